What follows belongs to an exercise in optimizing a design on an open flow for small area and a short achievable clock period; a production flow would make more cautious choices.
RTL that was checked went through simulation tests only; none was proved equivalent to the original.
The runs stand in the order in which they began. Some may have run side by side, so a run need not build on the results above it, and the first need not be the original design.
Some runs may be left out. An edit can pass the tests and still lose a function that they never use.
Only the layout flow was run in run 9; the RTL was not checked for function there.
Power figures rest on the tool's default switching activity, not on a simulated workload.

[flow/run.sh]
#!/bin/bash
# synth_recipe.tcl (not shown) runs the flow's synth.tcl, then flattens the netlist and writes it again
# the make line also repeats each setting of config.mk as NAME=value (left out here)
make -C /OpenROAD-flow-scripts/flow DESIGN_CONFIG=/design/flow/config.mk WORK_HOME=/design/flow/orfs CLKGATE_MAP_FILE= SYNTH_SCRIPT=/design/flow/synth_recipe.tcl finish
[flow/config.mk]
export PLATFORM = sky130hd
export DESIGN_NAME = step_top
export DESIGN_NICKNAME = step_top
export VERILOG_FILES = /design/flow/design.v
export SDC_FILE = /design/flow/constraint.sdc
export NUM_CORES = 4
export LEC_CHECK = 0
export CAP_MARGIN = 20
export CORE_MARGIN = 2
export CORE_UTILIZATION = 40
export SLEW_MARGIN = 20
[flow/constraint.sdc]
create_clock -name core_clock -period 7.0 [get_ports {clk}]
set_input_delay 1.4000 -clock core_clock [delete_from_list [all_inputs] [get_ports {clk}]]
set_output_delay 1.4000 -clock core_clock [all_outputs]
set_load 0.01 [all_outputs]
[flow/design.v]
package step_pkg;
  typedef enum logic [1:0]
  {
    ST_IDLE   = 2'd0,
    ST_MOVE   = 2'd1,  
    ST_MOVE_N = 2'd2   
  } axis_state_e;
  typedef enum logic [3:0]
  {
    REG_CTRL   = 4'd0,
    REG_STATE  = 4'd2,
    REG_COUNT  = 4'd4,
    REG_PERIOD = 4'd5,
    REG_PULSES = 4'd6,
    REG_DIR    = 4'd7
  } reg_off_e;
  typedef struct packed
  {
    logic [32-1:0] period;        
    logic [32-1:0] pulse_number;  
    logic                   dir;
  } axis_cfg_t;
  typedef struct packed
  {
    logic start;
    logic start_n;
    logic stop;
  } axis_cmd_t;
  typedef struct packed
  {
    axis_state_e            state;
    logic [32-1:0] step_count;
  } axis_stat_t;
  localparam int CFG_W  = 2 * 32 + 1;
  localparam int CMD_W  = 3;
  localparam int STAT_W = 2 + 32;
endpackage
import step_pkg::*;
module step_csr
(
  input  logic                                clk,
  input  logic                                rst,
  input  logic [7:0]                          address,
  input  logic [31:0]                         writedata,
  input  logic                                write,
  output logic [4*CFG_W-1:0]     cfg,
  output logic [4*CMD_W-1:0]     cmd,
  output logic                                wr_err
);
  logic [3:0] axis_sel;
  logic [3:0] off;
  logic       axis_ok;
  logic       off_ok;
  logic [4-1:0][32-1:0] period_q;
  logic [4-1:0][32-1:0] pulses_q;
  logic [4-1:0]                  dir_q;
  logic [4-1:0]                  stop_q;
  logic [4-1:0]                  start_q;
  logic [4-1:0]                  start_n_q;
  assign axis_sel = address[7:4];
  assign off      = address[3:0];
  assign axis_ok  = axis_sel < 4'(4);
  assign off_ok = (off == 4'd0) || (off == 4'd5) ||
                  (off == 4'd6) || (off == 4'd7);
  always_ff @(posedge clk)
  begin
    if (rst)
    begin
      period_q  <= '0;
      pulses_q  <= '0;
      dir_q     <= '0;
      stop_q    <= '0;
      start_q   <= '0;
      start_n_q <= '0;
      wr_err    <= 1'b0;
    end
    else
    begin
      stop_q    <= '0;
      start_q   <= '0;
      start_n_q <= '0;
      if (write && !(axis_ok && off_ok))
        wr_err <= 1'b1;  
      for (int i = 0; i < 4; i++)
      begin
        if (write && axis_sel == 4'(i))
        begin
          case (off)
            4'd0:
            begin
              stop_q[i]    <= writedata[0];
              start_q[i]   <= writedata[1];
              start_n_q[i] <= writedata[2];
            end
            4'd5:
              period_q[i] <= writedata;
            4'd6:
              pulses_q[i] <= writedata;
            4'd7:
              dir_q[i] <= writedata[0];
            default:
            begin
            end
          endcase
        end
      end
    end
  end
  for (genvar i = 0; i < 4; i++)
  begin : g_pack
    assign cfg[i*CFG_W +: CFG_W] = {period_q[i], pulses_q[i], dir_q[i]};
    assign cmd[i*CMD_W +: CMD_W] = {start_q[i], start_n_q[i], stop_q[i]};
  end
endmodule
import step_pkg::*;
module step_axis
(
  input  logic       clk,
  input  logic       rst,
  input  step_pkg::axis_cfg_t  cfg,
  input  step_pkg::axis_cmd_t  cmd,
  output step_pkg::axis_stat_t stat,
  output logic       step,
  output logic       dir,
  output logic       enable
);
  step_pkg::axis_state_e  state;
  step_pkg::axis_state_e  next_state;
  logic [32-1:0] timer;
  logic [32-1:0] step_count;
  logic [32-1:0] period_eff;
  logic                   moving;
  logic                   entry;
  logic                   done_n;
  logic                   dir_q;
  assign period_eff = (cfg.period < 32'(2)) ? 32'(2) : cfg.period;
  assign moving = (state != ST_IDLE);
  assign entry  = (state == ST_IDLE) && (next_state != ST_IDLE);
  assign step   = (timer == period_eff);  
  assign done_n = (cfg.pulse_number == '0) ||
                  (step && (step_count + 1'b1 >= cfg.pulse_number));
  always_comb
  begin
    case (state)
      ST_IDLE:
      begin
        if (cmd.start)
          next_state = ST_MOVE;  
        else if (cmd.start_n)
          next_state = ST_MOVE_N;
        else
          next_state = ST_IDLE;
      end
      ST_MOVE:
        next_state = cmd.stop ? ST_IDLE : ST_MOVE;
      ST_MOVE_N:
        next_state = (cmd.stop || done_n) ? ST_IDLE : ST_MOVE_N;
      default:
        next_state = ST_IDLE;
    endcase
  end
  always_ff @(posedge clk)
  begin
    if (rst)
    begin
      state      <= ST_IDLE;
      timer      <= '0;
      step_count <= '0;
      dir_q      <= 1'b0;
    end
    else
    begin
      state <= next_state;
      if (entry)
      begin
        timer      <= '0;
        step_count <= '0;
        dir_q      <= cfg.dir;  
      end
      else if (moving)
      begin
        if (step)
        begin
          timer      <= 32'(1);
          step_count <= step_count + 1'b1;
        end
        else
          timer <= timer + 1'b1;
        if (next_state == ST_IDLE)
          timer <= '0;  
      end
    end
  end
  assign enable = (next_state != ST_IDLE);
  assign dir    = dir_q;
  assign stat.state      = state;
  assign stat.step_count = step_count;
endmodule
import step_pkg::*;
module step_readback
(
  input  logic                            clk,
  input  logic                            rst,
  input  logic [7:0]                      address,
  input  logic                            read,
  input  logic                            write,
  input  logic [4*CFG_W-1:0]  cfg,
  input  logic [4*STAT_W-1:0] stat,
  input  logic                            wr_err,
  output logic [31:0]                     readdata
);
  logic [3:0] axis_sel;
  step_pkg::reg_off_e off;
  step_pkg::axis_cfg_t  sel_cfg;
  step_pkg::axis_stat_t sel_stat;
  logic [31:0] rd_mux;
  assign axis_sel = address[7:4];
  assign off      = step_pkg::reg_off_e'(address[3:0]);
  always_comb
  begin
    sel_cfg  = '0;
    sel_stat = '0;
    for (int i = 0; i < 4; i++)
    begin
      if (axis_sel == 4'(i))
      begin
        sel_cfg  = cfg[i*CFG_W +: CFG_W];
        sel_stat = stat[i*STAT_W +: STAT_W];
      end
    end
  end
  always_comb
  begin
    rd_mux = '0;  
    if (axis_sel == 4'd15)
    begin
      if (off == REG_CTRL)
        rd_mux = {31'b0, wr_err};
    end
    else if (axis_sel < 4'(4))
    begin
      case (off)
        REG_STATE:  rd_mux = 32'(sel_stat.state);
        REG_COUNT:  rd_mux = sel_stat.step_count;
        REG_PERIOD: rd_mux = sel_cfg.period;
        REG_PULSES: rd_mux = sel_cfg.pulse_number;
        REG_DIR:    rd_mux = {31'b0, sel_cfg.dir};
        default:    rd_mux = '0;
      endcase
    end
  end
  always_ff @(posedge clk)
  begin
    if (rst)
      readdata <= '0;
    else if (read && !write)  
      readdata <= rd_mux;
  end
endmodule
import step_pkg::*;
module step_top
(
  input  logic                      clk,
  input  logic                      rst,
  input  logic [7:0]                address,
  input  logic [31:0]               writedata,
  input  logic                      write,
  input  logic                      read,
  output logic [31:0]               readdata,
  output logic [4-1:0] step,
  output logic [4-1:0] dir,
  output logic [4-1:0] enable
);
  logic [4*CFG_W-1:0]  cfg;
  logic [4*CMD_W-1:0]  cmd;
  logic [4*STAT_W-1:0] stat;
  logic                            wr_err;
  step_csr step_csr_inst
  (
    .clk       (clk),
    .rst       (rst),
    .address   (address),
    .writedata (writedata),
    .write     (write),
    .cfg       (cfg),
    .cmd       (cmd),
    .wr_err    (wr_err)
  );
  for (genvar i = 0; i < 4; i++)
  begin : g_axis
    step_axis step_axis_inst
    (
      .clk    (clk),
      .rst    (rst),
      .cfg    (cfg[i*CFG_W +: CFG_W]),
      .cmd    (cmd[i*CMD_W +: CMD_W]),
      .stat   (stat[i*STAT_W +: STAT_W]),
      .step   (step[i]),
      .dir    (dir[i]),
      .enable (enable[i])
    );
  end
  step_readback step_readback_inst
  (
    .clk      (clk),
    .rst      (rst),
    .address  (address),
    .read     (read),
    .write    (write),
    .cfg      (cfg),
    .stat     (stat),
    .wr_err   (wr_err),
    .readdata (readdata)
  );
endmodule
==> flow_summary.toml, run 1 <==
[timing]
maxSlewViolCount = 0
period_needed_ns = 6.65
setup_viol = 0
finalCritPeriodShare_pct = 94.9
skew_ns = 0.0193
fmax_mhz = 150
finalSetupTns_ns = 0
tightest_slew_ns = 1.06
finalHoldViolations = 0
rsz0062_at_grt = "false"
relSlewSlack_pct = 29.1

[clock_network]
cts_setup_buffers = 0
cts-root-buf = "clkbuf_16"
clk_latency_ns = 0.62
clk_path_buf_depth = 3
cts_max_level = 3
numCtsBuffers = 68
cts_tree = "done"
path_clk_slew_ns = 0.06
cts_hold_buffers = 0
cts_num_sinks = 573
post_cts_resized = 0

[detailed_routing]
drc = 0
via_per_inst = 5.78
first_iter_violations = 3681
wirelength_um = 121000
first_pass_iters = 5
postRouteAntennaNets = 0
num_vias = 31000
wl_per_cell_um = 22.5

[synth]
ys_ff_latch = 573
synth_cells = 4340
synth_edf_count = 0
ys_seq_area_share_pct = 34.9
ys_async_sr_fraction_pct = 0
avgSynthCellArea_um2 = 7.58
ys.flop_type = "dfxtp_1"
netlist_area_mm2 = 0.0329
synthDistinctLibCells = 79
ys.warnings.count = 3
syn_nets = 4520

[final_layout]
syn_to_final_growth_pct = 11.4
mostFrequentLayoutCells = "775 x nand2_1, 573 x dfxtp_1, 405 x a21oi_1, 344 x nor2_1, 230 x xor2_1"
final_common_cell = "nand2_1"
n_antenna_cell = 0
fin_nets = 4420
drive_above_1_share_pct = 5.15
final.fill_count = 8156

[pwr]
p_sw_mw = 1.78
p_sw_share_pct = 24.0
ir_worst_vdd_uv = 147
total_power_mw = 7.43
seq_power_share_pct = 44.0
powerDensity_mw_per_mm2 = 203
clockPowerShare_pct = 51.3
leakage_nw = 13.2
pwr-share-comb_pct = 4.7
p_int_mw = 5.65

[worst_setup_path]
crit_chain = "ha_1 -> nand3_2 -> nor4_4 -> and4_1 -> and3_1 -> and3_1 -> nand3_1 -> xnor2_1 -> ha_1 -> a21o_1 -> a21o_1 -> a221oi_1 -> o21ai_0 -> a21o_1 -> a31o_1 -> nand2_1 -> clkdlybuf4s50_1"
path_class = "register to output pin"
endpoint_kind = "output pin"
startpoint_type = "register"
r2r_cells = 17
path_common_cell = "a21o_1"
critPathMaxStageDelay_ns = 0.56
crit_fanout = 6
cp.arrival_ns = 5.25
required_ns = 5.60
critical_path.slowest_cell = "clkdlybuf4s50_1"

[global_routing]
grt_max_degree = 86
grt_pass1_wl_um = 179000
grt_pass1_vias = 27600
overflow = 0
grt_use_total_pct = 27.5
antenna_found_initial = 0

[place]
hpwl_um = 87900
io_buffers = 87
gp_congestion = 0.959

[die]
ioPinCount = 88
die_area_mm2 = 0.0845
die_width_um = 291
start_util_pct = 40.2
rows = 105
core_mm2 = 0.0817
die_h_um = 291

[hold_path]
hold_class = "register to register"
whs_path_depth = 2

[run]
cap_violations = 0

[run_status]
status = "timing/DRC/antenna clean"
[Yosys cell counts, drive strengths merged, types with 4 or more instances]
| master | count | area share, % |
|---|---|---|
| nor3 | 97 | 1.6 |
| buf | 64 | 0.99 |
| a21oi | 406 | 6.2 |
| and2 | 24 | 0.46 |
| a211oi | 70 | 1.6 |
| or3 | 31 | 0.59 |
| xnor2 | 191 | 5.1 |
| mux2i | 15 | 0.46 |
| nor4 | 109 | 2.3 |
| nand4 | 114 | 2.2 |
| a2111oi | 5 | 0.13 |
| or4 | 11 | 0.25 |
| nand2b | 14 | 0.27 |
| nand3 | 139 | 2.1 |
| and4 | 17 | 0.45 |
| o21ai | 133 | 2.0 |
| o21bai | 5 | 0.13 |
| nor3b | 8 | 0.18 |
| or2 | 16 | 0.30 |
| o221ai | 4 | 0.11 |
| a21boi | 4 | 0.091 |
| nor2 | 356 | 4.1 |
| o211ai | 10 | 0.23 |
| o21a | 9 | 0.21 |
| clkbuf | 238 | 2.8 |
| a211o | 8 | 0.21 |
| a21o | 44 | 1.0 |
| ha | 136 | 5.2 |
| nor2b | 75 | 1.4 |
| a31oi | 23 | 0.44 |
| nand3b | 10 | 0.23 |
| and3 | 59 | 1.1 |
| o22ai | 102 | 1.9 |
| xor2 | 231 | 6.2 |
| o32ai | 29 | 0.77 |
| o31ai | 6 | 0.18 |
| nand2 | 778 | 8.9 |
| dfxtp | 573 | 35 |
| inv | 145 | 1.7 |
[worst max-delay path: cells and delay by family (launching register included)]
kind | cells | cell delay [ns]
AOI/OAI and AO/OA | 6 | 1.19
buffers and inverters | 1 | 0.56
and+or+nand+nor | 7 | 1.80
xor gates and xnor gates | 1 | 0.16
adders and majority gates | 2 | 0.48
DFF | 1 | 0.46
[registers in the layout, summed over array words and instances, names as in the netlist]
signal / flops
g_axis.step_axis_inst.step_count: 128
g_axis.step_axis_inst.timer: 128
step_csr_inst.period_q: 128
step_csr_inst.pulses_q: 128
step_readback_inst.readdata: 32
g_axis.step_axis_inst.state: 8
g_axis.step_axis_inst.dir_q: 4
step_csr_inst.dir_q: 4
step_csr_inst.start_n_q: 4
step_csr_inst.start_q: 4
step_csr_inst.stop_q: 4
step_csr_inst.wr_err: 1
[kinds of logic (layout without fill, tap and decap cells)]
logic type      after synthesis  in the layout  synth area share [%]
fa+ha+maj                   136            136                  5.18
buf+inv                     447            396                  5.49
flops                       573            573                  34.9
mux                          19             19                 0.696
xor+xnor                    422            422                  11.3
compound gates              879            879                  15.9
simple gates               1864           1864                  26.6
[worst paths after layout]
kind,from,endpoint,slack (ns)
setup / recovery,g_axis[3].step_axis_inst.step_count[0],enable[3],0.35
hold / removal,step_readback_inst.readdata[4],step_readback_inst.readdata[4],0.45
setup reg to reg,g_axis[3].step_axis_inst.step_count[0],g_axis[3].step_axis_inst.timer[12],2.29
hold reg to reg,step_readback_inst.readdata[4],step_readback_inst.readdata[4],0.45
[layer usage]
metal | vias to the layer above | global-route usage [%] | wire length [um]
li1 | 14800 | - | -
met5 | - | 0 | 0
met1 | 14600 | 42.2 | 56200
met2 | 1416 | 37.8 | 48100
met4 | 0 | 9.41 | 4240
met3 | 167 | 5.13 | 12100
[power groups by stage]
| stage | registers [mW] | logic, mW | clock network, mW |
|---|---|---|---|
| 2_1_floorplan | 3.34 | 0.178 | 0 |
| 3_3_place_gp | 3.34 | 0.335 | 0 |
| 3_5_place_dp | 3.34 | 0.333 | 0 |
| 4_1_cts | 3.27 | 0.333 | 3.86 |
| 5_1_grt | 3.26 | 0.356 | 3.99 |
| 6_report | 3.27 | 0.348 | 3.81 |
[stage by stage]
| stage | worst slack [ns] | instance area (um^2) | utilization (%) | cells | hold WS [ns] |
|---|---|---|---|---|---|
| after CTS | 0.329 | 36600 | 44.8 | 5357 | 0.452 |
| after floorplan | 1.96 | 32900 | - | 4340 | 0.429 |
| after global routing | 0.0238 | 36600 | 44.8 | 5359 | 0.467 |
| after detailed placement | 1.04 | 34200 | 41.9 | 5238 | 0.446 |
| after global placement | 1.12 | 34200 | 41.9 | 5238 | 0.437 |
| final | 0.354 | 36600 | 44.8 | 5359 | 0.450 |
[area by class of cell]
type                       instances  area (um^2)  area share [%]
multi-input combinational       3320        19700            53.7
sequential                       573        11500            31.3
clock inverter                    26          370            1.01
tap                             1070         1340            3.65
inverter                         145          544            1.49
timing repair buffer             132         1220            3.33
clock buffer                      93         2010            5.48
==> run 2, diff against run 1 <==
==> flow/design.v (replaced) <==
package step_pkg;
  localparam int STEP_AXES = 4;
endpackage
import step_pkg::*;
module step_axis
(
  input  logic        clk,
  input  logic        rst,
  input  logic [31:0] wd,        
  input  logic        wd_zero,   
  input  logic        wd_hi,     
  input  logic        we_per,
  input  logic        we_pul,
  input  logic        we_dir,
  input  logic        stop,
  input  logic        start,
  input  logic        start_n,
  output logic [1:0]  state,
  output logic [31:0] count,
  output logic [31:0] period,
  output logic [31:0] pulses,
  output logic        cfg_dir,
  output logic        step,
  output logic        dir,
  output logic        enable
);
  function automatic logic [31:0] inc32(input logic [31:0] a);
    logic [7:0] ga;
    logic [7:0] ci;
    for (int j = 0; j < 8; j++)
      ga[j] = &a[4*j +: 4];
    ci[0] = 1'b1;
    for (int j = 1; j < 8; j++)
      ci[j] = ci[j-1] & ga[j-1];
    for (int j = 0; j < 8; j++)
    begin
      inc32[4*j]   = a[4*j]   ^ ci[j];
      inc32[4*j+1] = a[4*j+1] ^ (ci[j] & a[4*j]);
      inc32[4*j+2] = a[4*j+2] ^ (ci[j] & a[4*j] & a[4*j+1]);
      inc32[4*j+3] = a[4*j+3] ^ (ci[j] & a[4*j] & a[4*j+1] & a[4*j+2]);
    end
  endfunction
  function automatic logic ge32(input logic [31:0] a, input logic [31:0] b);
    logic [7:0] gt;
    logic [7:0] eq;
    logic       r;
    for (int j = 0; j < 8; j++)
    begin
      gt[j] = (a[4*j +: 4] > b[4*j +: 4]);
      eq[j] = (a[4*j +: 4] == b[4*j +: 4]);
    end
    r = 1'b1;
    for (int j = 0; j < 8; j++)
      r = gt[j] | (eq[j] & r);
    ge32 = r;
  endfunction
  logic        s_free;    
  logic        s_cnt;     
  logic [31:0] timer;
  logic        per_hi;    
  logic        pul_zero;  
  logic        last;      
  logic        step_q;
  logic        idle;
  logic        entry;
  logic        go_free;
  logic        go_cnt;
  logic [31:0] period_d;
  logic [31:0] pulses_d;
  logic        per_hi_d;
  logic [31:0] t_inc;
  logic [31:0] c_inc;
  logic        t_run;     
  logic        t_eq;
  assign idle  = ~(s_free | s_cnt);
  assign entry = idle & (start | start_n);
  assign go_free = (idle & start) | (s_free & ~stop);
  assign go_cnt  = (idle & ~start & start_n) |
                   (s_cnt & ~stop & ~pul_zero & ~(step_q & last));
  assign enable = go_free | go_cnt;
  assign step   = step_q;
  logic per_w, per_k, pul_w, pul_k;
  assign per_w = ~rst & we_per;
  assign per_k = ~rst & ~we_per;
  assign pul_w = ~rst & we_pul;
  assign pul_k = ~rst & ~we_pul;
  assign period_d = ({32{per_w}} & wd) | ({32{per_k}} & period);
  assign pulses_d = ({32{pul_w}} & wd) | ({32{pul_k}} & pulses);
  assign per_hi_d = (per_w & wd_hi) | (per_k & per_hi);
  assign t_inc = inc32(timer);
  assign c_inc = inc32(count);
  assign t_run = ~rst & ~step_q & ((s_free & ~stop) | (s_cnt & ~stop & ~pul_zero));
  assign t_eq = (t_inc[31:2] == period_d[31:2]) &
                (t_inc[1] == (period_d[1] | ~per_hi_d)) &
                (t_inc[0] == (period_d[0] & per_hi_d));
  logic cnt_s, cnt_k;
  assign cnt_s = ~(rst | entry) & step_q;
  assign cnt_k = ~(rst | entry) & ~step_q;
  always_ff @(posedge clk)
  begin
    period   <= period_d;
    pulses   <= pulses_d;
    per_hi   <= per_hi_d;
    pul_zero <= rst | (we_pul ? wd_zero : pul_zero);
    cfg_dir  <= ~rst & (we_dir ? wd[0] : cfg_dir);
    s_free   <= ~rst & go_free;
    s_cnt    <= ~rst & go_cnt;
    step_q   <= t_run & t_eq;
    last     <= ge32(c_inc, pulses_d);
    if (idle)
      timer <= 32'd0;
    else if (step_q)
      timer <= 32'd1;
    else
      timer <= t_inc;
    count    <= ({32{cnt_s}} & c_inc) | ({32{cnt_k}} & count);
    if (rst)
      dir <= 1'b0;
    else if (entry)
      dir <= cfg_dir;
  end
  assign state = {s_cnt, s_free};
endmodule
import step_pkg::*;
module step_top
(
  input  logic                      clk,
  input  logic                      rst,
  input  logic [7:0]                address,
  input  logic [31:0]               writedata,
  input  logic                      write,
  input  logic                      read,
  output logic [31:0]               readdata,
  output logic [4-1:0] step,
  output logic [4-1:0] dir,
  output logic [4-1:0] enable
);
  logic [3:0] page;
  logic [3:0] off;
  logic       axis_ok;
  logic       off_ok;
  logic       wd_zero;
  logic       wd_hi;
  logic       wr_err;
  logic [2:0] cmd_q;    
  logic [1:0] cmd_ax;
  logic [3:0][1:0]  st;
  logic [3:0][31:0] cnt;
  logic [3:0][31:0] per;
  logic [3:0][31:0] pul;
  logic [3:0]       cdir;
  assign page    = address[7:4];
  assign off     = address[3:0];
  assign axis_ok = (page[3:2] == 2'b00);
  assign off_ok  = (off == 4'd0) || (off == 4'd5) ||
                   (off == 4'd6) || (off == 4'd7);
  assign wd_hi   = |writedata[31:1];
  assign wd_zero = ~wd_hi & ~writedata[0];
  always_ff @(posedge clk)
  begin
    wr_err <= ~rst & (wr_err | (write & ~(axis_ok & off_ok)));
    cmd_q  <= (~rst & write & axis_ok & (off == 4'd0)) ?
              {writedata[1], writedata[2], writedata[0]} : 3'b000;
    cmd_ax <= page[1:0];
  end
  for (genvar i = 0; i < 4; i++)
  begin : g_axis
    logic sel;
    logic wsel;
    assign sel  = (cmd_ax == 2'(i));
    assign wsel = write & (page == 4'(i));
    step_axis u_axis
    (
      .clk     (clk),
      .rst     (rst),
      .wd      (writedata),
      .wd_zero (wd_zero),
      .wd_hi   (wd_hi),
      .we_per  (wsel & (off == 4'd5)),
      .we_pul  (wsel & (off == 4'd6)),
      .we_dir  (wsel & (off == 4'd7)),
      .stop    (cmd_q[0] & sel),
      .start   (cmd_q[2] & sel),
      .start_n (cmd_q[1] & sel),
      .state   (st[i]),
      .count   (cnt[i]),
      .period  (per[i]),
      .pulses  (pul[i]),
      .cfg_dir (cdir[i]),
      .step    (step[i]),
      .dir     (dir[i]),
      .enable  (enable[i])
    );
  end
  logic        rd_go;
  logic        rd_hold;
  logic        sel_err;
  logic [3:0]  sel_st, sel_cnt, sel_per, sel_pul, sel_dir;
  logic [31:0] rd_d;
  assign rd_go   = ~rst & read & ~write;
  assign rd_hold = ~rst & ~(read & ~write);
  assign sel_err = rd_go & (page == 4'd15) & (off == 4'd0);
  always_comb
  begin
    rd_d = ({32{rd_hold}} & readdata) | {31'd0, sel_err & wr_err};
    for (int i = 0; i < 4; i++)
    begin
      sel_st[i]  = rd_go & (page == 4'(i)) & (off == 4'd2);
      sel_cnt[i] = rd_go & (page == 4'(i)) & (off == 4'd4);
      sel_per[i] = rd_go & (page == 4'(i)) & (off == 4'd5);
      sel_pul[i] = rd_go & (page == 4'(i)) & (off == 4'd6);
      sel_dir[i] = rd_go & (page == 4'(i)) & (off == 4'd7);
      rd_d = rd_d | ({32{sel_cnt[i]}} & cnt[i]) | ({32{sel_per[i]}} & per[i]) |
                    ({32{sel_pul[i]}} & pul[i]) | {30'd0, {2{sel_st[i]}} & st[i]} |
                    {31'd0, sel_dir[i] & cdir[i]};
    end
  end
  always_ff @(posedge clk)
    readdata <= rd_d;
endmodule
--- a/flow/config.mk
+++ b/flow/config.mk
@@ -8,4 +8,5 @@
 export CAP_MARGIN = 20
 export CORE_MARGIN = 2
 export CORE_UTILIZATION = 40
+export SETUP_SLACK_MARGIN = 4.0
 export SLEW_MARGIN = 20
==> flow_summary.toml, run 2 <==
[run_status]
status = "timing/DRC/antenna clean"

[timing]
setup_viol = 0
maxSlewViolCount = 0
finalSetupTns_ns = 0
finalHoldViolations = 0
rsz0062_at_grt = "true"
fmax_mhz = 261
skew_ns = 0.0305
relSlewSlack_pct = 28.1
tightest_slew_ns = 1.08
finalCritPeriodShare_pct = 54.8
period_needed_ns = 3.84

[die]
ioPinCount = 88
core_mm2 = 0.0714
rows = 98
die_h_um = 272
die_area_mm2 = 0.0742
die_width_um = 272
start_util_pct = 40.4

[synth]
yosysMostFrequentCell = "dfxtp_1"
ys_seq_area_share_pct = 40.4
ys.warnings.count = 2
synthTopCellsByArea = "dfxtp_1 40%, ha_1 14%, a22o_1 9.2%, inv_1 2.5%, nand2_1 2.4%"
synth_edf_count = 0
synthDistinctLibCells = 87
synth_area_leader_cell = "dfxtp_1"
ys_async_sr_fraction_pct = 0
ys.flop_type = "dfxtp_1"
synth_cells = 3001
synth_common_cells = "582 x dfxtp_1, 312 x ha_1, 303 x a22o_1"
syn_nets = 3357
synth_top_area_share_pct = 40.4
ys_ff_latch = 582
avgSynthCellArea_um2 = 9.60
netlist_area_mm2 = 0.0288

[pwr]
leakage_nw = 16.5
ir_worst_vdd_uv = 129
powerDensity_mw_per_mm2 = 197

[worst_setup_path]
cp.arrival_ns = 4.33
path_class = "input port to register"
endpoint_kind = "register"
critical_path.slowest_cell = "or3b_4"
startpoint_type = "input port"
critPathMaxStageDelay_ns = 0.47
crit_chain = "buf_8 -> or3b_4 -> buf_8 -> nor2_4 -> a21oi_4 -> buf_12 -> buf_6 -> a22o_1 -> ha_1 -> nand4_1 -> buf_4 -> a211oi_4 -> a211oi_4 -> o31ai_2 -> a21oi_1"
required_ns = 7.49
crit_fanout = 6

[global_routing]
grt_pass1_vias = 26300
grt_max_degree = 50
overflow = 0
grt_use_total_pct = 34.2
grt_pass1_wl_um = 184000
antenna_found_initial = 6

[final_layout]
fin_nets = 3609
final_common_cell = "dfxtp_1"
seqCellArea_mm2 = 0.0117
drive_above_1_share_pct = 21.6
multiInputGateArea_mm2 = 0.0173
syn_to_final_growth_pct = 29.9
finish.utilization_pct = 52.4
mostFrequentLayoutCells = "549 x dfxtp_1, 301 x ha_1, 285 x a22o_1, 191 x inv_1, 188 x buf_4"
final.fill_count = 6372

[clock_network]
path_clk_slew_ns = 0.06
cts_max_level = 3
numCtsBuffers = 68
clk_latency_ns = 0.63
cts_tree = "done"
cts-root-buf = "clkbuf_16"
cts_num_sinks = 582
clk_path_buf_depth = 3

[detailed_routing]
via_per_inst = 6.42
drc = 0
first_iter_violations = 3450
wl_per_cell_um = 30.9
wirelength_um = 131000
first_pass_iters = 8
postRouteAntennaNets = 0
num_vias = 27300

[place]
hpwl_um = 91200
gp_congestion = 0.982
io_buffers = 87

[hold_path]
hold_class = "register to register"

[run]
cap_violations = 0
## run 2: stage by stage
| stage | setup slack, ns | total power, mW | instance area (um^2) | hold WS (ns) | std cells |
|---|---|---|---|---|---|
| 4_1_cts | 3.28 | 7.34 | 36100 | 0.447 | 4191 |
| 2_1_floorplan | 2.86 | 3.50 | 29300 | 0.420 | 3001 |
| 3_5_place_dp | 1.22 | 3.62 | 30900 | 0.440 | 3919 |
| 3_3_place_gp | 1.27 | 3.62 | 30900 | 0.434 | 3919 |
| 5_1_grt | 3.10 | 7.51 | 37400 | 0.481 | 4254 |
| 6_report | 3.16 | 7.37 | 37400 | 0.447 | 4257 |
## run 2: cell families after synthesis
family | count (synthesis) | share of synthesized area [%]
DFF | 582 | 40.4
adders and majority gates | 312 | 13.5
buffers and inverters | 392 | 5.48
AOI/OAI and AO/OA | 808 | 22.0
xor gates and xnor gates | 126 | 3.83
and+or+nand+nor | 743 | 13.3
muxes | 38 | 1.39
## run 2: worst paths after layout
| path | start | endpoint | slack (ns) | depth (start not counted) |
|---|---|---|---|---|
| setup / recovery | address[7] | g_axis[2].u_axis.last | 3.16 | 15 |
| hold / removal | g_axis[1].u_axis.pul_zero | g_axis[1].u_axis.pul_zero | 0.45 | 2 |
| setup reg to reg | g_axis[1].u_axis.count[0] | g_axis[1].u_axis.last | 3.35 | 14 |
| hold reg to reg | g_axis[1].u_axis.pul_zero | g_axis[1].u_axis.pul_zero | 0.45 | 2 |
## run 2: what timing repair did
item                                    CTS  global route
hold buffers                              0             0
gates cloned                             17             3
setup buffers                           134            60
pin swaps                                98           115
endpoints found under the setup margin  342            46
resized for setup                       382           164
## run 2: cell type report
class	instances	area share (%)
Timing Repair Buffer	380	11.1
Sequential cell	582	31.3
Inverter	193	1.95
Clock inverter	19	0.568
Multi-Input combinational cell	2028	46.3
Clock buffer	102	5.57
Antenna cell	3	0.0201
Tap cell	950	3.18
## run 2: worst max-delay path, delay by kind of cell
kind,cells,cell delay (ns)
AO/OA/AOI/OAI,6,1.05
adder cells (fa/ha/maj),1,0.30
buffers and inverters,5,0.76
AND/OR/NAND/NOR,3,0.81
## run 2: per-layer routing
metal	up-vias	track usage [%]	routed length [um]
met5	-	0	23
met3	524	9.32	14300
met4	4	25.1	11600
met1	13400	40.8	48700
met2	1694	52.7	56700
li1	11700	-	-
## run 2: where the power goes
part           internal [mW]  leakage (nW)  switching (mW)
logic                  0.114          10.7           0.222
registers               3.31          4.70         0.00606
clock network           2.20          1.13            1.52
==> run 3, diff against run 2 <==
--- a/flow/config.mk
+++ b/flow/config.mk
@@ -8,5 +8,5 @@
 export CAP_MARGIN = 20
 export CORE_MARGIN = 2
 export CORE_UTILIZATION = 40
-export SETUP_SLACK_MARGIN = 4.0
+export SETUP_SLACK_MARGIN = 3.5
 export SLEW_MARGIN = 20
==> flow_summary.toml, run 3 <==
[pwr]
powerDensity_mw_per_mm2 = 207
total_power_mw = 7.31
ir_worst_vdd_uv = 168
leakage_nw = 15.4

[worst_setup_path]
required_ns = 7.49
startpoint_type = "input port"
crit_fanout = 4
r2r_cells = 13
path_class = "input port to register"
reg2reg_slack_ns = 3.18
timing.rr.start = "g_axis[2].u_axis.count[0]"
cp.arrival_ns = 4.38
worst_r2r_endpoint = "g_axis[2].u_axis.last"
endpoint_kind = "register"

[synth]
ys_async_sr_fraction_pct = 0
ys_seq_area_share_pct = 40.4
ys.flop_type = "dfxtp_1"
ys_ff_latch = 582
synthDistinctLibCells = 87
synth_cells = 3001
synth_top_area_share_pct = 40.4
syn_nets = 3357
synthTopCellsByArea = "dfxtp_1 40%, ha_1 14%, a22o_1 9.2%, inv_1 2.5%, nand2_1 2.4%"
ys.warnings.count = 2
synth_common_cells = "582 x dfxtp_1, 312 x ha_1, 303 x a22o_1"
avgSynthCellArea_um2 = 9.60
synth_edf_count = 0
yosysMostFrequentCell = "dfxtp_1"
netlist_area_mm2 = 0.0288
synth_area_leader_cell = "dfxtp_1"

[clock_network]
cts_hold_buffers = 0
clk_path_buf_depth = 3
numCtsBuffers = 69
cts_max_level = 3
cts-root-buf = "clkbuf_16"
cts_tree = "done"
clk_latency_ns = 0.63
cts_num_sinks = 582
path_clk_slew_ns = 0.06

[detailed_routing]
drc = 0
first_pass_iters = 9
wl_per_cell_um = 31.2
first_iter_violations = 3636
num_vias = 26700
via_per_inst = 6.41
postRouteAntennaNets = 0
wirelength_um = 130000

[timing]
holdWs_ns = 0.449
skew_ns = 0.0340
maxSlewViolCount = 0
finalSetupTns_ns = 0
fin_ws_ns = 3.11
finalHoldViolations = 0
fmax_mhz = 257
tightest_slew_ns = 1.06
rsz0062_at_grt = "true"
period_needed_ns = 3.89
setup_viol = 0
relSlewSlack_pct = 29.0
finalCritPeriodShare_pct = 55.6

[die]
ioPinCount = 88
rows = 98
start_util_pct = 40.4
die_area_mm2 = 0.0742
die_h_um = 272
core_mm2 = 0.0714
die_width_um = 272

[place]
place_ws_ns = 1.17
io_buffers = 87
gp_congestion = 1.00
hpwl_um = 94300

[hold_path]
hold_class = "register to register"
hold_end = "g_axis[1].u_axis.pul_zero"
whs_path_depth = 2
worstHoldStart = "g_axis[1].u_axis.pul_zero"

[global_routing]
grt_use_total_pct = 34.1
grt_pass1_vias = 25800
grt_max_degree = 65
antenna_found_initial = 14
grt_pass1_wl_um = 183000
overflow = 0

[final_layout]
final_common_cell = "dfxtp_1"
multiInputGateArea_mm2 = 0.0166
fin_nets = 3518
final.fill_count = 6538
drive_above_1_share_pct = 15.5
seqCellArea_mm2 = 0.0117
mostFrequentLayoutCells = "569 x dfxtp_1, 304 x ha_1, 298 x a22o_1, 193 x inv_1, 174 x nand2_1"
syn_to_final_growth_pct = 22.4

[run]
cap_violations = 0

[run_status]
status = "timing/DRC/antenna clean"
==> run 3: cell count changes in the layout (fill, tap and decap cells not counted), sizes merged, moves of 2 or more <==
cell / change
clkbuf: -6
bufinv: +2
dlygate4sd2: -15
clkdlybuf4s50: +19
clkinvlp: -2
diode: +3
bufbuf: -6
buf: -89
dlymetal6s2s: +2
==> run 3: layout make-up <==
cell class	count	share of cell area, %
well taps	950	3.37
flip-flops and latches	582	33.1
clock inverters	19	0.738
repair buffers	288	7.87
clock buffers	98	5.69
diodes	6	0.0426
multi-input cells	2028	47.1
inverters	193	2.05
==> run 3: how the worst max path moves through the flow <==
stage                           from                     to  slack (ns)  cells past startpoint
after CTS                 address[7]  g_axis[2].u_axis.last        3.17                     14
after global placement    address[7]  g_axis[1].u_axis.last        1.23                     15
after global routing      address[6]  g_axis[2].u_axis.last        3.06                     14
after floorplan           address[6]  g_axis[2].u_axis.last        2.86                     15
final                     address[6]  g_axis[2].u_axis.last        3.11                     14
after detailed placement  address[7]  g_axis[1].u_axis.last        1.17                     15
==> run 3: report_power, final <==
group	switching [mW]	leakage, nW	total, mW	internal [mW]
Combinational	0.211	9.64	0.299	0.0873
Clock	1.48	1.11	3.69	2.21
Sequential	0.00659	4.69	3.32	3.31
Total	1.70	15.4	7.31	5.61
==> run 3: cell families (layout without fill, tap and decap cells) <==
kind of cell	Yosys count	count (layout)	share of synthesized area (%)
DFF	582	582	40.4
adders and majority gates	312	312	13.5
xor gates and xnor gates	126	126	3.83
and+or+nand+nor	743	743	13.3
AOI/OAI and AO/OA	808	809	22.0
other	0	6	0
muxes	38	38	1.39
buffers and inverters	392	598	5.48
==> run 3: metal layers <==
layer  vias up  GRT usage (%)  share of wire [%]
met5         -              0              0.056
met1     13000           42.0                 38
met2      1654           51.4                 42
met3       514           9.80                 11
li1      11500              -                  -
met4        12           23.8                8.5
==> run 3: worst max-delay path, cell delays in order <==
cell	delay (ns)
buf_8	0.10
or3b_4	0.45
nor2_4	0.18
a21oi_4	0.11
buf_6	0.14
a22o_1	0.25
ha_1	0.28
nand2b_4	0.14
a21o_4	0.22
a21o_1	0.20
a2111oi_4	0.36
a211oi_4	0.12
o31ai_2	0.29
a21oi_1	0.12
==> run 3: repair_timing <==
action	in CTS	in global routing
setup endpoints to repair	175	40
pin swaps	61	55
cloned	4	0
endpoints found under the hold margin	0	0
resized for setup	196	82
setup buffers	76	33
==> run 3: through the flow <==
stage | util [%] | instance area (um^2) | instances
finish | 49.4 | 35300 | 4164
global route | 49.4 | 35300 | 4159
floorplan | - | 29100 | 3001
global placement | 43.3 | 30900 | 3928
detailed placement | 43.3 | 30900 | 3928
CTS | 48.4 | 34500 | 4125
==> run 4, diff against run 3 <==
--- a/flow/config.mk
+++ b/flow/config.mk
@@ -5,6 +5,7 @@
 export SDC_FILE = /design/flow/constraint.sdc
 export NUM_CORES = 4
 export LEC_CHECK = 0
+export ABC_AREA = 1
 export CAP_MARGIN = 20
 export CORE_MARGIN = 2
 export CORE_UTILIZATION = 40
==> flow_summary.toml, run 4 <==
[synth]
synth_area_leader_cell = "dfxtp_1"
synth_cells = 4035
syn_nets = 4391
ys_seq_area_share_pct = 38.5
synth_top_area_share_pct = 38.5
synth_common_cells = "787 x nand2_1, 623 x inv_1, 582 x dfxtp_1"
netlist_area_mm2 = 0.0303
yosysMostFrequentCell = "nand2_1"
synthDistinctLibCells = 47
avgSynthCellArea_um2 = 7.50
ys.flop_type = "dfxtp_1"
ys_async_sr_fraction_pct = 0
synthTopCellsByArea = "dfxtp_1 38%, ha_1 13%, nand2_1 9.8%, inv_1 7.7%, nand3_1 4.9%"
ys.warnings.count = 2
ys_ff_latch = 582
synth_edf_count = 0

[clock_network]
cts_hold_buffers = 0
cts-root-buf = "clkbuf_16"
clk_path_buf_depth = 3
path_clk_slew_ns = 0.06
cts_max_level = 3
cts_num_sinks = 582
clk_latency_ns = 0.62
numCtsBuffers = 68
cts_tree = "done"

[final_layout]
mostFrequentLayoutCells = "764 x nand2_1, 597 x inv_1, 577 x dfxtp_1, 307 x ha_1, 303 x nor2_1"
multiInputGateArea_mm2 = 0.0163
final_common_cell = "nand2_1"
final.fill_count = 7404
drive_above_1_share_pct = 10.5
n_antenna_cell = 0
fin_nets = 4506
syn_to_final_growth_pct = 18.2
seqCellArea_mm2 = 0.0117

[timing]
relSlewSlack_pct = 39.3
finalCritPeriodShare_pct = 50.1
period_needed_ns = 3.50
finalSetupTns_ns = 0
fmax_mhz = 285
rsz0062_at_grt = "true"
fin_ws_ns = 3.50
tightest_slew_ns = 0.910
holdWs_ns = 0.456
skew_ns = 0.0238
finalHoldViolations = 0
setup_viol = 0
maxSlewViolCount = 0

[die]
die_width_um = 279
rows = 100
ioPinCount = 88
die_h_um = 279
start_util_pct = 40.5
die_area_mm2 = 0.0779
core_mm2 = 0.0747

[global_routing]
met1_usage_pct = 43.4
gr-usage-met2_pct = 47.1
overflow = 0
grt_max_degree = 81
antenna_found_initial = 6
use_met3_pct = 6.43
grt_pass1_vias = 26400
grt_pass1_wl_um = 181000
grt_use_total_pct = 31.9
busiest_layer = "met2"

[detailed_routing]
postRouteAntennaNets = 0
wl_per_cell_um = 24.9
drc = 0
first_iter_violations = 3528
num_vias = 29000
wirelength_um = 128000
via_per_inst = 5.62
first_pass_iters = 9

[pwr]
powerDensity_mw_per_mm2 = 203
ir_worst_vdd_uv = 171
leakage_nw = 15.6

[place]
hpwl_um = 95800
io_buffers = 87
gp_congestion = 1.03
place_ws_ns = 1.82

[worst_setup_path]
startpoint_type = "register"
reg2reg_slack_ns = 3.53
path_common_cell = "nand2_2"
crit_fanout = 4
endpoint_kind = "output pin"
path_class = "register to output pin"
critPathMaxStageDelay_ns = 0.39
crit_chain = "buf_4 -> nor2_4 -> nand2_2 -> nand3b_1 -> a21oi_1 -> a41o_1 -> inv_2 -> nand2_2 -> buf_2"
cp.arrival_ns = 2.10
required_ns = 5.60
critical_path.slowest_cell = "dfxtp_4"

[hold_path]
hold_class = "register to register"

[run]
cap_violations = 0

[run_status]
status = "timing/DRC/antenna clean"
==> run 4: cell types whose count changed after synthesis, sizes merged, moves of 149 or more <==
cell / change
a22o: -304
o22ai: +201
nor2: +193
o21ai: +149
nand3: +244
nand2: +607
inv: +448
==> run 4: cell families after synthesis <==
| kind of cell | Yosys count | synth area share [%] |
|---|---|---|
| DFF | 582 | 38.5 |
| and+or+nand+nor | 1577 | 22.4 |
| xor gates and xnor gates | 66 | 1.91 |
| buffers and inverters | 797 | 10.3 |
| AOI/OAI and AO/OA | 701 | 14.0 |
| adders and majority gates | 312 | 12.9 |
==> run 4: area by class of cell <==
cell class | instances | area share (%)
clock inverters | 20 | 0.741
inverters | 642 | 7.08
multi-input cells | 2658 | 45.5
clock buffers | 97 | 5.43
repair inverters | 9 | 0.199
flip-flops and latches | 582 | 32.6
repair buffers | 189 | 5.07
well taps | 969 | 3.39
==> run 4: final timing paths <==
kind	endpoint	cells after the start	from
worst max-delay path	enable[0]	9	cmd_ax[1]
worst min register to register	g_axis[2].u_axis.dir	2	g_axis[2].u_axis.dir
worst max register to register	g_axis[2].u_axis.last	16	g_axis[2].u_axis.count[0]
worst min-delay path	g_axis[2].u_axis.dir	2	g_axis[2].u_axis.dir
==> run 4: per-layer routing <==
| layer | up-vias | wire [um] |
|---|---|---|
| met5 | - | 67 |
| li1 | 13700 | - |
| met4 | 10 | 8980 |
| met1 | 13500 | 53800 |
| met3 | 349 | 12800 |
| met2 | 1476 | 52800 |
==> run 4: critical path: cells and delay by family (launching register included) <==
kind	cells	cell delay [ns]
AOI/OAI and AO/OA	2	0.32
and+or+nand+nor	4	0.40
buffers and inverters	3	0.37
DFF	1	0.39
==> run 4: per-stage QoR <==
stage / utilization, % / cell area, um^2 / instances / power (mW)
after detailed placement: 42.8 / 32000 / 4963 / 3.62
after floorplan: - / 30400 / 4035 / 3.48
after CTS: 47.1 / 35200 / 5131 / 7.24
after global routing: 47.9 / 35800 / 5166 / 7.40
final: 47.9 / 35800 / 5166 / 7.25
after global placement: 42.8 / 32000 / 4963 / 3.62
==> run 4: repair_timing <==
| action | CTS | global route |
|---|---|---|
| pin swaps | 15 | 28 |
| gates cloned | 9 | 7 |
| endpoints found under the setup margin | 102 | 33 |
| resized for setup | 167 | 113 |
| setup buffers | 42 | 28 |
==> run 4: report_power, final <==
| group | switching (mW) | total [mW] | internal, mW |
|---|---|---|---|
| Sequential | 0.00526 | 3.32 | 3.31 |
| Clock | 1.48 | 3.63 | 2.15 |
| Combinational | 0.228 | 0.302 | 0.0743 |
| Total | 1.72 | 7.25 | 5.54 |
==> run 5, diff against run 4 <==
==> flow/flow/run.sh (new file) <==
#!/bin/bash
# The standard layout, with plain buffers (not delay cells) on the ports so that
# repair can size them; every port still gets its buffer as in the standard flow.
set -euo pipefail
cd "$(dirname "$0")/.."
bash standard.sh "BUFFER_PORTS_ARGS=-buffer_cell sky130_fd_sc_hd__buf_2" finish > make_finish.log 2>&1
==> flow/standard.sh (new file) <==
#!/bin/bash
# synth_recipe.tcl (not shown) runs the flow's synth.tcl, then flattens the netlist and writes it again
# the make line also repeats each setting of config.mk as NAME=value (left out here)
make -C /OpenROAD-flow-scripts/flow DESIGN_CONFIG=/design/flow/config.mk WORK_HOME=/design/flow/orfs CLKGATE_MAP_FILE= SYNTH_SCRIPT=/design/flow/synth_recipe.tcl "${@:-finish}"
--- a/flow/config.mk
+++ b/flow/config.mk
@@ -9,5 +9,8 @@
 export CAP_MARGIN = 20
 export CORE_MARGIN = 2
 export CORE_UTILIZATION = 40
-export SETUP_SLACK_MARGIN = 3.5
+export CTS_CLUSTER_DIAMETER = 100
+export CTS_CLUSTER_SIZE = 20
+export SETUP_SLACK_MARGIN = 4.0
 export SLEW_MARGIN = 20
+export TNS_END_PERCENT = 0
removed: flow/run.sh
==> flow_summary.toml, run 5 <==
[run_status]
status = "timing/DRC/antenna clean"

[place]
hpwl_um = 95900
gp_congestion = 1.05
io_buffers = 87
place_inst = 4962

[clock_network]
clk_path_buf_depth = 3
numCtsBuffers = 36
cts_max_level = 2
cts_num_sinks = 582
cts_tree = "done"
path_clk_slew_ns = 0.09
clk_latency_ns = 0.61
cts_hold_buffers = 0
cts-root-buf = "clkbuf_16"

[synth]
netlist_area_mm2 = 0.0303
synth_xor_area_share_pct = 1.91
synthDistinctLibCells = 47
ys_seq_area_share_pct = 38.5
yosysMostFrequentCell = "nand2_1"
ys_ff_latch = 582
synthTopCellsByArea = "dfxtp_1 38%, ha_1 13%, nand2_1 9.8%, inv_1 7.7%, nand3_1 4.9%"
synth_area_leader_cell = "dfxtp_1"
syn_nets = 4391
synth-compound-area-share_pct = 14.0
synth_comb_area_leader = "simple AND/OR/NAND/NOR gates"
synth_common_cells = "787 x nand2_1, 623 x inv_1, 582 x dfxtp_1"
synthAdderAreaFrac_pct = 12.9
synth_top_area_share_pct = 38.5
synthSimpleGateAreaFrac_pct = 22.4
avgSynthCellArea_um2 = 7.50
synth_edf_count = 0
ys.flop_type = "dfxtp_1"
ys_async_sr_fraction_pct = 0
synth_cells = 4035
synth.area.mux_share_pct = 0
ys.warnings.count = 2

[die]
core_mm2 = 0.0747
die_width_um = 279
ioPinCount = 88
rows = 100
die_area_mm2 = 0.0779
start_util_pct = 40.5
die_h_um = 279

[global_routing]
grt_pass1_wl_um = 178000
grt_max_degree = 75
grt_pass1_vias = 25900
antenna_found_initial = 4
grt_use_total_pct = 31.4
overflow = 0

[worst_setup_path]
crit_fanout = 6
worst_r2r_endpoint = "g_axis[1].u_axis.last"
cp-startpoint = "address[3]"
required_ns = 7.49
cp.arrival_ns = 3.94
reg2reg_slack_ns = 3.63
timing.rr.start = "g_axis[1].u_axis.count[0]"
startpoint_type = "input port"
path_class = "input port to register"
r2r_cells = 18
endpoint_kind = "register"

[final_layout]
fin_nets = 4442
finish.utilization_pct = 45.3
syn_to_final_growth_pct = 11.7
instances_no_fill = 5063
final_common_cell = "nand2_1"
final.fill_count = 7559
mostFrequentLayoutCells = "770 x nand2_1, 610 x inv_1, 574 x dfxtp_1, 307 x nor2_1, 305 x ha_1"
drive_above_1_share_pct = 9.66

[timing]
rsz0062_at_grt = "true"
finalSetupTns_ns = 0
finalHoldViolations = 0
holdWs_ns = 0.457
skew_ns = 0.0378
maxSlewViolCount = 0
fmax_mhz = 290
setup_viol = 0
tightest_slew_ns = 1.02
period_needed_ns = 3.44
relSlewSlack_pct = 32.2
finalCritPeriodShare_pct = 49.2

[pwr]
leakage_nw = 14.9
seq_power_share_pct = 57.2
powerDensity_mw_per_mm2 = 171
p_sw_mw = 1.48
p_int_mw = 4.32
total_power_mw = 5.80
ir_worst_vdd_uv = 178
pwr-share-comb_pct = 4.5
clockPowerShare_pct = 38.3
p_sw_share_pct = 25.5

[hold_path]
hold_class = "register to register"
hold_end = "g_axis[3].u_axis.dir"
whs_path_depth = 2
worstHoldStart = "g_axis[3].u_axis.dir"

[detailed_routing]
first_iter_violations = 3389
wl_per_cell_um = 25.0
drc = 0
postRouteAntennaNets = 0
via_per_inst = 5.66
wirelength_um = 126000
num_vias = 28700
first_pass_iters = 8

[run]
cap_violations = 0
## run 5: cell count changes in the layout (fill, tap and decap cells not counted), sizes merged, moves of 8 or more
cell,before,now
clkinv,11,3
inv,629,639
clkdlybuf4s50,53,0
buf,103,156
clkbuf,110,40
dlymetal6s2s,9,0
clkinvlp,24,8
## run 5: logic make-up after synthesis
family          after synthesis
xor+xnor                     66
fa+ha+maj                   312
buf+inv                     797
simple gates               1577
flops                       582
compound gates              701
## run 5: layout make-up
type                    instances  area (um^2)  share of cell area (%)
well taps                     969         1210                    3.58
inverters                     642         2460                    7.29
diodes                          4         10.0                  0.0296
clock buffers                  37          926                    2.74
multi-input cells            2662        16300                    48.2
flip-flops and latches        582        11700                    34.5
repair buffers                159         1160                    3.43
clock inverters                 5         48.8                   0.144
repair inverters                3         22.5                  0.0666
## run 5: worst max-delay path by stage
stage	to	slack [ns]
after global routing	g_axis[1].u_axis.last	3.47
after floorplan	g_axis[0].u_axis.last	3.47
after detailed placement	g_axis[3].u_axis.last	2.31
after global placement	g_axis[2].u_axis.last	2.39
after CTS	enable[1]	3.64
final	g_axis[1].u_axis.last	3.56
## run 5: critical path, cell delays in order
cell and delay [ns]:
clkbuf_4 0.14, nor2_4 0.18, nand3_4 0.22, nor2_4 0.30
nor2_4 0.11, clkinvlp_4 0.14, buf_12 0.12, clkbuf_16 0.14
o22ai_2 0.07, inv_1 0.14, ha_4 0.22, a21oi_4 0.13
nand3_2 0.08, nand2_1 0.08, nand3b_1 0.07, nand2_1 0.06
nand2_1 0.06, nand2_2 0.08, nand2_1 0.06, nand2_1 0.06
a21oi_1 0.06
## run 5: per-stage QoR
stage	setup WS [ns]	area (um^2)
3_3_place_gp	2.39	31500
5_1_grt	3.47	33800
4_1_cts	3.64	33300
2_1_floorplan	3.47	30400
6_report	3.56	33800
3_5_place_dp	2.31	31500
## run 5: power by group through the flow
stage | Combinational, mW | Sequential, mW | Clock (mW)
final | 0.260 | 3.32 | 2.22
after global routing | 0.259 | 3.32 | 2.33
after CTS | 0.232 | 3.32 | 2.24
after detailed placement | 0.214 | 3.39 | 0
after global placement | 0.214 | 3.39 | 0
after floorplan | 0.0935 | 3.39 | 0
## run 5: timing repair
action / CTS / global route
pin swaps: 13 / 19
setup buffers: 29 / 16
cloned: 8 / 2
resized for setup: 126 / 64
setup endpoints to repair: 83 / 50
## run 5: layer usage
metal / global-route usage [%] / part of all wire (%) / vias up
met1: 42.5 / 42 / 13400
met4: 19.6 / 7.4 / 6
met3: 6.14 / 9.7 / 333
met5: 0 / 0.030 / -
met2: 45.7 / 41 / 1415
li1: - / - / 13500
==> run 6, diff against run 5 <==
--- a/flow/design.v
+++ b/flow/design.v
@@ -12,9 +12,9 @@
   input  logic        we_per,
   input  logic        we_pul,
   input  logic        we_dir,
-  input  logic        stop,
-  input  logic        start,
-  input  logic        start_n,
+  input  logic        stop,      
+  input  logic        go,        
+  input  logic        go_free,   
   output logic [1:0]  state,
   output logic [31:0] count,
   output logic [31:0] period,
@@ -63,8 +63,8 @@
   logic        step_q;
   logic        idle;
   logic        entry;
-  logic        go_free;
-  logic        go_cnt;
+  logic        nx_free;
+  logic        nx_cnt;
   logic [31:0] period_d;
   logic [31:0] pulses_d;
   logic        per_hi_d;
@@ -73,11 +73,11 @@
   logic        t_run;     
   logic        t_eq;
   assign idle  = ~(s_free | s_cnt);
-  assign entry = idle & (start | start_n);
-  assign go_free = (idle & start) | (s_free & ~stop);
-  assign go_cnt  = (idle & ~start & start_n) |
+  assign entry = idle & go;
+  assign nx_free = (entry & go_free) | (s_free & ~stop);
+  assign nx_cnt  = (entry & ~go_free) |
                    (s_cnt & ~stop & ~pul_zero & ~(step_q & last));
-  assign enable = go_free | go_cnt;
+  assign enable = nx_free | nx_cnt;
   assign step   = step_q;
   logic per_w, per_k, pul_w, pul_k;
   assign per_w = ~rst & we_per;
@@ -103,8 +103,8 @@
     per_hi   <= per_hi_d;
     pul_zero <= rst | (we_pul ? wd_zero : pul_zero);
     cfg_dir  <= ~rst & (we_dir ? wd[0] : cfg_dir);
-    s_free   <= ~rst & go_free;
-    s_cnt    <= ~rst & go_cnt;
+    s_free   <= ~rst & nx_free;
+    s_cnt    <= ~rst & nx_cnt;
     step_q   <= t_run & t_eq;
     last     <= ge32(c_inc, pulses_d);
     if (idle)
@@ -142,8 +142,9 @@
   logic       wd_zero;
   logic       wd_hi;
   logic       wr_err;
-  logic [2:0] cmd_q;    
-  logic [1:0] cmd_ax;
+  logic [3:0] c_stop;
+  logic [3:0] c_go;       
+  logic       c_free;     
   logic [3:0][1:0]  st;
   logic [3:0][31:0] cnt;
   logic [3:0][31:0] per;
@@ -159,15 +160,17 @@
   always_ff @(posedge clk)
   begin
     wr_err <= ~rst & (wr_err | (write & ~(axis_ok & off_ok)));
-    cmd_q  <= (~rst & write & axis_ok & (off == 4'd0)) ?
-              {writedata[1], writedata[2], writedata[0]} : 3'b000;
-    cmd_ax <= page[1:0];
+    c_free <= writedata[1];
+    for (int i = 0; i < 4; i++)
+    begin
+      c_stop[i] <= ~rst & write & (page == 4'(i)) & (off == 4'd0) & writedata[0];
+      c_go[i]   <= ~rst & write & (page == 4'(i)) & (off == 4'd0) &
+                   (writedata[1] | writedata[2]);
+    end
   end
   for (genvar i = 0; i < 4; i++)
   begin : g_axis
-    logic sel;
     logic wsel;
-    assign sel  = (cmd_ax == 2'(i));
     assign wsel = write & (page == 4'(i));
     step_axis u_axis
     (
@@ -179,9 +182,9 @@
       .we_per  (wsel & (off == 4'd5)),
       .we_pul  (wsel & (off == 4'd6)),
       .we_dir  (wsel & (off == 4'd7)),
-      .stop    (cmd_q[0] & sel),
-      .start   (cmd_q[2] & sel),
-      .start_n (cmd_q[1] & sel),
+      .stop    (c_stop[i]),
+      .go      (c_go[i]),
+      .go_free (c_free),
       .state   (st[i]),
       .count   (cnt[i]),
       .period  (per[i]),
--- a/flow/config.mk
+++ b/flow/config.mk
@@ -8,7 +8,7 @@
 export ABC_AREA = 1
 export CAP_MARGIN = 20
 export CORE_MARGIN = 2
-export CORE_UTILIZATION = 40
+export CORE_UTILIZATION = 60
 export CTS_CLUSTER_DIAMETER = 100
 export CTS_CLUSTER_SIZE = 20
 export SETUP_SLACK_MARGIN = 4.0
==> flow_summary.toml, run 6 <==
[clock_network]
cts_tree = "done"
numCtsBuffers = 35
path_clk_slew_ns = 0.09
clk_latency_ns = 0.59
cts-root-buf = "clkbuf_16"
cts_hold_buffers = 0
cts_num_sinks = 586
clk_path_buf_depth = 3
cts_max_level = 2

[timing]
relSlewSlack_pct = 15.3
setup_viol = 0
finalHoldViolations = 0
period_needed_ns = 3.55
fmax_mhz = 282
finalSetupTns_ns = 0
rsz0062_at_grt = "true"
skew_ns = 0.0234
finalCritPeriodShare_pct = 50.7
tightest_slew_ns = 1.26
fin_ws_ns = 3.45
holdWs_ns = 0.449
maxSlewViolCount = 0

[worst_setup_path]
crit_fanout = 25
critPathMaxStageDelay_ns = 0.45
endpoint_kind = "register"
path_class = "input port to register"
startpoint_type = "input port"
required_ns = 7.54
critical_path.slowest_cell = "o211ai_1"
cp.arrival_ns = 4.09
crit_chain = "buf_2 -> nor2_4 -> buf_4 -> nand2_2 -> nor2_1 -> inv_1 -> nor2_2 -> buf_4 -> inv_1 -> o211ai_1 -> nor3b_1 -> nand3_1"

[final_layout]
finish.utilization_pct = 67.8
syn_to_final_growth_pct = 12.3
mostFrequentLayoutCells = "770 x nand2_1, 595 x inv_1, 579 x dfxtp_1, 320 x nor2_1, 304 x nand3_1"
fin_nets = 4430
drive_above_1_share_pct = 10.2
final.fill_count = 4277
final_cell_area_mm2 = 0.0338
final_common_cell = "nand2_1"
instances_no_fill = 4753

[synth]
avgSynthCellArea_um2 = 7.54
ys_ff_latch = 586
syn_nets = 4351
synth_common_cells = "799 x nand2_1, 615 x inv_1, 586 x dfxtp_1"
synth_edf_count = 0
ys.warnings.count = 2
synth_cells = 3995
ys_seq_area_share_pct = 38.9
ys_async_sr_fraction_pct = 0
synth_area_leader_cell = "dfxtp_1"
yosysMostFrequentCell = "nand2_1"
synthTopCellsByArea = "dfxtp_1 39%, ha_1 13%, nand2_1 10%, inv_1 7.7%, nand3_1 5.2%"
netlist_area_mm2 = 0.0301
synth_top_area_share_pct = 38.9
synthDistinctLibCells = 46
ys.flop_type = "dfxtp_1"

[global_routing]
grt_pass1_wl_um = 183000
antenna_found_initial = 7
grt_max_degree = 54
overflow = 0
grt_use_total_pct = 47.3
grt_pass1_vias = 28600

[place]
io_buffers = 87
hpwl_um = 93000
place_inst = 4635
place_area_mm2 = 0.0311
gp_congestion = 1.02
place_ws_ns = 1.90

[detailed_routing]
num_vias = 30300
wirelength_um = 127000
first_pass_iters = 6
drc = 0
postRouteAntennaNets = 0
via_per_inst = 6.39
first_iter_violations = 4041
wl_per_cell_um = 26.8

[pwr]
leakage_nw = 15.1
ir_worst_vdd_uv = 189
powerDensity_mw_per_mm2 = 172
total_power_mw = 5.83

[die]
rows = 82
start_util_pct = 60.4
die_h_um = 228
die_width_um = 228
core_mm2 = 0.0499
die_area_mm2 = 0.0520
ioPinCount = 88

[run]
cap_violations = 0

[hold_path]
hold_class = "register to register"

[run_status]
status = "timing/DRC/antenna clean"
## run 6: cell count changes after synthesis, sizes merged, moves of 12 or more
cell    delta
a21oi     -35
a32o      +15
inv       -22
nand4     -29
nand2     +13
a221oi    +12
buf       -17
o21ai     -30
nand3     +16
## run 6: logic make-up (layout without fill, tap and decap cells)
logic type	count (synthesis)	after routing	share of synthesized area [%]
xor gates and xnor gates	67	67	1.95
DFF	586	586	38.9
other	0	4	0
AOI/OAI and AO/OA	664	664	13.6
and+or+nand+nor	1596	1601	22.6
buffers and inverters	770	847	9.93
adders and majority gates	312	312	13.0
## run 6: layout make-up
cell class	instances	area, um^2	area share, %
repair inverters	4	31.3	0.0925
multi-input cells	2644	16400	48.4
inverters	622	2390	7.07
well taps	672	841	2.49
repair buffers	181	1450	4.30
diodes	4	10.0	0.0296
flip-flops and latches	586	11700	34.7
clock buffers	39	953	2.82
clock inverters	1	11.3	0.0333
## run 6: worst max-delay path: cells and delay by family
family	cells	cell delay, ns
AOI/OAI and AO/OA	1	0.45
buffers and inverters	5	1.07
and+or+nand+nor	6	1.14
## run 6: what timing repair did
item | in CTS | in global routing
resized for setup | 145 | 73
hold endpoints to repair | 0 | 0
pin swaps | 31 | 33
cloned | 13 | 2
setup buffers | 43 | 16
endpoints found under the setup margin | 142 | 81
## run 6: path summary, 6_finish.rpt
| kind | startpoint | to | slack (ns) | depth (start not counted) |
|---|---|---|---|---|
| hold reg to reg | g_axis[3].u_axis.count[0] | g_axis[3].u_axis.count[0] | 0.45 | 1 |
| setup reg to reg | g_axis[1].u_axis.count[5] | g_axis[1].u_axis.last | 3.55 | 18 |
| hold / removal | g_axis[3].u_axis.count[0] | g_axis[3].u_axis.count[0] | 0.45 | 1 |
| setup / recovery | address[6] | readdata[7] | 3.45 | 12 |
## run 6: metal layers
layer / vias to the layer above / part of all wire (%) / GRT usage [%]
met5: - / 0.031 / 0
met4: 6 / 8.6 / 32.7
met3: 542 / 15 / 15.7
met2: 2204 / 40 / 68.1
met1: 14100 / 36 / 59.8
li1: 13500 / - / -
## run 6: report_power, final
group	internal (mW)	total, mW	switching [mW]
clock	0.971	2.17	1.20
combinational	0.0731	0.308	0.235
sequential	3.34	3.35	0.00885
==> run 7, diff against run 6 <==
--- a/flow/config.mk
+++ b/flow/config.mk
@@ -8,7 +8,7 @@
 export ABC_AREA = 1
 export CAP_MARGIN = 20
 export CORE_MARGIN = 2
-export CORE_UTILIZATION = 60
+export CORE_UTILIZATION = 40
 export CTS_CLUSTER_DIAMETER = 100
 export CTS_CLUSTER_SIZE = 20
 export SETUP_SLACK_MARGIN = 4.0
==> flow_summary.toml, run 7 <==
[run_status]
status = "timing/DRC/antenna clean"

[timing]
finalHoldViolations = 0
finalCritPeriodShare_pct = 47.9
period_needed_ns = 3.35
tightest_slew_ns = 1.06
finalSetupTns_ns = 0
relSlewSlack_pct = 29.5
skew_ns = 0.0424
maxSlewViolCount = 0
setup_viol = 0
fmax_mhz = 298
rsz0062_at_grt = "true"

[die]
ioPinCount = 88
core_mm2 = 0.0744
die_area_mm2 = 0.0775
die_width_um = 278
start_util_pct = 40.5
rows = 100
die_h_um = 278

[clock_network]
path_clk_slew_ns = 0.09
numCtsBuffers = 35
cts_num_sinks = 586
cts_tree = "done"
cts-root-buf = "clkbuf_16"
clk_path_buf_depth = 3
cts_hold_buffers = 0
cts_max_level = 2
clk_latency_ns = 0.62

[detailed_routing]
wl_per_cell_um = 25.8
wirelength_um = 131000
drc = 0
num_vias = 29300
dr.max_layer_used = "met5"
drt-met1-wl_um = 52700
wl_met2_um = 54300
first_iter_violations = 3645
via_per_inst = 5.79
postRouteAntennaNets = 0
met3_length_um = 15300
first_pass_iters = 8

[worst_setup_path]
critical_path.slowest_cell = "buf_4"
path_class = "input port to register"
cp_num_buf_inv = 4
path_delay_family = "simple AND/OR/NAND/NOR gates"
required_ns = 7.48
endpoint_kind = "register"
crit_chain = "buf_2 -> clkinv_8 -> nand3_2 -> nor2_1 -> buf_4 -> nand2_1 -> buf_4 -> o22ai_1 -> a21oi_1 -> nand4_1 -> nor2_1 -> nand3_1"
cp.arrival_ns = 3.84
crit_fanout = 34
startpoint_type = "input port"
critPathMaxStageDelay_ns = 0.37

[final_layout]
final_common_cell = "nand2_1"
finish.utilization_pct = 45.8
mostFrequentLayoutCells = "777 x nand2_1, 593 x inv_1, 579 x dfxtp_1, 314 x nor2_1, 310 x nand3_1"
fin_nets = 4442
drive_above_1_share_pct = 10.0
syn_to_final_growth_pct = 13.2

[synth]
yosysMostFrequentCell = "nand2_1"
syn_nets = 4351
synth_cells = 3995
ys_async_sr_fraction_pct = 0
ys_ff_latch = 586
synth_area_leader_cell = "dfxtp_1"
synth_top_area_share_pct = 38.9
ys_seq_area_share_pct = 38.9
avgSynthCellArea_um2 = 7.54
synth_common_cells = "799 x nand2_1, 615 x inv_1, 586 x dfxtp_1"
ys.flop_type = "dfxtp_1"
ys.warnings.count = 2
synth_edf_count = 0
netlist_area_mm2 = 0.0301
synthTopCellsByArea = "dfxtp_1 39%, ha_1 13%, nand2_1 10%, inv_1 7.7%, nand3_1 5.2%"
synthDistinctLibCells = 46

[pwr]
ir_worst_vdd_uv = 198
leakage_nw = 15.1
powerDensity_mw_per_mm2 = 171

[hold_path]
hold_class = "register to register"

[global_routing]
grt_use_total_pct = 33.0
overflow = 0
grt_max_degree = 59
grt_pass1_vias = 27300
antenna_found_initial = 3
grt_pass1_wl_um = 186000

[place]
hpwl_um = 97700
io_buffers = 87
gp_congestion = 1.04

[run]
cap_violations = 0
run 7: cell counts after synthesis:
No cell type changed its count.
run 7: repair_timing:
item                       in CTS  in global routing
cloned                         12                  1
setup endpoints to repair     126                 68
setup buffers                  57                  3
resized for setup             163                 42
pin swaps                      30                 11
run 7: final timing paths:
check / start / endpoint / slack [ns] / cells after the start
max reg2reg: g_axis[3].u_axis.count[0] / g_axis[3].u_axis.last / 3.77 / 17
min reg2reg: g_axis[3].u_axis.timer[0] / g_axis[3].u_axis.timer[0] / 0.48 / 1
min: g_axis[3].u_axis.timer[0] / g_axis[3].u_axis.timer[0] / 0.48 / 1
max: rst / readdata[0] / 3.65 / 12
run 7: logic make-up after synthesis:
| group | after synthesis | synth area share (%) |
|---|---|---|
| fa+ha+maj | 312 | 13.0 |
| xor+xnor | 67 | 1.95 |
| simple gates | 1596 | 22.6 |
| buf+inv | 770 | 9.93 |
| flops | 586 | 38.9 |
| compound gates | 664 | 13.6 |
run 7: stage by stage:
stage / power [mW] / setup WS, ns / instances / instance area, um^2 / hold WS, ns
4_1_cts: 5.82 / 3.80 / 5057 / 33800 / 0.468
3_3_place_gp: 3.66 / 2.14 / 4945 / 31600 / 0.464
5_1_grt: 5.95 / 3.54 / 5061 / 34100 / 0.497
3_5_place_dp: 3.66 / 2.09 / 4945 / 31600 / 0.472
2_1_floorplan: 3.52 / 3.49 / 3995 / 30300 / 0.426
6_report: 5.83 / 3.65 / 5062 / 34100 / 0.478
run 7: where the power goes:
part / total (mW) / switching [mW] / internal (mW)
sequential: 3.34 / 0.00855 / 3.34
combinational: 0.297 / 0.235 / 0.0628
clock: 2.19 / 1.24 / 0.949
run 7: layout make-up:
class / instances / area [um^2]
sequential: 586 / 11800
fill: 7629 / 40400
inverter: 622 / 2430
timing repair buffer: 193 / 1480
clock buffer: 39 / 922
timing repair inverter: 3 / 22.5
tap: 969 / 1210
clock inverter: 4 / 38.8
multi-input combinational: 2645 / 16200
antenna: 1 / 2.50
run 7: worst reg2reg max path: stages (launching register included):
cell     delay (ns)
dfxtp_4        0.41
ha_1           0.20
nand3_1        0.11
inv_1          0.09
nand2_1        0.10
nor4_4         0.25
and3_4         0.24
nand2_1        0.10
nor3_1         0.22
ha_1           0.20
ha_1           0.15
ha_1           0.16
xor2_1         0.22
ha_1           0.29
a21oi_1        0.15
o21ai_0        0.10
nand2_1        0.08
nand2_1        0.05
run 7: metal layers:
layer,GRT usage (%),up-vias
li1,-,13500
met1,43.8,13800
met2,49.3,1676
met3,7.77,334
met4,18.3,4
met5,0,-
==> run 8, diff against run 7 <==
--- a/flow/config.mk
+++ b/flow/config.mk
@@ -8,7 +8,7 @@
 export ABC_AREA = 1
 export CAP_MARGIN = 20
 export CORE_MARGIN = 2
-export CORE_UTILIZATION = 40
+export CORE_UTILIZATION = 47
 export CTS_CLUSTER_DIAMETER = 100
 export CTS_CLUSTER_SIZE = 20
 export SETUP_SLACK_MARGIN = 4.0
==> flow_summary.toml, run 8 <==
[timing]
finalCritPeriodShare_pct = 50.4
finalHoldViolations = 0
relSlewSlack_pct = 24.5
finalSetupTns_ns = 0
skew_ns = 0.0265
tightest_slew_ns = 1.13
period_needed_ns = 3.53
fmax_mhz = 284
maxSlewViolCount = 0
setup_viol = 0
rsz0062_at_grt = "true"

[final_layout]
drive_above_1_share_pct = 10.6
instances_no_fill = 4935
syn_to_final_growth_pct = 13.6
final_cell_area_mm2 = 0.0342
final_common_cell = "nand2_1"
fin_nets = 4437
final.fill_count = 6155
mostFrequentLayoutCells = "773 x nand2_1, 598 x inv_1, 580 x dfxtp_1, 316 x nor2_1, 306 x ha_1"
finish.utilization_pct = 54.1

[die]
start_util_pct = 47.7
rows = 92
core_mm2 = 0.0632
die_h_um = 257
die_area_mm2 = 0.0661
ioPinCount = 88
die_width_um = 257

[global_routing]
overflow = 0
grt_max_degree = 46
antenna_found_initial = 7
grt_pass1_vias = 26800
grt_pass1_wl_um = 184000
grt_use_total_pct = 38.2

[worst_setup_path]
path_delay_family = "simple AND/OR/NAND/NOR gates"
startpoint_type = "input port"
critPathMaxStageDelay_ns = 0.30
cp.arrival_ns = 4.02
cp_num_buf_inv = 7
required_ns = 7.50
path_class = "input port to register"
crit_fanout = 8
critical_path.slowest_cell = "o21bai_1"
crit_chain = "buf_8 -> nor2_4 -> nand3_4 -> nor2_4 -> inv_2 -> nor2_4 -> nor2_4 -> clkinvlp_4 -> buf_8 -> buf_4 -> o22ai_2 -> inv_1 -> ha_1 -> inv_1 -> nor2_1 -> o21bai_1 -> a31oi_4 -> nand2_1 -> nand2_1 -> nand2_2 -> nand2_1 -> nand2_1 -> a21oi_2"
endpoint_kind = "register"

[synth]
yosysMostFrequentCell = "nand2_1"
ys_ff_latch = 586
avgSynthCellArea_um2 = 7.54
synth_area_leader_cell = "dfxtp_1"
netlist_area_mm2 = 0.0301
ys_seq_area_share_pct = 38.9
synth_top_area_share_pct = 38.9
ys.flop_type = "dfxtp_1"
synthTopCellsByArea = "dfxtp_1 39%, ha_1 13%, nand2_1 10%, inv_1 7.7%, nand3_1 5.2%"
ys.warnings.count = 2
synth_common_cells = "799 x nand2_1, 615 x inv_1, 586 x dfxtp_1"
syn_nets = 4351
ys_async_sr_fraction_pct = 0
synthDistinctLibCells = 46
synth_edf_count = 0
synth_cells = 3995

[place]
hpwl_um = 98400
place_inst = 4807
place_area_mm2 = 0.0313
io_buffers = 87
gp_congestion = 1.08

[clock_network]
cts_max_level = 2
clk_path_buf_depth = 3
cts-root-buf = "clkbuf_16"
clk_latency_ns = 0.62
cts_num_sinks = 586
path_clk_slew_ns = 0.09
cts_tree = "done"
numCtsBuffers = 35
cts_hold_buffers = 0

[run_status]
status = "timing/DRC/antenna clean"

[detailed_routing]
num_vias = 29300
postRouteAntennaNets = 0
via_per_inst = 5.94
wl_per_cell_um = 26.7
drc = 0
first_iter_violations = 3812
wirelength_um = 132000
first_pass_iters = 7

[pwr]
seq_power_share_pct = 57.0
leakage_nw = 15.2
total_power_mw = 5.87
p_sw_mw = 1.49
powerDensity_mw_per_mm2 = 172
clockPowerShare_pct = 37.7
p_sw_share_pct = 25.3
pwr-share-comb_pct = 5.3
p_int_mw = 4.39
ir_worst_vdd_uv = 143

[hold_path]
hold_class = "register to register"

[run]
cap_violations = 0
## run 8: cell counts after synthesis
Identical to the previous run, type by type.
## run 8: metrics by stage
step	setup slack [ns]	hold slack, ns
after detailed placement	1.87	0.440
after global routing	3.41	0.475
final	3.47	0.455
after CTS	3.61	0.456
after global placement	1.78	0.435
after floorplan	3.49	0.426
## run 8: power by group through the flow
stage / combinational (mW) / sequential [mW] / clock, mW
after CTS: 0.272 / 3.35 / 2.21
after global placement: 0.228 / 3.43 / 0
after global routing: 0.310 / 3.35 / 2.32
final: 0.312 / 3.35 / 2.21
after detailed placement: 0.227 / 3.43 / 0
after floorplan: 0.0982 / 3.42 / 0
## run 8: worst register-to-register path, stage by stage, from the launching register on
cell	delay, ns
dfxtp_4	0.39
ha_1	0.18
nand3_1	0.11
inv_1	0.13
nand2_2	0.10
nor3_2	0.23
and3_4	0.23
nand2_2	0.10
nor3_4	0.31
ha_2	0.25
ha_1	0.15
ha_1	0.15
xor2_1	0.19
ha_1	0.29
a21oi_1	0.15
o21ai_0	0.13
nand2_2	0.15
nand2_1	0.06
## run 8: final timing paths
check / cells after the start / startpoint / end / slack (ns)
hold reg to reg: 2 / g_axis[2].u_axis.pul_zero / g_axis[2].u_axis.pul_zero / 0.46
setup / recovery: 23 / address[6] / g_axis[1].u_axis.last / 3.47
hold / removal: 2 / g_axis[2].u_axis.pul_zero / g_axis[2].u_axis.pul_zero / 0.46
setup reg to reg: 17 / g_axis[2].u_axis.count[0] / g_axis[2].u_axis.last / 3.59
## run 8: cell families (layout without fill, tap and decap cells)
| kind of cell | count (synthesis) | count (layout) | share of synthesized area (%) |
|---|---|---|---|
| and+or+nand+nor | 1596 | 1601 | 22.6 |
| xor gates and xnor gates | 67 | 67 | 1.95 |
| buffers and inverters | 770 | 855 | 9.93 |
| other | 0 | 4 | 0 |
| DFF | 586 | 586 | 38.9 |
| AOI/OAI and AO/OA | 664 | 664 | 13.6 |
| adders and majority gates | 312 | 312 | 13.0 |
## run 8: per-layer routing
metal	global-route usage, %	routed length, um	vias up
li1	-	-	13500
met1	51.6	53000	13600
met2	55.6	53300	1786
met3	9.61	16000	421
met4	21.2	9320	6
met5	0	31	-
## run 8: final cells by class
cell class                      instances  area, um^2  share of cell area, %
Tap cell                              846        1060                   3.09
Timing Repair inverter                  4        32.5                 0.0951
Multi-Input combinational cell       2644       16500                   48.2
Clock buffer                           39         953                   2.79
Antenna cell                            4        10.0                 0.0293
Sequential cell                       586       11700                   34.3
Timing Repair Buffer                  188        1510                   4.42
Clock inverter                          2        15.0                 0.0439
Inverter                              622        2390                   6.99
## run 8: repair_timing
| action | in CTS | in global routing |
|---|---|---|
| cloned | 6 | 6 |
| resized for setup | 141 | 110 |
| setup endpoints to repair | 163 | 63 |
| setup buffers | 43 | 28 |
| pin swaps | 29 | 49 |
==> run 9, diff against run 8 <==
--- a/flow/design.v
+++ b/flow/design.v
@@ -15,6 +15,8 @@
   input  logic        stop,      
   input  logic        go,        
   input  logic        go_free,   
+  input  logic        stop_nx,   
+  input  logic        go_nx,
   output logic [1:0]  state,
   output logic [31:0] count,
   output logic [31:0] period,
@@ -61,6 +63,7 @@
   logic        pul_zero;  
   logic        last;      
   logic        step_q;
+  logic        t_clr;     
   logic        idle;
   logic        entry;
   logic        nx_free;
@@ -77,7 +80,10 @@
   assign nx_free = (entry & go_free) | (s_free & ~stop);
   assign nx_cnt  = (entry & ~go_free) |
                    (s_cnt & ~stop & ~pul_zero & ~(step_q & last));
-  assign enable = nx_free | nx_cnt;
+  logic en_go, en_free, en_cnt;
+  logic pul_zero_d;
+  assign pul_zero_d = rst | (we_pul ? wd_zero : pul_zero);
+  assign enable = en_go | en_free | (en_cnt & ~(step_q & last));
   assign step   = step_q;
   logic per_w, per_k, pul_w, pul_k;
   assign per_w = ~rst & we_per;
@@ -101,13 +107,17 @@
     period   <= period_d;
     pulses   <= pulses_d;
     per_hi   <= per_hi_d;
-    pul_zero <= rst | (we_pul ? wd_zero : pul_zero);
+    pul_zero <= pul_zero_d;
+    en_go    <= ~rst & ~(nx_free | nx_cnt) & go_nx;
+    en_free  <= ~rst & nx_free & ~stop_nx;
+    en_cnt   <= ~rst & nx_cnt & ~stop_nx & ~pul_zero_d;
     cfg_dir  <= ~rst & (we_dir ? wd[0] : cfg_dir);
     s_free   <= ~rst & nx_free;
     s_cnt    <= ~rst & nx_cnt;
     step_q   <= t_run & t_eq;
     last     <= ge32(c_inc, pulses_d);
-    if (idle)
+    t_clr    <= rst | ~(nx_free | nx_cnt);
+    if (t_clr)
       timer <= 32'd0;
     else if (step_q)
       timer <= 32'd1;
@@ -142,6 +152,15 @@
   logic       wd_zero;
   logic       wd_hi;
   logic       wr_err;
+  logic [3:0] c_stop_nx;
+  logic [3:0] c_go_nx;
+  always_comb
+    for (int i = 0; i < 4; i++)
+    begin
+      c_stop_nx[i] = ~rst & write & (page == 4'(i)) & (off == 4'd0) & writedata[0];
+      c_go_nx[i]   = ~rst & write & (page == 4'(i)) & (off == 4'd0) &
+                     (writedata[1] | writedata[2]);
+    end
   logic [3:0] c_stop;
   logic [3:0] c_go;       
   logic       c_free;     
@@ -161,12 +180,8 @@
   begin
     wr_err <= ~rst & (wr_err | (write & ~(axis_ok & off_ok)));
     c_free <= writedata[1];
-    for (int i = 0; i < 4; i++)
-    begin
-      c_stop[i] <= ~rst & write & (page == 4'(i)) & (off == 4'd0) & writedata[0];
-      c_go[i]   <= ~rst & write & (page == 4'(i)) & (off == 4'd0) &
-                   (writedata[1] | writedata[2]);
-    end
+    c_stop <= c_stop_nx;
+    c_go   <= c_go_nx;
   end
   for (genvar i = 0; i < 4; i++)
   begin : g_axis
@@ -185,6 +200,8 @@
       .stop    (c_stop[i]),
       .go      (c_go[i]),
       .go_free (c_free),
+      .stop_nx (c_stop_nx[i]),
+      .go_nx   (c_go_nx[i]),
       .state   (st[i]),
       .count   (cnt[i]),
       .period  (per[i]),
--- a/flow/config.mk
+++ b/flow/config.mk
@@ -8,7 +8,7 @@
 export ABC_AREA = 1
 export CAP_MARGIN = 20
 export CORE_MARGIN = 2
-export CORE_UTILIZATION = 47
+export CORE_UTILIZATION = 40
 export CTS_CLUSTER_DIAMETER = 100
 export CTS_CLUSTER_SIZE = 20
 export SETUP_SLACK_MARGIN = 4.0
==> flow_summary.toml, run 9 <==
[run_status]
status = "timing/DRC/antenna clean"

[clock_network]
cts_max_level = 2
clk_path_buf_depth = 3
path_clk_slew_ns = 0.09
clk_latency_ns = 0.60
cts_num_sinks = 602
cts_hold_buffers = 0
cts_tree = "done"
numCtsBuffers = 36
cts-root-buf = "clkbuf_16"

[die]
start_util_pct = 40.4
die_width_um = 281
die_area_mm2 = 0.0790
core_mm2 = 0.0759
die_h_um = 281
ioPinCount = 88
rows = 101

[global_routing]
grt_use_total_pct = 30.8
overflow = 0
grt_pass1_wl_um = 178000
grt_pass1_vias = 26700
gr-usage-met2_pct = 44.8
busiest_layer = "met2"
grt_max_degree = 48
use_met3_pct = 6.83
met1_usage_pct = 42.8
antenna_found_initial = 6

[worst_setup_path]
endpoint_kind = "register"
worstSetupEndpoint = "readdata[22]"
cp.arrival_ns = 3.97
worst_r2r_endpoint = "g_axis[2].u_axis.last"
timing.rr.start = "g_axis[2].u_axis.count[0]"
reg2reg_slack_ns = 3.58
r2r_cells = 16
required_ns = 7.45
path_class = "input port to register"
cp-startpoint = "write"
crit_fanout = 23
startpoint_type = "input port"

[synth]
synth_common_cells = "767 x nand2_1, 640 x inv_1, 602 x dfxtp_1"
ys_async_sr_fraction_pct = 0
synth_top_area_share_pct = 39.3
avgSynthCellArea_um2 = 7.57
synthTopCellsByArea = "dfxtp_1 39%, ha_1 13%, nand2_1 9.4%, inv_1 7.8%, nand3_1 5.4%"
syn_nets = 4413
synth_area_leader_cell = "dfxtp_1"
synth_edf_count = 0
yosysMostFrequentCell = "nand2_1"
netlist_area_mm2 = 0.0307
synthDistinctLibCells = 47
synth_cells = 4057
ys.flop_type = "dfxtp_1"
ys.warnings.count = 2
ys_seq_area_share_pct = 39.3
ys_ff_latch = 602

[detailed_routing]
postRouteAntennaNets = 0
via_per_inst = 5.61
first_pass_iters = 6
num_vias = 28800
wl_per_cell_um = 24.0
first_iter_violations = 3367
drc = 0
wirelength_um = 123000

[final_layout]
fin_nets = 4461
drive_above_1_share_pct = 8.08
syn_to_final_growth_pct = 10.9
final.fill_count = 7751
mostFrequentLayoutCells = "758 x nand2_1, 626 x inv_1, 600 x dfxtp_1, 341 x nor2_1, 328 x nand3_1"
final_common_cell = "nand2_1"
finish.utilization_pct = 44.8

[timing]
skew_ns = 0.0325
finalSetupTns_ns = 0
finalCritPeriodShare_pct = 50.4
tightest_slew_ns = 1.08
fin_ws_ns = 3.48
rsz0062_at_grt = "true"
fmax_mhz = 284
finalHoldViolations = 0
setup_viol = 0
maxSlewViolCount = 0
relSlewSlack_pct = 27.6
period_needed_ns = 3.52

[place]
io_buffers = 87
gp_congestion = 0.979
hpwl_um = 94600
place_ws_ns = 2.12

[pwr]
powerDensity_mw_per_mm2 = 176
ir_worst_vdd_uv = 145
leakage_nw = 15.0

[hold_path]
hold_class = "register to register"

[run]
cap_violations = 0
run 9: final cells by class:
class	count	area [um^2]	share of cell area, %
Inverter	651	2490	7.32
Tap cell	1030	1290	3.79
Antenna cell	1	2.50	0.00735
Multi-Input combinational cell	2655	16100	47.1
Timing Repair Buffer	156	1120	3.28
Clock inverter	3	62.6	0.184
Timing Repair inverter	3	20.0	0.0588
Sequential cell	602	12100	35.4
Clock buffer	40	958	2.81
run 9: where the power goes:
group / internal (mW) / leakage (nW) / total, mW / switching, mW
clock network: 1.02 / 0.499 / 2.28 / 1.26
registers: 3.43 / 4.85 / 3.44 / 0.0124
logic: 0.0562 / 9.70 / 0.274 / 0.218
total: 4.51 / 15.0 / 6.00 / 1.49
run 9: timing repair:
action	in CTS	in global routing
gates resized for setup	122	4
pin swaps	23	1
setup endpoints to repair	71	56
setup buffers	31	0
endpoints found under the hold margin	0	0
cloned	6	0
run 9: worst min-delay path by stage:
stage	start	to	cells after the start
final	g_axis[3].u_axis.t_clr	g_axis[3].u_axis.timer[0]	1
after global routing	g_axis[3].u_axis.t_clr	g_axis[3].u_axis.timer[0]	1
after CTS	g_axis[3].u_axis.t_clr	g_axis[3].u_axis.timer[0]	1
after detailed placement	g_axis[1].u_axis.t_clr	g_axis[1].u_axis.timer[0]	1
after global placement	g_axis[2].u_axis.t_clr	g_axis[2].u_axis.timer[0]	1
after floorplan	g_axis[0].u_axis.t_clr	g_axis[0].u_axis.timer[0]	1
run 9: stage by stage:
stage	hold slack (ns)	power, mW	area (um^2)	instances
6_report	0.400	6.00	34000	5141
5_1_grt	0.421	6.13	34000	5140
4_1_cts	0.400	6.00	34000	5140
3_5_place_dp	0.391	3.76	32100	5060
3_3_place_gp	0.388	3.75	32100	5060
2_1_floorplan	0.381	3.62	30800	4057
run 9: logic make-up after synthesis:
logic type                 Yosys count  synth area share [%]
adders and majority gates          312                  12.7
DFF                                602                  39.3
and+or+nand+nor                   1614                  22.5
AOI/OAI and AO/OA                  662                  13.3
buffers and inverters              801                  10.3
xor gates and xnor gates            66                  1.88
run 9: metal layers:
layer	share of wire [%]	up-vias
met5	0.032	-
met4	5.5	6
met3	11	281
met2	41	1332
met1	43	13600
li1	-	13600
run 9: critical path: stages:
cell and delay, ns:
buf_2 0.27, inv_2 0.16, nand3_1 0.26, nor2_1 0.20
nand2_1 0.43, buf_4 0.38, o22ai_1 0.18, a221oi_2 0.48
nand4_1 0.18
==> run 10, diff against run 9 <==
==> flow/design.v: back to that of run 6 <==
--- a/flow/config.mk
+++ b/flow/config.mk
@@ -8,7 +8,7 @@
 export ABC_AREA = 1
 export CAP_MARGIN = 20
 export CORE_MARGIN = 2
-export CORE_UTILIZATION = 40
+export CORE_UTILIZATION = 34
 export CTS_CLUSTER_DIAMETER = 100
 export CTS_CLUSTER_SIZE = 20
 export SETUP_SLACK_MARGIN = 4.0
==> flow_summary.toml, run 10 <==
[clock_network]
numCtsBuffers = 35
path_clk_slew_ns = 0.09
cts_tree = "done"
cts-root-buf = "clkbuf_16"
cts_max_level = 2
clk_path_buf_depth = 3
cts_num_sinks = 586
clk_latency_ns = 0.62

[synth]
synth_common_cells = "799 x nand2_1, 615 x inv_1, 586 x dfxtp_1"
synth.area.mux_share_pct = 0
synthAdderAreaFrac_pct = 13.0
ys_async_sr_fraction_pct = 0
ys_seq_area_share_pct = 38.9
ys.warnings.count = 2
synth-compound-area-share_pct = 13.6
netlist_area_mm2 = 0.0301
synth_comb_area_leader = "simple AND/OR/NAND/NOR gates"
synth_top_area_share_pct = 38.9
synth_edf_count = 0
synthTopCellsByArea = "dfxtp_1 39%, ha_1 13%, nand2_1 10%, inv_1 7.7%, nand3_1 5.2%"
avgSynthCellArea_um2 = 7.54
synthSimpleGateAreaFrac_pct = 22.6
yosysMostFrequentCell = "nand2_1"
synth_area_leader_cell = "dfxtp_1"
ys_ff_latch = 586
ys.flop_type = "dfxtp_1"
syn_nets = 4351
synth_cells = 3995
synth_xor_area_share_pct = 1.95
synthDistinctLibCells = 46

[pwr]
seq_power_share_pct = 57.3
leakage_nw = 14.9
p_sw_share_pct = 25.5
p_sw_mw = 1.49
clockPowerShare_pct = 37.5
p_int_mw = 4.35
ir_worst_vdd_uv = 144
pwr-share-comb_pct = 5.3
powerDensity_mw_per_mm2 = 171

[timing]
relSlewSlack_pct = 28.4
fmax_mhz = 291
holdWs_ns = 0.469
rsz0062_at_grt = "true"
finalHoldViolations = 0
period_needed_ns = 3.44
skew_ns = 0.0345
finalCritPeriodShare_pct = 49.1
tightest_slew_ns = 1.07
fin_ws_ns = 3.56
finalSetupTns_ns = 0
maxSlewViolCount = 0
setup_viol = 0

[place]
gp_congestion = 1.05
io_buffers = 87
hpwl_um = 98900
place_ws_ns = 1.79

[global_routing]
grt_pass1_wl_um = 186000
grt_use_total_pct = 28.3
grt_pass1_vias = 26700
antenna_found_initial = 5
grt_max_degree = 58
overflow = 0

[detailed_routing]
first_iter_violations = 4142
wl_per_cell_um = 25.2
via_per_inst = 5.61
postRouteAntennaNets = 0
wirelength_um = 132000
first_pass_iters = 9
num_vias = 29300
drc = 0

[worst_setup_path]
path_common_cell = "nand2_1"
startpoint_type = "input port"
crit_chain = "buf_4 -> inv_1 -> nor2_1 -> nand2_1 -> inv_1 -> nand2_1 -> clkinvlp_4 -> nand2_1 -> o2111ai_1 -> a211oi_1 -> nand2_1"
crit_fanout = 16
critPathMaxStageDelay_ns = 0.58
cp.arrival_ns = 3.93
required_ns = 7.49
path_class = "input port to register"
endpoint_kind = "register"
critical_path.slowest_cell = "a211oi_1"

[run_status]
status = "timing/DRC/antenna clean"

[final_layout]
final_common_cell = "nand2_1"
mostFrequentLayoutCells = "777 x nand2_1, 598 x inv_1, 576 x dfxtp_1, 312 x nor2_1"
fin_nets = 4416
final.fill_count = 9254
syn_to_final_growth_pct = 13.4
drive_above_1_share_pct = 9.63

[die]
core_mm2 = 0.0881
die_area_mm2 = 0.0910
die_h_um = 302
rows = 109
ioPinCount = 88
start_util_pct = 34.2
die_width_um = 302

[hold_path]
hold_class = "register to register"

[run]
cap_violations = 0
-- run 10: cell count changes in the layout (fill, tap and decap cells not counted), sizes merged, moves of 5 or more --
cell      previous run  this run
nand2              771       806
o211ai              21        31
a21oi              121       130
a221oi              54        47
o21ai              192       178
nor3                40        28
nand3              333       317
nor2               358       346
nor4                18        13
dfxtp              602       586
inv                648       611
clkinvlp             4        15
-- run 10: area by class of cell --
type                    instances  area (um^2)  share of cell area (%)
multi-input cells            2646        16300                    47.7
flip-flops and latches        586        11700                    34.4
inverters                     622         2410                    7.07
well taps                    1165         1460                    4.27
repair buffers                159         1210                    3.55
clock buffers                  38          930                    2.72
repair inverters               10         73.8                   0.216
clock inverters                 1         16.3                  0.0476
diodes                          4         10.0                  0.0293
-- run 10: cells by family after synthesis --
logic type      count (synthesis)
compound gates                664
xor+xnor                       67
fa+ha+maj                     312
buf+inv                       770
flops                         586
simple gates                 1596
-- run 10: worst max-delay path, delay by kind of cell --
family	cells	cell delay [ns]
and+or+nand+nor	5	0.86
AOI/OAI and AO/OA	2	0.73
buffers and inverters	4	0.92
-- run 10: routing by layer --
metal / vias to the layer above / part of all wire [%] / GRT usage (%) / wire (um)
met2: 1688 / 40 / 40.4 / 53300
met5: - / 0.12 / 1.38 / 165
li1: 13500 / - / - / -
met4: 2 / 5.9 / 14.1 / 7760
met1: 13900 / 41 / 38.5 / 54500
met3: 312 / 12 / 8.06 / 16400
-- run 10: what timing repair did --
| action | CTS | global route |
|---|---|---|
| pin swaps | 37 | 6 |
| endpoints found under the setup margin | 184 | 99 |
| cloned | 17 | 2 |
| gates resized for setup | 186 | 26 |
| setup buffers | 44 | 1 |
| hold buffers | 0 | 0 |
-- run 10: power by group through the flow --
stage	clock, mW	combinational, mW	sequential [mW]
floorplan	0	0.0982	3.42
global placement	0	0.236	3.42
detailed placement	0	0.236	3.42
CTS	2.20	0.286	3.34
global route	2.31	0.302	3.35
finish	2.19	0.308	3.35
-- run 10: path summary, 6_finish.rpt --
check,from,to,slack (ns),depth (start not counted)
worst max register to register,g_axis[0].u_axis.count[0],g_axis[0].u_axis.last,3.80,16
worst min-delay path,g_axis[1].u_axis.timer[0],g_axis[1].u_axis.timer[0],0.47,1
worst max-delay path,address[2],readdata[1],3.56,11
worst min register to register,g_axis[1].u_axis.timer[0],g_axis[1].u_axis.timer[0],0.47,1
-- run 10: metrics by stage --
| stage | cells | util [%] | power, mW | area, um^2 |
|---|---|---|---|---|
| after floorplan | 3995 | - | 3.52 | 30300 |
| after global placement | 5124 | 36.0 | 3.66 | 31700 |
| after detailed placement | 5124 | 36.0 | 3.66 | 31700 |
| after CTS | 5224 | 38.6 | 5.83 | 34000 |
| after global routing | 5227 | 38.8 | 5.96 | 34100 |
| final | 5231 | 38.8 | 5.84 | 34200 |
==> run 11, diff against run 10 <==
==> flow/design.v (replaced) <==
package step_pkg;
  localparam int STEP_AXES = 4;
endpackage
module step_csr
(
  input  logic        rst,
  input  logic [7:0]  address,
  input  logic [31:0] writedata,
  input  logic        write,
  input  logic        read,
  output logic [3:0]  per_w,
  output logic [3:0]  per_k,
  output logic [3:0]  pul_w,
  output logic [3:0]  pul_k,
  output logic [3:0]  dir_w,
  output logic [3:0]  dir_k,
  output logic [3:0]  stop_nx,   
  output logic [3:0]  go_nx,
  output logic        err_nx,    
  output logic        wd_zero,   
  output logic        wd_hi,     
  output logic        rd_hold,   
  output logic        rd_err,    
  output logic [3:0]  rd_st,
  output logic [3:0]  rd_cnt,
  output logic [3:0]  rd_per,
  output logic [3:0]  rd_pul,
  output logic [3:0]  rd_dir
);
  logic [3:0] page;
  logic [3:0] off;
  logic       wr_ok;
  logic       rd_go;
  assign page  = address[7:4];
  assign off   = address[3:0];
  assign wr_ok = ~rst & write;
  assign rd_go = ~rst & read & ~write;
  assign wd_hi   = |writedata[31:1];
  assign wd_zero = ~wd_hi & ~writedata[0];
  assign err_nx  = write & ~((page[3:2] == 2'b00) &&
                             ((off == 4'd0) || (off == 4'd5) ||
                              (off == 4'd6) || (off == 4'd7)));
  assign rd_hold = ~rst & ~(read & ~write);
  assign rd_err  = rd_go & (page == 4'd15) & (off == 4'd0);
  always_comb
    for (int i = 0; i < 4; i++)
    begin
      per_w[i]   = wr_ok & (page == 4'(i)) & (off == 4'd5);
      per_k[i]   = ~rst & ~(write & (page == 4'(i)) & (off == 4'd5));
      pul_w[i]   = wr_ok & (page == 4'(i)) & (off == 4'd6);
      pul_k[i]   = ~rst & ~(write & (page == 4'(i)) & (off == 4'd6));
      dir_w[i]   = wr_ok & (page == 4'(i)) & (off == 4'd7);
      dir_k[i]   = ~rst & ~(write & (page == 4'(i)) & (off == 4'd7));
      stop_nx[i] = wr_ok & (page == 4'(i)) & (off == 4'd0) & writedata[0];
      go_nx[i]   = wr_ok & (page == 4'(i)) & (off == 4'd0) &
                   (writedata[1] | writedata[2]);
      rd_st[i]   = rd_go & (page == 4'(i)) & (off == 4'd2);
      rd_cnt[i]  = rd_go & (page == 4'(i)) & (off == 4'd4);
      rd_per[i]  = rd_go & (page == 4'(i)) & (off == 4'd5);
      rd_pul[i]  = rd_go & (page == 4'(i)) & (off == 4'd6);
      rd_dir[i]  = rd_go & (page == 4'(i)) & (off == 4'd7);
    end
endmodule
import step_pkg::*;
module step_axis
(
  input  logic        clk,
  input  logic        rst,
  input  logic [31:0] wd,        
  input  logic        wd_zero,   
  input  logic        wd_hi,     
  input  logic        per_w,     
  input  logic        per_k,     
  input  logic        pul_w,
  input  logic        pul_k,
  input  logic        dir_w,
  input  logic        dir_k,
  input  logic        stop,      
  input  logic        go,        
  input  logic        go_free,   
  output logic [1:0]  state,
  output logic [31:0] count,
  output logic [31:0] period,
  output logic [31:0] pulses,
  output logic        cfg_dir,
  output logic        step,
  output logic        dir,
  output logic        enable
);
  function automatic logic [31:0] inc32(input logic [31:0] a);
    logic [7:0] ga;
    logic [7:0] ci;
    for (int j = 0; j < 8; j++)
      ga[j] = &a[4*j +: 4];
    ci[0] = 1'b1;
    for (int j = 1; j < 8; j++)
      ci[j] = ci[j-1] & ga[j-1];
    for (int j = 0; j < 8; j++)
    begin
      inc32[4*j]   = a[4*j]   ^ ci[j];
      inc32[4*j+1] = a[4*j+1] ^ (ci[j] & a[4*j]);
      inc32[4*j+2] = a[4*j+2] ^ (ci[j] & a[4*j] & a[4*j+1]);
      inc32[4*j+3] = a[4*j+3] ^ (ci[j] & a[4*j] & a[4*j+1] & a[4*j+2]);
    end
  endfunction
  function automatic logic ge32(input logic [31:0] a, input logic [31:0] b);
    logic [31:0] g, p, gn, pn;
    for (int i = 0; i < 32; i++)
    begin
      g[i] = a[i] & ~b[i];
      p[i] = ~(a[i] ^ b[i]);
    end
    g[0] = g[0] | p[0];
    p[0] = 1'b0;
    for (int s = 1; s < 32; s = s * 2)
    begin
      gn = g;
      pn = p;
      for (int i = 0; i < 32; i++)
        if ((i / s) % 2 == 1)
        begin
          gn[i] = g[i] | (p[i] & g[(i / s) * s - 1]);
          pn[i] = p[i] & p[(i / s) * s - 1];
        end
      g = gn;
      p = pn;
    end
    ge32 = g[31];
  endfunction
  logic        s_free;    
  logic        s_cnt;     
  logic [31:0] t_nx;      
  logic        per_hi;    
  logic        pul_zero;  
  logic        last;      
  logic        step_q;
  logic        idle;
  logic        entry;
  logic        nx_free;
  logic        nx_cnt;
  logic [31:0] period_d;
  logic [31:0] pulses_d;
  logic        per_hi_d;
  logic [31:0] t_inc;
  logic [31:0] c_inc;
  logic        t_run;     
  logic        t_eq;
  assign idle  = ~(s_free | s_cnt);
  assign entry = idle & go;
  assign nx_free = (entry & go_free) | (s_free & ~stop);
  assign nx_cnt  = (entry & ~go_free) |
                   (s_cnt & ~stop & ~pul_zero & ~(step_q & last));
  assign enable = nx_free | nx_cnt;
  assign step   = step_q;
  assign period_d = ({32{per_w}} & wd) | ({32{per_k}} & period);
  assign pulses_d = ({32{pul_w}} & wd) | ({32{pul_k}} & pulses);
  assign per_hi_d = (per_w & wd_hi) | (per_k & per_hi);
  assign t_inc = inc32(t_nx);
  assign c_inc = inc32(count);
  assign t_run = ~rst & ~step_q & ((s_free & ~stop) | (s_cnt & ~stop & ~pul_zero));
  assign t_eq = (t_nx[31:2] == period_d[31:2]) &
                (t_nx[1] == (period_d[1] | ~per_hi_d)) &
                (t_nx[0] == (period_d[0] & per_hi_d));
  logic cnt_s, cnt_k;
  assign cnt_s = ~(rst | entry) & step_q;
  assign cnt_k = ~(rst | entry) & ~step_q;
  always_ff @(posedge clk)
  begin
    period   <= period_d;
    pulses   <= pulses_d;
    per_hi   <= per_hi_d;
    pul_zero <= ~(pul_w | pul_k) | (pul_w & wd_zero) | (pul_k & pul_zero);
    cfg_dir  <= (dir_w & wd[0]) | (dir_k & cfg_dir);
    s_free   <= ~rst & nx_free;
    s_cnt    <= ~rst & nx_cnt;
    step_q   <= t_run & t_eq;
    last     <= ge32(c_inc, pulses_d);
    if (idle)
      t_nx <= 32'd1;
    else if (step_q)
      t_nx <= 32'd2;
    else
      t_nx <= t_inc;
    count    <= ({32{cnt_s}} & c_inc) | ({32{cnt_k}} & count);
    if (rst)
      dir <= 1'b0;
    else if (entry)
      dir <= cfg_dir;
  end
  assign state = {s_cnt, s_free};
endmodule
import step_pkg::*;
module step_top
(
  input  logic                      clk,
  input  logic                      rst,
  input  logic [7:0]                address,
  input  logic [31:0]               writedata,
  input  logic                      write,
  input  logic                      read,
  output logic [31:0]               readdata,
  output logic [4-1:0] step,
  output logic [4-1:0] dir,
  output logic [4-1:0] enable
);
  logic [3:0] per_w, per_k, pul_w, pul_k, dir_w, dir_k;
  logic [3:0] stop_nx, go_nx;
  logic       err_nx;
  logic       wd_zero;
  logic       wd_hi;
  logic       rd_hold;
  logic       rd_err;
  logic [3:0] rd_st, rd_cnt, rd_per, rd_pul, rd_dir;
  logic       wr_err;
  logic [3:0] c_stop;
  logic [3:0] c_go;       
  logic       c_free;     
  logic [3:0][1:0]  st;
  logic [3:0][31:0] cnt;
  logic [3:0][31:0] per;
  logic [3:0][31:0] pul;
  logic [3:0]       cdir;
  step_csr u_csr
  (
    .rst       (rst),
    .address   (address),
    .writedata (writedata),
    .write     (write),
    .read      (read),
    .per_w     (per_w),
    .per_k     (per_k),
    .pul_w     (pul_w),
    .pul_k     (pul_k),
    .dir_w     (dir_w),
    .dir_k     (dir_k),
    .stop_nx   (stop_nx),
    .go_nx     (go_nx),
    .err_nx    (err_nx),
    .wd_zero   (wd_zero),
    .wd_hi     (wd_hi),
    .rd_hold   (rd_hold),
    .rd_err    (rd_err),
    .rd_st     (rd_st),
    .rd_cnt    (rd_cnt),
    .rd_per    (rd_per),
    .rd_pul    (rd_pul),
    .rd_dir    (rd_dir)
  );
  always_ff @(posedge clk)
  begin
    wr_err <= ~rst & (wr_err | err_nx);
    c_free <= writedata[1];
    c_stop <= stop_nx;
    c_go   <= go_nx;
  end
  for (genvar i = 0; i < 4; i++)
  begin : g_axis
    step_axis u_axis
    (
      .clk     (clk),
      .rst     (rst),
      .wd      (writedata),
      .wd_zero (wd_zero),
      .wd_hi   (wd_hi),
      .per_w   (per_w[i]),
      .per_k   (per_k[i]),
      .pul_w   (pul_w[i]),
      .pul_k   (pul_k[i]),
      .dir_w   (dir_w[i]),
      .dir_k   (dir_k[i]),
      .stop    (c_stop[i]),
      .go      (c_go[i]),
      .go_free (c_free),
      .state   (st[i]),
      .count   (cnt[i]),
      .period  (per[i]),
      .pulses  (pul[i]),
      .cfg_dir (cdir[i]),
      .step    (step[i]),
      .dir     (dir[i]),
      .enable  (enable[i])
    );
  end
  logic [31:0] rd_d;
  always_comb
  begin
    rd_d = ({32{rd_hold}} & readdata) | {31'd0, rd_err & wr_err};
    for (int i = 0; i < 4; i++)
      rd_d = rd_d | ({32{rd_cnt[i]}} & cnt[i]) | ({32{rd_per[i]}} & per[i]) |
                    ({32{rd_pul[i]}} & pul[i]) | {30'd0, {2{rd_st[i]}} & st[i]} |
                    {31'd0, rd_dir[i] & cdir[i]};
  end
  always_ff @(posedge clk)
    readdata <= rd_d;
endmodule
--- a/flow/config.mk
+++ b/flow/config.mk
@@ -8,7 +8,7 @@
 export ABC_AREA = 1
 export CAP_MARGIN = 20
 export CORE_MARGIN = 2
-export CORE_UTILIZATION = 34
+export CORE_UTILIZATION = 40
 export CTS_CLUSTER_DIAMETER = 100
 export CTS_CLUSTER_SIZE = 20
 export SETUP_SLACK_MARGIN = 4.0
==> flow_summary.toml, run 11 <==
[detailed_routing]
postRouteAntennaNets = 0
wl_per_cell_um = 23.5
num_vias = 27400
first_pass_iters = 6
wirelength_um = 115000
first_iter_violations = 3185
drc = 0
via_per_inst = 5.61

[global_routing]
grt_pass1_vias = 25200
grt_pass1_wl_um = 166000
grt_use_total_pct = 29.2
grt_max_degree = 45
antenna_found_initial = 8
overflow = 0

[pwr]
powerDensity_mw_per_mm2 = 174
leakage_nw = 14.1
total_power_mw = 5.79
ir_worst_vdd_uv = 138

[clock_network]
clk_path_buf_depth = 3
numCtsBuffers = 35
cts_tree = "done"
cts_num_sinks = 586
path_clk_slew_ns = 0.09
cts_hold_buffers = 0
clk_latency_ns = 0.61
cts_max_level = 2
cts-root-buf = "clkbuf_16"

[die]
ioPinCount = 88
core_mm2 = 0.0732
rows = 99
die_area_mm2 = 0.0763
die_h_um = 276
start_util_pct = 40.5
die_width_um = 276

[worst_setup_path]
cp_num_buf_inv = 3
path_delay_family = "compound AO/OA/AOI/OAI gates"
path_common_cell = "nand2_1"
critical_path.slowest_cell = "clkinv_1"
required_ns = 7.48
crit_chain = "buf_2 -> clkinv_1 -> o22ai_1 -> inv_1 -> ha_1 -> a21oi_1 -> nand2_1 -> nand2_1 -> a21oi_2 -> a2111oi_4 -> nand2_1"
path_class = "input port to register"
endpoint_kind = "register"
startpoint_type = "input port"
critPathMaxStageDelay_ns = 0.68
crit_fanout = 10
cp.arrival_ns = 3.93

[final_layout]
final.fill_count = 7389
syn_to_final_growth_pct = 12.3
fin_nets = 4268
drive_above_1_share_pct = 10.4
mostFrequentLayoutCells = "664 x inv_1, 659 x nand2_1, 568 x dfxtp_1, 293 x nor2_1, 293 x ha_1"
final_common_cell = "inv_1"

[timing]
finalHoldViolations = 0
period_needed_ns = 3.45
setup_viol = 0
relSlewSlack_pct = 27.5
skew_ns = 0.0283
finalCritPeriodShare_pct = 49.3
holdWs_ns = 0.482
tightest_slew_ns = 1.09
fin_ws_ns = 3.55
maxSlewViolCount = 0
finalSetupTns_ns = 0
rsz0062_at_grt = "true"
fmax_mhz = 290

[synth]
synth.area.mux_share_pct = 0
synthAdderAreaFrac_pct = 13.0
ys.warnings.count = 3
synth_comb_area_leader = "simple AND/OR/NAND/NOR gates"
synth_edf_count = 0
syn_nets = 4200
ys_ff_latch = 586
synth_cells = 3848
ys_seq_area_share_pct = 39.6
synthTopCellsByArea = "dfxtp_1 40%, ha_1 13%, inv_1 8.6%, nand2_1 8.6%, o22ai_1 4.6%"
ys_async_sr_fraction_pct = 0
netlist_area_mm2 = 0.0296
synth_top_area_share_pct = 39.6
synth_area_leader_cell = "dfxtp_1"
ys.flop_type = "dfxtp_1"
avgSynthCellArea_um2 = 7.70
synth_common_cells = "683 x inv_1, 682 x nand2_1, 586 x dfxtp_1"
yosysMostFrequentCell = "inv_1"
synthDistinctLibCells = 51
synthSimpleGateAreaFrac_pct = 17.3
synth-compound-area-share_pct = 16.1
synth_xor_area_share_pct = 2.84

[place]
hpwl_um = 86000
gp_congestion = 1.05
place_ws_ns = 2.25
io_buffers = 87

[run]
cap_violations = 0

[run_status]
status = "timing/DRC/antenna clean"

[hold_path]
hold_class = "register to register"
==> run 11: path summary, 6_finish.rpt <==
| kind | start | to | slack (ns) | cells past startpoint |
|---|---|---|---|---|
| max | writedata[21] | g_axis[3].u_axis.last | 3.55 | 11 |
| min | wr_err | wr_err | 0.48 | 2 |
| max reg2reg | g_axis[3].u_axis.count[0] | g_axis[3].u_axis.last | 3.63 | 21 |
| min reg2reg | wr_err | wr_err | 0.48 | 2 |
==> run 11: repair_timing <==
item | in CTS | in global routing
gates resized for setup | 139 | 63
endpoints found under the setup margin | 105 | 48
endpoints found under the hold margin | 0 | 0
setup buffers | 32 | 16
gates cloned | 3 | 1
pin swaps | 43 | 36
==> run 11: final cells by class <==
cell class / count / area (um^2) / area share (%)
clock inverters: 5 / 92.6 / 0.278
clock buffers: 37 / 905 / 2.72
diodes: 2 / 5.00 / 0.0150
well taps: 959 / 1200 / 3.60
repair inverters: 2 / 13.8 / 0.0413
flip-flops and latches: 586 / 11800 / 35.3
inverters: 707 / 2690 / 8.07
multi-input cells: 2408 / 15500 / 46.4
repair buffers: 176 / 1180 / 3.55
==> run 11: kinds of logic (layout without fill, tap and decap cells) <==
logic type | Yosys count | after routing
DFF | 586 | 586
AOI/OAI and AO/OA | 763 | 763
xor gates and xnor gates | 96 | 96
buffers and inverters | 855 | 927
other | 0 | 2
adders and majority gates | 308 | 308
and+or+nand+nor | 1240 | 1241
==> run 11: report_power, final <==
group | switching, mW | internal [mW] | total [mW]
clock network | 1.22 | 1.01 | 2.22
registers | 0.00492 | 3.33 | 3.34
logic | 0.186 | 0.0422 | 0.228
total | 1.41 | 4.38 | 5.79
==> run 11: worst min-delay path, cell delays in order (launching register included) <==
cell,delay (ns)
dfxtp_1,0.33
inv_1,0.06
a21oi_1,0.05
==> run 11: metrics by stage <==
step           std cells  utilization (%)  area, um^2
2_1_floorplan       3848                -       29800
3_3_place_gp        4786             42.4       31000
3_5_place_dp        4786             42.4       31000
4_1_cts             4863             44.9       32800
5_1_grt             4880             45.5       33300
6_report            4882             45.5       33300
==> run 11: metal layers <==
layer | GRT usage, % | up-vias | part of all wire [%]
met5 | 0 | - | 0.031
met4 | 15.5 | 6 | 6.0
met3 | 7.33 | 276 | 11
met2 | 44.2 | 1312 | 42
met1 | 38.4 | 13000 | 41
li1 | - | 12900 | -
==> run 12, diff against run 11 <==
--- a/flow/config.mk
+++ b/flow/config.mk
@@ -13,4 +13,5 @@
 export CTS_CLUSTER_SIZE = 20
 export SETUP_SLACK_MARGIN = 4.0
 export SLEW_MARGIN = 20
+export SYNTH_HIERARCHICAL = 1
 export TNS_END_PERCENT = 0
==> flow_summary.toml, run 12 <==
[run_status]
status = "timing/DRC/antenna clean"

[detailed_routing]
first_pass_iters = 5
first_iter_violations = 2648
postRouteAntennaNets = 0
via_per_inst = 5.30
num_vias = 27400
wl_per_cell_um = 22.0
wirelength_um = 114000
drc = 0

[final_layout]
fin_nets = 4476
final.fill_count = 7667
mostFrequentLayoutCells = "926 x nand2_1, 678 x inv_1, 576 x dfxtp_1, 335 x nor2_1, 290 x ha_1"
final_common_cell = "nand2_1"
drive_above_1_share_pct = 12.4
finish.utilization_pct = 45.9
syn_to_final_growth_pct = 13.6
final_cell_area_mm2 = 0.0349

[worst_setup_path]
path_delay_family = "buffers and inverters"
crit_chain = "buf_6 -> inv_1 -> nand3_1 -> inv_1 -> nand2_1 -> nor2_2 -> buf_4 -> nand2_1 -> nand2_1 -> a21oi_1 -> nand3_1"
worst_r2r_endpoint = "g_axis[2].u_axis.last"
path_common_cell = "nand2_1"
r2r_cells = 18
required_ns = 7.45
path_class = "input port to register"
timing.rr.start = "g_axis[2].u_axis.count[0]"
startpoint_type = "input port"
critPathMaxStageDelay_ns = 0.69
crit_fanout = 37
endpoint_kind = "register"
cp.arrival_ns = 3.77
reg2reg_slack_ns = 3.82
critical_path.slowest_cell = "a21oi_1"
cp_num_buf_inv = 4

[place]
gp_congestion = 1.01
io_buffers = 87
place_area_mm2 = 0.0319
hpwl_um = 82400

[die]
die_area_mm2 = 0.0790
start_util_pct = 40.4
ioPinCount = 88
die_h_um = 281
core_mm2 = 0.0759
rows = 101
die_width_um = 281

[clock_network]
cts_hold_buffers = 0
path_clk_slew_ns = 0.09
cts_tree = "done"
numCtsBuffers = 35
cts_max_level = 2
clk_latency_ns = 0.60
cts-root-buf = "clkbuf_16"
clk_path_buf_depth = 3
cts_num_sinks = 586

[synth]
synthTopCellsByArea = "dfxtp_1 38%, ha_1 13%, nand2_1 11%, inv_1 8.5%, nor2_1 4.5%"
synthDistinctLibCells = 35
synth-compound-area-share_pct = 12.7
synth_comb_area_leader = "simple AND/OR/NAND/NOR gates"
synthSimpleGateAreaFrac_pct = 21.3
ys_ff_latch = 586
ys_seq_area_share_pct = 38.2
netlist_area_mm2 = 0.0307
synthAdderAreaFrac_pct = 12.6
ys_async_sr_fraction_pct = 0
synth.area.mux_share_pct = 0
synth_top_area_share_pct = 38.2
synth_common_cells = "939 x nand2_1, 699 x inv_1, 586 x dfxtp_1"
synth_edf_count = 0
synth_cells = 4042
ys.warnings.count = 9
synth_area_leader_cell = "dfxtp_1"
syn_nets = 4394
ys.flop_type = "dfxtp_1"
synth_xor_area_share_pct = 3.65
yosysMostFrequentCell = "nand2_1"
avgSynthCellArea_um2 = 7.60

[global_routing]
grt_pass1_vias = 26000
grt_max_degree = 38
grt_use_total_pct = 28.1
overflow = 0
grt_pass1_wl_um = 163000
antenna_found_initial = 8

[pwr]
p_int_mw = 4.31
p_sw_mw = 1.44
leakage_nw = 15.5
ir_worst_vdd_uv = 196
clockPowerShare_pct = 36.8
seq_power_share_pct = 58.3
powerDensity_mw_per_mm2 = 165
pwr-share-comb_pct = 4.9
p_sw_share_pct = 25.0

[timing]
relSlewSlack_pct = 32.2
tightest_slew_ns = 1.01
period_needed_ns = 3.32
fmax_mhz = 301
finalHoldViolations = 0
finalSetupTns_ns = 0
setup_viol = 0
skew_ns = 0.0369
finalCritPeriodShare_pct = 47.4
maxSlewViolCount = 0
rsz0062_at_grt = "true"

[hold_path]
hold_end = "g_axis[3].u_axis.per_hi"
whs_path_depth = 2
worstHoldStart = "g_axis[3].u_axis.per_hi"
hold_class = "register to register"

[run]
cap_violations = 0
[run 12: area by class of cell]
| class | instances | area, um^2 | area share (%) |
|---|---|---|---|
| multi-input cells | 2608 | 16700 | 48.0 |
| clock buffers | 36 | 880 | 2.52 |
| clock inverters | 4 | 28.8 | 0.0825 |
| repair buffers | 176 | 1290 | 3.71 |
| well taps | 1030 | 1290 | 3.70 |
| repair inverters | 10 | 85.1 | 0.244 |
| diodes | 6 | 15.0 | 0.0431 |
| flip-flops and latches | 586 | 11800 | 33.7 |
| inverters | 707 | 2790 | 8.01 |
[run 12: kinds of logic after synthesis]
group,after synthesis
and+or+nand+nor,1601
buffers and inverters,852
DFF,586
AOI/OAI and AO/OA,567
adders and majority gates,308
xor gates and xnor gates,128
[run 12: Yosys stat by module, one instance, submodules excluded]
module     cells  cell area (um^2)
step_csr     151               666
step_top     731              3890
step_axis    790              6540
[run 12: metal layers]
metal  GRT usage, %  wire length (um)  up-vias
met1           35.5             46100    12800
li1               -                 -    13200
met4           18.2              8110        6
met3           4.86              9620      277
met5              0                40        -
met2           44.3             49800     1079
[run 12: what timing repair did]
item	CTS	global route
endpoints found under the setup margin	208	44
pin swaps	33	32
setup buffers	43	14
gates cloned	13	4
resized for setup	130	158
[run 12: worst max-delay path by stage]
stage,startpoint,to,slack (ns),depth (start not counted)
after global placement,address[2],g_axis[1].u_axis.last,2.25,18
final,rst,readdata[11],3.68,11
after global routing,g_axis[0].u_axis.count[4],g_axis[0].u_axis.last,3.53,17
after CTS,address[7],g_axis[3].u_axis.last,3.77,17
after floorplan,address[2],g_axis[0].u_axis.last,3.55,19
after detailed placement,address[2],g_axis[2].u_axis.last,2.22,18
[run 12: power by group through the flow]
stage,clock (mW),combinational (mW),sequential (mW)
final,2.11,0.282,3.35
after global placement,0,0.226,3.43
after detailed placement,0,0.226,3.43
after CTS,2.15,0.253,3.35
after floorplan,0,0.106,3.42
after global routing,2.25,0.289,3.35
[run 12: metrics by stage]
step	worst slack, ns	std cells	hold slack, ns	total power [mW]
global route	3.53	5157	0.487	5.89
global placement	2.25	5043	0.446	3.66
floorplan	3.55	4042	0.434	3.53
finish	3.68	5163	0.470	5.75
detailed placement	2.22	5043	0.450	3.65
CTS	3.77	5139	0.472	5.76
[run 12: worst register-to-register path, cell delays in order (launching register included)]
cell      delay, ns
dfxtp_4        0.38
ha_2           0.20
nand3_2        0.14
nor3_4         0.24
inv_1          0.10
nor3_4         0.16
nand2_2        0.14
nor2_2         0.12
ha_1           0.16
ha_1           0.15
ha_1           0.18
xor2_2         0.18
ha_1           0.27
a21oi_1        0.14
o21ai_0        0.12
nand2_1        0.08
o211ai_1       0.11
a21oi_1        0.15
nand2_1        0.06
==> run 13, diff against run 12 <==
--- a/flow/config.mk
+++ b/flow/config.mk
@@ -14,4 +14,4 @@
 export SETUP_SLACK_MARGIN = 4.0
 export SLEW_MARGIN = 20
 export SYNTH_HIERARCHICAL = 1
-export TNS_END_PERCENT = 0
+export TNS_END_PERCENT = 15
==> flow_summary.toml, run 13 <==
[run_status]
status = "timing/DRC/antenna clean"

[timing]
relSlewSlack_pct = 32.0
setup_viol = 0
maxSlewViolCount = 0
finalSetupTns_ns = 0
skew_ns = 0.0383
period_needed_ns = 3.29
holdWs_ns = 0.473
fmax_mhz = 304
tightest_slew_ns = 1.02
rsz0062_at_grt = "true"
finalHoldViolations = 0
finalCritPeriodShare_pct = 47.0

[place]
gp_congestion = 1.01
io_buffers = 87
hpwl_um = 82400

[synth]
yosysMostFrequentCell = "nand2_1"
synth_common_cells = "939 x nand2_1, 699 x inv_1, 586 x dfxtp_1"
ys_async_sr_fraction_pct = 0
synth_top_area_share_pct = 38.2
synthTopCellsByArea = "dfxtp_1 38%, ha_1 13%, nand2_1 11%, inv_1 8.5%, nor2_1 4.5%"
ys_seq_area_share_pct = 38.2
ys.warnings.count = 9
synthDistinctLibCells = 35
ys_ff_latch = 586
avgSynthCellArea_um2 = 7.60
synth_area_leader_cell = "dfxtp_1"
synth_cells = 4042
netlist_area_mm2 = 0.0307
synth_edf_count = 0
syn_nets = 4394
ys.flop_type = "dfxtp_1"

[global_routing]
gr-usage-met2_pct = 44.4
overflow = 0
grt_max_degree = 38
busiest_layer = "met2"
grt_pass1_vias = 26300
grt_use_total_pct = 28.5
met1_usage_pct = 35.5
grt_pass1_wl_um = 165000
use_met3_pct = 5.77
antenna_found_initial = 9

[detailed_routing]
num_vias = 27600
wl_per_cell_um = 22.1
postRouteAntennaNets = 0
drc = 0
first_iter_violations = 2407
wirelength_um = 115000
via_per_inst = 5.33
first_pass_iters = 5

[worst_setup_path]
endpoint_kind = "register"
path_class = "input port to register"
startpoint_type = "input port"
cp.arrival_ns = 3.79
reg2reg_slack_ns = 3.80
crit_fanout = 10
required_ns = 7.49

[final_layout]
fin_nets = 4499
final_common_cell = "nand2_1"
final.fill_count = 7663
multiInputGateArea_mm2 = 0.0167
mostFrequentLayoutCells = "924 x nand2_1, 679 x inv_1, 565 x dfxtp_1, 333 x nor2_1, 293 x ha_1"
seqCellArea_mm2 = 0.0118
syn_to_final_growth_pct = 14.3
drive_above_1_share_pct = 13.1

[die]
die_h_um = 281
ioPinCount = 88
rows = 101
start_util_pct = 40.4
die_area_mm2 = 0.0790
core_mm2 = 0.0759
die_width_um = 281

[run]
cap_violations = 0

[clock_network]
cts_tree = "done"
path_clk_slew_ns = 0.09
cts_num_sinks = 586
numCtsBuffers = 35
clk_path_buf_depth = 3
cts-root-buf = "clkbuf_16"
cts_max_level = 2
clk_latency_ns = 0.60

[hold_path]
hold_class = "register to register"

[pwr]
leakage_nw = 15.6
powerDensity_mw_per_mm2 = 164
ir_worst_vdd_uv = 196
run 13: modules after synthesis, one instance, submodules excluded:
| module | cells inside | area (um^2) |
|---|---|---|
| step_axis | 790 | 6540 |
| step_csr | 151 | 666 |
| step_top | 731 | 3890 |
run 13: layout make-up:
| type | instances | area share (%) |
|---|---|---|
| Multi-Input combinational cell | 2610 | 47.7 |
| Sequential cell | 586 | 33.5 |
| Inverter | 707 | 7.99 |
| Timing Repair Buffer | 197 | 4.22 |
| Tap cell | 1030 | 3.67 |
| Clock buffer | 36 | 2.51 |
| Timing Repair inverter | 10 | 0.243 |
| Clock inverter | 4 | 0.0820 |
| Antenna cell | 3 | 0.0214 |
run 13: worst paths after layout:
kind | from | end | cells after the start
max | address[2] | g_axis[1].u_axis.last | 19
min | g_axis[0].u_axis.per_hi | g_axis[0].u_axis.per_hi | 2
max reg2reg | g_axis[1].u_axis.count[0] | g_axis[1].u_axis.last | 18
min reg2reg | g_axis[0].u_axis.per_hi | g_axis[0].u_axis.per_hi | 2
run 13: repair_timing:
action,CTS,global route
hold buffers,0,0
pin swaps,44,20
cloned,17,1
resized for setup,194,125
endpoints found under the setup margin,208,44
setup buffers,69,10
endpoints found under the hold margin,0,0
run 13: where the power goes:
group / total (mW) / internal, mW / switching (mW)
registers: 3.35 / 3.34 / 0.0114
logic: 0.285 / 0.0666 / 0.218
clock network: 2.12 / 0.907 / 1.21
run 13: critical path, stage by stage:
cell and delay (ns):
buf_2 0.08, inv_2 0.05, nor2_4 0.16, nand3_4 0.10
buf_12 0.16, buf_12 0.14, nor3_4 0.26, bufinv_16 0.24
o22ai_2 0.15, inv_1 0.06, ha_1 0.28, nand2_1 0.08
nor2_1 0.04, a211oi_1 0.21, nand2_1 0.09, nand2_1 0.06
nand2_1 0.09, nand2_1 0.07, nand2_1 0.04
run 13: logic make-up after synthesis:
logic type	share of synthesized area (%)
xor gates and xnor gates	3.65
buffers and inverters	11.6
and+or+nand+nor	21.3
adders and majority gates	12.6
DFF	38.2
AOI/OAI and AO/OA	12.7
run 13: metal layers:
layer	share of wire, %	wire [um]
met1	40	46000
met2	43	49800
met3	8.9	10200
met4	7.5	8610
met5	0.041	47
run 13: per-stage QoR:
| step | utilization [%] | total power, mW | cells | setup slack [ns] | cell area, um^2 |
|---|---|---|---|---|---|
| after floorplan | - | 3.53 | 4042 | 3.55 | 30800 |
| after global placement | 42.0 | 3.66 | 5043 | 2.25 | 31900 |
| after detailed placement | 42.0 | 3.65 | 5043 | 2.22 | 31900 |
| after CTS | 45.2 | 5.76 | 5169 | 3.79 | 34300 |
| after global routing | 46.2 | 5.89 | 5180 | 3.57 | 35100 |
| final | 46.2 | 5.75 | 5183 | 3.71 | 35100 |
==> run 14, diff against run 13 <==
--- a/flow/config.mk
+++ b/flow/config.mk
@@ -14,4 +14,4 @@
 export SETUP_SLACK_MARGIN = 4.0
 export SLEW_MARGIN = 20
 export SYNTH_HIERARCHICAL = 1
-export TNS_END_PERCENT = 15
+export TNS_END_PERCENT = 5
==> flow_summary.toml, run 14 <==
[timing]
fmax_mhz = 302
finalCritPeriodShare_pct = 47.3
rsz0062_at_grt = "true"
setup_viol = 0
finalSetupTns_ns = 0
fin_ws_ns = 3.69
tightest_slew_ns = 1.02
period_needed_ns = 3.31
holdWs_ns = 0.471
relSlewSlack_pct = 32.1
skew_ns = 0.0337
maxSlewViolCount = 0
finalHoldViolations = 0

[die]
start_util_pct = 40.4
ioPinCount = 88
die_width_um = 281
rows = 101
die_area_mm2 = 0.0790
core_mm2 = 0.0759
die_h_um = 281

[clock_network]
clk_path_buf_depth = 3
clk_latency_ns = 0.59
cts_num_sinks = 586
numCtsBuffers = 35
cts_max_level = 2
path_clk_slew_ns = 0.10
cts-root-buf = "clkbuf_16"
cts_tree = "done"

[synth]
ys_ff_latch = 586
yosysMostFrequentCell = "nand2_1"
avgSynthCellArea_um2 = 7.60
synth_edf_count = 0
synth_common_cells = "939 x nand2_1, 699 x inv_1, 586 x dfxtp_1"
synth_area_leader_cell = "dfxtp_1"
synth_cells = 4042
synth_top_area_share_pct = 38.2
synthDistinctLibCells = 35
synthTopCellsByArea = "dfxtp_1 38%, ha_1 13%, nand2_1 11%, inv_1 8.5%, nor2_1 4.5%"
syn_nets = 4394
ys_seq_area_share_pct = 38.2
netlist_area_mm2 = 0.0307
ys.flop_type = "dfxtp_1"
ys.warnings.count = 9
ys_async_sr_fraction_pct = 0

[detailed_routing]
drc = 0
num_vias = 27400
first_iter_violations = 2599
wirelength_um = 113000
first_pass_iters = 5
postRouteAntennaNets = 0
via_per_inst = 5.29
wl_per_cell_um = 21.9

[worst_setup_path]
reg2reg_slack_ns = 3.79
startpoint_type = "input port"
worst_r2r_endpoint = "g_axis[1].u_axis.last"
endpoint_kind = "register"
timing.rr.start = "g_axis[1].u_axis.count[0]"
r2r_cells = 18
path_class = "input port to register"
required_ns = 7.46
cp.arrival_ns = 3.77
crit_fanout = 37

[place]
place_area_mm2 = 0.0319
place_ws_ns = 2.22
hpwl_um = 82400
gp_congestion = 1.01
io_buffers = 87
place_inst = 5043

[global_routing]
overflow = 0
grt_pass1_wl_um = 164000
grt_pass1_vias = 26200
grt_use_total_pct = 28.4
grt_max_degree = 38
antenna_found_initial = 9

[final_layout]
instances_no_fill = 5179
final_cell_area_mm2 = 0.0346
final_common_cell = "nand2_1"
mostFrequentLayoutCells = "926 x nand2_1, 681 x inv_1, 567 x dfxtp_1, 338 x nor2_1, 299 x ha_1"
syn_to_final_growth_pct = 12.8
fin_nets = 4492
drive_above_1_share_pct = 11.5

[pwr]
ir_worst_vdd_uv = 197
leakage_nw = 15.5
powerDensity_mw_per_mm2 = 166

[hold_path]
whs_path_depth = 2
hold_class = "register to register"
worstHoldStart = "g_axis[1].u_axis.per_hi"
hold_end = "g_axis[1].u_axis.per_hi"

[run_status]
status = "timing/DRC/antenna clean"

[run]
cap_violations = 0
-- run 14: cell counts after synthesis --
Identical to the previous run, type by type.
-- run 14: what timing repair did --
action / 4_1_cts / 5_1_grt
gates resized for setup: 186 / 52
cloned: 15 / 0
pin swaps: 43 / 15
hold buffers: 0 / 0
setup buffers: 69 / 6
hold endpoints to repair: 0 / 0
endpoints found under the setup margin: 208 / 45
-- run 14: worst max-delay path, stage by stage --
cell and delay (ns):
buf_8 0.32, inv_1 0.08, nand3_1 0.13, inv_1 0.10, nand2_1 0.28, nor2_4 0.18, buf_4 0.26, nand2_1 0.13
nand3_1 0.11, nor2_1 0.58, nand3_1 0.14
-- run 14: how the worst max path moves through the flow --
stage,cells past startpoint,slack [ns],endpoint,startpoint
after floorplan,19,3.55,g_axis[0].u_axis.last,address[2]
after global placement,18,2.25,g_axis[1].u_axis.last,address[2]
after detailed placement,18,2.22,g_axis[2].u_axis.last,address[2]
final,11,3.69,readdata[10],rst
after CTS,16,3.79,g_axis[0].u_axis.last,address[7]
after global routing,17,3.55,g_axis[0].u_axis.last,g_axis[0].u_axis.count[4]
-- run 14: final cells by class --
class / count / area (um^2)
Antenna cell: 6 / 15.0
Multi-Input combinational cell: 2608 / 16300
Clock inverter: 4 / 28.8
Timing Repair Buffer: 193 / 1430
Tap cell: 1030 / 1290
Fill cell: 7703 / 41300
Sequential cell: 586 / 11800
Clock buffer: 36 / 880
Inverter: 707 / 2800
Timing Repair inverter: 9 / 76.3
-- run 14: metrics by stage --
step                power [mW]  utilization, %
floorplan                 3.53               -
global placement          3.66            42.0
detailed placement        3.65            42.0
CTS                       5.76            45.2
global route              5.89            45.6
finish                    5.75            45.6
-- run 14: logic make-up after synthesis --
logic type      share of synthesized area [%]
simple gates                             21.3
buf+inv                                  11.6
flops                                    38.2
compound gates                           12.7
fa+ha+maj                                12.6
xor+xnor                                 3.65
-- run 14: where the power goes --
group	switching, mW	internal [mW]
registers	0.0113	3.34
clock network	1.21	0.907
logic	0.212	0.0636
total	1.44	4.31
-- run 14: modules after synthesis, one instance, submodules excluded --
| module | times used | flops+latches | cell area [um^2] |
|---|---|---|---|
| step_axis | 4 | 136 | 6540 |
| step_csr | 1 | 0 | 666 |
| step_top | 1 | 42 | 3890 |
-- run 14: per-layer routing --
layer  global-route usage, %  vias to the layer above  part of all wire (%)
met5                       0                        -                 0.020
met4                    18.1                        4                   7.1
met3                    5.58                      300                   8.4
met2                    44.8                     1083                    44
met1                    35.5                    12800                    41
li1                        -                    13200                     -
==> run 15, diff against run 14 <==
--- a/flow/config.mk
+++ b/flow/config.mk
@@ -13,5 +13,4 @@
 export CTS_CLUSTER_SIZE = 20
 export SETUP_SLACK_MARGIN = 4.0
 export SLEW_MARGIN = 20
-export SYNTH_HIERARCHICAL = 1
 export TNS_END_PERCENT = 5
==> flow_summary.toml, run 15 <==
[die]
rows = 99
die_area_mm2 = 0.0763
ioPinCount = 88
core_mm2 = 0.0732
die_h_um = 276
die_width_um = 276
start_util_pct = 40.5

[timing]
tightest_slew_ns = 1.10
finalCritPeriodShare_pct = 49.6
setup_viol = 0
rsz0062_at_grt = "true"
finalSetupTns_ns = 0
maxSlewViolCount = 0
period_needed_ns = 3.47
skew_ns = 0.0318
finalHoldViolations = 0
fmax_mhz = 288
relSlewSlack_pct = 26.5

[run_status]
status = "timing/DRC/antenna clean"

[clock_network]
path_clk_slew_ns = 0.09
numCtsBuffers = 35
clk_latency_ns = 0.61
cts_max_level = 2
cts_num_sinks = 586
cts_tree = "done"
cts-root-buf = "clkbuf_16"
clk_path_buf_depth = 3

[detailed_routing]
drc = 0
wirelength_um = 117000
first_iter_violations = 3093
first_pass_iters = 5
via_per_inst = 5.62
num_vias = 27500
wl_per_cell_um = 23.8
postRouteAntennaNets = 0

[hold_path]
hold_end = "wr_err"
worstHoldStart = "wr_err"
hold_class = "register to register"
whs_path_depth = 2

[final_layout]
final_common_cell = "inv_1"
syn_to_final_growth_pct = 13.5
mostFrequentLayoutCells = "662 x inv_1, 656 x nand2_1, 568 x dfxtp_1, 292 x nor2_1, 290 x ha_1"
finish.utilization_pct = 46.0
drive_above_1_share_pct = 11.1
final.fill_count = 7334
fin_nets = 4280
instances_no_fill = 4898
final_cell_area_mm2 = 0.0336

[worst_setup_path]
timing.rr.start = "g_axis[3].u_axis.count[0]"
required_ns = 7.55
critPathMaxStageDelay_ns = 0.39
cp.arrival_ns = 4.02
endpoint_kind = "register"
reg2reg_slack_ns = 3.61
r2r_cells = 21
worst_r2r_endpoint = "g_axis[3].u_axis.last"
startpoint_type = "input port"
critical_path.slowest_cell = "nor2_2"
crit_chain = "buf_2 -> inv_1 -> nand3_1 -> nor2_1 -> inv_1 -> nor2_2 -> clkinvlp_4 -> buf_4 -> buf_4 -> o22ai_1 -> a211oi_1 -> nand3_1"
crit_fanout = 10
path_class = "input port to register"

[synth]
ys_seq_area_share_pct = 39.6
avgSynthCellArea_um2 = 7.70
synth_cells = 3848
ys_async_sr_fraction_pct = 0
ys.flop_type = "dfxtp_1"
synth_top_area_share_pct = 39.6
synthDistinctLibCells = 51
yosysMostFrequentCell = "inv_1"
synth_common_cells = "683 x inv_1, 682 x nand2_1, 586 x dfxtp_1"
ys_ff_latch = 586
synth_edf_count = 0
syn_nets = 4200
netlist_area_mm2 = 0.0296
synth_area_leader_cell = "dfxtp_1"
ys.warnings.count = 3
synthTopCellsByArea = "dfxtp_1 40%, ha_1 13%, inv_1 8.6%, nand2_1 8.6%, o22ai_1 4.6%"

[pwr]
total_power_mw = 5.81
ir_worst_vdd_uv = 140
powerDensity_mw_per_mm2 = 173
leakage_nw = 14.2

[place]
place_inst = 4786
hpwl_um = 86000
place_area_mm2 = 0.0310
io_buffers = 87
gp_congestion = 1.05

[global_routing]
antenna_found_initial = 10
grt_pass1_wl_um = 168000
grt_pass1_vias = 25500
grt_max_degree = 45
overflow = 0
grt_use_total_pct = 29.7

[run]
cap_violations = 0
==> run 15: changes by cell type after synthesis, moves of 55 or more <==
cell	change
nand2_1	-257
a32o_1	-68
nor2_1	-61
o21ai_0	+117
o22ai_1	+92
a221oi_1	+55
==> run 15: worst max-delay path, delay by kind of cell <==
kind	cells	cell delay, ns
compound gates	2	0.37
simple gates	4	1.09
buf+inv	6	1.15
==> run 15: worst max-delay path by stage <==
stage                       endpoint  slack (ns)                      start
6_report                readdata[14]        3.53                      write
5_1_grt        g_axis[3].u_axis.last        3.46  g_axis[3].u_axis.count[0]
2_1_floorplan  g_axis[0].u_axis.last        3.54                 address[3]
3_5_place_dp   g_axis[3].u_axis.last        2.25                        rst
4_1_cts        g_axis[3].u_axis.last        3.66  g_axis[3].u_axis.count[1]
3_3_place_gp   g_axis[3].u_axis.last        2.30                        rst
==> run 15: stage by stage <==
stage	hold WS (ns)	worst slack, ns
2_1_floorplan	0.431	3.54
3_3_place_gp	0.460	2.30
3_5_place_dp	0.466	2.25
4_1_cts	0.479	3.66
5_1_grt	0.497	3.46
6_report	0.479	3.53
==> run 15: power by group <==
part	internal [mW]	leakage (nW)	switching (mW)
logic	0.0477	8.96	0.190
clock network	1.01	0.485	1.22
registers	3.33	4.73	0.00488
total	4.39	14.2	1.42
==> run 15: area by class of cell <==
| cell class | instances | area [um^2] | share of cell area (%) |
|---|---|---|---|
| timing repair inverter | 3 | 20.0 | 0.0595 |
| antenna | 6 | 15.0 | 0.0446 |
| tap | 959 | 1200 | 3.57 |
| multi-input combinational | 2409 | 15600 | 46.3 |
| sequential | 586 | 11800 | 34.9 |
| clock buffer | 37 | 905 | 2.69 |
| inverter | 707 | 2700 | 8.02 |
| timing repair buffer | 186 | 1370 | 4.08 |
| clock inverter | 5 | 92.6 | 0.275 |
==> run 15: kinds of logic after synthesis <==
family | synth area share (%)
DFF | 39.6
and+or+nand+nor | 17.3
AOI/OAI and AO/OA | 16.1
buffers and inverters | 11.2
adders and majority gates | 13.0
xor gates and xnor gates | 2.84
==> run 15: per-layer routing <==
layer	global-route usage, %	up-vias	wire (um)
met5	0	-	85
met1	39.1	13000	47700
met2	44.9	1335	49300
li1	-	12900	-
met3	7.23	288	12700
met4	15.6	8	6840
==> run 15: timing repair <==
item                                    in CTS  in global routing
endpoints found under the setup margin     105                 50
gates resized for setup                    207                 29
pin swaps                                   55                 26
hold buffers                                 0                  0
cloned                                       7                  1
setup buffers                               46                 10
==> run 16, diff against run 15 <==
--- a/flow/config.mk
+++ b/flow/config.mk
@@ -9,8 +9,9 @@
 export CAP_MARGIN = 20
 export CORE_MARGIN = 2
 export CORE_UTILIZATION = 40
-export CTS_CLUSTER_DIAMETER = 100
-export CTS_CLUSTER_SIZE = 20
+export CTS_CLUSTER_DIAMETER = 80
+export CTS_CLUSTER_SIZE = 16
 export SETUP_SLACK_MARGIN = 4.0
 export SLEW_MARGIN = 20
+export SYNTH_HIERARCHICAL = 1
 export TNS_END_PERCENT = 5
==> flow_summary.toml, run 16 <==
[clock_network]
clk_latency_ns = 0.62
cts_num_sinks = 586
cts_tree = "done"
numCtsBuffers = 44
cts_hold_buffers = 0
clk_path_buf_depth = 3
cts_max_level = 2
path_clk_slew_ns = 0.08
cts-root-buf = "clkbuf_16"

[die]
die_h_um = 281
die_width_um = 281
rows = 101
ioPinCount = 88
core_mm2 = 0.0759
die_area_mm2 = 0.0790
start_util_pct = 40.4

[synth]
synth_edf_count = 0
synth_area_leader_cell = "dfxtp_1"
ys_ff_latch = 586
netlist_area_mm2 = 0.0307
syn_nets = 4394
synth_top_area_share_pct = 38.2
ys_async_sr_fraction_pct = 0
synthTopCellsByArea = "dfxtp_1 38%, ha_1 13%, nand2_1 11%, inv_1 8.5%, nor2_1 4.5%"
avgSynthCellArea_um2 = 7.60
ys.flop_type = "dfxtp_1"
synthDistinctLibCells = 35
synth_cells = 4042
yosysMostFrequentCell = "nand2_1"
ys_seq_area_share_pct = 38.2
synth_common_cells = "939 x nand2_1, 699 x inv_1, 586 x dfxtp_1"
ys.warnings.count = 9

[place]
io_buffers = 87
place_inst = 5043
hpwl_um = 82400
gp_congestion = 1.01

[final_layout]
instances_no_fill = 5193
fin_nets = 4498
syn_to_final_growth_pct = 15.1
finish.utilization_pct = 46.5
drive_above_1_share_pct = 13.0
final.fill_count = 7616
mostFrequentLayoutCells = "926 x nand2_1, 676 x inv_1, 567 x dfxtp_1, 335 x nor2_1, 286 x ha_1"
final_common_cell = "nand2_1"

[worst_setup_path]
cp_num_buf_inv = 5
crit_chain = "buf_6 -> nor2_4 -> buf_4 -> nand2_4 -> buf_4 -> nor3_1 -> buf_4 -> inv_6 -> o21ai_1 -> xor2_1 -> nor2_1 -> nand2_1 -> nor2_1 -> nand3_1 -> nor2_1"
startpoint_type = "input port"
critical_path.slowest_cell = "o21ai_1"
cp.arrival_ns = 3.83
path_delay_family = "simple AND/OR/NAND/NOR gates"
required_ns = 7.53
crit_fanout = 29
endpoint_kind = "register"
critPathMaxStageDelay_ns = 0.45
path_class = "input port to register"

[pwr]
leakage_nw = 15.7
p_sw_mw = 1.51
clockPowerShare_pct = 41.1
powerDensity_mw_per_mm2 = 175
pwr-share-comb_pct = 4.7
ir_worst_vdd_uv = 151
total_power_mw = 6.17
p_sw_share_pct = 24.5
p_int_mw = 4.66
seq_power_share_pct = 54.3

[global_routing]
overflow = 0
grt_pass1_wl_um = 164000
grt_pass1_vias = 26300
grt_use_total_pct = 28.4
antenna_found_initial = 9
grt_max_degree = 38

[timing]
setup_viol = 0
fmax_mhz = 303
finalHoldViolations = 0
finalSetupTns_ns = 0
skew_ns = 0.0309
maxSlewViolCount = 0
finalCritPeriodShare_pct = 47.2
relSlewSlack_pct = 32.1
rsz0062_at_grt = "true"
tightest_slew_ns = 1.02
period_needed_ns = 3.30

[detailed_routing]
wl_per_cell_um = 22.0
via_per_inst = 5.32
drc = 0
wirelength_um = 114000
first_iter_violations = 2751
num_vias = 27600
first_pass_iters = 6
postRouteAntennaNets = 0

[hold_path]
hold_class = "register to register"

[run_status]
status = "timing/DRC/antenna clean"

[run]
cap_violations = 0
==> run 16: changes by cell type after synthesis, sizes merged, moves of 25 or more <==
cell and change:
o22ai -82, nand3 +50, nor2 +57, clkbuf -28, o21ai -59, a32o +68
o211ai -33, xor2 +25, buf +25, a221oi -55, nand2 +256
==> run 16: area by class of cell <==
| class | instances | area [um^2] | share of cell area [%] |
|---|---|---|---|
| Inverter | 707 | 2800 | 7.91 |
| Timing Repair Buffer | 189 | 1410 | 3.98 |
| Antenna cell | 6 | 15.0 | 0.0425 |
| Tap cell | 1030 | 1290 | 3.65 |
| Sequential cell | 586 | 11800 | 33.3 |
| Multi-Input combinational cell | 2608 | 16700 | 47.3 |
| Timing Repair inverter | 10 | 85.1 | 0.241 |
| Clock inverter | 9 | 116 | 0.329 |
| Clock buffer | 48 | 1160 | 3.27 |
==> run 16: modules after synthesis (local to each module, per instance) <==
module,flops+latches,area (um^2),times used
step_top,42,3890,1
step_axis,136,6540,4
step_csr,0,666,1
==> run 16: path summary, 6_finish.rpt <==
| check | startpoint | end | slack, ns | cells after the start |
|---|---|---|---|---|
| max | address[3] | g_axis[2].u_axis.step_q | 3.70 | 15 |
| min | g_axis[3].u_axis.per_hi | g_axis[3].u_axis.per_hi | 0.47 | 2 |
| max reg2reg | g_axis[0].u_axis.count[1] | g_axis[0].u_axis.last | 3.79 | 18 |
| min reg2reg | g_axis[3].u_axis.per_hi | g_axis[3].u_axis.per_hi | 0.47 | 2 |
==> run 16: metal layers <==
| layer | vias up | global-route usage (%) | part of all wire (%) |
|---|---|---|---|
| met5 | - | 1.06 | 0.23 |
| met4 | 10 | 18.2 | 7.2 |
| met2 | 1121 | 44.8 | 44 |
| li1 | 13300 | - | - |
| met1 | 12900 | 35.4 | 40 |
| met3 | 317 | 5.66 | 8.8 |
==> run 16: repair_timing <==
item	CTS	global route
gates cloned	16	0
pin swaps	44	37
endpoints found under the setup margin	205	44
gates resized for setup	198	93
setup buffers	57	14
==> run 16: logic make-up (layout without fill, tap and decap cells) <==
kind of cell	Yosys count	count (layout)	synth area share (%)
flops	586	586	38.2
other cells	0	6	0
simple gates	1601	1605	21.3
xor+xnor	128	128	3.65
buf+inv	852	963	11.6
fa+ha+maj	308	308	12.6
compound gates	567	567	12.7
==> run 16: through the flow <==
stage / area (um^2) / hold WS, ns / setup slack [ns]
global placement: 31900 / 0.446 / 2.25
CTS: 34700 / 0.469 / 3.82
global route: 35300 / 0.485 / 3.56
floorplan: 30800 / 0.434 / 3.55
finish: 35300 / 0.468 / 3.70
detailed placement: 31900 / 0.450 / 2.22
==> run 16: tightest hold or removal path: cells and delay by family (launching register included) <==
| kind | cells | cell delay [ns] |
|---|---|---|
| DFF | 1 | 0.32 |
| AOI/OAI and AO/OA | 1 | 0.06 |
| and+or+nand+nor | 1 | 0.06 |
==> run 16: power groups by stage <==
stage | clock [mW] | sequential (mW) | combinational [mW]
after global placement | 0 | 3.43 | 0.226
after floorplan | 0 | 3.42 | 0.106
after global routing | 2.68 | 3.35 | 0.293
after detailed placement | 0 | 3.43 | 0.226
final | 2.53 | 3.35 | 0.288
after CTS | 2.57 | 3.35 | 0.261
==> run 17, diff against run 16 <==
--- a/flow/config.mk
+++ b/flow/config.mk
@@ -8,9 +8,9 @@
 export ABC_AREA = 1
 export CAP_MARGIN = 20
 export CORE_MARGIN = 2
-export CORE_UTILIZATION = 40
-export CTS_CLUSTER_DIAMETER = 80
-export CTS_CLUSTER_SIZE = 16
+export CORE_UTILIZATION = 34
+export CTS_CLUSTER_DIAMETER = 100
+export CTS_CLUSTER_SIZE = 20
 export SETUP_SLACK_MARGIN = 4.0
 export SLEW_MARGIN = 20
 export SYNTH_HIERARCHICAL = 1
==> flow_summary.toml, run 17 <==
[detailed_routing]
first_iter_violations = 3119
postRouteAntennaNets = 0
via_per_inst = 5.20
first_pass_iters = 6
num_vias = 27900
drc = 0
wl_per_cell_um = 21.5
wirelength_um = 115000

[pwr]
powerDensity_mw_per_mm2 = 161
clockPowerShare_pct = 37.0
p_int_mw = 4.38
leakage_nw = 15.9
p_sw_mw = 1.45
ir_worst_vdd_uv = 127
pwr-share-comb_pct = 5.5
seq_power_share_pct = 57.5
p_sw_share_pct = 24.9

[timing]
finalCritPeriodShare_pct = 48.1
skew_ns = 0.0328
maxSlewViolCount = 0
finalHoldViolations = 0
relSlewSlack_pct = 33.4
tightest_slew_ns = 0.996
holdWs_ns = 0.469
period_needed_ns = 3.37
fmax_mhz = 297
finalSetupTns_ns = 0
setup_viol = 0
rsz0062_at_grt = "true"

[worst_setup_path]
timing.rr.start = "g_axis[0].u_axis.count[1]"
crit_fanout = 19
r2r_cells = 18
startpoint_type = "input port"
cp.arrival_ns = 3.91
critPathMaxStageDelay_ns = 0.61
required_ns = 7.54
crit_chain = "buf_6 -> inv_4 -> nor2_4 -> buf_4 -> buf_4 -> nand2_1 -> nor2_4 -> buf_4 -> nand2_1 -> nand3_1 -> nor2_1 -> nand2_1"
critical_path.slowest_cell = "nor2_4"
endpoint_kind = "register"
path_class = "input port to register"
reg2reg_slack_ns = 3.75
worst_r2r_endpoint = "g_axis[0].u_axis.last"

[hold_path]
hold_class = "register to register"
whs_path_depth = 2
worstHoldStart = "g_axis[1].u_axis.per_hi"
hold_end = "g_axis[1].u_axis.per_hi"

[clock_network]
clk_latency_ns = 0.59
cts_num_sinks = 586
numCtsBuffers = 35
cts_tree = "done"
clk_path_buf_depth = 3
cts-root-buf = "clkbuf_16"
cts_max_level = 2
path_clk_slew_ns = 0.09
cts_hold_buffers = 0

[final_layout]
final.fill_count = 9258
mostFrequentLayoutCells = "916 x nand2_1, 670 x inv_1, 572 x dfxtp_1, 330 x nor2_1, 282 x ha_1"
final_common_cell = "nand2_1"
drive_above_1_share_pct = 15.2
fin_nets = 4530
syn_to_final_growth_pct = 17.6

[global_routing]
grt_pass1_wl_um = 164000
grt_pass1_vias = 26100
antenna_found_initial = 13
grt_max_degree = 33
grt_use_total_pct = 23.8
overflow = 0

[synth]
netlist_area_mm2 = 0.0307
ys.warnings.count = 9
ys.flop_type = "dfxtp_1"
synth_top_area_share_pct = 38.2
ys_seq_area_share_pct = 38.2
yosysMostFrequentCell = "nand2_1"
synth_common_cells = "939 x nand2_1, 699 x inv_1, 586 x dfxtp_1"
ys_async_sr_fraction_pct = 0
synth_edf_count = 0
syn_nets = 4394
synth_area_leader_cell = "dfxtp_1"
synth_cells = 4042
ys_ff_latch = 586
synthTopCellsByArea = "dfxtp_1 38%, ha_1 13%, nand2_1 11%, inv_1 8.5%, nor2_1 4.5%"
synthDistinctLibCells = 35
avgSynthCellArea_um2 = 7.60

[place]
io_buffers = 87
hpwl_um = 82600
gp_congestion = 0.989

[die]
die_width_um = 304
ioPinCount = 88
core_mm2 = 0.0897
start_util_pct = 34.2
die_area_mm2 = 0.0927
die_h_um = 304
rows = 110

[run]
cap_violations = 0

[run_status]
status = "timing/DRC/antenna clean"
run 17: metrics by stage:
step / instances / power [mW] / setup WS, ns / utilization, % / area, um^2
after floorplan: 4042 / 3.53 / 3.55 / - / 30800
after global placement: 5189 / 3.65 / 2.24 / 35.8 / 32100
after detailed placement: 5189 / 3.65 / 2.31 / 35.8 / 32100
after CTS: 5319 / 5.81 / 3.75 / 38.8 / 34800
after global routing: 5356 / 5.97 / 3.61 / 40.2 / 36100
final: 5363 / 5.83 / 3.63 / 40.2 / 36100
run 17: what timing repair did:
action	4_1_cts	5_1_grt
setup buffers	76	31
resized for setup	217	188
pin swaps	53	50
cloned	15	5
setup endpoints to repair	138	44
run 17: logic make-up after synthesis:
group / after synthesis / synth area share (%)
and+or+nand+nor: 1601 / 21.3
adders and majority gates: 308 / 12.6
DFF: 586 / 38.2
buffers and inverters: 852 / 11.6
AOI/OAI and AO/OA: 567 / 12.7
xor gates and xnor gates: 128 / 3.65
run 17: cell type report:
| type | count | area, um^2 | area share (%) |
|---|---|---|---|
| clock inverters | 1 | 16.3 | 0.0450 |
| repair inverters | 11 | 91.3 | 0.253 |
| flip-flops and latches | 586 | 11800 | 32.6 |
| multi-input cells | 2608 | 17200 | 47.5 |
| repair buffers | 229 | 1850 | 5.13 |
| clock buffers | 38 | 930 | 2.57 |
| diodes | 7 | 17.5 | 0.0485 |
| inverters | 707 | 2810 | 7.78 |
| well taps | 1176 | 1470 | 4.08 |
run 17: layer usage:
metal / vias up / track usage [%] / share of wire (%)
met3: 283 / 5.56 / 9.9
li1: 13300 / - / -
met1: 13100 / 31.1 / 41
met4: 14 / 9.90 / 4.9
met5: - / 0 / 0.081
met2: 1173 / 37.6 / 44
run 17: how the worst max path moves through the flow:
stage / slack, ns / startpoint / cells past startpoint / end
finish: 3.63 / address[2] / 12 / readdata[7]
global route: 3.61 / address[2] / 21 / g_axis[1].u_axis.last
CTS: 3.75 / address[7] / 17 / g_axis[0].u_axis.last
detailed placement: 2.31 / address[2] / 18 / g_axis[3].u_axis.last
global placement: 2.24 / rst / 15 / g_axis[3].u_axis.last
floorplan: 3.55 / address[2] / 19 / g_axis[0].u_axis.last
run 17: modules after synthesis (local to each module, per instance):
module     cells  times used  flip-flops and latches  area (um^2)
step_top     731           1                      42         3890
step_axis    790           4                     136         6540
step_csr     151           1                       0          666
run 17: power groups by stage:
stage	Clock (mW)	Combinational, mW	Sequential [mW]
floorplan	0	0.106	3.42
global placement	0	0.226	3.43
detailed placement	0	0.226	3.43
CTS	2.19	0.277	3.35
global route	2.30	0.326	3.35
finish	2.16	0.320	3.35
run 17: critical path: cells and delay by family:
family / cells / cell delay [ns]
buffers and inverters: 5 / 0.68
AND/OR/NAND/NOR: 7 / 1.80
==> run 18, diff against run 17 <==
--- a/flow/config.mk
+++ b/flow/config.mk
@@ -5,10 +5,9 @@
 export SDC_FILE = /design/flow/constraint.sdc
 export NUM_CORES = 4
 export LEC_CHECK = 0
-export ABC_AREA = 1
 export CAP_MARGIN = 20
 export CORE_MARGIN = 2
-export CORE_UTILIZATION = 34
+export CORE_UTILIZATION = 40
 export CTS_CLUSTER_DIAMETER = 100
 export CTS_CLUSTER_SIZE = 20
 export SETUP_SLACK_MARGIN = 4.0
==> flow_summary.toml, run 18 <==
[synth]
yosysMostFrequentCell = "dfxtp_1"
synth_edf_count = 0
ys_seq_area_share_pct = 40.6
ys_async_sr_fraction_pct = 0
netlist_area_mm2 = 0.0289
synth_area_leader_cell = "dfxtp_1"
synthTopCellsByArea = "dfxtp_1 41%, ha_1 13%, a22o_1 6.0%, xor2_1 4.6%, a22oi_1 4.4%"
ys.flop_type = "dfxtp_1"
synth_cells = 2906
synth_top_area_share_pct = 40.6
ys_ff_latch = 586
syn_nets = 3258
synth_common_cells = "586 x dfxtp_1, 308 x ha_1, 258 x nor2_1"
synthDistinctLibCells = 56
avgSynthCellArea_um2 = 9.95
ys.warnings.count = 9

[place]
place_inst = 3831
io_buffers = 87
gp_congestion = 0.976
hpwl_um = 82900
place_ws_ns = 1.65

[die]
die_width_um = 273
core_mm2 = 0.0715
die_h_um = 273
start_util_pct = 40.4
ioPinCount = 88
rows = 98
die_area_mm2 = 0.0744

[timing]
finalCritPeriodShare_pct = 52.3
setup_viol = 0
fin_ws_ns = 3.34
tightest_slew_ns = 1.08
rsz0062_at_grt = "true"
relSlewSlack_pct = 27.9
fmax_mhz = 273
finalHoldViolations = 0
period_needed_ns = 3.66
holdWs_ns = 0.490
maxSlewViolCount = 0
finalSetupTns_ns = 0
skew_ns = 0.0307

[global_routing]
grt_max_degree = 40
grt_use_total_pct = 31.1
overflow = 0
grt_pass1_vias = 24200
antenna_found_initial = 6
grt_pass1_wl_um = 169000

[final_layout]
final_common_cell = "dfxtp_1"
finish.utilization_pct = 46.4
seqCellArea_mm2 = 0.0117
n_antenna_cell = 0
final.fill_count = 6626
multiInputGateArea_mm2 = 0.0166
syn_to_final_growth_pct = 14.7
drive_above_1_share_pct = 16.1
instances_no_fill = 3984
fin_nets = 3379
mostFrequentLayoutCells = "580 x dfxtp_1, 298 x ha_1, 233 x nor2_1, 198 x a22o_1, 161 x inv_1"

[worst_setup_path]
path_class = "input port to register"
endpoint_kind = "register"
worst_r2r_endpoint = "g_axis[0].u_axis.last"
worstSetupEndpoint = "g_axis[0].u_axis.last"
cp-startpoint = "address[5]"
r2r_cells = 13
crit_fanout = 9
reg2reg_slack_ns = 3.43
timing.rr.start = "g_axis[0].u_axis.count[0]"
startpoint_type = "input port"
cp.arrival_ns = 4.13
required_ns = 7.47

[clock_network]
cts_num_sinks = 586
numCtsBuffers = 35
path_clk_slew_ns = 0.09
clk_path_buf_depth = 3
cts_max_level = 2
cts_tree = "done"
clk_latency_ns = 0.61
cts-root-buf = "clkbuf_16"

[pwr]
clockPowerShare_pct = 37.4
ir_worst_vdd_uv = 165
pwr-share-comb_pct = 4.1
powerDensity_mw_per_mm2 = 173
p_int_mw = 4.33
p_sw_share_pct = 24.3
leakage_nw = 15.6
p_sw_mw = 1.39
seq_power_share_pct = 58.4

[detailed_routing]
wirelength_um = 118000
num_vias = 24900
via_per_inst = 6.24
first_pass_iters = 6
drc = 0
postRouteAntennaNets = 0
wl_per_cell_um = 29.6
first_iter_violations = 3177

[hold_path]
whs_path_depth = 2
hold_class = "register to register"

[run_status]
status = "timing/DRC/antenna clean"

[run]
cap_violations = 0
## run 18: cell types whose count changed after synthesis, moves of 91 or more
cell     before  now
nand2_1     939  141
a32o_1      104    4
a22oi_1       0  170
a22o_1        4  199
inv_1       699  162
and2_1        0   91
mux2i_1       0   92
o22ai_1     124    4
nor2_1      372  258
## run 18: worst min path at each step
stage	from	endpoint	slack, ns
4_1_cts	wr_err	wr_err	0.49
5_1_grt	g_axis[1].u_axis.dir	g_axis[1].u_axis.dir	0.52
6_report	wr_err	wr_err	0.49
3_3_place_gp	g_axis[1].u_axis.dir	g_axis[1].u_axis.dir	0.46
2_1_floorplan	wr_err	wr_err	0.43
3_5_place_dp	readdata[19]	readdata[19]	0.48
## run 18: area by class of cell
type                            instances  share of cell area (%)
Clock buffer                           38                    2.74
Clock inverter                          6                   0.136
Inverter                              162                    1.83
Multi-Input combinational cell       2012                    50.2
Sequential cell                       586                    35.4
Tap cell                              950                    3.59
Timing Repair Buffer                  230                    6.09
## run 18: metrics by stage
step                      cell area (um^2)  power (mW)
after global placement               30200        3.60
final                                33200        5.72
after detailed placement             30200        3.60
after CTS                            32900        5.72
after floorplan                      28900        3.48
after global routing                 33200        5.85
## run 18: per-module statistics from Yosys, one instance, submodules excluded
| module | cells | flip-flops and latches | copies in the design | cell area, um^2 |
|---|---|---|---|---|
| step_axis | 611 | 136 | 4 | 6260 |
| step_top | 347 | 42 | 1 | 3250 |
| step_csr | 115 | 0 | 1 | 607 |
## run 18: cells by family after synthesis
kind of cell | synth area share, %
flops | 40.6
xor+xnor | 5.73
mux | 3.19
simple gates | 13.1
fa+ha+maj | 13.3
buf+inv | 4.83
compound gates | 19.3
## run 18: critical path, stage by stage
cell	delay, ns
buf_6	0.12
or4_4	0.57
nor2_4	0.17
a21oi_4	0.13
buf_6	0.17
a22o_1	0.19
inv_1	0.09
ha_4	0.21
a21oi_2	0.12
nand2_1	0.07
a221o_1	0.35
a211oi_4	0.43
o31ai_2	0.10
## run 18: power groups by stage
stage                     Combinational, mW  Clock, mW  Sequential [mW]
after global routing                  0.233       2.27             3.34
after global placement                0.177          0             3.42
after floorplan                      0.0631          0             3.42
after CTS                             0.221       2.16             3.34
after detailed placement              0.178          0             3.42
final                                 0.237       2.14             3.34
## run 18: repair_timing
item                       CTS  global route
setup endpoints to repair   80            49
gates cloned                13             0
pin swaps                   69            19
hold buffers                 0             0
setup buffers               87             9
gates resized for setup    138            33
## run 18: metal layers
layer	vias up	track usage [%]	part of all wire, %
met5	-	0	0.11
met2	1445	43.6	40
met3	314	7.27	11
li1	10900	-	-
met4	8	20.7	7.7
met1	12200	42.2	42
==> run 19, diff against run 18 <==
--- a/flow/config.mk
+++ b/flow/config.mk
@@ -13,4 +13,4 @@
 export SETUP_SLACK_MARGIN = 4.0
 export SLEW_MARGIN = 20
 export SYNTH_HIERARCHICAL = 1
-export TNS_END_PERCENT = 5
+export TNS_END_PERCENT = 20
==> flow_summary.toml, run 19 <==
[run_status]
status = "timing/DRC/antenna clean"

[final_layout]
final.fill_count = 6502
syn_to_final_growth_pct = 18.8
drive_above_1_share_pct = 18.7
mostFrequentLayoutCells = "573 x dfxtp_1, 296 x ha_1, 233 x nor2_1, 175 x a22o_1, 159 x inv_1"
fin_nets = 3402
multiInputGateArea_mm2 = 0.0173
instances_no_fill = 4009
final_common_cell = "dfxtp_1"
seqCellArea_mm2 = 0.0118

[synth]
ys_async_sr_fraction_pct = 0
ys_seq_area_share_pct = 40.6
ys.flop_type = "dfxtp_1"
synth_area_leader_cell = "dfxtp_1"
synth_common_cells = "586 x dfxtp_1, 308 x ha_1, 258 x nor2_1"
syn_nets = 3258
synth_cells = 2906
synthDistinctLibCells = 56
avgSynthCellArea_um2 = 9.95
ys_ff_latch = 586
yosysMostFrequentCell = "dfxtp_1"
synth_edf_count = 0
ys.warnings.count = 9
netlist_area_mm2 = 0.0289
synthTopCellsByArea = "dfxtp_1 41%, ha_1 13%, a22o_1 6.0%, xor2_1 4.6%, a22oi_1 4.4%"
synth_top_area_share_pct = 40.6

[worst_setup_path]
path_class = "input port to register"
worstSetupEndpoint = "g_axis[0].u_axis.last"
reg2reg_slack_ns = 3.45
cp-startpoint = "address[5]"
timing.rr.start = "g_axis[0].u_axis.count[0]"
cp.arrival_ns = 4.14
crit_fanout = 6
worst_r2r_endpoint = "g_axis[0].u_axis.last"
endpoint_kind = "register"
startpoint_type = "input port"
required_ns = 7.47
r2r_cells = 13

[pwr]
ir_worst_vdd_uv = 166
powerDensity_mw_per_mm2 = 167
leakage_nw = 16.1

[die]
ioPinCount = 88
core_mm2 = 0.0715
die_width_um = 273
rows = 98
die_h_um = 273
die_area_mm2 = 0.0744
start_util_pct = 40.4

[place]
place_inst = 3831
hpwl_um = 82900
place_ws_ns = 1.65
gp_congestion = 0.976
io_buffers = 87

[clock_network]
cts_tree = "done"
cts_hold_buffers = 0
cts_num_sinks = 586
clk_path_buf_depth = 3
clk_latency_ns = 0.60
cts_max_level = 2
numCtsBuffers = 35
cts-root-buf = "clkbuf_16"
path_clk_slew_ns = 0.09

[timing]
maxSlewViolCount = 0
finalHoldViolations = 0
period_needed_ns = 3.67
rsz0062_at_grt = "true"
tightest_slew_ns = 1.06
fin_ws_ns = 3.33
relSlewSlack_pct = 29.1
setup_viol = 0
finalCritPeriodShare_pct = 52.4
holdWs_ns = 0.488
skew_ns = 0.0290
fmax_mhz = 273
finalSetupTns_ns = 0

[detailed_routing]
first_iter_violations = 3379
drc = 0
first_pass_iters = 6
via_per_inst = 6.27
wirelength_um = 121000
wl_per_cell_um = 30.1
postRouteAntennaNets = 0
num_vias = 25100

[global_routing]
grt_use_total_pct = 31.1
grt_pass1_wl_um = 169000
antenna_found_initial = 8
grt_pass1_vias = 24200
overflow = 0
grt_max_degree = 40

[hold_path]
hold_class = "register to register"

[run]
cap_violations = 0
==> run 19: cell count changes in the layout (fill, tap and decap cells not counted), moves of 5 or more <==
cell,delta
a22o_4,+20
a2111oi_0,-9
or2_4,+6
a2111oi_2,-5
buf_12,+12
buf_6,+5
dfxtp_1,-7
clkbuf_16,+11
or2_2,-5
dfxtp_2,+5
a2111oi_4,+15
a22o_1,-23
==> run 19: cell families (layout without fill, tap and decap cells) <==
| family | count (synthesis) | count (layout) | synth area share, % |
|---|---|---|---|
| other | 0 | 2 | 0 |
| xor gates and xnor gates | 189 | 189 | 5.73 |
| and+or+nand+nor | 762 | 767 | 13.1 |
| AOI/OAI and AO/OA | 654 | 656 | 19.3 |
| muxes | 92 | 92 | 3.19 |
| DFF | 586 | 586 | 40.6 |
| adders and majority gates | 308 | 308 | 13.3 |
| buffers and inverters | 315 | 459 | 4.83 |
==> run 19: cell type report <==
cell class                 instances  share of cell area, %
clock inverter                     6                  0.131
antenna                            2                 0.0146
multi-input combinational       2012                   50.3
clock buffer                      38                   2.65
inverter                         162                   1.77
sequential                       586                   34.2
timing repair buffer             253                   7.46
tap                              950                   3.46
==> run 19: Yosys stat by module, one instance, submodules excluded <==
module,area (um^2),cells
step_axis,6260,611
step_csr,607,115
step_top,3250,347
==> run 19: worst max-delay path, cell delays in order <==
cell and delay, ns:
buf_12 0.11, or4_4 0.56, nor2_4 0.20, a21oi_4 0.14, buf_6 0.17, a22oi_1 0.22
ha_1 0.29, nand4_1 0.09, nor2_1 0.06, a221o_1 0.37, a211oi_4 0.42, o31ai_2 0.10
==> run 19: repair_timing <==
action                     in CTS  in global routing
setup buffers                  87                 21
pin swaps                      70                 70
gates cloned                   13                 11
resized for setup             153                167
setup endpoints to repair      80                 49
==> run 19: worst min path at each step <==
stage	start	endpoint	slack [ns]	depth (start not counted)
after floorplan	wr_err	wr_err	0.43	2
after detailed placement	readdata[19]	readdata[19]	0.48	2
after global routing	g_axis[0].u_axis.s_cnt	g_axis[0].u_axis.t_nx[0]	0.51	1
after CTS	wr_err	wr_err	0.49	2
after global placement	g_axis[1].u_axis.dir	g_axis[1].u_axis.dir	0.46	2
final	wr_err	wr_err	0.49	2
==> run 19: report_power, final <==
part / leakage, nW / internal (mW) / switching, mW
logic: 10.9 / 0.0766 / 0.191
registers: 4.73 / 3.33 / 0.00691
clock network: 0.473 / 0.936 / 1.21
==> run 19: metal layers <==
| metal | part of all wire (%) | wire length [um] | track usage [%] |
|---|---|---|---|
| met1 | 41 | 49300 | 42.1 |
| met2 | 40 | 48700 | 43.8 |
| met3 | 11 | 13800 | 7.37 |
| met4 | 7.4 | 8870 | 20.8 |
| met5 | 0.028 | 34 | 0 |
==> run 19: metrics by stage <==
step                      utilization [%]  total power, mW  area [um^2]
after floorplan                         -             3.48        28900
after global placement               42.3             3.60        30200
after detailed placement             42.3             3.60        30200
after CTS                            46.1             5.72        33000
after global routing                 48.0             5.88        34300
final                                48.0             5.75        34300
==> run 20, diff against run 19 <==
--- a/flow/design.v
+++ b/flow/design.v
@@ -61,6 +61,19 @@
       rd_dir[i]  = rd_go & (page == 4'(i)) & (off == 4'd7);
     end
 endmodule
+module step_hold32
+(
+  input  logic        clk,
+  input  logic        ld,
+  input  logic        kp,
+  input  logic [31:0] d,
+  output logic [31:0] nx,
+  output logic [31:0] q
+);
+  assign nx = ({32{ld}} & d) | ({32{kp}} & q);
+  always_ff @(posedge clk)
+    q <= nx;
+endmodule
 import step_pkg::*;
 module step_axis
 (
@@ -152,8 +165,8 @@
                    (s_cnt & ~stop & ~pul_zero & ~(step_q & last));
   assign enable = nx_free | nx_cnt;
   assign step   = step_q;
-  assign period_d = ({32{per_w}} & wd) | ({32{per_k}} & period);
-  assign pulses_d = ({32{pul_w}} & wd) | ({32{pul_k}} & pulses);
+  step_hold32 u_period (.clk(clk), .ld(per_w), .kp(per_k), .d(wd), .nx(period_d), .q(period));
+  step_hold32 u_pulses (.clk(clk), .ld(pul_w), .kp(pul_k), .d(wd), .nx(pulses_d), .q(pulses));
   assign per_hi_d = (per_w & wd_hi) | (per_k & per_hi);
   assign t_inc = inc32(t_nx);
   assign c_inc = inc32(count);
@@ -164,10 +177,9 @@
   logic cnt_s, cnt_k;
   assign cnt_s = ~(rst | entry) & step_q;
   assign cnt_k = ~(rst | entry) & ~step_q;
+  step_hold32 u_count (.clk(clk), .ld(cnt_s), .kp(cnt_k), .d(c_inc), .nx(), .q(count));
   always_ff @(posedge clk)
   begin
-    period   <= period_d;
-    pulses   <= pulses_d;
     per_hi   <= per_hi_d;
     pul_zero <= ~(pul_w | pul_k) | (pul_w & wd_zero) | (pul_k & pul_zero);
     cfg_dir  <= (dir_w & wd[0]) | (dir_k & cfg_dir);
@@ -181,7 +193,6 @@
       t_nx <= 32'd2;
     else
       t_nx <= t_inc;
-    count    <= ({32{cnt_s}} & c_inc) | ({32{cnt_k}} & count);
     if (rst)
       dir <= 1'b0;
     else if (entry)
@@ -189,6 +200,25 @@
   end
   assign state = {s_cnt, s_free};
 endmodule
+module step_readback
+(
+  input  logic              clk,
+  input  logic              hold,
+  input  logic [11:0]       sel,    
+  input  logic [11:0][31:0] word,
+  input  logic [1:0]        low,    
+  output logic [31:0]       q
+);
+  logic [31:0] nx;
+  always_comb
+  begin
+    nx = ({32{hold}} & q) | {30'd0, low};
+    for (int k = 0; k < 12; k++)
+      nx = nx | ({32{sel[k]}} & word[k]);
+  end
+  always_ff @(posedge clk)
+    q <= nx;
+endmodule
 import step_pkg::*;
 module step_top
 (
@@ -281,15 +311,22 @@
       .enable  (enable[i])
     );
   end
-  logic [31:0] rd_d;
+  logic [11:0]       rsel;
+  logic [11:0][31:0] rword;
+  logic [1:0]        rlow;
   always_comb
   begin
-    rd_d = ({32{rd_hold}} & readdata) | {31'd0, rd_err & wr_err};
+    rlow = {1'b0, rd_err & wr_err};
     for (int i = 0; i < 4; i++)
-      rd_d = rd_d | ({32{rd_cnt[i]}} & cnt[i]) | ({32{rd_per[i]}} & per[i]) |
-                    ({32{rd_pul[i]}} & pul[i]) | {30'd0, {2{rd_st[i]}} & st[i]} |
-                    {31'd0, rd_dir[i] & cdir[i]};
+    begin
+      rsel[3*i]    = rd_cnt[i];
+      rsel[3*i+1]  = rd_per[i];
+      rsel[3*i+2]  = rd_pul[i];
+      rword[3*i]   = cnt[i];
+      rword[3*i+1] = per[i];
+      rword[3*i+2] = pul[i];
+      rlow = rlow | ({2{rd_st[i]}} & st[i]) | {1'b0, rd_dir[i] & cdir[i]};
+    end
   end
-  always_ff @(posedge clk)
-    readdata <= rd_d;
+  step_readback u_rd (.clk(clk), .hold(rd_hold), .sel(rsel), .word(rword), .low(rlow), .q(readdata));
 endmodule
==> flow/flow/run.sh (replaced) <==
#!/bin/bash
# The standard layout with two changes:
# - synthesis is the standard flow's own script with one substitution (flow/mix_synth.tcl):
#   the small register and read-back modules are mapped with ORFS's ABC speed
#   script, the rest with its area script; flip-flops are mapped before that
#   step, so the registers are the standard synthesis's;
# - plain buffers (not delay cells) on the ports, so that repair can size them;
#   every port still gets its buffer as in the standard flow.
set -euo pipefail
cd "$(dirname "$0")/.."
W=$(pwd)
bash standard.sh "SYNTH_SCRIPT=$W/flow/mix_synth.tcl" \
  "BUFFER_PORTS_ARGS=-buffer_cell sky130_fd_sc_hd__buf_2" finish > make_finish.log 2>&1
==> flow/flow/mix_synth.tcl (new file) <==
# synth_recipe.tcl (the standard synthesis script) with one change: the
# final technology mapping maps the small register and read-back modules
# (step_hold32, step_readback) with ORFS's speed script and every other
# module with ORFS's area script. Flip-flops are mapped before this step, so
# the registers are exactly the standard synthesis's.
proc synth {args} { yosys synth -nofsm -noshare {*}$args }
proc abc {args} {
  set i [lsearch -exact $args -script]
  if {$i < 0} { yosys abc {*}$args; return }
  set fast $args
  set small $args
  lset fast [expr {$i + 1}] $::env(SCRIPTS_DIR)/abc_speed.script
  lset small [expr {$i + 1}] $::env(SCRIPTS_DIR)/abc_area.script
  yosys abc {*}$fast step_hold32 step_readback
  yosys abc {*}$small step_axis step_csr step_top
}
source $::env(SCRIPTS_DIR)/synth.tcl
# left out here: clear keep_hierarchy, flatten, clean up, hide names made inside functions, write 1_2_yosys.v
--- a/flow/config.mk
+++ b/flow/config.mk
@@ -5,6 +5,7 @@
 export SDC_FILE = /design/flow/constraint.sdc
 export NUM_CORES = 4
 export LEC_CHECK = 0
+export ABC_AREA = 1
 export CAP_MARGIN = 20
 export CORE_MARGIN = 2
 export CORE_UTILIZATION = 40
@@ -13,4 +14,4 @@
 export SETUP_SLACK_MARGIN = 4.0
 export SLEW_MARGIN = 20
 export SYNTH_HIERARCHICAL = 1
-export TNS_END_PERCENT = 20
+export TNS_END_PERCENT = 5
==> flow_summary.toml, run 20 <==
[pwr]
leakage_nw = 14.3
total_power_mw = 5.69
powerDensity_mw_per_mm2 = 173
ir_worst_vdd_uv = 199

[synth]
synth_top_area_share_pct = 39.9
ys_seq_area_share_pct = 39.9
ys_async_sr_fraction_pct = 0
yosysMostFrequentCell = "dfxtp_1"
synth_common_cells = "586 x dfxtp_1, 408 x inv_1, 396 x a22o_1"
synthTopCellsByArea = "dfxtp_1 40%, ha_1 13%, a22o_1 12%, inv_1 5.2%, nor2_1 4.5%"
ys_ff_latch = 586
synthDistinctLibCells = 38
syn_nets = 3591
ys.flop_type = "dfxtp_1"
synth_edf_count = 0
synth_cells = 3239
avgSynthCellArea_um2 = 9.09
netlist_area_mm2 = 0.0294
ys.warnings.count = 11
synth_area_leader_cell = "dfxtp_1"

[worst_setup_path]
critical_path.slowest_cell = "nor3_4"
path_delay_family = "simple AND/OR/NAND/NOR gates"
required_ns = 7.53
endpoint_kind = "register"
critPathMaxStageDelay_ns = 0.26
path_class = "input port to register"
startpoint_type = "input port"
crit_fanout = 5
path_depth = 18
cp.arrival_ns = 3.90
r2r_cells = 17
crit_chain = "buf_8 -> inv_16 -> nand2_8 -> nor3_4 -> nand2_4 -> nor3_4 -> buf_6 -> buf_12 -> buf_16 -> a22o_2 -> inv_1 -> ha_4 -> nand2_2 -> nor2_4 -> nand4_1 -> nor2_1 -> nand2_2 -> nand2_1"
cp_num_buf_inv = 6

[final_layout]
instances_no_fill = 4306
seqCellArea_mm2 = 0.0117
drive_above_1_share_pct = 12.9
final_common_cell = "dfxtp_1"
mostFrequentLayoutCells = "581 x dfxtp_1, 400 x inv_1, 393 x a22o_1, 326 x nand2_1, 315 x nor2_1"
multiInputGateArea_mm2 = 0.0156
final.fill_count = 7039
finish.utilization_pct = 45.1
syn_to_final_growth_pct = 11.9
fin_nets = 3692
final_cell_area_mm2 = 0.0329

[timing]
period_needed_ns = 3.36
rsz0062_at_grt = "true"
fin_ws_ns = 3.64
finalHoldViolations = 0
fmax_mhz = 297
relSlewSlack_pct = 38.0
skew_ns = 0.0228
finalSetupTns_ns = 0
setup_viol = 0
maxSlewViolCount = 0
tightest_slew_ns = 0.922
finalCritPeriodShare_pct = 48.0
holdWs_ns = 0.467

[die]
ioPinCount = 88
die_h_um = 275
die_area_mm2 = 0.0758
die_width_um = 275
start_util_pct = 40.3
rows = 99
core_mm2 = 0.0730

[clock_network]
path_clk_slew_ns = 0.09
cts_num_sinks = 586
cts-root-buf = "clkbuf_16"
cts_hold_buffers = 0
numCtsBuffers = 35
cts_tree = "done"
clk_latency_ns = 0.59
clk_path_buf_depth = 3
cts_max_level = 2

[hold_path]
hold_class = "register to register"
whs_path_depth = 2

[place]
gp_congestion = 0.958
io_buffers = 87
place_inst = 4187
hpwl_um = 73100
place_ws_ns = 2.55
place_area_mm2 = 0.0304

[global_routing]
overflow = 0
antenna_found_initial = 3
grt_max_degree = 41
grt_pass1_vias = 23000
grt_use_total_pct = 26.8
grt_pass1_wl_um = 151000

[run_status]
status = "timing/DRC/antenna clean"

[detailed_routing]
drc = 0
num_vias = 24800
wirelength_um = 103000
first_pass_iters = 7
via_per_inst = 5.76
postRouteAntennaNets = 0
first_iter_violations = 2781
wl_per_cell_um = 24.0

[run]
cap_violations = 0
==> run 20: changes by cell type in the layout (fill, tap and decap cells not counted), sizes merged, moves of 42 or more <==
cell    previous run  this run
a22o             199       420
and2              91         4
nor2             264       355
a22oi            171        98
xor2             153        48
nand2            141       348
o21ai             16        81
mux2i             92         0
inv              163       413
a221oi            74        32
==> run 20: layout make-up <==
cell class / count / area share [%]
multi-input cells: 2106 / 47.4
flip-flops and latches: 586 / 35.6
repair buffers: 199 / 5.57
inverters: 412 / 4.78
well taps: 959 / 3.64
clock buffers: 39 / 2.86
clock inverters: 2 / 0.0418
diodes: 3 / 0.0228
==> run 20: metal layers <==
metal  global-route usage (%)  wire (um)  up-vias
li1                         -          -    11500
met2                     42.1      45400     1116
met4                     10.7       4560        0
met5                        0          0        -
met3                     3.73       8920      213
met1                     37.0      44300    12000
==> run 20: what timing repair did <==
item                       4_1_cts  5_1_grt
gates cloned                    10        0
setup buffers                   43       19
pin swaps                       48       43
gates resized for setup         95       48
setup endpoints to repair       61       48
==> run 20: worst min-delay path: cells and delay by family, from the launching register on <==
| kind | cells | cell delay (ns) |
|---|---|---|
| AO/OA/AOI/OAI | 1 | 0.05 |
| flip-flops | 1 | 0.31 |
| AND/OR/NAND/NOR | 1 | 0.06 |
==> run 20: modules after synthesis, one instance, submodules excluded <==
module / cells inside / flops+latches
step_top: 35 / 10
step_readback: 329 / 32
step_csr: 151 / 0
step_hold32: 70 / 32
step_axis: 471 / 40
==> run 20: logic make-up after synthesis <==
kind of cell / share of synthesized area, %
buffers and inverters: 9.25
DFF: 39.9
xor gates and xnor gates: 3.33
AOI/OAI and AO/OA: 20.4
and+or+nand+nor: 14.1
adders and majority gates: 13.1
==> run 20: path summary, 6_finish.rpt <==
kind	startpoint	endpoint	slack [ns]
max reg2reg	g_axis[3].u_axis.u_count.q[0]	g_axis[3].u_axis.last	3.75
min reg2reg	g_axis[1].u_axis.dir	g_axis[1].u_axis.dir	0.47
min	g_axis[1].u_axis.dir	g_axis[1].u_axis.dir	0.47
max	address[7]	g_axis[3].u_axis.last	3.64
==> run 20: report_power, final <==
part	switching, mW	total (mW)	leakage, nW	internal (mW)
combinational	0.156	0.205	9.07	0.0489
clock	1.19	2.15	0.473	0.962
sequential	0.00544	3.34	4.72	3.34
total	1.35	5.69	14.3	4.35
==> run 21, diff against run 20 <==
--- a/flow/config.mk
+++ b/flow/config.mk
@@ -14,4 +14,4 @@
 export SETUP_SLACK_MARGIN = 4.0
 export SLEW_MARGIN = 20
 export SYNTH_HIERARCHICAL = 1
-export TNS_END_PERCENT = 5
+export TNS_END_PERCENT = 0
==> flow_summary.toml, run 21 <==
[worst_setup_path]
cp.arrival_ns = 3.85
startpoint_type = "input port"
crit_fanout = 40
path_class = "input port to register"
endpoint_kind = "register"
required_ns = 7.45

[timing]
maxSlewViolCount = 0
rsz0062_at_grt = "true"
setup_viol = 0
fmax_mhz = 293
skew_ns = 0.0198
fin_ws_ns = 3.59
tightest_slew_ns = 0.862
period_needed_ns = 3.41
relSlewSlack_pct = 42.1
finalCritPeriodShare_pct = 48.7
finalSetupTns_ns = 0
finalHoldViolations = 0

[global_routing]
grt_max_degree = 41
grt_pass1_vias = 22900
antenna_found_initial = 3
grt_use_total_pct = 26.6
grt_pass1_wl_um = 150000
overflow = 0

[detailed_routing]
drc = 0
num_vias = 24700
first_pass_iters = 8
postRouteAntennaNets = 0
via_per_inst = 5.76
wirelength_um = 103000
wl_per_cell_um = 23.9
first_iter_violations = 2592

[synth]
ys.warnings.count = 11
ys.flop_type = "dfxtp_1"
synthTopCellsByArea = "dfxtp_1 40%, ha_1 13%, a22o_1 12%, inv_1 5.2%, nor2_1 4.5%"
synth_top_area_share_pct = 39.9
synth_common_cells = "586 x dfxtp_1, 408 x inv_1, 396 x a22o_1"
synth_edf_count = 0
synth_cells = 3239
ys_seq_area_share_pct = 39.9
ys_ff_latch = 586
synth-compound-area-share_pct = 20.4
synth_area_leader_cell = "dfxtp_1"
synthSimpleGateAreaFrac_pct = 14.1
synthAdderAreaFrac_pct = 13.1
synthDistinctLibCells = 38
avgSynthCellArea_um2 = 9.09
synth_comb_area_leader = "compound AO/OA/AOI/OAI gates"
ys_async_sr_fraction_pct = 0
synth_xor_area_share_pct = 3.33
yosysMostFrequentCell = "dfxtp_1"
syn_nets = 3591
synth.area.mux_share_pct = 0
netlist_area_mm2 = 0.0294

[clock_network]
numCtsBuffers = 35
cts_hold_buffers = 0
path_clk_slew_ns = 0.08
clk_latency_ns = 0.59
clk_path_buf_depth = 3
cts-root-buf = "clkbuf_16"
cts_num_sinks = 586
cts_tree = "done"
cts_max_level = 2

[final_layout]
drive_above_1_share_pct = 12.4
mostFrequentLayoutCells = "581 x dfxtp_1, 401 x inv_1, 393 x a22o_1, 328 x nand2_1, 315 x nor2_1"
seqCellArea_mm2 = 0.0117
fin_nets = 3682
multiInputGateArea_mm2 = 0.0156
instances_no_fill = 4294
final_cell_area_mm2 = 0.0327
final_common_cell = "dfxtp_1"
syn_to_final_growth_pct = 11.2
final.fill_count = 7062

[die]
die_width_um = 275
core_mm2 = 0.0730
start_util_pct = 40.3
die_area_mm2 = 0.0758
rows = 99
die_h_um = 275
ioPinCount = 88

[run_status]
status = "timing/DRC/antenna clean"

[place]
place_area_mm2 = 0.0304
gp_congestion = 0.958
place_inst = 4187
io_buffers = 87
place_ws_ns = 2.55
hpwl_um = 73100

[hold_path]
hold_class = "register to register"

[pwr]
p_sw_mw = 1.34
p_int_mw = 4.34
total_power_mw = 5.68
clockPowerShare_pct = 37.7
powerDensity_mw_per_mm2 = 174
seq_power_share_pct = 58.8
p_sw_share_pct = 23.6
ir_worst_vdd_uv = 199
pwr-share-comb_pct = 3.5
leakage_nw = 14.2

[run]
cap_violations = 0
run 21: power groups by stage:
stage          Combinational (mW)  Sequential, mW  Clock, mW
2_1_floorplan              0.0839            3.42          0
3_3_place_gp                0.170            3.42          0
3_5_place_dp                0.170            3.42          0
4_1_cts                     0.191            3.34       2.17
5_1_grt                     0.205            3.34       2.29
6_report                    0.201            3.34       2.14
run 21: kinds of logic (layout without fill, tap and decap cells):
logic type | after synthesis | count (layout)
AND/OR/NAND/NOR | 923 | 925
AO/OA/AOI/OAI | 761 | 761
flip-flops | 586 | 586
buffers and inverters | 549 | 642
adder cells (fa/ha/maj) | 308 | 308
XOR/XNOR | 112 | 112
other | 0 | 1
run 21: final timing paths:
kind | slack (ns) | cells past startpoint | to | start
setup / recovery | 3.59 | 14 | u_rd.q[0] | rst
hold / removal | 0.47 | 2 | g_axis[1].u_axis.dir | g_axis[1].u_axis.dir
setup reg to reg | 3.78 | 17 | g_axis[3].u_axis.last | g_axis[3].u_axis.u_count.q[0]
hold reg to reg | 0.47 | 2 | g_axis[1].u_axis.dir | g_axis[1].u_axis.dir
run 21: area by class of cell:
type                       count  area share, %
clock buffer                  39           2.88
antenna                        1        0.00765
timing repair buffer         189           5.16
clock inverter                 2         0.0420
sequential                   586           35.9
tap                          959           3.67
multi-input combinational   2106           47.6
inverter                     412           4.80
run 21: stage by stage:
stage | hold WS, ns | util (%)
2_1_floorplan | 0.431 | -
3_3_place_gp | 0.441 | 41.7
3_5_place_dp | 0.450 | 41.7
4_1_cts | 0.468 | 44.2
5_1_grt | 0.491 | 44.9
6_report | 0.467 | 44.9
run 21: worst max-delay path, cell delays in order:
cell and delay, ns:
buf_4 0.28, buf_12 0.31, inv_1 0.07, nand3_1 0.11
inv_1 0.08, nand2_1 0.31, nor2_1 0.11, nand2_1 0.08
nand2_1 0.05, nor2_1 0.12, nand3_1 0.20, a21oi_1 0.31
and3_1 0.23, nand4_1 0.11
run 21: timing repair:
item / CTS / global route
gates resized for setup: 71 / 59
setup buffers: 34 / 19
endpoints found under the setup margin: 61 / 48
gates cloned: 9 / 0
pin swaps: 26 / 39
run 21: routing by layer:
metal | global-route usage, % | wire [um] | up-vias | share of wire (%)
li1 | - | - | 11500 | -
met2 | 41.7 | 44600 | 1096 | 43
met1 | 36.7 | 44500 | 11900 | 43
met5 | 0 | 0 | - | 0
met3 | 3.59 | 8330 | 215 | 8.1
met4 | 11.2 | 5140 | 0 | 5.0
run 21: per-module statistics from Yosys, one instance, submodules excluded:
module         cells inside  area [um^2]
step_axis               471         3430
step_readback           329         2840
step_top                 35          300
step_csr                151          666
step_hold32              70          991
==> run 22, diff against run 21 <==
--- a/flow/flow/run.sh
+++ b/flow/flow/run.sh
@@ -1,7 +1,7 @@
 #!/bin/bash
 # The standard layout with two changes:
 # - synthesis is the standard flow's own script with one substitution (flow/mix_synth.tcl):
-#   the small register and read-back modules are mapped with ORFS's ABC speed
+#   the small register, read-back and bus-decode modules are mapped with ORFS's ABC speed
 #   script, the rest with its area script; flip-flops are mapped before that
 #   step, so the registers are the standard synthesis's;
 # - plain buffers (not delay cells) on the ports, so that repair can size them;
==> flow/flow/mix_synth.tcl (replaced) <==
# synth_recipe.tcl (the standard synthesis script) with one change: the
# final technology mapping maps the small register, read-back and decode modules
# (step_hold32, step_readback, step_csr) with ORFS's speed script and every other
# module with ORFS's area script. Flip-flops are mapped before this step, so
# the registers are exactly the standard synthesis's.
proc synth {args} { yosys synth -nofsm -noshare {*}$args }
proc abc {args} {
  set i [lsearch -exact $args -script]
  if {$i < 0} { yosys abc {*}$args; return }
  set fast $args
  set small $args
  lset fast [expr {$i + 1}] $::env(SCRIPTS_DIR)/abc_speed.script
  lset small [expr {$i + 1}] $::env(SCRIPTS_DIR)/abc_area.script
  yosys abc {*}$fast step_hold32 step_readback step_csr
  yosys abc {*}$small step_axis step_top
}
source $::env(SCRIPTS_DIR)/synth.tcl
# left out here: clear keep_hierarchy, flatten, clean up, hide names made inside functions, write 1_2_yosys.v
--- a/flow/config.mk
+++ b/flow/config.mk
@@ -14,4 +14,4 @@
 export SETUP_SLACK_MARGIN = 4.0
 export SLEW_MARGIN = 20
 export SYNTH_HIERARCHICAL = 1
-export TNS_END_PERCENT = 0
+export TNS_END_PERCENT = 5
==> flow_summary.toml, run 22 <==
[synth]
ys_seq_area_share_pct = 39.9
yosysMostFrequentCell = "dfxtp_1"
synth_comb_area_leader = "compound AO/OA/AOI/OAI gates"
synth_area_leader_cell = "dfxtp_1"
synthSimpleGateAreaFrac_pct = 13.9
synth_common_cells = "586 x dfxtp_1, 396 x a22o_1, 396 x inv_1"
syn_nets = 3555
synth_xor_area_share_pct = 3.37
synth_top_area_share_pct = 39.9
ys.flop_type = "dfxtp_1"
synthDistinctLibCells = 47
synthAdderAreaFrac_pct = 13.1
netlist_area_mm2 = 0.0294
synthTopCellsByArea = "dfxtp_1 40%, ha_1 13%, a22o_1 12%, inv_1 5.1%, nand2_1 4.3%"
synth_cells = 3203
synth-compound-area-share_pct = 20.7
ys.warnings.count = 11
synth.area.mux_share_pct = 0
avgSynthCellArea_um2 = 9.17
ys_async_sr_fraction_pct = 0
synth_edf_count = 0
ys_ff_latch = 586

[place]
place_area_mm2 = 0.0303
place_inst = 4144
io_buffers = 87
gp_congestion = 0.941
hpwl_um = 75200
place_ws_ns = 2.36

[die]
rows = 99
ioPinCount = 88
start_util_pct = 40.3
die_width_um = 275
die_h_um = 275
die_area_mm2 = 0.0756
core_mm2 = 0.0728

[clock_network]
cts-root-buf = "clkbuf_16"
cts_tree = "done"
cts_num_sinks = 586
clk_latency_ns = 0.60
path_clk_slew_ns = 0.09
clk_path_buf_depth = 3
cts_max_level = 2
numCtsBuffers = 35

[pwr]
pwr-share-comb_pct = 4.0
powerDensity_mw_per_mm2 = 176
ir_worst_vdd_uv = 227
clockPowerShare_pct = 37.8
leakage_nw = 14.0
seq_power_share_pct = 58.2
p_sw_mw = 1.39
p_int_mw = 4.35
p_sw_share_pct = 24.2

[timing]
finalCritPeriodShare_pct = 48.7
maxSlewViolCount = 0
skew_ns = 0.0222
fmax_mhz = 293
finalHoldViolations = 0
relSlewSlack_pct = 30.1
period_needed_ns = 3.41
finalSetupTns_ns = 0
tightest_slew_ns = 1.05
rsz0062_at_grt = "true"
setup_viol = 0
fin_ws_ns = 3.59

[worst_setup_path]
r2r_cells = 17
timing.rr.start = "g_axis[3].u_axis.u_count.q[0]"
worst_r2r_endpoint = "g_axis[3].u_axis.last"
cp.arrival_ns = 3.93
reg2reg_slack_ns = 3.77
endpoint_kind = "register"
path_class = "input port to register"
critical_path.slowest_cell = "nor2_4"
crit_fanout = 19
startpoint_type = "input port"
required_ns = 7.52
crit_chain = "buf_2 -> nor2b_1 -> nand3b_1 -> nor2_4 -> buf_4 -> a22oi_1 -> nand3_1"
critPathMaxStageDelay_ns = 0.71

[global_routing]
grt_pass1_vias = 22700
grt_pass1_wl_um = 153000
overflow = 0
antenna_found_initial = 6
grt_use_total_pct = 27.4
grt_max_degree = 35

[final_layout]
mostFrequentLayoutCells = "584 x dfxtp_1, 391 x a22o_1, 387 x inv_1, 323 x nand2_1, 301 x ha_1"
drive_above_1_share_pct = 12.1
instances_no_fill = 4267
final_common_cell = "dfxtp_1"
syn_to_final_growth_pct = 10.8
final.fill_count = 7166
final_cell_area_mm2 = 0.0326
fin_nets = 3653

[detailed_routing]
num_vias = 24900
postRouteAntennaNets = 0
first_pass_iters = 9
first_iter_violations = 3108
wl_per_cell_um = 25.1
via_per_inst = 5.84
wirelength_um = 107000
drc = 0

[hold_path]
hold_end = "g_axis[1].u_axis.per_hi"
whs_path_depth = 2
hold_class = "register to register"
worstHoldStart = "g_axis[1].u_axis.per_hi"

[run_status]
status = "timing/DRC/antenna clean"

[run]
cap_violations = 0
run 22: cell count changes in the layout (fill, tap and decap cells not counted), sizes merged, moves of 3 or more:
cell,delta
a21oi,+16
and2,+3
and4bb,+3
buf,-7
inv,-18
nand2,-9
nand3,-4
nand3b,+3
nor2,-19
nor3,-21
nor4,+9
run 22: cell families (layout without fill, tap and decap cells):
logic type	Yosys count	count (layout)
AO/OA/AOI/OAI	773	777
XOR/XNOR	113	113
other	0	3
buffers and inverters	529	620
adder cells (fa/ha/maj)	308	308
flip-flops	586	586
AND/OR/NAND/NOR	894	901
run 22: per-module statistics from Yosys (local to each module, per instance):
module	times used	flops+latches
step_axis	4	40
step_readback	1	32
step_hold32	12	32
step_csr	1	0
step_top	1	10
run 22: critical path: cells and delay by family:
| family | cells | cell delay [ns] |
|---|---|---|
| AOI/OAI and AO/OA | 1 | 0.18 |
| buffers and inverters | 2 | 0.54 |
| and+or+nand+nor | 4 | 1.80 |
run 22: per-stage QoR:
stage	power (mW)	util, %	hold WS [ns]
finish	5.75	44.7	0.479
global route	5.88	44.7	0.492
floorplan	3.49	-	0.431
global placement	3.59	41.6	0.443
detailed placement	3.59	41.6	0.453
CTS	5.74	44.0	0.473
run 22: power groups by stage:
stage	clock (mW)	combinational [mW]	sequential, mW
after floorplan	0	0.0773	3.42
after global placement	0	0.171	3.42
after detailed placement	0	0.170	3.42
after CTS	2.20	0.201	3.34
after global routing	2.30	0.231	3.34
final	2.17	0.230	3.34
run 22: worst max-delay path by stage:
stage	startpoint	endpoint	slack [ns]	depth (start not counted)
6_report	address[2]	u_rd.q[5]	3.59	7
5_1_grt	address[6]	g_axis[0].u_axis.last	3.57	14
4_1_cts	address[6]	g_axis[0].u_axis.last	3.75	18
3_5_place_dp	rst	g_axis[0].u_axis.last	2.36	17
3_3_place_gp	rst	g_axis[0].u_axis.last	2.44	19
2_1_floorplan	address[4]	g_axis[0].u_axis.last	3.60	15
run 22: final cells by class:
cell class | count | area, um^2 | share of cell area, %
multi-input combinational | 2099 | 15600 | 48.0
sequential | 586 | 11700 | 36.0
timing repair buffer | 183 | 1540 | 4.74
inverter | 396 | 1490 | 4.58
tap | 959 | 1200 | 3.69
clock buffer | 39 | 943 | 2.90
clock inverter | 2 | 16.3 | 0.0500
antenna | 3 | 7.51 | 0.0231
run 22: metal layers:
metal	track usage (%)	up-vias	part of all wire [%]
met3	5.15	277	9.0
met1	36.7	11900	42
met4	14.1	2	6.1
met5	0	-	0.021
li1	-	11500	-
met2	41.9	1256	42
run 22: repair_timing:
action	in CTS	in global routing
setup buffers	34	30
gates resized for setup	70	48
hold buffers	0	0
cloned	12	3
endpoints found under the setup margin	45	44
pin swaps	27	34
==> run 23, diff against run 22 <==
--- a/flow/config.mk
+++ b/flow/config.mk
@@ -14,4 +14,4 @@
 export SETUP_SLACK_MARGIN = 4.0
 export SLEW_MARGIN = 20
 export SYNTH_HIERARCHICAL = 1
-export TNS_END_PERCENT = 5
+export TNS_END_PERCENT = 0
==> flow_summary.toml, run 23 <==
[detailed_routing]
first_iter_violations = 2939
postRouteAntennaNets = 0
first_pass_iters = 10
drc = 0
wirelength_um = 107000
via_per_inst = 5.80
num_vias = 24700
wl_per_cell_um = 25.1

[hold_path]
whs_path_depth = 2
hold_class = "register to register"

[synth]
synthAdderAreaFrac_pct = 13.1
avgSynthCellArea_um2 = 9.17
yosysMostFrequentCell = "dfxtp_1"
synthDistinctLibCells = 47
ys_async_sr_fraction_pct = 0
synth-compound-area-share_pct = 20.7
synth_edf_count = 0
netlist_area_mm2 = 0.0294
synthTopCellsByArea = "dfxtp_1 40%, ha_1 13%, a22o_1 12%, inv_1 5.1%, nand2_1 4.3%"
syn_nets = 3555
ys_seq_area_share_pct = 39.9
synth_common_cells = "586 x dfxtp_1, 396 x a22o_1, 396 x inv_1"
ys.warnings.count = 11
synth_comb_area_leader = "compound AO/OA/AOI/OAI gates"
synthSimpleGateAreaFrac_pct = 13.9
synth_area_leader_cell = "dfxtp_1"
synth_xor_area_share_pct = 3.37
synth_top_area_share_pct = 39.9
ys.flop_type = "dfxtp_1"
synth.area.mux_share_pct = 0
synth_cells = 3203
ys_ff_latch = 586

[place]
io_buffers = 87
hpwl_um = 75200
place_area_mm2 = 0.0303
gp_congestion = 0.941

[timing]
relSlewSlack_pct = 30.6
period_needed_ns = 3.38
rsz0062_at_grt = "true"
setup_viol = 0
finalSetupTns_ns = 0
maxSlewViolCount = 0
skew_ns = 0.0253
tightest_slew_ns = 1.04
finalHoldViolations = 0
fmax_mhz = 296
finalCritPeriodShare_pct = 48.2

[worst_setup_path]
reg2reg_slack_ns = 3.78
startpoint_type = "input port"
timing.rr.start = "g_axis[1].u_axis.u_count.q[0]"
cp-startpoint = "address[2]"
required_ns = 7.52
worstSetupEndpoint = "u_rd.q[5]"
worst_r2r_endpoint = "g_axis[1].u_axis.last"
crit_fanout = 19
r2r_cells = 16
cp.arrival_ns = 3.90
endpoint_kind = "register"
path_class = "input port to register"

[clock_network]
path_clk_slew_ns = 0.09
cts_max_level = 2
clk_latency_ns = 0.60
cts_num_sinks = 586
cts-root-buf = "clkbuf_16"
cts_tree = "done"
numCtsBuffers = 35
clk_path_buf_depth = 3

[pwr]
leakage_nw = 13.9
total_power_mw = 5.74
powerDensity_mw_per_mm2 = 177
seq_power_share_pct = 58.2
p_int_mw = 4.35
pwr-share-comb_pct = 4.0
ir_worst_vdd_uv = 221
clockPowerShare_pct = 37.8
p_sw_share_pct = 24.1
p_sw_mw = 1.39

[die]
core_mm2 = 0.0728
ioPinCount = 88
die_area_mm2 = 0.0756
die_h_um = 275
rows = 99
start_util_pct = 40.3
die_width_um = 275

[global_routing]
overflow = 0
grt_use_total_pct = 27.4
use_met3_pct = 5.27
busiest_layer = "met2"
grt_pass1_wl_um = 153000
gr-usage-met2_pct = 42.0
grt_pass1_vias = 22700
grt_max_degree = 35
met1_usage_pct = 36.7
antenna_found_initial = 7

[final_layout]
drive_above_1_share_pct = 11.8
syn_to_final_growth_pct = 10.6
mostFrequentLayoutCells = "585 x dfxtp_1, 391 x a22o_1, 387 x inv_1, 325 x nand2_1, 303 x ha_1"
fin_nets = 3651
final_common_cell = "dfxtp_1"
final_cell_area_mm2 = 0.0325

[run_status]
status = "timing/DRC/antenna clean"

[run]
cap_violations = 0
run 23: modules after synthesis, one instance, submodules excluded:
| module | area, um^2 | cells | flip-flops and latches |
|---|---|---|---|
| step_hold32 | 991 | 70 | 32 |
| step_readback | 2840 | 329 | 32 |
| step_csr | 607 | 115 | 0 |
| step_axis | 3430 | 471 | 40 |
| step_top | 300 | 35 | 10 |
run 23: worst max-delay path: stages:
cell and delay, ns:
buf_2 0.16, nor2b_1 0.28, nand3b_1 0.66, nor2_4 0.68
buf_4 0.38, a22oi_1 0.18, nand3_1 0.13
run 23: what timing repair did:
item	in CTS	in global routing
endpoints found under the setup margin	45	44
pin swaps	27	31
cloned	12	3
hold buffers	0	0
resized for setup	70	39
setup buffers	34	28
run 23: worst min-delay path by stage:
stage                            startpoint                       to  slack (ns)
CTS                 g_axis[1].u_axis.per_hi  g_axis[1].u_axis.per_hi        0.47
floorplan           g_axis[0].u_axis.per_hi  g_axis[0].u_axis.per_hi        0.43
detailed placement  g_axis[3].u_axis.per_hi  g_axis[3].u_axis.per_hi        0.45
finish              g_axis[1].u_axis.per_hi  g_axis[1].u_axis.per_hi        0.48
global placement    g_axis[3].u_axis.per_hi  g_axis[3].u_axis.per_hi        0.44
global route        g_axis[3].u_axis.per_hi  g_axis[3].u_axis.per_hi        0.49
run 23: layout make-up:
cell class | instances | area (um^2)
timing repair buffer | 181 | 1520
tap | 959 | 1200
inverter | 396 | 1490
sequential | 586 | 11700
multi-input combinational | 2099 | 15600
fill | 7156 | 40300
clock buffer | 39 | 943
clock inverter | 2 | 16.3
antenna | 5 | 12.5
run 23: logic make-up after synthesis:
kind of cell             count (synthesis)
flip-flops                             586
adder cells (fa/ha/maj)                308
AO/OA/AOI/OAI                          773
AND/OR/NAND/NOR                        894
XOR/XNOR                               113
buffers and inverters                  529
run 23: per-layer routing:
metal | share of wire [%] | vias up
met3 | 9.6 | 282
met4 | 6.2 | 0
met2 | 42 | 1221
met5 | 0 | -
li1 | - | 11500
met1 | 42 | 11800
run 23: stage by stage:
step           setup WS [ns]  hold slack, ns  utilization, %  cells
3_5_place_dp            2.36           0.453            41.6   4144
4_1_cts                 3.75           0.473            44.0   4231
3_3_place_gp            2.44           0.443            41.6   4144
5_1_grt                 3.58           0.492            44.6   4262
6_report                3.62           0.476            44.6   4267
2_1_floorplan           3.60           0.431               -   3203
run 23: power groups by stage:
stage | clock network (mW) | registers (mW) | logic [mW]
after global routing | 2.31 | 3.34 | 0.230
final | 2.17 | 3.34 | 0.228
after CTS | 2.20 | 3.34 | 0.201
after floorplan | 0 | 3.42 | 0.0773
after detailed placement | 0 | 3.42 | 0.170
after global placement | 0 | 3.42 | 0.171
==> run 24, diff against run 23 <==
--- a/flow/config.mk
+++ b/flow/config.mk
@@ -14,4 +14,4 @@
 export SETUP_SLACK_MARGIN = 4.0
 export SLEW_MARGIN = 20
 export SYNTH_HIERARCHICAL = 1
-export TNS_END_PERCENT = 0
+export TNS_END_PERCENT = 10
==> flow_summary.toml, run 24 <==
[run_status]
status = "timing/DRC/antenna clean"

[worst_setup_path]
timing.rr.start = "g_axis[1].u_axis.u_count.q[0]"
worstSetupEndpoint = "u_rd.q[5]"
critPathMaxStageDelay_ns = 0.68
path_delay_family = "simple AND/OR/NAND/NOR gates"
critical_path.slowest_cell = "nor2_4"
crit_chain = "buf_2 -> nor2b_1 -> nand3b_1 -> nor2_4 -> buf_4 -> a22oi_1 -> nand3_1"
path_depth = 7
cp-startpoint = "address[2]"
worst_r2r_endpoint = "g_axis[1].u_axis.last"
cp_num_buf_inv = 2
startpoint_type = "input port"
endpoint_kind = "register"
cp.arrival_ns = 3.90
r2r_cells = 15
required_ns = 7.52
reg2reg_slack_ns = 3.79
path_class = "input port to register"
crit_fanout = 19

[global_routing]
antenna_found_initial = 7
grt_pass1_vias = 22800
overflow = 0
grt_max_degree = 35
grt_use_total_pct = 27.9
grt_pass1_wl_um = 155000

[synth]
ys.warnings.count = 11
synthAdderAreaFrac_pct = 13.1
synth-compound-area-share_pct = 20.7
ys_seq_area_share_pct = 39.9
synth_top_area_share_pct = 39.9
synth_common_cells = "586 x dfxtp_1, 396 x a22o_1, 396 x inv_1"
ys_async_sr_fraction_pct = 0
synthTopCellsByArea = "dfxtp_1 40%, ha_1 13%, a22o_1 12%, inv_1 5.1%, nand2_1 4.3%"
synth_xor_area_share_pct = 3.37
synth_cells = 3203
syn_nets = 3555
synth_edf_count = 0
synth.area.mux_share_pct = 0
ys.flop_type = "dfxtp_1"
synthSimpleGateAreaFrac_pct = 13.9
synth_area_leader_cell = "dfxtp_1"
yosysMostFrequentCell = "dfxtp_1"
avgSynthCellArea_um2 = 9.17
ys_ff_latch = 586
synth_comb_area_leader = "compound AO/OA/AOI/OAI gates"
synthDistinctLibCells = 47
netlist_area_mm2 = 0.0294

[pwr]
p_sw_mw = 1.40
pwr-share-comb_pct = 4.4
clockPowerShare_pct = 37.7
leakage_nw = 14.2
p_sw_share_pct = 24.2
p_int_mw = 4.37
powerDensity_mw_per_mm2 = 175
ir_worst_vdd_uv = 226
seq_power_share_pct = 57.9

[clock_network]
numCtsBuffers = 35
cts_max_level = 2
cts_hold_buffers = 0
clk_path_buf_depth = 3
cts_num_sinks = 586
cts_tree = "done"
cts-root-buf = "clkbuf_16"
clk_latency_ns = 0.60
path_clk_slew_ns = 0.09

[die]
core_mm2 = 0.0728
rows = 99
die_width_um = 275
die_area_mm2 = 0.0756
ioPinCount = 88
die_h_um = 275
start_util_pct = 40.3

[timing]
skew_ns = 0.0277
setup_viol = 0
rsz0062_at_grt = "true"
tightest_slew_ns = 1.04
finalHoldViolations = 0
period_needed_ns = 3.39
fmax_mhz = 295
finalCritPeriodShare_pct = 48.4
holdWs_ns = 0.478
maxSlewViolCount = 0
relSlewSlack_pct = 30.5
finalSetupTns_ns = 0

[detailed_routing]
wirelength_um = 109000
wl_per_cell_um = 25.6
first_iter_violations = 2952
postRouteAntennaNets = 0
first_pass_iters = 7
num_vias = 25000
via_per_inst = 5.85
drc = 0

[final_layout]
final_common_cell = "dfxtp_1"
mostFrequentLayoutCells = "582 x dfxtp_1, 391 x a22o_1, 385 x inv_1, 319 x nand2_1, 296 x nor2_1"
drive_above_1_share_pct = 13.1
fin_nets = 3667
syn_to_final_growth_pct = 12.5

[run]
cap_violations = 0

[place]
io_buffers = 87
gp_congestion = 0.941
hpwl_um = 75200

[hold_path]
hold_class = "register to register"
-- run 24: cell types whose count changed in the layout (fill, tap and decap cells not counted), sizes merged --
cell,delta
buf,+15
diode,-2
clkbuf,+1
-- run 24: stage by stage --
step	power, mW	utilization [%]	instances	setup WS (ns)	instance area [um^2]
floorplan	3.49	-	3203	3.60	29400
global placement	3.59	41.6	4144	2.44	30300
detailed placement	3.59	41.6	4144	2.36	30300
CTS	5.75	44.5	4255	3.75	32400
global route	5.90	45.4	4278	3.57	33000
finish	5.77	45.4	4281	3.61	33000
-- run 24: modules after synthesis, one instance, submodules excluded --
module / flip-flops and latches / copies in the design / cell area [um^2]
step_hold32: 32 / 12 / 991
step_csr: 0 / 1 / 607
step_axis: 40 / 4 / 3430
step_readback: 32 / 1 / 2840
step_top: 10 / 1 / 300
-- run 24: final cells by class --
cell class | count | area [um^2]
antenna | 3 | 7.51
timing repair buffer | 197 | 1890
clock inverter | 2 | 16.3
fill | 7102 | 39800
clock buffer | 39 | 943
sequential | 586 | 11700
multi-input combinational | 2099 | 15800
inverter | 396 | 1490
tap | 959 | 1200
-- run 24: worst register-to-register path: stages, from the launching register on --
cell,delay (ns)
dfxtp_1,0.41
ha_1,0.23
nand3_2,0.13
nor4_4,0.46
nand4_2,0.26
nor2_2,0.16
ha_1,0.16
ha_1,0.14
ha_1,0.15
xor2_1,0.20
ha_1,0.28
a21oi_1,0.15
o21a_1,0.14
nand2_1,0.09
nor2_1,0.11
nand2_1,0.06
-- run 24: cells by family after synthesis --
group,after synthesis
xor gates and xnor gates,113
and+or+nand+nor,894
buffers and inverters,529
DFF,586
AOI/OAI and AO/OA,773
adders and majority gates,308
-- run 24: power by group through the flow --
stage / Sequential (mW) / Combinational [mW] / Clock (mW)
global placement: 3.42 / 0.171 / 0
finish: 3.34 / 0.254 / 2.17
CTS: 3.34 / 0.218 / 2.20
detailed placement: 3.42 / 0.170 / 0
floorplan: 3.42 / 0.0773 / 0
global route: 3.34 / 0.254 / 2.31
-- run 24: worst min path at each step --
stage | start | to | slack, ns | cells past startpoint
5_1_grt | g_axis[3].u_axis.per_hi | g_axis[3].u_axis.per_hi | 0.49 | 2
3_3_place_gp | g_axis[3].u_axis.per_hi | g_axis[3].u_axis.per_hi | 0.44 | 2
2_1_floorplan | g_axis[0].u_axis.per_hi | g_axis[0].u_axis.per_hi | 0.43 | 2
3_5_place_dp | g_axis[3].u_axis.per_hi | g_axis[3].u_axis.per_hi | 0.45 | 2
6_report | g_axis[1].u_axis.per_hi | g_axis[1].u_axis.per_hi | 0.48 | 2
4_1_cts | g_axis[1].u_axis.per_hi | g_axis[1].u_axis.per_hi | 0.47 | 2
-- run 24: what timing repair did --
| item | 4_1_cts | 5_1_grt |
|---|---|---|
| setup buffers | 54 | 18 |
| pin swaps | 58 | 64 |
| endpoints found under the setup margin | 45 | 44 |
| gates cloned | 16 | 5 |
| gates resized for setup | 94 | 69 |
-- run 24: per-layer routing --
layer,vias to the layer above,track usage [%],share of wire [%]
met5,-,0,0.014
met4,2,14.6,6.7
met3,316,5.72,9.9
met2,1326,42.1,42
met1,11900,37.4,42
li1,11500,-,-
==> run 25, diff against run 24 <==
--- a/flow/config.mk
+++ b/flow/config.mk
@@ -8,10 +8,10 @@
 export ABC_AREA = 1
 export CAP_MARGIN = 20
 export CORE_MARGIN = 2
-export CORE_UTILIZATION = 40
+export CORE_UTILIZATION = 36
 export CTS_CLUSTER_DIAMETER = 100
 export CTS_CLUSTER_SIZE = 20
 export SETUP_SLACK_MARGIN = 4.0
 export SLEW_MARGIN = 20
 export SYNTH_HIERARCHICAL = 1
-export TNS_END_PERCENT = 10
+export TNS_END_PERCENT = 0
==> flow_summary.toml, run 25 <==
[run_status]
status = "timing/DRC/antenna clean"

[clock_network]
cts_tree = "done"
cts_max_level = 2
clk_latency_ns = 0.59
cts_hold_buffers = 0
path_clk_slew_ns = 0.10
cts_num_sinks = 586
clk_path_buf_depth = 3
cts-root-buf = "clkbuf_16"
numCtsBuffers = 35

[synth]
avgSynthCellArea_um2 = 9.17
ys_ff_latch = 586
ys_async_sr_fraction_pct = 0
synth_top_area_share_pct = 39.9
synthDistinctLibCells = 47
yosysMostFrequentCell = "dfxtp_1"
synth_common_cells = "586 x dfxtp_1, 396 x a22o_1, 396 x inv_1"
synth_edf_count = 0
netlist_area_mm2 = 0.0294
synthTopCellsByArea = "dfxtp_1 40%, ha_1 13%, a22o_1 12%, inv_1 5.1%, nand2_1 4.3%"
synth_cells = 3203
synth_area_leader_cell = "dfxtp_1"
ys_seq_area_share_pct = 39.9
ys.warnings.count = 11
ys.flop_type = "dfxtp_1"
syn_nets = 3555

[final_layout]
drive_above_1_share_pct = 12.7
seqCellArea_mm2 = 0.0117
syn_to_final_growth_pct = 11.4
final_common_cell = "dfxtp_1"
final.fill_count = 8006
mostFrequentLayoutCells = "577 x dfxtp_1, 391 x a22o_1, 383 x inv_1, 324 x nand2_1, 297 x ha_1"
fin_nets = 3646
multiInputGateArea_mm2 = 0.0157

[die]
die_h_um = 290
rows = 104
die_width_um = 290
ioPinCount = 88
die_area_mm2 = 0.0839
start_util_pct = 36.4
core_mm2 = 0.0807

[worst_setup_path]
path_class = "input port to register"
path_depth = 15
startpoint_type = "input port"
crit_chain = "buf_12 -> or4_4 -> nor2_4 -> a21oi_4 -> buf_12 -> buf_16 -> a22o_2 -> inv_1 -> ha_4 -> nand2_2 -> nor2_2 -> nand4_1 -> nor2_2 -> nand2_1 -> nand2_1"
path_delay_family = "simple AND/OR/NAND/NOR gates"
critPathMaxStageDelay_ns = 0.57
endpoint_kind = "register"
crit_fanout = 8
cp_num_buf_inv = 4
cp.arrival_ns = 3.85
r2r_cells = 17
required_ns = 7.54
critical_path.slowest_cell = "or4_4"

[timing]
setup_viol = 0
maxSlewViolCount = 0
skew_ns = 0.0222
finalSetupTns_ns = 0
finalHoldViolations = 0
relSlewSlack_pct = 32.7
period_needed_ns = 3.31
finalCritPeriodShare_pct = 47.3
fin_ws_ns = 3.69
rsz0062_at_grt = "true"
fmax_mhz = 302
tightest_slew_ns = 1.01
holdWs_ns = 0.474

[pwr]
leakage_nw = 14.0
total_power_mw = 5.74
ir_worst_vdd_uv = 132
powerDensity_mw_per_mm2 = 176

[hold_path]
whs_path_depth = 2
hold_class = "register to register"

[place]
hpwl_um = 77600
gp_congestion = 0.943
io_buffers = 87
place_ws_ns = 2.37

[run]
cap_violations = 0

[detailed_routing]
wl_per_cell_um = 25.3
first_iter_violations = 3015
wirelength_um = 110000
num_vias = 25000
via_per_inst = 5.74
postRouteAntennaNets = 0
first_pass_iters = 8
drc = 0

[global_routing]
grt_use_total_pct = 25.5
grt_max_degree = 35
antenna_found_initial = 6
overflow = 0
grt_pass1_wl_um = 158000
grt_pass1_vias = 23600
-- run 25: cell counts after synthesis --
Identical to the previous run, type by type.
-- run 25: what timing repair did --
item / 4_1_cts / 5_1_grt
pin swaps: 31 / 44
cloned: 10 / 3
setup buffers: 42 / 13
endpoints found under the setup margin: 44 / 44
gates resized for setup: 87 / 69
-- run 25: where the power goes --
group	internal [mW]	total, mW	switching, mW	leakage (nW)
logic	0.0530	0.225	0.172	8.76
clock network	0.974	2.18	1.20	0.478
registers	3.33	3.34	0.00626	4.72
-- run 25: per-layer routing --
metal	part of all wire, %	vias up	routed length, um	track usage, %
li1	-	11400	-	-
met1	42	12000	45900	33.9
met2	43	1270	46900	38.8
met3	9.1	331	10000	4.54
met4	6.7	4	7430	14.9
met5	0.024	-	27	0
-- run 25: area by class of cell --
cell class	instances	area share (%)
multi-input cells	2096	48.0
diodes	2	0.0153
clock inverters	1	0.0344
repair buffers	179	4.55
inverters	396	4.55
clock buffers	40	2.93
well taps	1060	4.05
flip-flops and latches	586	35.9
-- run 25: final timing paths --
kind | startpoint | endpoint | slack, ns
worst max-delay path | address[6] | g_axis[0].u_axis.last | 3.69
worst min-delay path | g_axis[3].u_axis.per_hi | g_axis[3].u_axis.per_hi | 0.47
worst max register to register | g_axis[2].u_axis.u_count.q[0] | g_axis[2].u_axis.last | 3.83
worst min register to register | g_axis[3].u_axis.per_hi | g_axis[3].u_axis.per_hi | 0.47
-- run 25: cell families (layout without fill, tap and decap cells) --
kind of cell	after synthesis	count (layout)	synth area share, %
other cells	0	2	0
buf+inv	529	616	9.00
simple gates	894	901	13.9
compound gates	773	774	20.7
flops	586	586	39.9
xor+xnor	113	113	3.37
fa+ha+maj	308	308	13.1
-- run 25: worst register-to-register path, delay by kind of cell, from the launching register on --
family | cells | cell delay (ns)
flops | 1 | 0.41
simple gates | 10 | 1.46
buf+inv | 1 | 0.20
fa+ha+maj | 5 | 0.95
xor+xnor | 1 | 0.09
-- run 25: modules after synthesis (local to each module, per instance) --
module | copies in the design | cells inside | area, um^2
step_axis | 4 | 471 | 3430
step_readback | 1 | 329 | 2840
step_hold32 | 12 | 70 | 991
step_csr | 1 | 115 | 607
step_top | 1 | 35 | 300
-- run 25: stage by stage --
stage	utilization, %	cells	instance area, um^2
global route	40.6	4358	32700
global placement	37.7	4249	30400
detailed placement	37.7	4249	30500
finish	40.6	4360	32700
CTS	40.0	4342	32300
floorplan	-	3203	29400
==> run 26, diff against run 25 <==
--- a/flow/config.mk
+++ b/flow/config.mk
@@ -8,7 +8,7 @@
 export ABC_AREA = 1
 export CAP_MARGIN = 20
 export CORE_MARGIN = 2
-export CORE_UTILIZATION = 36
+export CORE_UTILIZATION = 33
 export CTS_CLUSTER_DIAMETER = 100
 export CTS_CLUSTER_SIZE = 20
 export SETUP_SLACK_MARGIN = 4.0
==> flow_summary.toml, run 26 <==
[run_status]
status = "timing/DRC/antenna clean"

[die]
die_area_mm2 = 0.0914
rows = 109
die_width_um = 302
core_mm2 = 0.0882
ioPinCount = 88
start_util_pct = 33.3
die_h_um = 302

[synth]
synth-compound-area-share_pct = 20.7
ys.flop_type = "dfxtp_1"
syn_nets = 3555
synth_top_area_share_pct = 39.9
synth_comb_area_leader = "compound AO/OA/AOI/OAI gates"
ys.warnings.count = 11
synthSimpleGateAreaFrac_pct = 13.9
synthAdderAreaFrac_pct = 13.1
ys_ff_latch = 586
synthDistinctLibCells = 47
synthTopCellsByArea = "dfxtp_1 40%, ha_1 13%, a22o_1 12%, inv_1 5.1%, nand2_1 4.3%"
synth_cells = 3203
netlist_area_mm2 = 0.0294
ys_async_sr_fraction_pct = 0
synth_area_leader_cell = "dfxtp_1"
synth_xor_area_share_pct = 3.37
synth_common_cells = "586 x dfxtp_1, 396 x a22o_1, 396 x inv_1"
synth_edf_count = 0
synth.area.mux_share_pct = 0
avgSynthCellArea_um2 = 9.17
ys_seq_area_share_pct = 39.9
yosysMostFrequentCell = "dfxtp_1"

[place]
hpwl_um = 78600
io_buffers = 87
place_inst = 4350
place_ws_ns = 2.40
gp_congestion = 0.937

[clock_network]
clk_latency_ns = 0.61
cts_max_level = 2
cts_tree = "done"
path_clk_slew_ns = 0.09
clk_path_buf_depth = 3
cts-root-buf = "clkbuf_16"
cts_num_sinks = 586
numCtsBuffers = 35

[worst_setup_path]
critPathMaxStageDelay_ns = 0.73
crit_fanout = 17
reg2reg_slack_ns = 3.78
cp_num_buf_inv = 2
timing.rr.start = "g_axis[2].u_axis.u_count.q[0]"
path_class = "input port to register"
critical_path.slowest_cell = "nor2_4"
path_delay_family = "simple AND/OR/NAND/NOR gates"
startpoint_type = "input port"
cp.arrival_ns = 3.89
endpoint_kind = "register"
crit_chain = "buf_2 -> nor2b_1 -> nand3b_1 -> nor2_4 -> buf_4 -> a22oi_1 -> nand3_1"
cp-startpoint = "address[2]"
required_ns = 7.53

[timing]
setup_viol = 0
finalHoldViolations = 0
rsz0062_at_grt = "true"
fin_ws_ns = 3.65
fmax_mhz = 298
period_needed_ns = 3.35
maxSlewViolCount = 0
tightest_slew_ns = 1.03
relSlewSlack_pct = 31.5
finalSetupTns_ns = 0
finalCritPeriodShare_pct = 47.9
skew_ns = 0.0288

[final_layout]
drive_above_1_share_pct = 12.4
final_common_cell = "dfxtp_1"
mostFrequentLayoutCells = "578 x dfxtp_1, 394 x a22o_1, 389 x inv_1, 323 x nand2_1, 303 x ha_1"
instances_no_fill = 4480
fin_nets = 3658
finish.utilization_pct = 37.3
syn_to_final_growth_pct = 11.9

[pwr]
leakage_nw = 14.0
powerDensity_mw_per_mm2 = 175
ir_worst_vdd_uv = 155

[global_routing]
antenna_found_initial = 7
grt_use_total_pct = 23.6
overflow = 0
grt_pass1_vias = 23500
grt_pass1_wl_um = 159000
grt_max_degree = 34

[detailed_routing]
drc = 0
wl_per_cell_um = 24.9
wirelength_um = 112000
postRouteAntennaNets = 0
via_per_inst = 5.62
num_vias = 25200
first_iter_violations = 2836
first_pass_iters = 7

[run]
cap_violations = 0

[hold_path]
hold_class = "register to register"
worstHoldStart = "g_axis[2].u_axis.dir"
## run 26: final cells by class
| class | count | area [um^2] |
|---|---|---|
| Antenna cell | 3 | 7.51 |
| Sequential cell | 586 | 11700 |
| Tap cell | 1165 | 1460 |
| Inverter | 396 | 1490 |
| Clock inverter | 4 | 62.6 |
| Clock buffer | 39 | 932 |
| Fill cell | 8919 | 55400 |
| Multi-Input combinational cell | 2100 | 15700 |
| Timing Repair Buffer | 187 | 1530 |
## run 26: what timing repair did
item                                    CTS  global route
resized for setup                        58            65
gates cloned                             12             4
hold buffers                              0             0
endpoints found under the setup margin   88            44
pin swaps                                27            32
setup buffers                            38            29
## run 26: kinds of logic (layout without fill, tap and decap cells)
group                    after synthesis  in the layout
buffers and inverters                529            626
AO/OA/AOI/OAI                        773            776
adder cells (fa/ha/maj)              308            308
AND/OR/NAND/NOR                      894            903
other                                  0              3
flip-flops                           586            586
XOR/XNOR                             113            113
## run 26: Yosys stat by module (local to each module, per instance)
module | cells inside | times used
step_hold32 | 70 | 12
step_readback | 329 | 1
step_top | 35 | 1
step_csr | 115 | 1
step_axis | 471 | 4
## run 26: where the power goes
| part | total [mW] | internal, mW | switching, mW |
|---|---|---|---|
| clock | 2.21 | 0.992 | 1.21 |
| combinational | 0.221 | 0.0486 | 0.172 |
| sequential | 3.34 | 3.34 | 0.00591 |
| total | 5.77 | 4.38 | 1.39 |
## run 26: path summary, 6_finish.rpt
check	end	cells after the start
worst min register to register	g_axis[2].u_axis.dir	2
worst max-delay path	u_rd.q[3]	7
worst min-delay path	g_axis[2].u_axis.dir	2
worst max register to register	g_axis[2].u_axis.last	17
## run 26: layer usage
| metal | GRT usage [%] | vias up | share of wire (%) |
|---|---|---|---|
| met3 | 5.13 | 298 | 10 |
| met4 | 11.9 | 2 | 5.9 |
| met2 | 36.2 | 1255 | 42 |
| met5 | 0 | - | 0.018 |
| met1 | 31.3 | 12100 | 41 |
| li1 | - | 11500 | - |
## run 26: tightest hold or removal path: cells and delay by family (launching register included)
kind | cells | cell delay, ns
flops | 1 | 0.32
simple gates | 1 | 0.06
compound gates | 1 | 0.05
## run 26: metrics by stage
| step | hold WS [ns] | power [mW] | cell area (um^2) |
|---|---|---|---|
| after CTS | 0.470 | 5.76 | 32300 |
| after floorplan | 0.431 | 3.49 | 29400 |
| after global routing | 0.489 | 5.90 | 32900 |
| after detailed placement | 0.455 | 3.59 | 30600 |
| after global placement | 0.442 | 3.59 | 30600 |
| final | 0.468 | 5.77 | 32900 |

-- afterwards: timing with drivers on the ports --
The flow's constraints put no driver on any port. The routed layouts listed below were extracted and timed again, unchanged, in two steps.
Step 1: set_driving_cell puts a clkbuf_16 on clk and a buf_2 on each other input, an assumption about the parent block.
Step 2 adds t to the input delays and takes it off the output delays; t is the mean of the earliest and latest rising clock arrival at the registers after step 1. Input paths then give back, and output paths get back, about the clock's delay inside the block.
Slacks: ideal ports / drivers / drivers and shift; pairs: ideal ports / drivers.
| run | shift t [ns] | slack for setup (ns) | worst hold slack (ns) | worst setup path at the end | cell pins on the clock port's net |
|---|---|---|---|---|---|
| run 1 | 0.682 | 0.354 / 0.286 / 0.968 | 0.450 / 0.450 / 0.450 | register to output | 1 |
| run 2 | 0.679 | 3.163 / 3.185 / 2.506 | 0.447 / 0.447 / 0.447 | input to register | 1 |
| run 3 | 0.679 | 3.109 / 3.138 / 2.459 | 0.449 / 0.449 / 0.449 | input to register | 1 |
| run 4 | 0.673 | 3.496 / 3.434 / 2.864 | 0.456 / 0.456 / 0.456 | input to register | 1 |
| run 5 | 0.659 | 3.556 / 3.515 / 2.856 | 0.457 / 0.457 / 0.457 | input to register | 1 |
| run 6 | 0.643 | 3.448 / 3.487 / 2.844 | 0.449 / 0.449 / 0.449 | input to register | 1 |
| run 7 | 0.659 | 3.645 / 3.631 / 3.025 | 0.478 / 0.478 / 0.478 | input to register | 1 |
| run 8 | 0.671 | 3.474 / 3.491 / 2.819 | 0.455 / 0.455 / 0.455 | input to register | 1 |
| run 9 | 0.657 | 3.475 / 3.511 / 2.855 | 0.400 / 0.400 / 0.400 | input to register | 1 |
| run 10 | 0.675 | 3.562 / 3.595 / 2.936 | 0.469 / 0.469 / 0.469 | input to register | 1 |
| run 11 | 0.656 | 3.547 / 3.575 / 2.919 | 0.482 / 0.482 / 0.482 | input to register | 1 |
| run 12 | 0.643 | 3.680 / 3.681 / 3.038 | 0.470 / 0.470 / 0.470 | input to register | 1 |
| run 13 | 0.645 | 3.707 / 3.747 / 3.102 | 0.473 / 0.473 / 0.473 | input to register | 1 |
| run 14 | 0.641 | 3.691 / 3.674 / 3.034 | 0.471 / 0.471 / 0.471 | input to register | 1 |
| run 15 | 0.657 | 3.529 / 3.563 / 2.910 | 0.479 / 0.479 / 0.479 | input to register | 1 |
| run 16 | 0.659 | 3.697 / 3.723 / 3.064 | 0.468 / 0.468 / 0.468 | input to register | 1 |
| run 17 | 0.639 | 3.631 / 3.643 / 3.003 | 0.469 / 0.469 / 0.469 | input to register | 1 |
| run 18 | 0.653 | 3.342 / 3.372 / 2.719 | 0.490 / 0.490 / 0.490 | input to register | 1 |
| run 19 | 0.648 | 3.334 / 3.343 / 2.695 | 0.488 / 0.488 / 0.488 | input to register | 1 |
| run 20 | 0.642 | 3.638 / 3.664 / 3.022 | 0.467 / 0.467 / 0.467 | input to register | 1 |
| run 21 | 0.647 | 3.593 / 3.634 / 2.988 | 0.467 / 0.467 / 0.467 | input to register | 1 |
| run 22 | 0.651 | 3.590 / 3.632 / 2.981 | 0.479 / 0.479 / 0.479 | input to register | 1 |
| run 23 | 0.655 | 3.624 / 3.670 / 3.015 | 0.476 / 0.476 / 0.476 | input to register | 1 |
| run 24 | 0.645 | 3.615 / 3.647 / 3.002 | 0.478 / 0.478 / 0.478 | input to register | 1 |
| run 25 | 0.649 | 3.692 / 3.710 / 3.061 | 0.474 / 0.474 / 0.474 | input to register | 1 |
| run 26 | 0.659 | 3.648 / 3.636 / 3.032 | 0.468 / 0.468 / 0.468 | input to register | 1 |
After both steps setup and hold are still met in every run listed. For run 5, which loses most, drivers alone change the setup slack by -0.041 ns; drivers and shift together by -0.700 ns.
